From an optimization exercise on the open Yosys and OpenROAD flow, aimed at small area; shortcuts taken in it are not production practice.
Function was checked by simulation only, so behaviour that the tests miss may differ from the original.
Order is by start time. A run may have started before the one above it ended, and the first run may already hold edits.
Some runs may be left out. An edit can pass the tests and still lose a function that they never use.
The clock cells of run 11 come from the design's own scripts or RTL, not from TritonCTS.
No driver is modelled on the clock port, so clock power and skew are understated where the tree is cut down; a real chip needs a root buffer or a tree.
No activity file was given, so power comes from the tool's default toggle rates.

`flow/run.sh`:
```
#!/bin/bash
# synth_recipe.tcl (not shown) runs the flow's synth.tcl, then flattens the netlist and writes it again
# the make line also repeats each setting of config.mk as NAME=value (left out here)
make -C /OpenROAD-flow-scripts/flow DESIGN_CONFIG=/design/flow/config.mk WORK_HOME=/design/flow/orfs CLKGATE_MAP_FILE= SYNTH_SCRIPT=/design/flow/synth_recipe.tcl finish
```
`flow/config.mk`:
```
export PLATFORM = sky130hd
export DESIGN_NAME = dodge_top
export DESIGN_NICKNAME = dodge_top
export VERILOG_FILES = /design/flow/design.v
export SDC_FILE = /design/flow/constraint.sdc
export NUM_CORES = 4
export LEC_CHECK = 0
export CAP_MARGIN = 20
export CORE_MARGIN = 2
export CORE_UTILIZATION = 40
export SLEW_MARGIN = 20
```
`flow/constraint.sdc`:
```
create_clock -name core_clock -period 10.0 [get_ports {clock}]
set_input_delay 2.0000 -clock core_clock [delete_from_list [all_inputs] [get_ports {clock}]]
set_output_delay 2.0000 -clock core_clock [all_outputs]
set_load 0.01 [all_outputs]
```
`flow/design.v`:
```
package dodge_pkg;
	localparam int GRID_CELLS = 5;
	localparam int BLOCK_SLOTS = 10;
	localparam int CELL_BITS = 3;
	localparam int MAP_BITS = GRID_CELLS * GRID_CELLS;
	localparam logic [3:0] ROTATE_SECONDS = 4'd5;
	localparam logic [3:0] SECONDS_MAX = 4'd15;
	localparam logic [CELL_BITS-1:0] CELL_LAST = CELL_BITS'(GRID_CELLS - 1);
	localparam logic [CELL_BITS-1:0] CELL_MID = CELL_BITS'(GRID_CELLS / 2);
	typedef struct packed
	{
		logic [CELL_BITS-1:0] col;
		logic [CELL_BITS-1:0] row;
	} grid_pos_t;
	typedef enum logic [1:0]
	{
		DIR_DOWN  = 2'd0,
		DIR_LEFT  = 2'd1,
		DIR_UP    = 2'd2,
		DIR_RIGHT = 2'd3
	} dir_t;
	typedef struct packed
	{
		logic left;
		logic right;
		logic up;
		logic down;
	} buttons_t;
	typedef struct packed
	{
		logic clear;
		logic step;
		logic spawn;
	} block_cmd_t;
endpackage
module seg_decoder (
	input  logic [3:0] digit,
	output logic [6:0] segments
);
	always_comb
	begin
		case (digit)
			4'd0: segments = 7'b100_0000;
			4'd1: segments = 7'b111_1001;
			4'd2: segments = 7'b010_0100;
			4'd3: segments = 7'b011_0000;
			4'd4: segments = 7'b001_1001;
			4'd5: segments = 7'b001_0010;
			4'd6: segments = 7'b000_0010;
			4'd7: segments = 7'b111_1000;
			4'd8: segments = 7'b000_0000;
			4'd9: segments = 7'b001_1000;
			default: segments = 7'b111_1111;
		endcase
	end
endmodule
module second_counter #(
	parameter int SECOND_CYCLES = 50_000_000
) (
	input  logic       clock,
	input  logic       reset,
	input  logic       playing,
	output logic [3:0] seconds,
	output logic [6:0] hex0,
	output logic [6:0] hex1
);
	localparam int TICK_BITS = (SECOND_CYCLES > 1) ? $clog2(SECOND_CYCLES) : 1;
	logic [TICK_BITS-1:0] tick_timer;
	logic playing_q;
	logic start;
	logic tick;
	logic [3:0] ones;
	logic [3:0] tens;
	assign start = playing && !playing_q;
	assign tick = playing && (tick_timer == TICK_BITS'(SECOND_CYCLES - 1));
	always_ff @(posedge clock)
	begin
		if (!reset)
		begin
			playing_q <= 1'b0;
			tick_timer <= '0;
			seconds <= '0;
			ones <= '0;
			tens <= '0;
		end
		else
		begin
			playing_q <= playing;
			tick_timer <= (!playing || tick) ? '0 : tick_timer + 1'b1;
			if (start)
			begin
				seconds <= '0;
				ones <= '0;
				tens <= '0;
			end
			else if (tick)
			begin
				if (seconds != dodge_pkg::SECONDS_MAX)
					seconds <= seconds + 1'b1;
				ones <= (ones == 4'd9) ? '0 : ones + 1'b1;
				if (ones == 4'd9)
					tens <= (tens == 4'd9) ? '0 : tens + 1'b1;
			end
		end
	end
	seg_decoder low_digit (.digit(ones), .segments(hex0));
	seg_decoder high_digit (.digit(tens), .segments(hex1));
endmodule
module player_mover (
	input  logic       clock,
	input  logic       reset,
	input  dodge_pkg::block_cmd_t cmd,
	input  dodge_pkg::dir_t       direction,
	input  dodge_pkg::buttons_t   buttons,
	output dodge_pkg::grid_pos_t  player
);
	dodge_pkg::buttons_t moves;
	dodge_pkg::dir_t last_dir;
	always_comb
	begin
		case (direction)
			dodge_pkg::DIR_LEFT:
				moves = {buttons.down, buttons.up, buttons.left, buttons.right};
			dodge_pkg::DIR_UP:
				moves = {buttons.right, buttons.left, buttons.down, buttons.up};
			dodge_pkg::DIR_RIGHT:
				moves = {buttons.up, buttons.down, buttons.right, buttons.left};
			default:
				moves = buttons;
		endcase
	end
	always_ff @(posedge clock)
	begin
		if (!reset)
		begin
			player <= {dodge_pkg::CELL_MID, dodge_pkg::CELL_MID};
			last_dir <= dodge_pkg::DIR_DOWN;
		end
		else
		begin
			last_dir <= direction;
			if (cmd.clear && direction == last_dir)
				player <= {dodge_pkg::CELL_MID, dodge_pkg::CELL_MID};  
			else if (cmd.step)
			begin
				if (moves.left && !moves.right && player.col != '0)
					player.col <= player.col - 1'b1;
				else if (moves.right && !moves.left && player.col != dodge_pkg::CELL_LAST)
					player.col <= player.col + 1'b1;
				if (moves.up && !moves.down && player.row != '0)
					player.row <= player.row - 1'b1;
				else if (moves.down && !moves.up && player.row != dodge_pkg::CELL_LAST)
					player.row <= player.row + 1'b1;
			end
		end
	end
endmodule
module block_field (
	input  logic                clock,
	input  logic                reset,
	input  dodge_pkg::block_cmd_t          cmd,
	input  dodge_pkg::dir_t                direction,
	input  dodge_pkg::grid_pos_t           spawn_cell,
	input  dodge_pkg::grid_pos_t           player,
	output logic [dodge_pkg::MAP_BITS-1:0] block_map,
	output logic                collision
);
	logic [dodge_pkg::BLOCK_SLOTS-1:0] slot_valid;
	logic [dodge_pkg::CELL_BITS-1:0] slot_col [dodge_pkg::BLOCK_SLOTS];
	logic [dodge_pkg::CELL_BITS-1:0] slot_row [dodge_pkg::BLOCK_SLOTS];
	logic [dodge_pkg::BLOCK_SLOTS-1:0] far_edge;
	logic [3:0] load_ptr;
	always_comb
	begin
		for (int i = 0; i < dodge_pkg::BLOCK_SLOTS; i++)
		begin
			case (direction)
				dodge_pkg::DIR_LEFT:  far_edge[i] = (slot_col[i] == '0);
				dodge_pkg::DIR_UP:    far_edge[i] = (slot_row[i] == '0);
				dodge_pkg::DIR_RIGHT: far_edge[i] = (slot_col[i] == dodge_pkg::CELL_LAST);
				default:              far_edge[i] = (slot_row[i] == dodge_pkg::CELL_LAST);
			endcase
		end
	end
	always_ff @(posedge clock)
	begin
		if (!reset)
		begin
			slot_valid <= '0;
			load_ptr <= '0;
		end
		else if (cmd.clear)
		begin
			slot_valid <= '0;
			load_ptr <= '0;
		end
		else
		begin
			for (int i = 0; i < dodge_pkg::BLOCK_SLOTS; i++)
			begin
				if (cmd.spawn && load_ptr == 4'(i))
					slot_valid[i] <= 1'b1;  
				else if (cmd.step && slot_valid[i] && far_edge[i])
					slot_valid[i] <= 1'b0;
			end
			if (cmd.spawn)
				load_ptr <= (load_ptr == 4'(dodge_pkg::BLOCK_SLOTS - 1)) ? '0 : load_ptr + 1'b1;
		end
	end
	always_ff @(posedge clock)
	begin
		for (int i = 0; i < dodge_pkg::BLOCK_SLOTS; i++)
		begin
			if (cmd.spawn && load_ptr == 4'(i))
			begin
				slot_col[i] <= spawn_cell.col;
				slot_row[i] <= spawn_cell.row;
			end
			else if (cmd.step)
			begin
				case (direction)
					dodge_pkg::DIR_LEFT:  slot_col[i] <= slot_col[i] - 1'b1;
					dodge_pkg::DIR_UP:    slot_row[i] <= slot_row[i] - 1'b1;
					dodge_pkg::DIR_RIGHT: slot_col[i] <= slot_col[i] + 1'b1;
					default:              slot_row[i] <= slot_row[i] + 1'b1;
				endcase
			end
		end
	end
	always_comb
	begin
		block_map = '0;
		collision = 1'b0;
		for (int i = 0; i < dodge_pkg::BLOCK_SLOTS; i++)
		begin
			if (slot_valid[i])
			begin
				block_map[slot_row[i] * dodge_pkg::GRID_CELLS + slot_col[i]] = 1'b1;
				if (slot_col[i] == player.col && slot_row[i] == player.row)
					collision = 1'b1;
			end
		end
	end
endmodule
module spawn_random (
	input  logic       clock,
	input  logic       reset,
	input  dodge_pkg::block_cmd_t cmd,
	input  dodge_pkg::dir_t       direction,
	output dodge_pkg::grid_pos_t  spawn_cell
);
	logic [3:0] shift_reg;
	logic [3:0] lane;
	assign lane = shift_reg % 4'd5;
	always_ff @(posedge clock)
	begin
		if (!reset)
			shift_reg <= 4'b0110;
		else if (cmd.spawn)
			shift_reg <= {shift_reg[2:0], shift_reg[3] ^ shift_reg[2]};
	end
	always_comb
	begin
		case (direction)
			dodge_pkg::DIR_LEFT:
				spawn_cell = {dodge_pkg::CELL_LAST, lane[dodge_pkg::CELL_BITS-1:0]};
			dodge_pkg::DIR_UP:
				spawn_cell = {lane[dodge_pkg::CELL_BITS-1:0], dodge_pkg::CELL_LAST};
			dodge_pkg::DIR_RIGHT:
				spawn_cell = {dodge_pkg::CELL_BITS'(0), lane[dodge_pkg::CELL_BITS-1:0]};
			default:
				spawn_cell = {lane[dodge_pkg::CELL_BITS-1:0], dodge_pkg::CELL_BITS'(0)};
		endcase
	end
endmodule
module game_control #(
	parameter int STEP_CYCLES = 12_500_000
) (
	input  logic       clock,
	input  logic       reset,
	input  logic       go,
	input  logic       go2,
	input  logic       collision,
	input  logic [3:0] seconds,
	output dodge_pkg::block_cmd_t cmd,
	output dodge_pkg::dir_t       direction,
	output logic       playing,
	output logic       game_over
);
	localparam int TIMER_BITS = (STEP_CYCLES > 1) ? $clog2(STEP_CYCLES) : 1;
	typedef enum logic [1:0]
	{
		IDLE = 2'd0,
		PLAY = 2'd1,
		OVER = 2'd2
	} state_t;
	state_t state, next_state;
	logic [TIMER_BITS-1:0] step_timer;
	logic step_due;
	logic rotate;
	logic rot_pass;  
	assign step_due = (state == PLAY) && (step_timer == TIMER_BITS'(STEP_CYCLES - 1));
	assign rotate = go2 && (seconds > dodge_pkg::ROTATE_SECONDS);
	assign playing = (state == PLAY);
	assign game_over = (state == OVER);
	always_comb
	begin
		next_state = state;
		case (state)
			IDLE: if (go || rot_pass) next_state = PLAY;
			PLAY:
			begin
				if (collision)
					next_state = OVER;  
				else if (rotate)
					next_state = IDLE;
			end
			OVER: if (go2) next_state = IDLE;
			default: next_state = IDLE;
		endcase
	end
	always_comb
	begin
		cmd = '0;
		cmd.clear = (state == IDLE) && (go || rot_pass);
		cmd.step = step_due;
		cmd.spawn = step_due;
	end
	always_ff @(posedge clock)
	begin
		if (!reset)
		begin
			state <= IDLE;
			step_timer <= '0;
			direction <= dodge_pkg::DIR_DOWN;
			rot_pass <= 1'b0;
		end
		else
		begin
			state <= next_state;
			if (cmd.clear || step_due)
				step_timer <= '0;
			else if (state == PLAY)
				step_timer <= step_timer + 1'b1;
			if (state == PLAY && !collision && rotate)
			begin
				direction <= dodge_pkg::dir_t'(direction + 2'd1);
				rot_pass <= 1'b1;
			end
			else if (state == IDLE)
				rot_pass <= 1'b0;
		end
	end
endmodule
module dodge_top #(
	parameter int STEP_CYCLES = 50,
	parameter int SECOND_CYCLES = 200
) (
	input  logic                clock,
	input  logic                reset,
	input  logic                go,
	input  logic                go2,
	input  dodge_pkg::buttons_t            buttons,
	output logic                playing,
	output logic                game_over,
	output dodge_pkg::dir_t                direction,
	output dodge_pkg::grid_pos_t           player,
	output logic [dodge_pkg::MAP_BITS-1:0] block_map,
	output logic [6:0]          hex0,
	output logic [6:0]          hex1
);
	dodge_pkg::block_cmd_t cmd;
	dodge_pkg::grid_pos_t spawn_cell;
	logic collision;
	logic [3:0] seconds;
	game_control #(
		.STEP_CYCLES(STEP_CYCLES)
	) control0 (
		.clock     (clock),
		.reset     (reset),
		.go        (go),
		.go2       (go2),
		.collision (collision),
		.seconds   (seconds),
		.cmd       (cmd),
		.direction (direction),
		.playing   (playing),
		.game_over (game_over)
	);
	spawn_random random0 (
		.clock      (clock),
		.reset      (reset),
		.cmd        (cmd),
		.direction  (direction),
		.spawn_cell (spawn_cell)
	);
	block_field field0 (
		.clock      (clock),
		.reset      (reset),
		.cmd        (cmd),
		.direction  (direction),
		.spawn_cell (spawn_cell),
		.player     (player),
		.block_map  (block_map),
		.collision  (collision)
	);
	player_mover mover0 (
		.clock     (clock),
		.reset     (reset),
		.cmd       (cmd),
		.direction (direction),
		.buttons   (buttons),
		.player    (player)
	);
	second_counter #(
		.SECOND_CYCLES(SECOND_CYCLES)
	) seconds0 (
		.clock   (clock),
		.reset   (reset),
		.playing (playing),
		.seconds (seconds),
		.hex0    (hex0),
		.hex1    (hex1)
	);
endmodule
```
==> results.py, run 1 <==
metrics = {
    "global_route": {
        "gr-total-overflow": 0,
        "grt_pass1_wl_um": 90200,
        "grt_pass1_vias": 15000,
        "track_usage_pct": 28.1,
        "antenna_found_initial": 0,
        "grt_max_degree": 30,
    },
    "critical_path": {
        "reg2reg_to": "field0.slot_col[7][1]$_DFFE_PP_",
        "r2r-start": "random0.shift_reg[2]$_SDFFE_PN1P_",
        "worst_ep_required_time_ns": 8.00,
        "crit_path_start_kind": "register",
        "rrSetupSlack_ns": 5.24,
        "rr_worst_depth": 13,
        "path_class": "reg -> out",
        "endpoint_kind": "output port",
        "crit_path_end": "block_map[8]",
        "cp_max_fo": 14,
        "critPathLaunch": "field0.slot_row[2][2]$_DFFE_PP_",
        "cp.arrival_ns": 5.73,
    },
    "drt": {
        "drt_iter0_drc": 1690,
        "viasPerCell": 6.30,
        "drtPass1Iterations": 8,
        "routedWlPerCell_um": 22.9,
        "vias": 16200,
        "drc_errors": 0,
        "wl_um": 59100,
        "ant_nets": 0,
    },
    "sta": {
        "setup_ws_ns": 2.27,
        "finalMaxSlewViolations": 0,
        "clock_skew_ns": 0.00773,
        "setup_viol": 0,
        "post-route-period-util_pct": 77.3,
        "rsz0062_at_grt": "no",
        "tightestPinTransition_ns": 1.15,
        "finalSetupTns_ns": 0,
        "finalHoldViolations": 0,
        "fmax_mhz": 129,
        "relSlewSlack_pct": 21.8,
        "fin_crit_ns": 7.73,
    },
    "clock_network": {
        "htreeDepth": 4,
        "cts_tree": "built",
        "post-cts-setup-buffer-count": 0,
        "cts-root-buf": "clkbuf_16",
        "cts.sinks": 132,
        "clk_latency_ns": 0.44,
        "cts.repair.resized": 0,
        "cts_buffers": 17,
        "clkTransAtPathRegs_ns": 0.06,
        "clockBufferDepth": 2,
        "hold_buffers": 0,
    },
    "synth": {
        "synthesis.area_sq_um": 16100,
        "synth_area_per_cell_sq_um": 7.86,
        "ys_seq_area_share_pct": 20.2,
        "ys_ff_latch": 132,
        "synth_top_area_share_pct": 11.2,
        "syn_inst": 2045,
        "yosys_warnings": 8,
        "synth-async-reset-ratio_pct": 0,
        "yosysUniqueCellTypes": 111,
        "syn_nets": 2192,
        "synth.area.top_cells": "edfxtp_1 (11%), dfxtp_1 (9.0%), ha_1 (8.3%)",
        "synthFlopType": "dfxtp_1",
        "synth_top_cell_by_area": "edfxtp_1",
        "synth_edf_count": 60,
    },
    "floorplanning": {
        "dieArea_sq_um": 41800,
        "initial_utilization_pct": 40.5,
        "fp.coreArea_sq_um": 39700,
        "num_rows": 73,
        "pin_count": 57,
        "die_h_um": 204,
        "die_x_um": 204,
    },
    "run_status": {
        "status": "complete, no violations",
    },
    "layout": {
        "synthToLayoutAreaGrowth_pct": 9.64,
        "drive_above_1_share_pct": 5.76,
        "instances_no_fill": 2575,
        "layout.nets": 2184,
        "insertedDiodeCount": 0,
        "largestRegisters": "field0.slot_col (30), field0.slot_row (30), field0.slot_valid (10)",
        "final_cell_mix": "nand2_1 (184), nor2_1 (168), a21oi_1 (129), xnor2_1 (115), inv_1 (110)",
        "final_common_cell": "nand2_1",
    },
    "placement": {
        "pre_cts_slack_ns": 3.01,
        "place_congestion": 1.08,
        "io_buffers": 56,
        "hpwl_um": 46300,
        "dp.cells": 2543,
    },
    "job": {
        "maxCapViolations": 0,
    },
    "hold_path": {
        "hold_class": "reg -> reg",
    },
}
## Yosys cell counts, types with 14 or more instances
library cell and instances:
nand2_1 184, nor2_1 169, a21oi_1 129, xnor2_1 116, inv_1 110, ha_1 107
nand3_1 88, clkbuf_1 76, o21ai_0 76, dfxtp_1 72, nor3_1 71, xor2_1 63
edfxtp_1 60, nor4_1 46, nand4_1 41, mux2i_1 36, fa_1 32, nor2b_1 31
a211oi_1 26, o22ai_1 26, or3_1 25, and3_1 23, nand2b_1 23, and2_1 21
a21o_1 17, nor4b_1 17, or2_2 17, nor3b_1 14, o211ai_1 14, or4_1 14
## worst max-delay path, cell delays in order, from the launching register on
cell and delay [ns]:
edfxtp_1 0.52, ha_1 0.33, ha_1 0.46, and3_1 0.29, or4b_2 0.69, o21ai_0 0.11
nand3_1 0.13, ha_1 0.32, nor3b_1 0.18, buf_4 0.18, nand3_1 0.33, nor3_1 0.80
a311oi_1 0.14, nand3b_1 0.18, clkdlybuf4s50_1 0.61
## layout make-up
type	instances	area [sq um]
Timing Repair Buffer	74	696
Clock inverter	11	100
Tap cell	525	657
Clock buffer	21	472
Sequential cell	132	3240
Inverter	111	417
Fill cell	3963	22100
Multi-Input combinational cell	1701	12000
## worst min-delay path by stage
stage	startpoint	end	slack, ns	depth (start not counted)
2_1_floorplan	seconds0.tick_timer[0]$_SDFF_PP0_	seconds0.tick_timer[0]$_SDFF_PP0_	0.41	1
4_1_cts	seconds0.tick_timer[0]$_SDFF_PP0_	seconds0.tick_timer[0]$_SDFF_PP0_	0.45	1
6_report	seconds0.tick_timer[0]$_SDFF_PP0_	seconds0.tick_timer[0]$_SDFF_PP0_	0.45	1
3_5_place_dp	seconds0.tick_timer[0]$_SDFF_PP0_	seconds0.tick_timer[0]$_SDFF_PP0_	0.43	1
3_3_place_gp	seconds0.tick_timer[0]$_SDFF_PP0_	seconds0.tick_timer[0]$_SDFF_PP0_	0.43	1
5_1_grt	seconds0.tick_timer[0]$_SDFF_PP0_	seconds0.tick_timer[0]$_SDFF_PP0_	0.47	1
## layer usage
layer	global-route usage [%]	wire length, um	vias up
met5	0	0	-
met4	13.4	2630	0
met3	3.89	3770	129
met2	45.2	27100	696
met1	37.0	25600	7823
li1	-	-	7587
## stage by stage
stage | instance area [sq um] | hold slack, ns | utilization, %
final | 17600 | 0.452 | 44.4
after global placement | 17000 | 0.426 | 42.9
after detailed placement | 17000 | 0.433 | 42.9
after CTS | 17600 | 0.448 | 44.3
after global routing | 17600 | 0.466 | 44.4
after floorplan | 16100 | 0.413 | -
## cell families after synthesis
kind of cell | Yosys count | share of synthesized area [%]
adder cells (fa/ha/maj) | 139 | 12.3
XOR/XNOR | 188 | 10.8
AND/OR/NAND/NOR | 834 | 27.1
AO/OA/AOI/OAI | 501 | 22.0
flip-flops | 132 | 20.2
multiplexers | 39 | 2.45
buffers and inverters | 212 | 5.15
Power of run 1 is not shown: the default activity estimate is doubtful for this run.
==> run 2, diff against run 1 <==
==> flow/design.v (replaced) <==
module dodge_top #(
	parameter int STEP_CYCLES = 50,
	parameter int SECOND_CYCLES = 200
) (
	input  logic        clock,
	input  logic        reset,
	input  logic        go,
	input  logic        go2,
	input  logic [3:0]  buttons,
	output logic        playing,
	output logic        game_over,
	output logic [1:0]  direction,
	output logic [5:0]  player,
	output logic [24:0] block_map,
	output logic [6:0]  hex0,
	output logic [6:0]  hex1
);
	logic p, g, x;
	logic [5:0] step_timer;  
	logic [3:0] steps;       
	logic [3:0] hist;        
	logic       sec_gt5;     
	logic [3:0] ones, tens;
	logic [2:0] pcol, prow;
	logic clear, step, tick, collision, rotate, rot_ok, start;
	assign playing = p;
	assign game_over = g;
	assign player = {pcol, prow};
	assign clear = !p && !g && (go || x);
	assign start = p && x;
	assign step = p && (step_timer == 6'b001001);
	assign rotate = go2 && sec_gt5;
	assign rot_ok = p && !collision && rotate;
	logic [3:0] steps_inc;
	logic [4:0] valid;   
	logic at3;           
	assign steps_inc[0] = (!steps[0]);
	assign steps_inc[1] = (steps[0] && !steps[1]) || (!steps[0] && steps[1]);
	assign steps_inc[2] = (!steps[1] && steps[2]) || (steps[3]) || (!steps[0] && steps[2]) || (steps[0] && steps[1] && !steps[2]);
	assign steps_inc[3] = (steps[0] && steps[1] && steps[2]);
	assign valid[0] = (steps[2]) || (steps[0]) || (steps[3]) || (steps[1]);
	assign valid[1] = (steps[2]) || (steps[1]) || (steps[3]);
	assign valid[2] = (steps[2]) || (steps[3]) || (steps[0] && steps[1]);
	assign valid[3] = (steps[2]) || (steps[3]);
	assign valid[4] = (steps[0] && steps[2]) || (steps[3]) || (steps[1] && steps[2]);
	assign at3 = (steps[0] && steps[1]);
	assign tick = step && at3;
	logic b1, b2, b3, b8;  
	assign b3 = hist[3] ^ hist[2];
	assign b2 = hist[2] ^ hist[1];
	assign b1 = hist[1] ^ hist[0];
	assign b8 = hist[0] ^ hist[3];
	logic [3:0] win [5];
	assign win[0] = {hist[0], b3, b2, b1};
	assign win[1] = {hist[1], hist[0], b3, b2};
	assign win[2] = {hist[2], hist[1], hist[0], b3};
	assign win[3] = hist;
	assign win[4] = {b8, hist[3], hist[2], hist[1]};
	logic horiz, rev;
	assign horiz = direction[0] ^ x;
	assign rev = direction[1] ^ (direction[0] && !x);
	logic [4:0] hot [5];
	logic [4:0] rel [5];
	assign hot[0][0] = (win[0][0] && win[0][1] && win[0][2] && win[0][3]) || (!win[0][0] && win[0][1] && !win[0][2] && win[0][3]) || (win[0][0] && !win[0][1] && win[0][2] && !win[0][3]);
	assign hot[0][1] = (!win[0][1] && !win[0][2] && !win[0][3]) || (!win[0][0] && win[0][1] && win[0][2] && !win[0][3]) || (win[0][0] && win[0][1] && !win[0][2] && win[0][3]);
	assign hot[0][2] = (!win[0][0] && !win[0][2] && !win[0][3]) || (!win[0][0] && !win[0][1] && win[0][2] && win[0][3]) || (win[0][0] && win[0][1] && win[0][2] && !win[0][3]);
	assign hot[0][3] = (!win[0][0] && !win[0][1] && !win[0][2]) || (win[0][0] && !win[0][1] && win[0][2] && win[0][3]) || (win[0][0] && win[0][1] && !win[0][2] && !win[0][3]);
	assign hot[0][4] = (!win[0][0] && !win[0][1] && !win[0][3]) || (win[0][0] && !win[0][1] && !win[0][2] && win[0][3]) || (!win[0][0] && win[0][1] && win[0][2] && win[0][3]);
	assign rel[0] = hot[0] & {5{valid[0]}};
	assign hot[1][0] = (win[1][0] && win[1][1] && win[1][2] && win[1][3]) || (!win[1][0] && win[1][1] && !win[1][2] && win[1][3]) || (win[1][0] && !win[1][1] && win[1][2] && !win[1][3]);
	assign hot[1][1] = (!win[1][1] && !win[1][2] && !win[1][3]) || (!win[1][0] && win[1][1] && win[1][2] && !win[1][3]) || (win[1][0] && win[1][1] && !win[1][2] && win[1][3]);
	assign hot[1][2] = (!win[1][0] && !win[1][2] && !win[1][3]) || (!win[1][0] && !win[1][1] && win[1][2] && win[1][3]) || (win[1][0] && win[1][1] && win[1][2] && !win[1][3]);
	assign hot[1][3] = (!win[1][0] && !win[1][1] && !win[1][2]) || (win[1][0] && !win[1][1] && win[1][2] && win[1][3]) || (win[1][0] && win[1][1] && !win[1][2] && !win[1][3]);
	assign hot[1][4] = (!win[1][0] && !win[1][1] && !win[1][3]) || (win[1][0] && !win[1][1] && !win[1][2] && win[1][3]) || (!win[1][0] && win[1][1] && win[1][2] && win[1][3]);
	assign rel[1] = hot[1] & {5{valid[1]}};
	assign hot[2][0] = (win[2][0] && win[2][1] && win[2][2] && win[2][3]) || (!win[2][0] && win[2][1] && !win[2][2] && win[2][3]) || (win[2][0] && !win[2][1] && win[2][2] && !win[2][3]);
	assign hot[2][1] = (!win[2][1] && !win[2][2] && !win[2][3]) || (!win[2][0] && win[2][1] && win[2][2] && !win[2][3]) || (win[2][0] && win[2][1] && !win[2][2] && win[2][3]);
	assign hot[2][2] = (!win[2][0] && !win[2][2] && !win[2][3]) || (!win[2][0] && !win[2][1] && win[2][2] && win[2][3]) || (win[2][0] && win[2][1] && win[2][2] && !win[2][3]);
	assign hot[2][3] = (!win[2][0] && !win[2][1] && !win[2][2]) || (win[2][0] && !win[2][1] && win[2][2] && win[2][3]) || (win[2][0] && win[2][1] && !win[2][2] && !win[2][3]);
	assign hot[2][4] = (!win[2][0] && !win[2][1] && !win[2][3]) || (win[2][0] && !win[2][1] && !win[2][2] && win[2][3]) || (!win[2][0] && win[2][1] && win[2][2] && win[2][3]);
	assign rel[2] = hot[2] & {5{valid[2]}};
	assign hot[3][0] = (win[3][0] && win[3][1] && win[3][2] && win[3][3]) || (!win[3][0] && win[3][1] && !win[3][2] && win[3][3]) || (win[3][0] && !win[3][1] && win[3][2] && !win[3][3]);
	assign hot[3][1] = (!win[3][1] && !win[3][2] && !win[3][3]) || (!win[3][0] && win[3][1] && win[3][2] && !win[3][3]) || (win[3][0] && win[3][1] && !win[3][2] && win[3][3]);
	assign hot[3][2] = (!win[3][0] && !win[3][2] && !win[3][3]) || (!win[3][0] && !win[3][1] && win[3][2] && win[3][3]) || (win[3][0] && win[3][1] && win[3][2] && !win[3][3]);
	assign hot[3][3] = (!win[3][0] && !win[3][1] && !win[3][2]) || (win[3][0] && !win[3][1] && win[3][2] && win[3][3]) || (win[3][0] && win[3][1] && !win[3][2] && !win[3][3]);
	assign hot[3][4] = (!win[3][0] && !win[3][1] && !win[3][3]) || (win[3][0] && !win[3][1] && !win[3][2] && win[3][3]) || (!win[3][0] && win[3][1] && win[3][2] && win[3][3]);
	assign rel[3] = hot[3] & {5{valid[3]}};
	assign hot[4][0] = (win[4][0] && win[4][1] && win[4][2] && win[4][3]) || (!win[4][0] && win[4][1] && !win[4][2] && win[4][3]) || (win[4][0] && !win[4][1] && win[4][2] && !win[4][3]);
	assign hot[4][1] = (!win[4][1] && !win[4][2] && !win[4][3]) || (!win[4][0] && win[4][1] && win[4][2] && !win[4][3]) || (win[4][0] && win[4][1] && !win[4][2] && win[4][3]);
	assign hot[4][2] = (!win[4][0] && !win[4][2] && !win[4][3]) || (!win[4][0] && !win[4][1] && win[4][2] && win[4][3]) || (win[4][0] && win[4][1] && win[4][2] && !win[4][3]);
	assign hot[4][3] = (!win[4][0] && !win[4][1] && !win[4][2]) || (win[4][0] && !win[4][1] && win[4][2] && win[4][3]) || (win[4][0] && win[4][1] && !win[4][2] && !win[4][3]);
	assign hot[4][4] = (!win[4][0] && !win[4][1] && !win[4][3]) || (win[4][0] && !win[4][1] && !win[4][2] && win[4][3]) || (!win[4][0] && win[4][1] && win[4][2] && win[4][3]);
	assign rel[4] = hot[4] & {5{valid[4]}};
	logic [4:0] line [5];
	always_comb
		for (int i = 0; i < 5; i++)
			line[i] = rev ? rel[4-i] : rel[i];
	always_comb
		for (int i = 0; i < 5; i++)
			for (int j = 0; j < 5; j++)
				block_map[i*5 + j] = horiz ? line[j][i] : line[i][j];
	logic [4:0] prow_hot, pcol_hot;
	assign prow_hot[0] = (!prow[0] && !prow[1] && !prow[2]);
	assign prow_hot[1] = (prow[0] && !prow[1]);
	assign prow_hot[2] = (!prow[0] && prow[1]);
	assign prow_hot[3] = (prow[0] && prow[1]);
	assign prow_hot[4] = (prow[2]);
	assign pcol_hot[0] = (!pcol[0] && !pcol[1] && !pcol[2]);
	assign pcol_hot[1] = (pcol[0] && !pcol[1]);
	assign pcol_hot[2] = (!pcol[0] && pcol[1]);
	assign pcol_hot[3] = (pcol[0] && pcol[1]);
	assign pcol_hot[4] = (pcol[2]);
	always_comb
	begin
		collision = 1'b0;
		for (int i = 0; i < 5; i++)
			for (int j = 0; j < 5; j++)
				collision = collision | (block_map[i*5 + j] && prow_hot[i] && pcol_hot[j]);
	end
	logic [3:0] moves;
	always_comb
		case (direction)
			2'd1: moves = {buttons[0], buttons[1], buttons[3], buttons[2]};
			2'd2: moves = {buttons[2], buttons[3], buttons[0], buttons[1]};
			2'd3: moves = {buttons[1], buttons[0], buttons[2], buttons[3]};
			default: moves = buttons;
		endcase
	logic [2:0] pcol_mv, prow_mv;
	assign pcol_mv[0] = (pcol[0] && moves[3] && moves[2]) || (pcol[0] && !moves[3] && !moves[2]) || (!pcol[0] && !pcol[2] && !moves[3] && moves[2]) || (pcol[2] && moves[3] && !moves[2]) || (!pcol[0] && pcol[1] && moves[3] && !moves[2]);
	assign pcol_mv[1] = (pcol[1] && moves[3] && moves[2]) || (!pcol[0] && pcol[1] && !moves[3]) || (pcol[0] && pcol[1] && !moves[2]) || (pcol[2] && moves[3] && !moves[2]) || (pcol[0] && !pcol[1] && !moves[3] && moves[2]);
	assign pcol_mv[2] = (pcol[2] && moves[2]) || (pcol[2] && !moves[3]) || (pcol[0] && pcol[1] && !moves[3] && moves[2]);
	assign prow_mv[0] = (prow[0] && moves[1] && moves[0]) || (prow[0] && !moves[1] && !moves[0]) || (!prow[0] && !prow[2] && !moves[1] && moves[0]) || (prow[2] && moves[1] && !moves[0]) || (!prow[0] && prow[1] && moves[1] && !moves[0]);
	assign prow_mv[1] = (prow[1] && moves[1] && moves[0]) || (!prow[0] && prow[1] && !moves[1]) || (prow[0] && prow[1] && !moves[0]) || (prow[2] && moves[1] && !moves[0]) || (prow[0] && !prow[1] && !moves[1] && moves[0]);
	assign prow_mv[2] = (prow[2] && moves[0]) || (prow[2] && !moves[1]) || (prow[0] && prow[1] && !moves[1] && moves[0]);
	logic [3:0] ones_inc, tens_inc;
	logic ones_wrap, ones_five;
	assign ones_inc[0] = (!ones[0]);
	assign ones_inc[1] = (!ones[0] && ones[1]) || (ones[0] && !ones[1] && !ones[3]);
	assign ones_inc[2] = (!ones[0] && ones[2]) || (!ones[1] && ones[2]) || (ones[0] && ones[1] && !ones[2]);
	assign ones_inc[3] = (!ones[0] && ones[3]) || (ones[0] && ones[1] && ones[2]);
	assign tens_inc[0] = (!tens[0]);
	assign tens_inc[1] = (!tens[0] && tens[1]) || (tens[0] && !tens[1] && !tens[3]);
	assign tens_inc[2] = (!tens[0] && tens[2]) || (!tens[1] && tens[2]) || (tens[0] && tens[1] && !tens[2]);
	assign tens_inc[3] = (!tens[0] && tens[3]) || (tens[0] && tens[1] && tens[2]);
	assign ones_wrap = (ones[0] && ones[3]);
	assign ones_five = (ones[0] && !ones[1] && ones[2]);
	always_ff @(posedge clock)
	begin
		step_timer <= (!p || step) ? 6'd0 : {step_timer[4:0], !(step_timer[5] ^ step_timer[4])};
		if (!reset)
		begin
			p <= 1'b0;
			g <= 1'b0;
			x <= 1'b0;
			direction <= 2'd0;
			steps <= 4'd0;
			hist <= 4'b0010;
			sec_gt5 <= 1'b0;
			ones <= 4'd0;
			tens <= 4'd0;
			pcol <= 3'd2;
			prow <= 3'd2;
		end
		else
		begin
			p <= clear || (p && !collision && !rotate);
			x <= clear || rot_ok;
			g <= (p && collision) || (g && !go2);
			if (rot_ok)
				direction <= {direction[1] ^ direction[0], !direction[0]};
			if (clear)
				steps <= 4'd0;
			else if (step)
				steps <= steps_inc;
			if (step)
				hist <= {hist[2:0], b3};
			if (start)
			begin
				sec_gt5 <= 1'b0;
				ones <= 4'd0;
				tens <= 4'd0;
			end
			else if (tick)
			begin
				if (ones_five)
					sec_gt5 <= 1'b1;
				ones <= ones_inc;
				if (ones_wrap)
					tens <= tens_inc;
			end
			if (clear && !x)
			begin
				pcol <= 3'd2;
				prow <= 3'd2;
			end
			else if (step)
			begin
				pcol <= pcol_mv;
				prow <= prow_mv;
			end
		end
	end
	assign hex0[0] = (!ones[0] && !ones[1] && ones[2]) || (ones[0] && !ones[1] && !ones[2] && !ones[3]);
	assign hex0[1] = (!ones[0] && ones[1] && ones[2]) || (ones[0] && !ones[1] && ones[2]);
	assign hex0[2] = (!ones[0] && ones[1] && !ones[2]);
	assign hex0[3] = (ones[0] && !ones[1] && !ones[2]) || (!ones[0] && !ones[1] && ones[2]) || (ones[0] && ones[1] && ones[2]);
	assign hex0[4] = (ones[0]) || (!ones[1] && ones[2]);
	assign hex0[5] = (ones[1] && !ones[2]) || (ones[0] && ones[1]) || (ones[0] && !ones[2] && !ones[3]);
	assign hex0[6] = (!ones[1] && !ones[2] && !ones[3]) || (ones[0] && ones[1] && ones[2]);
	assign hex1[0] = (!tens[0] && !tens[1] && tens[2]) || (tens[0] && !tens[1] && !tens[2] && !tens[3]);
	assign hex1[1] = (!tens[0] && tens[1] && tens[2]) || (tens[0] && !tens[1] && tens[2]);
	assign hex1[2] = (!tens[0] && tens[1] && !tens[2]);
	assign hex1[3] = (tens[0] && !tens[1] && !tens[2]) || (!tens[0] && !tens[1] && tens[2]) || (tens[0] && tens[1] && tens[2]);
	assign hex1[4] = (tens[0]) || (!tens[1] && tens[2]);
	assign hex1[5] = (tens[1] && !tens[2]) || (tens[0] && tens[1]) || (tens[0] && !tens[2] && !tens[3]);
	assign hex1[6] = (!tens[1] && !tens[2] && !tens[3]) || (tens[0] && tens[1] && tens[2]);
endmodule
--- a/flow/config.mk
+++ b/flow/config.mk
@@ -7,5 +7,6 @@
 export LEC_CHECK = 0
+export ABC_AREA = 1
 export CAP_MARGIN = 20
 export CORE_MARGIN = 2
-export CORE_UTILIZATION = 40
+export CORE_UTILIZATION = 75
 export SLEW_MARGIN = 20
==> run 2 against run 1 <==
Against the previous run:
- the run now fails in global placement (3_3_place_gp)
- area after synthesis is 78% lower
- synthesized cell count fell by 70%
==> results.py, run 2 <==
metrics = {
    "floorplanning": {
        "die_x_um": 72.5,
        "initial_utilization_pct": 79.1,
        "num_rows": 24,
        "pin_count": 57,
        "die_h_um": 72.5,
    },
    "synth": {
        "synthTopCellsByCount": "nand2_1 (145), nand3_1 (128), inv_1 (79)",
        "yosys_warnings": 5,
        "syn_inst": 614,
        "synth_top_area_share_pct": 19.4,
        "synthMostInstantiatedCell": "nand2_1",
        "ys_ff_latch": 34,
        "yosysUniqueCellTypes": 38,
        "synthesis.area_sq_um": 3520,
        "synth.area.top_cells": "dfxtp_1 (19%), nand3_1 (18%), nand2_1 (15%)",
        "synth_area_per_cell_sq_um": 5.73,
        "syn_nets": 638,
        "synthFlopType": "dfxtp_1",
        "ys_seq_area_share_pct": 19.4,
        "synth_edf_count": 0,
        "synth-async-reset-ratio_pct": 0,
        "synth_top_cell_by_area": "dfxtp_1",
    },
    "run_status": {
        "status": "stopped before the end",
        "stop_stage": "global placement (3_3_place_gp)",
        "firstError": "[ERROR GPL-0301] Utilization 106.658 % exceeds 100%.",
    },
    "placement": {
        "io_buffers": 56,
    },
}
run 2: cell types whose count changed after synthesis, moves of 60 or more:
cell	delta
a21oi_1	-106
clkbuf_1	-68
edfxtp_1	-60
ha_1	-91
nor2_1	-110
nor3_1	-66
xnor2_1	-115
xor2_1	-63
run 2: cell families after synthesis:
| kind of cell | count (synthesis) | synth area share (%) |
|---|---|---|
| flip-flops | 34 | 19.4 |
| XOR/XNOR | 2 | 0.712 |
| AO/OA/AOI/OAI | 72 | 11.8 |
| AND/OR/NAND/NOR | 382 | 49.7 |
| adder cells (fa/ha/maj) | 16 | 5.69 |
| buffers and inverters | 108 | 12.7 |
==> run 3, diff against run 2 <==
--- a/flow/config.mk
+++ b/flow/config.mk
@@ -10,3 +10,3 @@
 export CORE_MARGIN = 2
-export CORE_UTILIZATION = 75
+export CORE_UTILIZATION = 40
 export SLEW_MARGIN = 20
==> run 3 against run 2 <==
Against the previous run:
- area after synthesis unchanged
- synthesized cell count unchanged
- the run now finishes clean
==> results.py, run 3 <==
metrics = {
    "synth": {
        "synth.area.top_cells": "dfxtp_1 (19%), nand3_1 (18%), nand2_1 (15%)",
        "syn_nets": 638,
        "yosys_warnings": 5,
        "synthFlopType": "dfxtp_1",
        "synthTopCellsByCount": "nand2_1 (145), nand3_1 (128), inv_1 (79)",
        "syn_inst": 614,
        "yosysUniqueCellTypes": 38,
        "synthesis.area_sq_um": 3520,
        "synth_area_per_cell_sq_um": 5.73,
        "synthMostInstantiatedCell": "nand2_1",
        "ys_ff_latch": 34,
        "ys_seq_area_share_pct": 19.4,
        "synth_top_cell_by_area": "dfxtp_1",
        "synth-async-reset-ratio_pct": 0,
        "synth_edf_count": 0,
        "synth_top_area_share_pct": 19.4,
    },
    "clock_network": {
        "cts_buffers": 5,
        "cts.sinks": 34,
        "cts.repair.resized": 0,
        "cts_tree": "built",
        "clkTransAtPathRegs_ns": 0.07,
        "hold_buffers": 0,
        "cts-root-buf": "clkbuf_8",
        "htreeDepth": 2,
        "clockBufferDepth": 2,
        "post-cts-setup-buffer-count": 0,
        "clk_latency_ns": 0.30,
    },
    "floorplanning": {
        "pin_count": 57,
        "die_h_um": 97.8,
        "initial_utilization_pct": 40.7,
        "num_rows": 34,
        "fp.coreArea_sq_um": 8640,
        "die_x_um": 97.8,
        "dieArea_sq_um": 9560,
    },
    "hold_path": {
        "hold_class": "reg -> reg",
    },
    "sta": {
        "setup_viol": 0,
        "relSlewSlack_pct": 45.3,
        "clock_skew_ns": 0.0130,
        "fmax_mhz": 185,
        "tightestPinTransition_ns": 0.821,
        "post-route-period-util_pct": 53.9,
        "fin_crit_ns": 5.39,
        "finalSetupTns_ns": 0,
        "finalMaxSlewViolations": 0,
        "finalHoldViolations": 0,
        "rsz0062_at_grt": "no",
    },
    "layout": {
        "layout.nets": 680,
        "instances_no_fill": 765,
        "regMostFlops": "step_timer",
        "final_cell_mix": "nand2_1 (145), nand3_1 (128), inv_1 (79), nor2_1 (58), clkdlybuf4s50_1 (56)",
        "insertedDiodeCount": 0,
        "final_util_pct": 48.6,
        "drive_above_1_share_pct": 3.81,
        "n_fill_cell": 944,
        "largest_register_ffs": 6,
        "final_common_cell": "nand2_1",
        "synthToLayoutAreaGrowth_pct": 19.2,
    },
    "power": {
        "ir_worst_vdd_v": 0.0000618,
        "power.total_mw": 0.306,
        "power_density_nw_per_um2": 73.0,
        "power_leakage_nw": 1.88,
    },
    "critical_path": {
        "cp_max_fo": 17,
        "crit_path_start_kind": "register",
        "cp.arrival_ns": 3.39,
        "rr_worst_depth": 15,
        "critPathLaunch": "hist[1]$_SDFFE_PN1P_",
        "crit_path_end": "block_map[21]",
        "reg2reg_to": "direction[0]$_SDFFE_PN0P_",
        "endpoint_kind": "output port",
        "path_class": "reg -> out",
        "worst_ep_required_time_ns": 8.00,
        "r2r-start": "hist[1]$_SDFFE_PN1P_",
        "rrSetupSlack_ns": 6.73,
    },
    "drt": {
        "viasPerCell": 5.52,
        "vias": 4220,
        "drc_errors": 0,
        "routedWlPerCell_um": 14.4,
        "wl_um": 11000,
        "ant_nets": 0,
        "drt_iter0_drc": 339,
        "drtPass1Iterations": 5,
    },
    "global_route": {
        "grt_pass1_wl_um": 18400,
        "grt_pass1_vias": 3818,
        "track_usage_pct": 23.3,
        "antenna_found_initial": 0,
        "gr-total-overflow": 0,
        "grt_max_degree": 24,
    },
    "placement": {
        "hpwl_um": 8660,
        "place_congestion": 0.938,
        "io_buffers": 56,
        "dp.cells": 757,
    },
    "run_status": {
        "status": "complete, no violations",
    },
    "job": {
        "maxCapViolations": 0,
    },
}
run 3: cell type report:
cell class | count | area (sq um) | area share, %
Clock inverter | 1 | 5.00 | 0.119
Sequential cell | 34 | 681 | 16.2
Inverter | 86 | 325 | 7.76
Clock buffer | 7 | 86.3 | 2.06
Timing Repair Buffer | 57 | 568 | 13.5
Tap cell | 108 | 135 | 3.22
Multi-Input combinational cell | 472 | 2390 | 57.1
run 3: metal layers:
layer / vias up / share of wire [%] / GRT usage (%)
li1: 2110 / - / -
met1: 1931 / 45 / 30.5
met2: 158 / 47 / 38.7
met3: 21 / 5.7 / 4.01
met4: 0 / 2.5 / 8.76
met5: - / 0 / 0
run 3: logic make-up after synthesis:
logic type	count (synthesis)	share of synthesized area (%)
XOR/XNOR	2	0.712
flip-flops	34	19.4
adder cells (fa/ha/maj)	16	5.69
buffers and inverters	108	12.7
AO/OA/AOI/OAI	72	11.8
AND/OR/NAND/NOR	382	49.7
run 3: report_power, final:
part	switching [mW]	leakage (nW)	internal, mW
Clock	0.0535	0.0482	0.0556
Sequential	0.00193	0.275	0.137
Combinational	0.0311	1.56	0.0268
run 3: worst min path at each step:
stage	startpoint	end	slack, ns	cells after the start
2_1_floorplan	step_timer[1]$_SDFF_PP0_	step_timer[2]$_SDFF_PP0_	0.42	2
3_3_place_gp	step_timer[1]$_SDFF_PP0_	step_timer[2]$_SDFF_PP0_	0.43	2
3_5_place_dp	step_timer[1]$_SDFF_PP0_	step_timer[2]$_SDFF_PP0_	0.43	2
4_1_cts	step_timer[1]$_SDFF_PP0_	step_timer[2]$_SDFF_PP0_	0.44	2
5_1_grt	step_timer[0]$_SDFF_PP0_	step_timer[1]$_SDFF_PP0_	0.48	2
6_report	step_timer[1]$_SDFF_PP0_	step_timer[2]$_SDFF_PP0_	0.44	2
run 3: per-stage QoR:
step / worst slack (ns) / area, sq um / hold slack, ns
after floorplan: 6.02 / 3520 / 0.416
after global placement: 4.92 / 4100 / 0.426
after detailed placement: 4.99 / 4100 / 0.432
after CTS: 4.64 / 4190 / 0.440
after global routing: 4.39 / 4190 / 0.475
final: 4.61 / 4190 / 0.441
run 3: worst max-delay path, stage by stage, from the launching register on:
cell	delay (ns)
dfxtp_1	0.71
inv_2	0.25
ha_1	0.62
inv_1	0.18
nor2_1	0.21
nand2_1	0.07
nand3_1	0.12
nand3_1	0.10
nand3_1	0.15
and2_1	0.16
clkdlybuf4s50_1	0.53
==> run 4, diff against run 3 <==
==> flow/flow/run.sh (new file) <==
#!/bin/bash
# Standard layout, with the port buffers made of the smallest buffer cell.
set -euo pipefail
bash standard.sh "BUFFER_PORTS_ARGS=-buffer_cell sky130_fd_sc_hd__buf_1" finish > standard_flow.log 2>&1
==> flow/standard.sh (new file) <==
#!/bin/bash
# synth_recipe.tcl (not shown) runs the flow's synth.tcl, then flattens the netlist and writes it again
# the make line also repeats each setting of config.mk as NAME=value (left out here)
make -C /OpenROAD-flow-scripts/flow DESIGN_CONFIG=/design/flow/config.mk WORK_HOME=/design/flow/orfs CLKGATE_MAP_FILE= SYNTH_SCRIPT=/design/flow/synth_recipe.tcl "${@:-finish}"
--- a/flow/config.mk
+++ b/flow/config.mk
@@ -11,2 +11,3 @@
 export CORE_UTILIZATION = 40
+export CTS_BUF_LIST = sky130_fd_sc_hd__clkbuf_4
 export SLEW_MARGIN = 20
removed: flow/run.sh
==> run 4 against run 3 <==
Against the previous run:
- highest routed layer unchanged
- clock power fell by about 30%
- utilization fell by 4.4 points
- clock skew fell by 0.0093 ns
- clock-buffer cell count fell by 2
- still clean on timing, DRC and antenna
- synthesized cell count did not move
- register-to-register slack got worse by 0.02 ns
- worst setup slack improved by 0.31 ns
- worst hold slack improved by 0.0086 ns
- via count fell by 2.4%
==> results.py, run 4 <==
metrics = {
    "sta": {
        "post-route-period-util_pct": 50.8,
        "tightestPinTransition_ns": 0.832,
        "setup_viol": 0,
        "fin_crit_ns": 5.08,
        "fmax_mhz": 197,
        "finalHoldViolations": 0,
        "clock_skew_ns": 0.00370,
        "rsz0062_at_grt": "no",
        "finalMaxSlewViolations": 0,
        "relSlewSlack_pct": 44.5,
        "finalSetupTns_ns": 0,
    },
    "synth": {
        "synth_edf_count": 0,
        "synth_area_per_cell_sq_um": 5.73,
        "synth_top_cell_by_area": "dfxtp_1",
        "syn_nets": 638,
        "yosys_warnings": 5,
        "synth-async-reset-ratio_pct": 0,
        "synth_top_area_share_pct": 19.4,
        "ys_ff_latch": 34,
        "synthTopCellsByCount": "nand2_1 (145), nand3_1 (128), inv_1 (79)",
        "synthMostInstantiatedCell": "nand2_1",
        "ys_seq_area_share_pct": 19.4,
        "synthesis.area_sq_um": 3520,
        "synth.area.top_cells": "dfxtp_1 (19%), nand3_1 (18%), nand2_1 (15%)",
        "synthFlopType": "dfxtp_1",
        "yosysUniqueCellTypes": 38,
        "syn_inst": 614,
    },
    "drt": {
        "drc_errors": 0,
        "ant_nets": 0,
        "drtPass1Iterations": 5,
        "routedWlPerCell_um": 13.6,
        "vias": 4117,
        "drt_iter0_drc": 287,
        "wl_um": 10400,
        "viasPerCell": 5.38,
    },
    "floorplanning": {
        "initial_utilization_pct": 40.7,
        "die_x_um": 97.8,
        "num_rows": 34,
        "fp.coreArea_sq_um": 8640,
        "die_h_um": 97.8,
        "pin_count": 57,
        "dieArea_sq_um": 9560,
    },
    "critical_path": {
        "critPathLaunch": "hist[1]$_SDFFE_PN1P_",
        "endpoint_kind": "output port",
        "reg2reg_to": "direction[1]$_SDFFE_PN0P_",
        "max_stage_delay_ns": 0.75,
        "crit_path_cell_trace": "inv_2, ha_1, inv_1, nor2_1, nand2_1, nand3_1, nand3_1, nand3_1, and2_1, buf_1",
        "crit_path_end": "block_map[9]",
        "cp.arrival_ns": 3.08,
        "crit_path_start_kind": "register",
        "rr_worst_depth": 16,
        "worst_path_most_repeated_cell": "nand3_1",
        "rrSetupSlack_ns": 6.71,
        "cp_top_family": "simple AND/OR/NAND/NOR gates",
        "r2r-start": "hist[1]$_SDFFE_PN1P_",
        "worst-path-stages": 10,
        "cp_max_fo": 17,
        "worst_ep_required_time_ns": 8.00,
        "critical-path-slowest-cell": "dfxtp_1",
        "timing.critical_path.buf_inv": 3,
        "path_class": "reg -> out",
    },
    "layout": {
        "insertedDiodeCount": 0,
        "final_cell_mix": "nand2_1 (145), nand3_1 (128), inv_1 (79), nor2_1 (59), buf_1 (56)",
        "regMostFlops": "step_timer",
        "final_common_cell": "nand2_1",
        "instances_no_fill": 765,
        "drive_above_1_share_pct": 3.81,
        "largest_register_ffs": 6,
        "layout.nets": 681,
        "synthToLayoutAreaGrowth_pct": 8.29,
        "n_fill_cell": 977,
    },
    "placement": {
        "dp.cells": 757,
        "io_buffers": 56,
        "place_congestion": 0.945,
        "hpwl_um": 8270,
    },
    "clock_network": {
        "clk_latency_ns": 0.34,
        "cts_tree": "built",
        "htreeDepth": 2,
        "cts-root-buf": "clkbuf_4",
        "post-cts-setup-buffer-count": 0,
        "clkTransAtPathRegs_ns": 0.11,
        "cts.repair.resized": 0,
        "clockBufferDepth": 2,
        "cts_buffers": 5,
        "cts.sinks": 34,
        "hold_buffers": 0,
    },
    "run_status": {
        "status": "complete, no violations",
    },
    "power": {
        "comb_power_share_pct": 17.8,
        "ir_worst_vdd_v": 0.0000747,
        "p_int_mw": 0.179,
        "switchingPower_mw": 0.0837,
        "power_density_nw_per_um2": 68.9,
        "clkPwrFrac_pct": 29.3,
        "swShare_pct": 31.9,
        "power_leakage_nw": 1.73,
        "power_frac_seq_pct": 52.9,
    },
    "global_route": {
        "grt_pass1_wl_um": 17700,
        "grt_pass1_vias": 3761,
        "track_usage_pct": 22.4,
        "antenna_found_initial": 0,
        "grt_max_degree": 24,
        "gr-total-overflow": 0,
    },
    "job": {
        "maxCapViolations": 0,
    },
    "hold_path": {
        "hold_class": "reg -> reg",
    },
}
## run 4: cell counts after synthesis
Identical to the previous run, type by type.
## run 4: cells by family (layout without fill, tap and decap cells)
family / count (synthesis) / in the layout / synth area share, %
adder cells (fa/ha/maj): 16 / 16 / 5.69
buffers and inverters: 108 / 151 / 12.7
flip-flops: 34 / 34 / 19.4
AO/OA/AOI/OAI: 72 / 72 / 11.8
AND/OR/NAND/NOR: 382 / 382 / 49.7
XOR/XNOR: 2 / 2 / 0.712
## run 4: how the worst min path moves through the flow
stage	start	endpoint	cells past startpoint
floorplan	step_timer[1]$_SDFF_PP0_	step_timer[2]$_SDFF_PP0_	2
global placement	step_timer[0]$_SDFF_PP0_	step_timer[1]$_SDFF_PP0_	2
detailed placement	step_timer[1]$_SDFF_PP0_	step_timer[2]$_SDFF_PP0_	2
CTS	step_timer[1]$_SDFF_PP0_	step_timer[2]$_SDFF_PP0_	2
global route	step_timer[0]$_SDFF_PP0_	step_timer[1]$_SDFF_PP0_	2
finish	step_timer[1]$_SDFF_PP0_	step_timer[2]$_SDFF_PP0_	2
## run 4: worst min-delay path, cell delays in order (launching register included)
cell     delay, ns
dfxtp_1       0.32
inv_1         0.06
nor2_1        0.04
## run 4: power by group through the flow
stage               logic, mW  registers [mW]  clock network, mW
floorplan              0.0331           0.141                  0
global placement       0.0460           0.142                  0
detailed placement     0.0464           0.142                  0
CTS                    0.0466           0.139             0.0794
global route           0.0527           0.139             0.0855
finish                 0.0467           0.139             0.0768
## run 4: layer usage
layer,track usage (%),vias to the layer above,part of all wire (%)
met5,0,-,0
met4,8.33,0,3.0
met3,2.93,27,6.2
met2,35.9,166,45
met1,30.8,1823,46
li1,-,2101,-
## run 4: layout make-up
cell class / count / area, sq um / area share (%)
Timing Repair Buffer: 58 / 225 / 5.91
Sequential cell: 34 / 681 / 17.9
Clock buffer: 5 / 37.5 / 0.986
Clock inverter: 2 / 15.0 / 0.394
Tap cell: 108 / 135 / 3.55
Inverter: 86 / 325 / 8.54
Multi-Input combinational cell: 472 / 2390 / 62.7
## run 4: through the flow
stage / power, mW / hold slack, ns / utilization [%] / instance area [sq um] / setup WS, ns
6_report: 0.262 / 0.449 / 44.1 / 3810 / 4.92
5_1_grt: 0.278 / 0.476 / 44.1 / 3810 / 4.65
4_1_cts: 0.265 / 0.453 / 44.0 / 3800 / 4.97
3_5_place_dp: 0.189 / 0.435 / 43.4 / 3750 / 5.36
3_3_place_gp: 0.188 / 0.434 / 43.4 / 3750 / 5.32
2_1_floorplan: 0.174 / 0.416 / - / 3520 / 6.02
==> run 5, diff against run 4 <==
==> flow/flow/run.sh (replaced) <==
#!/bin/bash
# Own layout flow: the standard synthesis, then its combinational logic re-mapped
# for area (flip-flops untouched), then the standard layout with the port
# buffers made of the smallest buffer cell. Each tool's output goes to a log here.
set -euo pipefail
here=$(cd "$(dirname "$0")" && pwd)
R=orfs/results/${FLOW_PLATFORM:-sky130hd}/dodge_top/base
bash standard.sh synth > flow_synth.log 2>&1
cp $R/1_2_yosys.v $R/1_2_yosys_standard.v
bash "$here/reabc.sh" $R/1_2_yosys_standard.v $R/1_2_yosys.v reabc_stat.txt ${FLOW_TOP:-dodge_top} > flow_reabc.log 2>&1
rm -f $R/1_synth.odb $R/1_synth.sdc
bash standard.sh "BUFFER_PORTS_ARGS=-buffer_cell sky130_fd_sc_hd__buf_1" finish > flow_layout.log 2>&1
==> flow/flow/abc_strong.script (new file) <==
strash
&get -n
&fraig -x
&put
dc2
balance; rewrite; refactor; balance; rewrite; rewrite -z; balance; refactor -z; rewrite -z; balance
dc2
dch -f
map -a
mfs2
strash
dc2
dch -f
map -a
topo
==> flow/flow/reabc.sh (new file) <==
#!/bin/bash
# usage: reabc.sh NETLIST_IN NETLIST_OUT STAT_OUT TOP
set -euo pipefail
here=$(cd "$(dirname "$0")" && pwd)
LIB=${FLOW_HOME:-/OpenROAD-flow-scripts/flow}/platforms/sky130hd/lib/sky130_fd_sc_hd__tt_025C_1v80.lib
DU="-dont_use *probe* -dont_use *lpflow* -dont_use *clkbuf* -dont_use *clkinv* -dont_use *clkdly* -dont_use *dlygate* -dont_use *dlymetal* -dont_use *ha_* -dont_use *fa_* -dont_use *fah* -dont_use *dfxtp* -dont_use *conb*"
sed -e "s#LIB_FILE#$LIB#g" -e "s#NETLIST_IN#$1#" -e "s#NETLIST_OUT#$2#" -e "s#STAT_OUT#$3#" -e "s#TOP#$4#" -e "s#ABC_SCRIPT#$here/abc_strong.script#" -e "s#DONT_USE#$DU#" $here/reabc.ys > reabc_run.ys
yosys -s reabc_run.ys
==> flow/flow/reabc.ys (new file) <==
# Re-maps the combinational logic of the standard synthesis netlist for area.
# The flip-flops stay as they are (same instances, names and cells).
read_liberty -ignore_miss_func LIB_FILE
blackbox sky130_fd_sc_hd__dfxtp_1 sky130_fd_sc_hd__dfxtp_2 sky130_fd_sc_hd__dfxtp_4 sky130_fd_sc_hd__conb_1
read_verilog NETLIST_IN
hierarchy -top TOP
flatten
rename -hide w:*.*
opt_clean -purge
abc -script ABC_SCRIPT -liberty LIB_FILE DONT_USE
opt_clean -purge
hilomap -singleton -hicell sky130_fd_sc_hd__conb_1 HI -locell sky130_fd_sc_hd__conb_1 LO
insbuf -buf sky130_fd_sc_hd__buf_1 A X
opt_clean -purge
tee -o STAT_OUT stat -liberty LIB_FILE
write_verilog -noattr -nohex -nodec NETLIST_OUT
==> run 5 against run 4 <==
Against the previous run:
- clock-buffer cell count stayed put
- largest cell class unchanged
- worst hold slack worse by 0.0092 ns
- synthesized cell count is 26% lower
- die area is 25% lower
- area after synthesis is 26% lower
==> results.py, run 5 <==
metrics = {
    "sta": {
        "setup_ws_ns": 5.24,
        "finalHoldViolations": 0,
        "finalSetupTns_ns": 0,
        "finalMaxSlewViolations": 0,
        "fmax_mhz": 210,
        "post-route-period-util_pct": 47.6,
        "setup_viol": 0,
        "clock_skew_ns": 0.00385,
        "fin_crit_ns": 4.76,
        "rsz0062_at_grt": "no",
        "tightestPinTransition_ns": 1.13,
        "relSlewSlack_pct": 22.6,
    },
    "clock_network": {
        "cts.sinks": 34,
        "htreeDepth": 2,
        "clockBufferDepth": 2,
        "hold_buffers": 0,
        "clkTransAtPathRegs_ns": 0.10,
        "clk_latency_ns": 0.33,
        "cts_buffers": 5,
        "post-cts-setup-buffer-count": 0,
        "cts_tree": "built",
        "cts.repair.resized": 0,
        "cts-root-buf": "clkbuf_4",
    },
    "floorplanning": {
        "num_rows": 29,
        "pin_count": 57,
        "dieArea_sq_um": 7170,
        "initial_utilization_pct": 41.2,
        "fp.coreArea_sq_um": 6310,
        "die_x_um": 84.7,
        "die_h_um": 84.7,
    },
    "global_route": {
        "grtUsageMet1_pct": 26.2,
        "antenna_found_initial": 0,
        "grt_max_degree": 22,
        "use_met3_pct": 4.13,
        "grt_pass1_vias": 2924,
        "grt_pass1_wl_um": 12900,
        "gr-total-overflow": 0,
        "top_usage_layer": "met2",
        "track_usage_pct": 21.7,
        "use_met2_pct": 38.4,
    },
    "power": {
        "ir_worst_vdd_v": 0.0000586,
        "power_leakage_nw": 1.11,
        "power_density_nw_per_um2": 76.3,
    },
    "critical_path": {
        "max_stage_delay_ns": 0.50,
        "crit_path_cell_trace": "inv_1, nor2_1, nand2_1, nand2_1, inv_1, nor2_1, nor2_1, a21oi_1, nand2_1, o21ai_0, buf_1",
        "cp.arrival_ns": 2.76,
        "reg2reg_to": "direction[1]$_SDFFE_PN0P_",
        "cp_top_family": "simple AND/OR/NAND/NOR gates",
        "worst_ep_required_time_ns": 8.00,
        "cp_max_fo": 13,
        "r2r-start": "direction[0]$_SDFFE_PN0P_",
        "timing.critical_path.buf_inv": 3,
        "critPathLaunch": "direction[0]$_SDFFE_PN0P_",
        "rrSetupSlack_ns": 5.65,
        "rr_worst_depth": 20,
        "critical-path-slowest-cell": "dfxtp_1",
        "crit_path_end": "block_map[20]",
        "worst-path-stages": 11,
        "endpoint_kind": "output port",
        "crit_path_start_kind": "register",
        "path_class": "reg -> out",
    },
    "layout": {
        "final_cell_mix": "nor2_1 (89), nand2_1 (84), inv_1 (71), buf_1 (56), o21ai_0 (54)",
        "synthToLayoutAreaGrowth_pct": 13.6,
        "n_fill_cell": 709,
        "seq_area_sq_um": 681,
        "insertedDiodeCount": 0,
        "regMostFlops": "step_timer",
        "final_common_cell": "nor2_1",
        "layout.nets": 522,
        "largest_register_ffs": 6,
        "drive_above_1_share_pct": 2.33,
        "multi_input_area_sq_um": 1650,
    },
    "synth": {
        "synth_area_per_cell_sq_um": 5.76,
        "syn_inst": 452,
        "yosys_warnings": 5,
        "synthesis.area_sq_um": 2600,
        "syn_nets": 460,
    },
    "drt": {
        "drtPass1Iterations": 5,
        "ant_nets": 0,
        "routedWlPerCell_um": 13.3,
        "wl_um": 7850,
        "drc_errors": 0,
        "drt_iter0_drc": 268,
        "viasPerCell": 5.51,
        "vias": 3255,
    },
    "job": {
        "maxCapViolations": 0,
    },
    "placement": {
        "place_congestion": 0.973,
        "pre_cts_slack_ns": 5.44,
        "hpwl_um": 6320,
        "io_buffers": 56,
    },
    "run_status": {
        "status": "complete, no violations",
    },
    "hold_path": {
        "hold_class": "reg -> reg",
    },
}
-- run 5: worst min-delay path by stage --
stage                                  start                  endpoint  slack (ns)  cells after the start
global placement    step_timer[1]$_SDFF_PP0_  step_timer[2]$_SDFF_PP0_        0.42                      2
global route        step_timer[3]$_SDFF_PP0_  step_timer[4]$_SDFF_PP0_        0.47                      2
floorplan           step_timer[3]$_SDFF_PP0_  step_timer[4]$_SDFF_PP0_        0.41                      2
finish              step_timer[2]$_SDFF_PP0_  step_timer[3]$_SDFF_PP0_        0.44                      2
detailed placement  step_timer[2]$_SDFF_PP0_  step_timer[3]$_SDFF_PP0_        0.42                      2
CTS                 step_timer[2]$_SDFF_PP0_  step_timer[3]$_SDFF_PP0_        0.44                      2
-- run 5: through the flow --
| step | instance area, sq um | total power, mW | util [%] | hold slack (ns) | cells |
|---|---|---|---|---|---|
| after global placement | 2910 | 0.159 | 46.0 | 0.424 | 584 |
| after detailed placement | 2910 | 0.159 | 46.0 | 0.421 | 584 |
| after CTS | 2950 | 0.229 | 46.8 | 0.440 | 591 |
| final | 2960 | 0.225 | 46.8 | 0.440 | 591 |
| after global routing | 2960 | 0.238 | 46.8 | 0.470 | 591 |
| after floorplan | 2600 | 0.153 | - | 0.409 | 452 |
-- run 5: routing by layer --
metal / vias to the layer above / routed length [um]
met5: - / 0
met3: 23 / 567
met4: 0 / 203
met1: 1438 / 3480
met2: 147 / 3600
li1: 1647 / -
-- run 5: report_power, final --
group / switching (mW) / total (mW) / internal [mW]
logic: 0.0125 / 0.0174 / 0.00491
clock network: 0.0444 / 0.0696 / 0.0253
registers: 0.00144 / 0.138 / 0.137
total: 0.0583 / 0.225 / 0.167
-- run 5: layout make-up --
cell class	instances	share of cell area, %
multi-input cells	346	56.0
flip-flops and latches	34	23.0
inverters	71	9.02
clock inverters	2	0.339
repair buffers	56	7.11
well taps	77	3.26
clock buffers	5	1.27
-- run 5: tightest hold or removal path, stage by stage, from the launching register on --
cell and delay (ns):
dfxtp_1 0.32, inv_1 0.05, nor2_1 0.04
==> run 6, diff against run 5 <==
--- a/flow/config.mk
+++ b/flow/config.mk
@@ -11,3 +11,5 @@
 export CORE_UTILIZATION = 40
-export CTS_BUF_LIST = sky130_fd_sc_hd__clkbuf_4
+export CTS_BUF_LIST = sky130_fd_sc_hd__clkbuf_16
+export CTS_CLUSTER_DIAMETER = 500
+export CTS_CLUSTER_SIZE = 40
 export SLEW_MARGIN = 20
==> run 6 against run 5 <==
Against the previous run:
- still clean
- utilization grew 1.4 points
- critical path depth is the same
- global-route usage grew 0.52 points
- worst hold slack lost 0.0068 ns
- maximum frequency grew 1.3%
- synthesized cell count is the same
- register-to-register slack is essentially flat
- clock power grew 110%
- area after synthesis is the same
- flip-flop and latch count is the same
- sequential power is essentially flat
==> results.py, run 6 <==
metrics = {
    "run_status": {
        "status": "complete, no violations",
    },
    "floorplanning": {
        "initial_utilization_pct": 41.2,
        "die_x_um": 84.7,
        "pin_count": 57,
        "die_h_um": 84.7,
        "num_rows": 29,
        "dieArea_sq_um": 7170,
        "fp.coreArea_sq_um": 6310,
    },
    "sta": {
        "tightestPinTransition_ns": 1.03,
        "finalHoldViolations": 0,
        "setup_viol": 0,
        "fin_crit_ns": 4.70,
        "clock_skew_ns": 0.00256,
        "fmax_mhz": 213,
        "post-route-period-util_pct": 47.0,
        "hold_slack_ns": 0.433,
        "finalSetupTns_ns": 0,
        "rsz0062_at_grt": "no",
        "finalMaxSlewViolations": 0,
        "setup_ws_ns": 5.30,
        "relSlewSlack_pct": 29.5,
    },
    "global_route": {
        "gr-total-overflow": 0,
        "grt_pass1_vias": 2940,
        "grt_max_degree": 22,
        "track_usage_pct": 22.2,
        "antenna_found_initial": 0,
        "grt_pass1_wl_um": 13100,
    },
    "layout": {
        "synthToLayoutAreaGrowth_pct": 16.9,
        "drive_above_1_share_pct": 2.33,
        "largest_register_ffs": 6,
        "final_common_cell": "nor2_1",
        "regMostFlops": "step_timer",
        "insertedDiodeCount": 0,
        "final_cell_mix": "nor2_1 (89), nand2_1 (84), inv_1 (71), buf_1 (56), o21ai_0 (54)",
        "layout.nets": 522,
        "design_area_sq_um": 3040,
        "n_fill_cell": 699,
    },
    "clock_network": {
        "cts-root-buf": "clkbuf_16",
        "clockBufferDepth": 2,
        "post-cts-setup-buffer-count": 0,
        "cts.repair.resized": 0,
        "cts.sinks": 34,
        "hold_buffers": 0,
        "htreeDepth": 2,
        "clk_latency_ns": 0.28,
        "cts_tree": "built",
        "clkTransAtPathRegs_ns": 0.05,
        "cts_buffers": 5,
    },
    "power": {
        "ir_worst_vdd_v": 0.0000798,
        "switchingPower_mw": 0.0682,
        "p_int_mw": 0.232,
        "clkPwrFrac_pct": 48.0,
        "power_frac_seq_pct": 46.2,
        "power_leakage_nw": 1.15,
        "power_density_nw_per_um2": 98.6,
        "comb_power_share_pct": 5.8,
        "swShare_pct": 22.7,
    },
    "critical_path": {
        "critical-path-slowest-cell": "dfxtp_1",
        "timing.critical_path.buf_inv": 3,
        "endpoint_kind": "output port",
        "crit_path_start_kind": "register",
        "path_class": "reg -> out",
        "crit_path_cell_trace": "inv_1, nor2_1, nand2_1, nand2_1, inv_1, nor2_1, nor2_1, a21oi_1, nand2_1, o21ai_0, buf_1",
        "cp_max_fo": 13,
        "max_stage_delay_ns": 0.48,
        "worst_ep_required_time_ns": 8.00,
        "cp_top_family": "simple AND/OR/NAND/NOR gates",
        "cp.arrival_ns": 2.70,
    },
    "synth": {
        "synthesis.area_sq_um": 2600,
        "yosys_warnings": 5,
        "syn_nets": 460,
        "synth_area_per_cell_sq_um": 5.76,
        "syn_inst": 452,
    },
    "hold_path": {
        "hold_class": "reg -> reg",
    },
    "drt": {
        "viasPerCell": 5.48,
        "wl_um": 7900,
        "drt_iter0_drc": 230,
        "ant_nets": 0,
        "drtPass1Iterations": 5,
        "vias": 3237,
        "routedWlPerCell_um": 13.4,
        "drc_errors": 0,
    },
    "job": {
        "maxCapViolations": 0,
    },
    "placement": {
        "io_buffers": 56,
        "hpwl_um": 6320,
        "place_congestion": 0.973,
        "pre_cts_slack_ns": 5.44,
        "dpl_cell_area_sq_um": 2910,
    },
}
## run 6: final timing paths
path / startpoint / endpoint / slack (ns) / cells past startpoint
min reg2reg: step_timer[2]$_SDFF_PP0_ / step_timer[3]$_SDFF_PP0_ / 0.43 / 2
max: direction[0]$_SDFFE_PN0P_ / block_map[20] / 5.30 / 11
max reg2reg: direction[0]$_SDFFE_PN0P_ / direction[1]$_SDFFE_PN0P_ / 5.66 / 20
min: step_timer[2]$_SDFF_PP0_ / step_timer[3]$_SDFF_PP0_ / 0.43 / 2
## run 6: worst reg2reg max path: stages, from the launching register on
cell and delay [ns]:
dfxtp_1 0.48, inv_1 0.16, nor2_1 0.18, nand2_1 0.07, nand2_1 0.30, inv_1 0.21, nor2_1 0.32, o21ai_0 0.23
nand2_1 0.09, o21ai_0 0.12, nand2_1 0.09, nand3_1 0.09, a22oi_1 0.19, o2111ai_1 0.12, a2111oi_0 0.77, and2_2 0.30
nand3_1 0.11, nor2_1 0.11, inv_1 0.06, o21ai_0 0.14, a21oi_1 0.06
## run 6: layer usage
layer	global-route usage, %	part of all wire [%]	vias to the layer above
met4	8.08	2.6	0
met2	39.0	46	126
li1	-	-	1646
met1	26.7	45	1446
met5	0	0	-
met3	4.42	6.4	19
## run 6: power groups by stage
stage	Sequential (mW)	Clock, mW	Combinational (mW)
after global placement	0.142	0	0.0171
after global routing	0.139	0.153	0.0201
final	0.139	0.144	0.0174
after floorplan	0.141	0	0.0120
after CTS	0.139	0.146	0.0173
after detailed placement	0.142	0	0.0172
## run 6: layout make-up
type	instances	area (sq um)	area share, %
Multi-Input combinational cell	346	1650	54.4
Sequential cell	34	681	22.4
Inverter	71	267	8.76
Timing Repair Buffer	56	210	6.91
Clock buffer	5	125	4.11
Tap cell	77	96.3	3.17
Clock inverter	2	10.0	0.329
## run 6: per-stage QoR
step	util [%]	total power, mW	cells
finish	48.2	0.300	591
global route	48.2	0.312	591
CTS	48.2	0.302	591
detailed placement	46.0	0.159	584
global placement	46.0	0.159	584
floorplan	-	0.153	452
==> run 7, diff against run 6 <==
--- a/flow/config.mk
+++ b/flow/config.mk
@@ -11,3 +11,3 @@
 export CORE_UTILIZATION = 40
-export CTS_BUF_LIST = sky130_fd_sc_hd__clkbuf_16
+export CTS_BUF_LIST = sky130_fd_sc_hd__clkbuf_8
 export CTS_CLUSTER_DIAMETER = 500
==> run 7 against run 6 <==
Against the previous run:
- die area did not move
- first-iteration DRC count fell by 9.1%
- global-route usage fell by 0.56 points
- sequential power barely moved
- via count fell by 0.96%
- combinational power barely moved
- clock-buffer cell count did not move
- clock power fell by 34%
==> results.py, run 7 <==
metrics = {
    "sta": {
        "fmax_mhz": 212,
        "clock_skew_ns": 0.00331,
        "hold_slack_ns": 0.435,
        "tightestPinTransition_ns": 1.15,
        "setup_viol": 0,
        "relSlewSlack_pct": 21.3,
        "rsz0062_at_grt": "no",
        "finalHoldViolations": 0,
        "post-route-period-util_pct": 47.1,
        "finalMaxSlewViolations": 0,
        "fin_crit_ns": 4.71,
        "finalSetupTns_ns": 0,
    },
    "clock_network": {
        "cts.repair.resized": 0,
        "hold_buffers": 0,
        "cts-root-buf": "clkbuf_8",
        "clk_latency_ns": 0.28,
        "clockBufferDepth": 2,
        "cts.sinks": 34,
        "post-cts-setup-buffer-count": 0,
        "htreeDepth": 2,
        "cts_tree": "built",
        "cts_buffers": 5,
        "clkTransAtPathRegs_ns": 0.06,
    },
    "floorplanning": {
        "fp.coreArea_sq_um": 6310,
        "die_x_um": 84.7,
        "num_rows": 29,
        "pin_count": 57,
        "initial_utilization_pct": 41.2,
        "die_h_um": 84.7,
        "dieArea_sq_um": 7170,
    },
    "critical_path": {
        "worst_ep_required_time_ns": 8.00,
        "critPathLaunch": "direction[0]$_SDFFE_PN0P_",
        "worst-path-stages": 11,
        "cp.arrival_ns": 2.71,
        "path_class": "reg -> out",
        "reg2reg_to": "direction[1]$_SDFFE_PN0P_",
        "cp_top_family": "simple AND/OR/NAND/NOR gates",
        "endpoint_kind": "output port",
        "cp_max_fo": 13,
        "max_stage_delay_ns": 0.49,
        "timing.critical_path.buf_inv": 3,
        "crit_path_start_kind": "register",
        "critical-path-slowest-cell": "dfxtp_1",
        "r2r-start": "direction[0]$_SDFFE_PN0P_",
        "crit_path_end": "block_map[20]",
        "crit_path_cell_trace": "inv_1, nor2_1, nand2_1, nand2_1, inv_1, nor2_1, nor2_1, a21oi_1, nand2_1, o21ai_0, buf_1",
        "rrSetupSlack_ns": 5.66,
        "rr_worst_depth": 20,
    },
    "drt": {
        "drtPass1Iterations": 7,
        "ant_nets": 0,
        "vias": 3206,
        "viasPerCell": 5.42,
        "wl_um": 7830,
        "drt_iter0_drc": 209,
        "routedWlPerCell_um": 13.2,
        "drc_errors": 0,
    },
    "job": {
        "maxCapViolations": 0,
    },
    "global_route": {
        "track_usage_pct": 21.6,
        "grt_pass1_wl_um": 12900,
        "grt_pass1_vias": 2923,
        "grt_max_degree": 22,
        "antenna_found_initial": 0,
        "gr-total-overflow": 0,
    },
    "layout": {
        "insertedDiodeCount": 0,
        "drive_above_1_share_pct": 2.33,
        "regMostFlops": "step_timer",
        "synthToLayoutAreaGrowth_pct": 14.8,
        "layout.nets": 522,
        "n_fill_cell": 703,
        "final_cell_mix": "nor2_1 (89), nand2_1 (84), inv_1 (71), buf_1 (56), o21ai_0 (54)",
        "final_util_pct": 47.3,
        "largest_register_ffs": 6,
        "instances_no_fill": 591,
        "final_common_cell": "nor2_1",
    },
    "power": {
        "ir_worst_vdd_v": 0.0000696,
        "power_density_nw_per_um2": 83.8,
        "power.total_mw": 0.250,
        "power_leakage_nw": 1.12,
    },
    "synth": {
        "synthesis.area_sq_um": 2600,
        "yosys_warnings": 5,
        "syn_inst": 452,
        "synth_area_per_cell_sq_um": 5.76,
        "syn_nets": 460,
    },
    "placement": {
        "place_congestion": 0.973,
        "hpwl_um": 6320,
        "dp.cells": 584,
        "io_buffers": 56,
    },
    "hold_path": {
        "hold_class": "reg -> reg",
    },
    "run_status": {
        "status": "complete, no violations",
    },
}
## run 7: cell types whose count changed in the layout (fill, tap and decap cells not counted)
cell / previous run / this run
clkbuf_16: 5 / 0
clkbuf_8: 0 / 5
## run 7: worst min path at each step
stage / startpoint / to / slack (ns) / depth (start not counted)
detailed placement: step_timer[2]$_SDFF_PP0_ / step_timer[3]$_SDFF_PP0_ / 0.42 / 2
floorplan: step_timer[3]$_SDFF_PP0_ / step_timer[4]$_SDFF_PP0_ / 0.41 / 2
global placement: step_timer[1]$_SDFF_PP0_ / step_timer[2]$_SDFF_PP0_ / 0.42 / 2
CTS: step_timer[2]$_SDFF_PP0_ / step_timer[3]$_SDFF_PP0_ / 0.43 / 2
finish: step_timer[2]$_SDFF_PP0_ / step_timer[3]$_SDFF_PP0_ / 0.44 / 2
global route: step_timer[3]$_SDFF_PP0_ / step_timer[4]$_SDFF_PP0_ / 0.46 / 2
## run 7: through the flow
step	instance area, sq um	worst slack, ns
floorplan	2600	5.98
global placement	2910	5.54
detailed placement	2910	5.44
CTS	2980	5.14
global route	2990	4.92
finish	2990	5.29
## run 7: per-layer routing
layer,track usage (%),part of all wire (%),vias to the layer above
met5,0,0,-
met4,7.07,2.3,0
met3,3.83,6.7,20
met2,38.4,47,135
met1,26.4,44,1404
li1,-,-,1647
## run 7: worst min-delay path, cell delays in order (launching register included)
cell and delay [ns]:
dfxtp_1 0.31, inv_1 0.05, nor2_1 0.04
## run 7: final cells by class
type	instances	area, sq um	area share (%)
tap	77	96.3	3.23
clock buffer	5	68.8	2.30
inverter	71	267	8.92
multi-input combinational	346	1650	55.4
timing repair buffer	56	210	7.04
clock inverter	2	10.0	0.335
sequential	34	681	22.8
## run 7: power by group
part	total [mW]	switching [mW]	internal, mW
Combinational	0.0174	0.0125	0.00491
Sequential	0.138	0.00143	0.137
Clock	0.0946	0.0479	0.0467
Total	0.250	0.0618	0.189
==> run 8, diff against run 7 <==
--- a/flow/flow/run.sh
+++ b/flow/flow/run.sh
@@ -11,2 +11,2 @@
 rm -f $R/1_synth.odb $R/1_synth.sdc
-bash standard.sh "BUFFER_PORTS_ARGS=-buffer_cell sky130_fd_sc_hd__buf_1" finish > flow_layout.log 2>&1
+bash standard.sh "BUFFER_PORTS_ARGS=-buffer_cell sky130_fd_sc_hd__buf_1" "CTS_ARGS=-root_buf sky130_fd_sc_hd__clkbuf_8 -buf_list sky130_fd_sc_hd__clkbuf_8 -dont_use_dummy_load -sink_clustering_enable -sink_clustering_size 50 -sink_clustering_max_diameter 500" finish > flow_layout.log 2>&1
--- a/flow/config.mk
+++ b/flow/config.mk
@@ -11,5 +11,3 @@
 export CORE_UTILIZATION = 40
-export CTS_BUF_LIST = sky130_fd_sc_hd__clkbuf_8
-export CTS_CLUSTER_DIAMETER = 500
-export CTS_CLUSTER_SIZE = 40
+export CTS_BUF_LIST = sky130_fd_sc_hd__clkbuf_4
 export SLEW_MARGIN = 20
==> run 8 against run 7 <==
Against the previous run:
- first-iteration DRC count is 17% higher
- flip-flop and latch count did not move
- cell count down 0.34%
- via count is 0.75% higher
- total power is 2.3% lower
- critical endpoint unchanged
- highest routed layer unchanged
- clock-buffer cell count did not move
- worst hold slack hardly changed
- maximum frequency about the same
==> results.py, run 8 <==
metrics = {
    "sta": {
        "hold_slack_ns": 0.435,
        "clock_skew_ns": 0.00718,
        "tightestPinTransition_ns": 1.17,
        "rsz0062_at_grt": "no",
        "relSlewSlack_pct": 20.2,
        "setup_viol": 0,
        "post-route-period-util_pct": 47.1,
        "finalHoldViolations": 0,
        "finalMaxSlewViolations": 0,
        "fin_crit_ns": 4.71,
        "finalSetupTns_ns": 0,
        "fmax_mhz": 212,
    },
    "placement": {
        "hpwl_um": 6320,
        "dpl_cell_area_sq_um": 2910,
        "io_buffers": 56,
        "dp.cells": 584,
        "place_congestion": 0.973,
    },
    "critical_path": {
        "cp.arrival_ns": 2.71,
        "rr_worst_depth": 20,
        "path_class": "reg -> out",
        "reg2reg_to": "direction[1]$_SDFFE_PN0P_",
        "crit_path_start_kind": "register",
        "crit_path_cell_trace": "inv_1, nor2_1, nand2_1, nand2_1, inv_1, nor2_1, nor2_1, a21oi_1, nand2_1, o21ai_0, buf_1",
        "rrSetupSlack_ns": 5.69,
        "cp_max_fo": 13,
        "r2r-start": "direction[0]$_SDFFE_PN0P_",
        "endpoint_kind": "output port",
        "worst_ep_required_time_ns": 8.00,
        "max_stage_delay_ns": 0.49,
        "cp_top_family": "simple AND/OR/NAND/NOR gates",
        "critical-path-slowest-cell": "dfxtp_1",
        "timing.critical_path.buf_inv": 3,
    },
    "layout": {
        "final_common_cell": "nor2_1",
        "design_area_sq_um": 2980,
        "largest_register_ffs": 6,
        "synthToLayoutAreaGrowth_pct": 14.4,
        "regMostFlops": "step_timer",
        "final_cell_mix": "nor2_1 (89), nand2_1 (84), inv_1 (71), buf_1 (56), o21ai_0 (54)",
        "insertedDiodeCount": 0,
        "seq_area_sq_um": 681,
        "instances_no_fill": 589,
        "drive_above_1_share_pct": 1.95,
        "n_fill_cell": 705,
        "multi_input_area_sq_um": 1650,
        "layout.nets": 522,
    },
    "clock_network": {
        "post-cts-setup-buffer-count": 0,
        "htreeDepth": 2,
        "cts_buffers": 5,
        "hold_buffers": 0,
        "cts-root-buf": "clkbuf_8",
        "cts_tree": "built",
        "clk_latency_ns": 0.28,
        "cts.repair.resized": 0,
        "cts.sinks": 34,
        "clkTransAtPathRegs_ns": 0.06,
        "clockBufferDepth": 2,
    },
    "drt": {
        "routedWlPerCell_um": 13.4,
        "wl_um": 7870,
        "ant_nets": 0,
        "viasPerCell": 5.48,
        "drt_iter0_drc": 244,
        "drc_errors": 0,
        "vias": 3230,
        "drtPass1Iterations": 6,
    },
    "global_route": {
        "grt_max_degree": 22,
        "gr-total-overflow": 0,
        "grt_pass1_vias": 2926,
        "grt_pass1_wl_um": 12900,
        "antenna_found_initial": 0,
        "track_usage_pct": 21.6,
    },
    "job": {
        "maxCapViolations": 0,
    },
    "floorplanning": {
        "pin_count": 57,
        "dieArea_sq_um": 7170,
        "num_rows": 29,
        "die_h_um": 84.7,
        "fp.coreArea_sq_um": 6310,
        "die_x_um": 84.7,
        "initial_utilization_pct": 41.2,
    },
    "power": {
        "power_leakage_nw": 1.11,
        "power.total_mw": 0.245,
        "ir_worst_vdd_v": 0.0000691,
        "power_density_nw_per_um2": 82.2,
    },
    "synth": {
        "yosys_warnings": 5,
        "synthesis.area_sq_um": 2600,
        "synth_area_per_cell_sq_um": 5.76,
        "syn_nets": 460,
        "syn_inst": 452,
    },
    "hold_path": {
        "min_to": "step_timer[3]$_SDFF_PP0_",
        "min_from": "step_timer[2]$_SDFF_PP0_",
        "min_path_cells": 2,
        "hold_class": "reg -> reg",
    },
    "run_status": {
        "status": "complete, no violations",
    },
}
[run 8: worst max-delay path by stage]
stage                                    startpoint             to  slack [ns]  depth (start not counted)
after CTS                 direction[0]$_SDFFE_PN0P_  block_map[13]        5.14                          6
after global placement    direction[0]$_SDFFE_PN0P_  block_map[13]        5.54                          6
after global routing      direction[0]$_SDFFE_PN0P_  block_map[20]        4.92                         11
final                     direction[0]$_SDFFE_PN0P_  block_map[20]        5.29                         11
after floorplan           direction[0]$_SDFFE_PN0P_  block_map[11]        5.98                          5
after detailed placement  direction[0]$_SDFFE_PN0P_  block_map[13]        5.44                          6
[run 8: layer usage]
layer  GRT usage (%)  part of all wire (%)
met5               0                     0
met4            7.07                   2.3
met3            3.83                   6.8
met2            38.5                    47
met1            26.3                    44
[run 8: metrics by stage]
stage	utilization (%)	setup slack (ns)
2_1_floorplan	-	5.98
4_1_cts	47.1	5.14
3_5_place_dp	46.0	5.44
6_report	47.1	5.29
3_3_place_gp	46.0	5.54
5_1_grt	47.1	4.92
[run 8: tightest hold or removal path, cell delays in order, from the launching register on]
cell     delay [ns]
dfxtp_1        0.31
inv_1          0.05
nor2_1         0.04
[run 8: cell type report]
class / instances / area share (%)
clock buffers: 5 / 2.31
flip-flops and latches: 34 / 22.9
well taps: 77 / 3.24
repair buffers: 56 / 7.06
inverters: 71 / 8.95
multi-input cells: 346 / 55.6
[run 8: power breakdown]
group	switching [mW]	leakage [nW]	internal, mW
combinational	0.0125	0.804	0.00491
sequential	0.00146	0.275	0.137
clock	0.0439	0.0359	0.0448
==> run 9, diff against run 8 <==
--- a/flow/flow/run.sh
+++ b/flow/flow/run.sh
@@ -11,2 +11,2 @@
 rm -f $R/1_synth.odb $R/1_synth.sdc
-bash standard.sh "BUFFER_PORTS_ARGS=-buffer_cell sky130_fd_sc_hd__buf_1" "CTS_ARGS=-root_buf sky130_fd_sc_hd__clkbuf_8 -buf_list sky130_fd_sc_hd__clkbuf_8 -dont_use_dummy_load -sink_clustering_enable -sink_clustering_size 50 -sink_clustering_max_diameter 500" finish > flow_layout.log 2>&1
+bash standard.sh "BUFFER_PORTS_ARGS=-buffer_cell sky130_fd_sc_hd__buf_1" "CTS_ARGS=-root_buf sky130_fd_sc_hd__clkbuf_4 -buf_list sky130_fd_sc_hd__clkbuf_4 -dont_use_dummy_load -sink_clustering_enable -sink_clustering_size 20 -sink_clustering_max_diameter 100" finish > flow_layout.log 2>&1
==> run 9 against run 8 <==
Against the previous run:
- sequential share of layout area grew 0.24 points
- worst hold slack gained 0.0048 ns
- combinational power is essentially flat
- maximum frequency shrank 1.3%
- still clean on timing, DRC and antenna
- highest routed layer unchanged
- total power shrank 9.8%
- routed wire length shrank 0.55%
- area after synthesis is the same
==> results.py, run 9 <==
metrics = {
    "clock_network": {
        "clk_latency_ns": 0.33,
        "cts-root-buf": "clkbuf_4",
        "clockBufferDepth": 2,
        "cts.repair.resized": 0,
        "cts_tree": "built",
        "cts.sinks": 34,
        "htreeDepth": 2,
        "cts_buffers": 5,
        "clkTransAtPathRegs_ns": 0.10,
        "post-cts-setup-buffer-count": 0,
        "hold_buffers": 0,
    },
    "critical_path": {
        "cp.arrival_ns": 2.77,
        "r2r-start": "direction[0]$_SDFFE_PN0P_",
        "cp_max_fo": 9,
        "crit_path_start_kind": "register",
        "critPathLaunch": "hist[3]$_SDFFE_PN0P_",
        "path_class": "reg -> out",
        "worst_ep_required_time_ns": 8.00,
        "endpoint_kind": "output port",
    },
    "synth": {
        "synthesis.area_sq_um": 2600,
        "syn_inst": 452,
        "synth_area_per_cell_sq_um": 5.76,
        "syn_nets": 460,
        "yosys_warnings": 5,
    },
    "sta": {
        "clock_skew_ns": 0.0128,
        "tightestPinTransition_ns": 1.17,
        "relSlewSlack_pct": 19.7,
        "fmax_mhz": 209,
        "hold_slack_ns": 0.440,
        "fin_crit_ns": 4.77,
        "finalSetupTns_ns": 0,
        "finalHoldViolations": 0,
        "rsz0062_at_grt": "no",
        "finalMaxSlewViolations": 0,
        "setup_viol": 0,
        "post-route-period-util_pct": 47.7,
    },
    "floorplanning": {
        "initial_utilization_pct": 41.2,
        "dieArea_sq_um": 7170,
        "num_rows": 29,
        "die_x_um": 84.7,
        "fp.coreArea_sq_um": 6310,
        "die_h_um": 84.7,
        "pin_count": 57,
    },
    "power": {
        "power_density_nw_per_um2": 74.9,
        "ir_worst_vdd_v": 0.0000671,
        "power_leakage_nw": 1.10,
        "power.total_mw": 0.221,
    },
    "global_route": {
        "gr-total-overflow": 0,
        "grt_max_degree": 22,
        "track_usage_pct": 21.7,
        "grt_pass1_vias": 2930,
        "antenna_found_initial": 0,
        "grt_pass1_wl_um": 12900,
    },
    "drt": {
        "vias": 3226,
        "wl_met2_um": 3650,
        "highest_layer": "met4",
        "drt-met1-wl_um": 3450,
        "drtPass1Iterations": 5,
        "routedWlPerCell_um": 13.3,
        "routed-wl-met3_um": 552,
        "viasPerCell": 5.48,
        "wl_um": 7820,
        "ant_nets": 0,
        "drc_errors": 0,
        "drt_iter0_drc": 259,
    },
    "layout": {
        "largest_register_ffs": 6,
        "drive_above_1_share_pct": 1.95,
        "regMostFlops": "step_timer",
        "design_area_sq_um": 2950,
        "synthToLayoutAreaGrowth_pct": 13.2,
        "insertedDiodeCount": 0,
        "final_cell_mix": "nor2_1 (89), nand2_1 (84), inv_1 (71), buf_1 (56), o21ai_0 (54)",
        "final_util_pct": 46.7,
        "final_common_cell": "nor2_1",
        "layout.nets": 522,
    },
    "placement": {
        "hpwl_um": 6320,
        "io_buffers": 56,
        "place_congestion": 0.973,
        "dpl_cell_area_sq_um": 2910,
    },
    "run_status": {
        "status": "complete, no violations",
    },
    "hold_path": {
        "hold_class": "reg -> reg",
        "min_from": "step_timer[2]$_SDFF_PP0_",
    },
    "job": {
        "maxCapViolations": 0,
    },
}
## run 9: cell types whose count changed in the layout (fill, tap and decap cells not counted)
cell	change
clkbuf_4	+5
clkbuf_8	-5
## run 9: layout make-up
class	instances	area [sq um]
fill	709	3370
multi-input combinational	346	1650
sequential	34	681
inverter	71	267
timing repair buffer	56	210
tap	77	96.3
clock buffer	5	37.5
## run 9: where the power goes
part	total [mW]	internal [mW]	switching (mW)
logic	0.0174	0.00491	0.0125
registers	0.138	0.137	0.00143
clock network	0.0649	0.0235	0.0414
## run 9: metrics by stage
stage | worst slack (ns) | std cells
finish | 5.23 | 589
global route | 4.84 | 589
global placement | 5.54 | 584
floorplan | 5.98 | 452
detailed placement | 5.44 | 584
CTS | 5.07 | 589
## run 9: critical path: stages (launching register included)
cell,delay [ns]
dfxtp_1,0.38
inv_1,0.25
nor2_1,0.12
nor2_1,0.27
nor2_1,0.06
a2111oi_0,0.92
nand2_1,0.09
o21ai_0,0.18
buf_1,0.19
## run 9: worst paths after layout
path         depth (start not counted)  slack [ns]                        end
max                                  8        5.23              block_map[14]
min                                  2        0.44   step_timer[3]$_SDFF_PP0_
max reg2reg                         20        5.68  direction[1]$_SDFFE_PN0P_
min reg2reg                          2        0.44   step_timer[3]$_SDFF_PP0_
## run 9: per-layer routing
layer	vias up	global-route usage, %
met5	-	0
li1	1645	-
met1	1416	26.2
met2	147	38.5
met3	18	4.13
met4	0	7.07
==> run 10, diff against run 9 <==
==> flow/flow/run.sh (replaced) <==
#!/bin/bash
# Own layout flow: the standard synthesis, then its combinational logic re-mapped
# for area (flip-flops untouched), then the standard layout with the port
# buffers made of the smallest buffer cell and a clock tree without dummy loads.
# Each tool's output goes to a log file here.
set -euo pipefail
here=$(cd "$(dirname "$0")" && pwd)
R=orfs/results/${FLOW_PLATFORM:-sky130hd}/dodge_top/base
bash standard.sh synth > flow_synth.log 2>&1
cp $R/1_2_yosys.v $R/1_2_yosys_standard.v
bash "$here/reabc.sh" $R/1_2_yosys_standard.v $R/1_2_yosys.v reabc_stat.txt ${FLOW_TOP:-dodge_top} > flow_reabc.log 2>&1
rm -f $R/1_synth.odb $R/1_synth.sdc
bash standard.sh "BUFFER_PORTS_ARGS=-buffer_cell sky130_fd_sc_hd__buf_1" \
	"CTS_ARGS=-root_buf sky130_fd_sc_hd__clkbuf_4 -buf_list sky130_fd_sc_hd__clkbuf_4 -dont_use_dummy_load -sink_clustering_enable -sink_clustering_size 20 -sink_clustering_max_diameter 100" \
	finish > flow_layout.log 2>&1
==> flow/flow/abc_area.script (new file) <==
strash
&get -n
&fraig -x
&put
dc2
balance; rewrite; refactor; balance; rewrite; rewrite -z; balance; refactor -z; rewrite -z; balance
dc2
&get -n
&dch -f
&nf -a -R 1000
&put
mfs2
strash
dc2
&get -n
&dch -f
&nf -a -R 1000
&put
topo
==> flow/flow/reabc.sh (replaced) <==
#!/bin/bash
# usage: reabc.sh NETLIST_IN NETLIST_OUT STAT_OUT TOP
set -euo pipefail
here=$(cd "$(dirname "$0")" && pwd)
LIB=${FLOW_HOME:-/OpenROAD-flow-scripts/flow}/platforms/sky130hd/lib/sky130_fd_sc_hd__tt_025C_1v80.lib
DU="-dont_use *probe* -dont_use *lpflow* -dont_use *clkbuf* -dont_use *clkinv* -dont_use *clkdly* -dont_use *dlygate* -dont_use *dlymetal* -dont_use *ha_* -dont_use *fa_* -dont_use *fah* -dont_use *dfxtp* -dont_use *conb*"
sed -e "s#LIB_FILE#$LIB#g" -e "s#NETLIST_IN#$1#" -e "s#NETLIST_OUT#$2#" -e "s#STAT_OUT#$3#" -e "s#TOP#$4#" -e "s#ABC_SCRIPT#$here/abc_area.script#" -e "s#DONT_USE#$DU#" $here/reabc.ys > reabc_run.ys
yosys -s reabc_run.ys
removed: flow/flow/abc_strong.script
==> run 10 against run 9 <==
Against the previous run:
- routed wire length is 6.7% lower
- via count down 10%
- sequential power barely moved
- critical endpoint is now block_map[19]
- clock-buffer cell count unchanged
- sequential share of layout area rose by 0.38 points
- combinational power up 23%
- largest cell class unchanged
- non-clock buffer count increased by 1
- clock power is essentially flat
- first-iteration DRC count grew 26%
==> results.py, run 10 <==
metrics = {
    "run_status": {
        "status": "complete, no violations",
    },
    "placement": {
        "io_buffers": 56,
        "pre_cts_slack_ns": 5.53,
        "dp.cells": 503,
        "place_congestion": 0.966,
        "hpwl_um": 5590,
    },
    "drt": {
        "ant_nets": 0,
        "wl_um": 7300,
        "routedWlPerCell_um": 14.4,
        "drtPass1Iterations": 5,
        "vias": 2888,
        "viasPerCell": 5.69,
        "drt_iter0_drc": 327,
        "drc_errors": 0,
    },
    "power": {
        "power_density_nw_per_um2": 77.6,
        "power_leakage_nw": 0.983,
        "ir_worst_vdd_v": 0.0000589,
    },
    "floorplanning": {
        "die_h_um": 83.6,
        "num_rows": 29,
        "pin_count": 57,
        "die_x_um": 83.6,
        "dieArea_sq_um": 6990,
        "fp.coreArea_sq_um": 6240,
        "initial_utilization_pct": 40.6,
    },
    "layout": {
        "final_common_cell": "nor2_1",
        "synthToLayoutAreaGrowth_pct": 14.3,
        "regMostFlops": "step_timer",
        "final_util_pct": 46.4,
        "instances_no_fill": 508,
        "largest_register_ffs": 6,
        "final_cell_mix": "nor2_1 (57), buf_1 (56), nand2_1 (52), a21oi_1 (46), dfxtp_1 (34)",
        "layout.nets": 441,
        "drive_above_1_share_pct": 1.86,
        "n_fill_cell": 666,
        "insertedDiodeCount": 0,
    },
    "hold_path": {
        "min_from": "step_timer[1]$_SDFF_PP0_",
        "min_path_cells": 1,
        "hold_class": "reg -> reg",
        "min_to": "step_timer[2]$_SDFF_PP0_",
    },
    "synth": {
        "synth_area_per_cell_sq_um": 6.85,
        "syn_nets": 378,
        "yosys_warnings": 5,
        "synthesis.area_sq_um": 2530,
        "syn_inst": 370,
    },
    "global_route": {
        "grt_max_degree": 33,
        "antenna_found_initial": 0,
        "grt_pass1_vias": 2439,
        "track_usage_pct": 20.4,
        "grt_pass1_wl_um": 12000,
        "gr-total-overflow": 0,
    },
    "clock_network": {
        "cts.repair.resized": 0,
        "cts-root-buf": "clkbuf_4",
        "clkTransAtPathRegs_ns": 0.10,
        "cts.sinks": 34,
        "clockBufferDepth": 2,
        "cts_buffers": 5,
        "clk_latency_ns": 0.32,
        "htreeDepth": 2,
        "hold_buffers": 0,
        "post-cts-setup-buffer-count": 0,
        "cts_tree": "built",
    },
    "sta": {
        "rsz0062_at_grt": "no",
        "finalMaxSlewViolations": 0,
        "tightestPinTransition_ns": 0.741,
        "setup_ws_ns": 5.42,
        "finalHoldViolations": 0,
        "post-route-period-util_pct": 45.8,
        "fmax_mhz": 219,
        "relSlewSlack_pct": 50.2,
        "clock_skew_ns": 0.0120,
        "finalSetupTns_ns": 0,
        "hold_slack_ns": 0.472,
        "setup_viol": 0,
        "fin_crit_ns": 4.58,
    },
    "critical_path": {
        "cp.arrival_ns": 2.58,
        "endpoint_kind": "output port",
        "rr_worst_depth": 15,
        "crit_path_start_kind": "register",
        "cp_max_fo": 14,
        "reg2reg_to": "direction[1]$_SDFFE_PN0P_",
        "path_class": "reg -> out",
        "worst_ep_required_time_ns": 8.00,
        "r2r-start": "hist[3]$_SDFFE_PN0P_",
        "rrSetupSlack_ns": 5.99,
    },
    "job": {
        "maxCapViolations": 0,
    },
}
## run 10: how the worst max path moves through the flow
stage,start,to,slack (ns),depth (start not counted)
2_1_floorplan,direction[0]$_SDFFE_PN0P_,block_map[13],5.61,2
3_3_place_gp,direction[0]$_SDFFE_PN0P_,block_map[7],5.60,7
3_5_place_dp,direction[0]$_SDFFE_PN0P_,block_map[7],5.53,7
4_1_cts,direction[0]$_SDFFE_PN0P_,block_map[7],5.14,7
5_1_grt,hist[0]$_SDFFE_PN0P_,block_map[19],5.13,9
6_report,hist[0]$_SDFFE_PN0P_,block_map[19],5.42,9
## run 10: final cells by class
class	instances	area, sq um	share of cell area (%)
multi-input cells	328	1840	63.5
well taps	77	96.3	3.32
clock buffers	5	37.5	1.30
flip-flops and latches	34	681	23.5
repair buffers	57	218	7.51
inverters	7	26.3	0.907
## run 10: through the flow
step | total power, mW | cell area [sq um]
after floorplan | 0.156 | 2530
after global placement | 0.164 | 2850
after detailed placement | 0.164 | 2850
after CTS | 0.228 | 2890
after global routing | 0.238 | 2900
final | 0.225 | 2900
## run 10: per-layer routing
layer	vias up	routed length [um]	GRT usage [%]
li1	1468	-	-
met5	-	0	0
met4	0	17	2.49
met3	2	459	3.07
met2	100	3300	31.6
met1	1318	3520	30.8
## run 10: power by group
| group | internal (mW) | switching (mW) |
|---|---|---|
| clock | 0.0235 | 0.0411 |
| sequential | 0.137 | 0.00202 |
| combinational | 0.00774 | 0.0137 |
| total | 0.168 | 0.0568 |
## run 10: worst max-delay path, stage by stage (launching register included)
cell and delay, ns:
dfxtp_1 0.60, nand2_1 0.20, nand2_1 0.13, nor2b_1 0.32
nor3b_1 0.29, nor2_1 0.07, a21oi_1 0.23, nor2_1 0.07
a21oi_1 0.18, buf_1 0.17
==> run 11, diff against run 10 <==
==> flow/flow/run.sh (replaced) <==
#!/bin/bash
# Own layout flow: the standard synthesis, then its combinational logic re-mapped
# for area (flip-flops untouched), then the standard layout with the port
# buffers made of the smallest buffer cell and one clock buffer in place of the
# clock tree. Each tool's output goes to a log file here.
set -euo pipefail
here=$(cd "$(dirname "$0")" && pwd)
mkdir -p tmp
export TMPDIR=$PWD/tmp
R=orfs/results/${FLOW_PLATFORM:-sky130hd}/dodge_top/base
bash standard.sh synth > flow_synth.log 2>&1
cp $R/1_2_yosys.v $R/1_2_yosys_standard.v
bash "$here/reabc.sh" $R/1_2_yosys_standard.v $R/1_2_yosys.v reabc_stat.txt ${FLOW_TOP:-dodge_top} > flow_reabc.log 2>&1
rm -f $R/1_synth.odb $R/1_synth.sdc
export ONE_CLOCK_BUFFER=${ONE_CLOCK_BUFFER:-sky130_fd_sc_hd__clkbuf_16}
export ONE_CLOCK_NET=clock
bash standard.sh "BUFFER_PORTS_ARGS=-buffer_cell sky130_fd_sc_hd__buf_1" \
	"PRE_CTS_TCL=$here/one_clock_buffer.tcl" \
	finish > flow_layout.log 2>&1
==> flow/flow/abc_st2.script (new file) <==
strash
&get -n
&fraig -x
&put
dc2
balance; rewrite; refactor; balance; rewrite; rewrite -z; balance; refactor -z; rewrite -z; balance
dc2
dch -f
map -a
mfs2
strash
dc2
dch -f
map -a
mfs2
strash
dc2
dch -f
map -a
topo
==> flow/flow/abc_st3.script (new file) <==
strash
&get -n
&fraig -x
&put
dc2
balance; rewrite; refactor; balance; rewrite; rewrite -z; balance; refactor -z; rewrite -z; balance
dc2
&get -n
&dch -f
&nf -a -R 1000
&put
mfs2
strash
dc2
&get -n
&dch -f
&nf -a -R 1000
&put
topo
==> flow/flow/abc_strong.script (new file) <==
strash
&get -n
&fraig -x
&put
dc2
balance; rewrite; refactor; balance; rewrite; rewrite -z; balance; refactor -z; rewrite -z; balance
dc2
dch -f
map -a
mfs2
strash
dc2
dch -f
map -a
topo
==> flow/flow/one_clock_buffer.tcl (new file) <==
# Sourced before ORFS's CTS step (PRE_CTS_TCL). The design is small enough for
# one clock buffer to drive every flip-flop, so ORFS's clock_tree_synthesis call
# is replaced by inserting that buffer at the centre of the flip-flops; the rest
# of the CTS step (legalisation, timing repair) runs as usual.
rename clock_tree_synthesis orfs_clock_tree_synthesis
proc clock_tree_synthesis { args } {
  set block [ord::get_db_block]
  set master [[ord::get_db] findMaster $::env(ONE_CLOCK_BUFFER)]
  set clk_net [$block findNet $::env(ONE_CLOCK_NET)]
  set sinks [$clk_net getITerms]
  set sx 0
  set sy 0
  set n 0
  foreach it $sinks {
    set bb [[$it getInst] getBBox]
    set sx [expr {$sx + ([$bb xMin] + [$bb xMax]) / 2}]
    set sy [expr {$sy + ([$bb yMin] + [$bb yMax]) / 2}]
    incr n
  }
  set buf [odb::dbInst_create $block $master clkbuf_root]
  set leaf [odb::dbNet_create $block clknet_root]
  $leaf setSigType CLOCK
  foreach it $sinks {
    $it disconnect
    $it connect $leaf
  }
  [$buf findITerm A] connect $clk_net
  [$buf findITerm X] connect $leaf
  $buf setLocation [expr {$sx / $n}] [expr {$sy / $n}]
  $buf setPlacementStatus PLACED
  puts "one_clock_buffer: $::env(ONE_CLOCK_BUFFER) drives $n clock pins"
}
==> flow/flow/reabc.sh (replaced) <==
#!/bin/bash
# usage: reabc.sh NETLIST_IN NETLIST_OUT STAT_OUT TOP
# Re-maps the combinational logic with each ABC script here and keeps the
# smallest result.
set -euo pipefail
here=$(cd "$(dirname "$0")" && pwd)
LIB=${FLOW_HOME:-/OpenROAD-flow-scripts/flow}/platforms/sky130hd/lib/sky130_fd_sc_hd__tt_025C_1v80.lib
DU="-dont_use *probe* -dont_use *lpflow* -dont_use *clkbuf* -dont_use *clkinv* -dont_use *clkdly* -dont_use *dlygate* -dont_use *dlymetal* -dont_use *ha_* -dont_use *fa_* -dont_use *fah* -dont_use *dfxtp* -dont_use *conb*"
best=""
best_area=""
for s in "$here"/abc_*.script; do
	n=$(basename "$s" .script)
	sed -e "s#LIB_FILE#$LIB#g" -e "s#NETLIST_IN#$1#" -e "s#NETLIST_OUT#$2.$n#" -e "s#STAT_OUT#$3.$n#" -e "s#TOP#$4#" -e "s#ABC_SCRIPT#$s#" -e "s#DONT_USE#$DU#" "$here/reabc.ys" > reabc_$n.ys
	yosys -s reabc_$n.ys > reabc_$n.log 2>&1
	a=$(awk '/Chip area/ {print $NF}' "$3.$n")
	echo "$n: $a"
	if [[ -z "$best" ]] || awk -v a="$a" -v b="$best_area" 'BEGIN {exit !(a < b)}'; then
		best=$n
		best_area=$a
	fi
done
echo "kept $best ($best_area)"
cp "$2.$best" "$2"
cp "$3.$best" "$3"
removed: flow/flow/abc_area.script
==> run 11 against run 10 <==
Against the previous run:
- still clean
- utilization decreased by 0.20 points
- via count about the same
- critical path depth unchanged
- worst setup slack improved by 0.12 ns
- area after synthesis stayed put
- critical endpoint unchanged
- largest cell class unchanged
==> results.py, run 11 <==
metrics = {
    "critical_path": {
        "reg2reg_to": "direction[1]$_SDFFE_PN0P_",
        "rr_worst_depth": 15,
        "rrSetupSlack_ns": 5.96,
        "cp.arrival_ns": 2.45,
        "worst_ep_required_time_ns": 8.00,
        "r2r-start": "hist[3]$_SDFFE_PN0P_",
        "endpoint_kind": "output port",
        "critPathLaunch": "hist[0]$_SDFFE_PN0P_",
        "crit_path_start_kind": "register",
        "path_class": "reg -> out",
        "crit_path_end": "block_map[19]",
        "cp_max_fo": 14,
    },
    "clock_network": {
        "cts.repair.resized": 0,
        "hold_buffers": 0,
        "clkTransAtPathRegs_ns": 0.12,
        "post-cts-setup-buffer-count": 0,
        "clk_latency_ns": 0.18,
    },
    "sta": {
        "fmax_mhz": 225,
        "clock_skew_ns": 0.00452,
        "relSlewSlack_pct": 51.8,
        "tightestPinTransition_ns": 0.716,
        "setup_viol": 0,
        "finalHoldViolations": 0,
        "fin_crit_ns": 4.45,
        "post-route-period-util_pct": 44.5,
        "rsz0062_at_grt": "no",
        "setup_ws_ns": 5.55,
        "finalSetupTns_ns": 0,
        "finalMaxSlewViolations": 0,
    },
    "drt": {
        "wl_um": 7190,
        "viasPerCell": 5.73,
        "drtPass1Iterations": 5,
        "vias": 2886,
        "drc_errors": 0,
        "ant_nets": 0,
        "routedWlPerCell_um": 14.3,
        "drt_iter0_drc": 294,
    },
    "placement": {
        "hpwl_um": 5590,
        "place_congestion": 0.966,
        "pre_cts_slack_ns": 5.53,
        "io_buffers": 56,
    },
    "synth": {
        "synthesis.area_sq_um": 2530,
        "yosys_warnings": 5,
        "synth_area_per_cell_sq_um": 6.85,
        "syn_inst": 370,
        "syn_nets": 378,
    },
    "floorplanning": {
        "num_rows": 29,
        "initial_utilization_pct": 40.6,
        "dieArea_sq_um": 6990,
        "pin_count": 57,
        "die_h_um": 83.6,
        "fp.coreArea_sq_um": 6240,
        "die_x_um": 83.6,
    },
    "layout": {
        "final_cell_mix": "nor2_1 (57), buf_1 (56), nand2_1 (52), a21oi_1 (46), dfxtp_1 (34)",
        "drive_above_1_share_pct": 0.937,
        "insertedDiodeCount": 0,
        "largest_register_ffs": 6,
        "layout.nets": 437,
        "regMostFlops": "step_timer",
        "synthToLayoutAreaGrowth_pct": 13.8,
        "final_util_pct": 46.2,
        "final_common_cell": "nor2_1",
    },
    "hold_path": {
        "min_from": "step_timer[1]$_SDFF_PP0_",
        "hold_class": "reg -> reg",
    },
    "global_route": {
        "grt_pass1_vias": 2405,
        "antenna_found_initial": 0,
        "grt_max_degree": 35,
        "gr-total-overflow": 0,
        "track_usage_pct": 19.5,
        "grt_pass1_wl_um": 11900,
    },
    "power": {
        "power_density_nw_per_um2": 74.1,
        "clkPwrFrac_pct": 25.0,
        "comb_power_share_pct": 10.0,
        "power_frac_seq_pct": 65.0,
        "power_leakage_nw": 0.972,
        "switchingPower_mw": 0.0502,
        "ir_worst_vdd_v": 0.0000893,
        "p_int_mw": 0.164,
        "swShare_pct": 23.5,
    },
    "run_status": {
        "status": "complete, no violations",
    },
    "job": {
        "maxCapViolations": 0,
    },
}
==> run 11: changes by cell type in the layout (fill, tap and decap cells not counted) <==
cell,previous run,this run
clkbuf_4,5,0
clkbuf_16,0,1
==> run 11: routing by layer <==
metal  up-vias  routed length, um  part of all wire [%]  track usage (%)
met5         -                  0                     0                0
met4         0                 23                  0.32            0.880
met3         4                443                   6.2            0.593
met2       101               3250                    45             31.7
met1      1321               3470                    48             30.3
li1       1460                  -                     -                -
==> run 11: critical path, stage by stage, from the launching register on <==
cell	delay, ns
dfxtp_1	0.62
nand2_1	0.20
nand2_1	0.13
nor2b_1	0.32
nor3b_1	0.29
nor2_1	0.07
a21oi_1	0.22
nor2_1	0.07
a21oi_1	0.19
buf_1	0.17
==> run 11: cell type report <==
class | count | area (sq um)
plain buffers | 1 | 25.0
repair buffers | 57 | 218
multi-input cells | 328 | 1840
well taps | 77 | 96.3
flip-flops and latches | 34 | 681
fillers | 663 | 3360
inverters | 7 | 26.3
==> run 11: stage by stage <==
step                area, sq um  hold WS (ns)  instances  power [mW]
floorplan                  2530         0.431        370       0.156
global placement           2850         0.445        503       0.164
detailed placement         2850         0.450        503       0.164
CTS                        2880         0.451        504       0.203
global route               2890         0.508        504       0.222
finish                     2890         0.474        504       0.214
==> run 11: worst min-delay path by stage <==
stage,to,cells past startpoint
after floorplan,step_timer[4]$_SDFF_PP0_,1
after global placement,step_timer[3]$_SDFF_PP0_,1
after detailed placement,step_timer[2]$_SDFF_PP0_,1
after CTS,step_timer[2]$_SDFF_PP0_,1
after global routing,step_timer[2]$_SDFF_PP0_,1
final,step_timer[2]$_SDFF_PP0_,1
==> run 11: power groups by stage <==
stage	logic, mW	clock network, mW	registers, mW
floorplan	0.0147	0	0.142
global placement	0.0214	0	0.142
detailed placement	0.0215	0	0.142
CTS	0.0216	0.0389	0.142
global route	0.0242	0.0587	0.140
finish	0.0214	0.0534	0.139
==> run 12, diff against run 11 <==
--- a/flow/design.v
+++ b/flow/design.v
@@ -19,3 +19,3 @@
 	logic [5:0] step_timer;  
-	logic [3:0] steps;       
+	logic [1:0] q;           
 	logic [3:0] hist;        
@@ -33,15 +33,12 @@
 	assign rot_ok = p && !collision && rotate;
-	logic [3:0] steps_inc;
-	logic [4:0] valid;   
-	logic at3;           
-	assign steps_inc[0] = (!steps[0]);
-	assign steps_inc[1] = (steps[0] && !steps[1]) || (!steps[0] && steps[1]);
-	assign steps_inc[2] = (!steps[1] && steps[2]) || (steps[3]) || (!steps[0] && steps[2]) || (steps[0] && steps[1] && !steps[2]);
-	assign steps_inc[3] = (steps[0] && steps[1] && steps[2]);
-	assign valid[0] = (steps[2]) || (steps[0]) || (steps[3]) || (steps[1]);
-	assign valid[1] = (steps[2]) || (steps[1]) || (steps[3]);
-	assign valid[2] = (steps[2]) || (steps[3]) || (steps[0] && steps[1]);
-	assign valid[3] = (steps[2]) || (steps[3]);
-	assign valid[4] = (steps[0] && steps[2]) || (steps[3]) || (steps[1] && steps[2]);
-	assign at3 = (steps[0] && steps[1]);
+	logic [4:0] valid;
+	logic t0, t1, at3;
+	assign t0 = !sec_gt5 && (tens == 4'd3) && (ones == 4'd3);
+	assign t1 = !sec_gt5 && (tens == 4'd3) && (ones == 4'd14);
+	assign valid[0] = !start && !(t0 && q == 2'd0);
+	assign valid[1] = !start && !(t0 && !q[1]);
+	assign valid[2] = !start && !(t0 && q != 2'd3);
+	assign valid[3] = !start && !t0;
+	assign valid[4] = !start && !t0 && !(t1 && q == 2'd0);
+	assign at3 = (q == 2'd3);
 	assign tick = step && at3;
@@ -136,12 +133,12 @@
 	logic ones_wrap, ones_five;
-	assign ones_inc[0] = (!ones[0]);
-	assign ones_inc[1] = (!ones[0] && ones[1]) || (ones[0] && !ones[1] && !ones[3]);
-	assign ones_inc[2] = (!ones[0] && ones[2]) || (!ones[1] && ones[2]) || (ones[0] && ones[1] && !ones[2]);
-	assign ones_inc[3] = (!ones[0] && ones[3]) || (ones[0] && ones[1] && ones[2]);
-	assign tens_inc[0] = (!tens[0]);
-	assign tens_inc[1] = (!tens[0] && tens[1]) || (tens[0] && !tens[1] && !tens[3]);
-	assign tens_inc[2] = (!tens[0] && tens[2]) || (!tens[1] && tens[2]) || (tens[0] && tens[1] && !tens[2]);
-	assign tens_inc[3] = (!tens[0] && tens[3]) || (tens[0] && tens[1] && tens[2]);
-	assign ones_wrap = (ones[0] && ones[3]);
-	assign ones_five = (ones[0] && !ones[1] && ones[2]);
+	assign ones_inc[0] = (!ones[0]) || (!ones[2] && ones[3]) || (!ones[1] && ones[3]);
+	assign ones_inc[1] = (!ones[0] && ones[2]) || (ones[0] && !ones[2]) || (!ones[1] && !ones[2]) || (ones[1] && ones[2] && ones[3]);
+	assign ones_inc[2] = (ones[1] && !ones[2]) || (!ones[1] && ones[2]);
+	assign ones_inc[3] = (ones[1]) || (!ones[3]);
+	assign tens_inc[0] = (!tens[0]) || (!tens[2] && tens[3]) || (!tens[1] && tens[3]);
+	assign tens_inc[1] = (!tens[0] && tens[2]) || (tens[0] && !tens[2]) || (!tens[1] && !tens[2]) || (tens[1] && tens[2] && tens[3]);
+	assign tens_inc[2] = (tens[1] && !tens[2]) || (!tens[1] && tens[2]);
+	assign tens_inc[3] = (tens[1]) || (!tens[3]);
+	assign ones_wrap = (!ones[1] && !ones[2]);
+	assign ones_five = (ones[0] && !ones[1] && ones[3]);
 	always_ff @(posedge clock)
@@ -155,7 +152,7 @@
 			direction <= 2'd0;
-			steps <= 4'd0;
+			q <= 2'd0;
 			hist <= 4'b0010;
 			sec_gt5 <= 1'b0;
-			ones <= 4'd0;
-			tens <= 4'd0;
+			ones <= 4'd3;
+			tens <= 4'd3;
 			pcol <= 3'd2;
@@ -171,5 +168,5 @@
 			if (clear)
-				steps <= 4'd0;
+				q <= 2'd0;
 			else if (step)
-				steps <= steps_inc;
+				q <= {q[1] ^ q[0], !q[0]};
 			if (step)
@@ -179,4 +176,4 @@
 				sec_gt5 <= 1'b0;
-				ones <= 4'd0;
-				tens <= 4'd0;
+				ones <= 4'd3;
+				tens <= 4'd3;
 			end
@@ -202,16 +199,16 @@
 	end
-	assign hex0[0] = (!ones[0] && !ones[1] && ones[2]) || (ones[0] && !ones[1] && !ones[2] && !ones[3]);
-	assign hex0[1] = (!ones[0] && ones[1] && ones[2]) || (ones[0] && !ones[1] && ones[2]);
-	assign hex0[2] = (!ones[0] && ones[1] && !ones[2]);
-	assign hex0[3] = (ones[0] && !ones[1] && !ones[2]) || (!ones[0] && !ones[1] && ones[2]) || (ones[0] && ones[1] && ones[2]);
-	assign hex0[4] = (ones[0]) || (!ones[1] && ones[2]);
-	assign hex0[5] = (ones[1] && !ones[2]) || (ones[0] && ones[1]) || (ones[0] && !ones[2] && !ones[3]);
-	assign hex0[6] = (!ones[1] && !ones[2] && !ones[3]) || (ones[0] && ones[1] && ones[2]);
-	assign hex1[0] = (!tens[0] && !tens[1] && tens[2]) || (tens[0] && !tens[1] && !tens[2] && !tens[3]);
-	assign hex1[1] = (!tens[0] && tens[1] && tens[2]) || (tens[0] && !tens[1] && tens[2]);
-	assign hex1[2] = (!tens[0] && tens[1] && !tens[2]);
-	assign hex1[3] = (tens[0] && !tens[1] && !tens[2]) || (!tens[0] && !tens[1] && tens[2]) || (tens[0] && tens[1] && tens[2]);
-	assign hex1[4] = (tens[0]) || (!tens[1] && tens[2]);
-	assign hex1[5] = (tens[1] && !tens[2]) || (tens[0] && tens[1]) || (tens[0] && !tens[2] && !tens[3]);
-	assign hex1[6] = (!tens[1] && !tens[2] && !tens[3]) || (tens[0] && tens[1] && tens[2]);
+	assign hex0[0] = (!ones[0] && ones[1]);
+	assign hex0[1] = (ones[0] && !ones[1]);
+	assign hex0[2] = (ones[0] && !ones[2] && ones[3]);
+	assign hex0[3] = (!ones[0]);
+	assign hex0[4] = (!ones[0]) || (ones[2] && ones[3]);
+	assign hex0[5] = (!ones[0] && ones[2]) || (ones[0] && ones[1] && ones[3]);
+	assign hex0[6] = (!ones[0] && ones[2]) || (!ones[2] && !ones[3]);
+	assign hex1[0] = (!tens[0] && tens[1]);
+	assign hex1[1] = (tens[0] && !tens[1]);
+	assign hex1[2] = (tens[0] && !tens[2] && tens[3]);
+	assign hex1[3] = (!tens[0]);
+	assign hex1[4] = (!tens[0]) || (tens[2] && tens[3]);
+	assign hex1[5] = (!tens[0] && tens[2]) || (tens[0] && tens[1] && tens[3]);
+	assign hex1[6] = (!tens[0] && tens[2]) || (!tens[2] && !tens[3]);
 endmodule
--- a/flow/flow/run.sh
+++ b/flow/flow/run.sh
@@ -3,4 +3,4 @@
 # for area (flip-flops untouched), then the standard layout with the port
-# buffers made of the smallest buffer cell and one clock buffer in place of the
-# clock tree. Each tool's output goes to a log file here.
+# buffers made of the smallest buffer cell and a clock tree without dummy loads.
+# Each tool's output goes to a log file here.
 set -euo pipefail
@@ -14,6 +14,4 @@
 rm -f $R/1_synth.odb $R/1_synth.sdc
-export ONE_CLOCK_BUFFER=${ONE_CLOCK_BUFFER:-sky130_fd_sc_hd__clkbuf_16}
-export ONE_CLOCK_NET=clock
 bash standard.sh "BUFFER_PORTS_ARGS=-buffer_cell sky130_fd_sc_hd__buf_1" \
-	"PRE_CTS_TCL=$here/one_clock_buffer.tcl" \
+	"CTS_ARGS=-root_buf sky130_fd_sc_hd__clkbuf_4 -buf_list sky130_fd_sc_hd__clkbuf_4 -dont_use_dummy_load -sink_clustering_enable -sink_clustering_size 20 -sink_clustering_max_diameter 100" \
 	finish > flow_layout.log 2>&1
==> flow/flow/abc_ds.script (new file) <==
strash
&get -n
&fraig -x
&put
dc2
&get -n
&deepsyn -T 150
&put
dch -f
map -a
mfs2
strash
dc2
&get -n
&dch -f
&nf -a -R 1000
&put
mfs2
strash
dc2
dch -f
map -a
topo
removed: flow/flow/one_clock_buffer.tcl
==> run 12 against run 11 <==
Against the previous run:
- highest routed layer unchanged
- still clean
- final area down 5.9%
- first-iteration DRC count shrank 29%
- critical endpoint is now block_map[9]
- register-to-register slack hardly changed
- worst setup slack worse by 0.43 ns
- clock power grew 17%
==> results.py, run 12 <==
metrics = {
    "placement": {
        "hpwl_um": 5730,
        "place_congestion": 0.939,
        "io_buffers": 56,
    },
    "drt": {
        "highest_layer": "met4",
        "drtPass1Iterations": 5,
        "wl_um": 7000,
        "drt_iter0_drc": 208,
        "ant_nets": 0,
        "vias": 2857,
        "wl_met2_um": 3230,
        "routedWlPerCell_um": 13.1,
        "viasPerCell": 5.34,
        "routed-wl-met3_um": 462,
        "drt-met1-wl_um": 3140,
        "drc_errors": 0,
    },
    "power": {
        "comb_power_share_pct": 10.1,
        "clkPwrFrac_pct": 29.0,
        "swShare_pct": 26.4,
        "power.total_mw": 0.216,
        "power_density_nw_per_um2": 79.5,
        "ir_worst_vdd_v": 0.0000430,
        "power_frac_seq_pct": 61.0,
        "power_leakage_nw": 1.10,
        "switchingPower_mw": 0.0569,
        "p_int_mw": 0.159,
    },
    "critical_path": {
        "endpoint_kind": "output port",
        "r2r-start": "tens[0]$_SDFFE_PP1P_",
        "crit_path_start_kind": "register",
        "worst_ep_required_time_ns": 8.00,
        "rr_worst_depth": 17,
        "rrSetupSlack_ns": 5.95,
        "path_class": "reg -> out",
        "crit_path_end": "block_map[9]",
        "cp.arrival_ns": 2.89,
        "cp_max_fo": 7,
        "reg2reg_to": "direction[1]$_SDFFE_PN0P_",
        "critPathLaunch": "tens[0]$_SDFFE_PP1P_",
    },
    "clock_network": {
        "clk_latency_ns": 0.33,
        "cts_buffers": 5,
        "cts.sinks": 32,
        "cts_tree": "built",
        "post-cts-setup-buffer-count": 0,
        "cts.repair.resized": 0,
        "htreeDepth": 2,
        "cts-root-buf": "clkbuf_4",
        "clockBufferDepth": 2,
        "clkTransAtPathRegs_ns": 0.10,
        "hold_buffers": 0,
    },
    "global_route": {
        "gr-total-overflow": 0,
        "grt_pass1_vias": 2529,
        "grt_max_degree": 22,
        "grt_pass1_wl_um": 11300,
        "antenna_found_initial": 0,
        "track_usage_pct": 21.8,
    },
    "synth": {
        "syn_inst": 400,
        "syn_nets": 408,
        "synth_area_per_cell_sq_um": 5.94,
        "synthesis.area_sq_um": 2380,
        "yosys_warnings": 5,
    },
    "sta": {
        "setup_viol": 0,
        "clock_skew_ns": 0.0208,
        "finalHoldViolations": 0,
        "relSlewSlack_pct": 48.7,
        "post-route-period-util_pct": 48.9,
        "finalMaxSlewViolations": 0,
        "rsz0062_at_grt": "no",
        "fin_crit_ns": 4.89,
        "finalSetupTns_ns": 0,
        "tightestPinTransition_ns": 0.763,
        "fmax_mhz": 205,
    },
    "layout": {
        "final_cell_mix": "nand2_1 (72), nor2_1 (70), inv_1 (69), buf_1 (56), a21oi_1 (37)",
        "drive_above_1_share_pct": 3.04,
        "regMostFlops": "step_timer",
        "final_common_cell": "nand2_1",
        "n_fill_cell": 676,
        "synthToLayoutAreaGrowth_pct": 14.3,
        "layout.nets": 470,
        "largest_register_ffs": 6,
        "insertedDiodeCount": 0,
    },
    "floorplanning": {
        "initial_utilization_pct": 40.9,
        "dieArea_sq_um": 6570,
        "num_rows": 28,
        "fp.coreArea_sq_um": 5820,
        "die_x_um": 81.1,
        "pin_count": 57,
        "die_h_um": 81.1,
    },
    "job": {
        "maxCapViolations": 0,
    },
    "hold_path": {
        "hold_class": "reg -> reg",
    },
    "run_status": {
        "status": "complete, no violations",
    },
}
run 12: power groups by stage:
stage	clock, mW	sequential (mW)	combinational [mW]
finish	0.0625	0.132	0.0217
global route	0.0723	0.132	0.0251
CTS	0.0657	0.132	0.0215
detailed placement	0	0.135	0.0215
global placement	0	0.135	0.0215
floorplan	0	0.134	0.0147
run 12: layer usage:
metal	vias up	GRT usage, %
met2	111	37.0
met4	0	8.14
li1	1460	-
met1	1271	27.2
met5	-	0
met3	15	4.11
run 12: cell type report:
cell class | count | area [sq um] | area share (%)
inverters | 69 | 259 | 9.53
multi-input cells | 298 | 1480 | 54.3
well taps | 75 | 93.8 | 3.45
clock buffers | 5 | 37.5 | 1.38
flip-flops and latches | 32 | 641 | 23.6
repair buffers | 56 | 210 | 7.74
run 12: worst min-delay path by stage:
stage / from / endpoint / slack, ns / cells past startpoint
final: step_timer[2]$_SDFF_PP0_ / step_timer[3]$_SDFF_PP0_ / 0.43 / 2
after global routing: step_timer[3]$_SDFF_PP0_ / step_timer[4]$_SDFF_PP0_ / 0.46 / 2
after CTS: step_timer[2]$_SDFF_PP0_ / step_timer[3]$_SDFF_PP0_ / 0.44 / 2
after detailed placement: step_timer[2]$_SDFF_PP0_ / step_timer[3]$_SDFF_PP0_ / 0.42 / 2
after global placement: step_timer[2]$_SDFF_PP0_ / step_timer[3]$_SDFF_PP0_ / 0.42 / 2
after floorplan: step_timer[2]$_SDFF_PP0_ / step_timer[3]$_SDFF_PP0_ / 0.40 / 2
run 12: critical path, stage by stage (launching register included):
cell	delay, ns
dfxtp_1	0.43
inv_1	0.15
nor4_1	0.29
nand3_1	0.17
nor4_1	0.61
nor2_1	0.24
a22o_2	0.29
nand2_1	0.06
o21ai_0	0.12
buf_1	0.17
run 12: stage by stage:
step / std cells / util, % / instance area, sq um / setup WS, ns / hold slack, ns
floorplan: 400 / - / 2380 / 5.99 / 0.404
global placement: 530 / 46.0 / 2680 / 5.46 / 0.421
detailed placement: 530 / 46.0 / 2680 / 5.41 / 0.423
CTS: 535 / 46.7 / 2710 / 5.03 / 0.437
global route: 535 / 46.7 / 2720 / 4.86 / 0.456
finish: 535 / 46.7 / 2720 / 5.11 / 0.432
==> run 13, diff against run 12 <==
--- a/flow/design.v
+++ b/flow/design.v
@@ -35,4 +35,4 @@
 	logic t0, t1, at3;
-	assign t0 = !sec_gt5 && (tens == 4'd3) && (ones == 4'd3);
-	assign t1 = !sec_gt5 && (tens == 4'd3) && (ones == 4'd14);
+	assign t0 = !sec_gt5 && (tens == 4'd10) && (ones == 4'd3);
+	assign t1 = !sec_gt5 && (tens == 4'd10) && (ones == 4'd14);
 	assign valid[0] = !start && !(t0 && q == 2'd0);
@@ -137,6 +137,6 @@
 	assign ones_inc[3] = (ones[1]) || (!ones[3]);
-	assign tens_inc[0] = (!tens[0]) || (!tens[2] && tens[3]) || (!tens[1] && tens[3]);
-	assign tens_inc[1] = (!tens[0] && tens[2]) || (tens[0] && !tens[2]) || (!tens[1] && !tens[2]) || (tens[1] && tens[2] && tens[3]);
-	assign tens_inc[2] = (tens[1] && !tens[2]) || (!tens[1] && tens[2]);
-	assign tens_inc[3] = (tens[1]) || (!tens[3]);
+	assign tens_inc[0] = (!tens[0] && tens[3]) || (!tens[1] && !tens[2]) || (!tens[0] && tens[1] && tens[2]);
+	assign tens_inc[1] = (!tens[2]);
+	assign tens_inc[2] = (!tens[0] && tens[1]) || (tens[1] && tens[2]);
+	assign tens_inc[3] = (tens[0] && tens[3]) || (!tens[1] && tens[3]) || (!tens[0] && tens[1] && tens[2]);
 	assign ones_wrap = (!ones[1] && !ones[2]);
@@ -156,3 +156,3 @@
 			ones <= 4'd3;
-			tens <= 4'd3;
+			tens <= 4'd10;
 			pcol <= 3'd2;
@@ -177,3 +177,3 @@
 				ones <= 4'd3;
-				tens <= 4'd3;
+				tens <= 4'd10;
 			end
@@ -206,9 +206,9 @@
 	assign hex0[6] = (!ones[0] && ones[2]) || (!ones[2] && !ones[3]);
-	assign hex1[0] = (!tens[0] && tens[1]);
-	assign hex1[1] = (tens[0] && !tens[1]);
-	assign hex1[2] = (tens[0] && !tens[2] && tens[3]);
-	assign hex1[3] = (!tens[0]);
-	assign hex1[4] = (!tens[0]) || (tens[2] && tens[3]);
-	assign hex1[5] = (!tens[0] && tens[2]) || (tens[0] && tens[1] && tens[3]);
-	assign hex1[6] = (!tens[0] && tens[2]) || (!tens[2] && !tens[3]);
+	assign hex1[0] = (tens[0] && !tens[3]);
+	assign hex1[1] = (!tens[0] && tens[1] && !tens[3]);
+	assign hex1[2] = (!tens[0] && !tens[1] && tens[2]);
+	assign hex1[3] = (tens[0]);
+	assign hex1[4] = (tens[0]) || (!tens[2] && !tens[3]);
+	assign hex1[5] = (tens[0] && tens[2]) || (!tens[1] && !tens[3]);
+	assign hex1[6] = (tens[0] && tens[2]) || (!tens[0] && tens[1] && tens[3]);
 endmodule
==> flow/flow/abc_ds.template (new file) <==
strash
&get -n
&fraig -x
&put
dc2
&get -n
&deepsyn -T DS_TIME -S DS_SEED
&put
dch -f
map -a
mfs2
strash
dc2
&get -n
&dch -f
&nf -a -R 1000
&put
mfs2
strash
dc2
dch -f
map -a
topo
==> flow/flow/reabc.sh (replaced) <==
#!/bin/bash
# usage: reabc.sh NETLIST_IN NETLIST_OUT STAT_OUT TOP
# Re-maps the combinational logic with several ABC scripts (the fixed abc_*.script
# files here, and abc_ds.template with each seed in DS_SEEDS) in parallel and
# keeps the smallest result. The flip-flops are left as they are.
set -euo pipefail
here=$(cd "$(dirname "$0")" && pwd)
LIB=${FLOW_HOME:-/OpenROAD-flow-scripts/flow}/platforms/sky130hd/lib/sky130_fd_sc_hd__tt_025C_1v80.lib
DU="-dont_use *probe* -dont_use *lpflow* -dont_use *clkbuf* -dont_use *clkinv* -dont_use *clkdly* -dont_use *dlygate* -dont_use *dlymetal* -dont_use *ha_* -dont_use *fa_* -dont_use *fah* -dont_use *dfxtp* -dont_use *conb*"
mkdir -p reabc
cp "$here"/abc_*.script reabc/
for s in ${DS_SEEDS:-0 1 2 3 4 5 6 7}; do
	sed -e "s/DS_TIME/${DS_TIME:-150}/" -e "s/DS_SEED/$s/" "$here/abc_ds.template" > reabc/abc_ds$s.script
done
for s in reabc/abc_*.script; do
	n=$(basename "$s" .script)
	sed -e "s#LIB_FILE#$LIB#g" -e "s#NETLIST_IN#$1#" -e "s#NETLIST_OUT#reabc/$n.v#" -e "s#STAT_OUT#reabc/$n.stat#" -e "s#TOP#$4#" -e "s#ABC_SCRIPT#$PWD/$s#" -e "s#DONT_USE#$DU#" "$here/reabc.ys" > reabc/$n.ys
	echo "yosys -s reabc/$n.ys > reabc/$n.log 2>&1"
done | xargs -P ${NUM_CORES:-4} -I{} bash -c "{}"
best=""
best_area=""
for f in reabc/*.stat; do
	n=$(basename "$f" .stat)
	a=$(awk '/Chip area/ {print $NF}' "$f")
	echo "$n: $a"
	if [[ -z "$best" ]] || awk -v a="$a" -v b="$best_area" 'BEGIN {exit !(a < b)}'; then
		best=$n
		best_area=$a
	fi
done
echo "kept $best ($best_area)"
cp "reabc/$best.v" "$2"
cp "reabc/$best.stat" "$3"
removed: flow/flow/abc_ds.script
==> run 13 against run 12 <==
Against the previous run:
- utilization increased by 1.2 points
- sequential share of layout area grew 0.41 points
- largest cell class unchanged
- critical path depth is 1 higher
- still clean
- worst setup slack gained 0.17 ns
- area after synthesis is 1.6% lower
- global-route usage up 0.94 points
- routed wire length up 1.3%
- critical endpoint is now block_map[10]
- flip-flop and latch count did not move
- register-to-register slack gained 0.38 ns
- via count increased by 0.77%
- maximum frequency grew 3.7%
==> results.py, run 13 <==
metrics = {
    "power": {
        "switchingPower_mw": 0.0563,
        "clkPwrFrac_pct": 29.5,
        "swShare_pct": 26.2,
        "p_int_mw": 0.158,
        "power_density_nw_per_um2": 80.4,
        "power_frac_seq_pct": 60.6,
        "comb_power_share_pct": 10.0,
        "ir_worst_vdd_v": 0.0000622,
        "power_leakage_nw": 1.06,
    },
    "drt": {
        "wl_um": 7090,
        "drc_errors": 0,
        "drtPass1Iterations": 5,
        "ant_nets": 0,
        "routedWlPerCell_um": 13.7,
        "viasPerCell": 5.57,
        "drt_iter0_drc": 211,
        "vias": 2879,
    },
    "critical_path": {
        "rrSetupSlack_ns": 6.33,
        "reg2reg_to": "direction[1]$_SDFFE_PN0P_",
        "endpoint_kind": "output port",
        "max_stage_delay_ns": 0.44,
        "crit_path_cell_trace": "inv_1, nor2_1, inv_1, o21ai_0, inv_1, nor2_1, a32o_1, inv_1, o21ai_0, buf_1",
        "r2r-start": "direction[0]$_SDFFE_PN0P_",
        "cp_top_family": "compound AO/OA/AOI/OAI gates",
        "worst_path_most_repeated_cell": "inv_1",
        "critPathLaunch": "direction[0]$_SDFFE_PN0P_",
        "timing.critical_path.buf_inv": 5,
        "cp.arrival_ns": 2.71,
        "crit_path_end": "block_map[10]",
        "critical-path-slowest-cell": "nor2_1",
        "crit_path_start_kind": "register",
        "worst-path-stages": 10,
        "worst_ep_required_time_ns": 8.00,
        "path_class": "reg -> out",
        "cp_max_fo": 9,
        "rr_worst_depth": 18,
    },
    "sta": {
        "relSlewSlack_pct": 54.6,
        "clock_skew_ns": 0.0123,
        "setup_viol": 0,
        "tightestPinTransition_ns": 0.680,
        "finalMaxSlewViolations": 0,
        "finalHoldViolations": 0,
        "rsz0062_at_grt": "no",
        "fin_crit_ns": 4.71,
        "fmax_mhz": 212,
        "finalSetupTns_ns": 0,
        "post-route-period-util_pct": 47.1,
    },
    "global_route": {
        "antenna_found_initial": 0,
        "grt_pass1_wl_um": 11600,
        "use_met2_pct": 36.2,
        "grtUsageMet1_pct": 30.1,
        "use_met3_pct": 2.92,
        "grt_pass1_vias": 2517,
        "gr-total-overflow": 0,
        "track_usage_pct": 22.7,
        "grt_max_degree": 22,
        "top_usage_layer": "met2",
    },
    "floorplanning": {
        "initial_utilization_pct": 41.9,
        "pin_count": 57,
        "die_x_um": 80.4,
        "fp.coreArea_sq_um": 5570,
        "die_h_um": 80.4,
        "dieArea_sq_um": 6470,
        "num_rows": 27,
    },
    "synth": {
        "yosys_warnings": 5,
        "syn_nets": 394,
        "synth_area_per_cell_sq_um": 6.06,
        "synthesis.area_sq_um": 2340,
        "syn_inst": 386,
    },
    "layout": {
        "final_util_pct": 47.9,
        "final_cell_mix": "nor2_1 (69), inv_1 (61), nand2_1 (59), buf_1 (56), o21ai_0 (42)",
        "regMostFlops": "step_timer",
        "synthToLayoutAreaGrowth_pct": 14.2,
        "largest_register_ffs": 6,
        "layout.nets": 455,
        "drive_above_1_share_pct": 2.70,
        "final_common_cell": "nor2_1",
        "insertedDiodeCount": 0,
    },
    "hold_path": {
        "hold_class": "reg -> reg",
    },
    "clock_network": {
        "cts_buffers": 5,
        "clk_latency_ns": 0.33,
        "hold_buffers": 0,
        "post-cts-setup-buffer-count": 0,
        "cts.repair.resized": 0,
        "htreeDepth": 2,
        "cts_tree": "built",
        "clockBufferDepth": 2,
        "cts.sinks": 32,
        "cts-root-buf": "clkbuf_4",
        "clkTransAtPathRegs_ns": 0.09,
    },
    "placement": {
        "place_congestion": 0.846,
        "io_buffers": 56,
        "hpwl_um": 5610,
    },
    "run_status": {
        "status": "complete, no violations",
    },
    "job": {
        "maxCapViolations": 0,
    },
}
run 13: how the worst min path moves through the flow:
stage,start,end,cells after the start
global placement,step_timer[3]$_SDFF_PP0_,step_timer[4]$_SDFF_PP0_,2
finish,step_timer[2]$_SDFF_PP0_,step_timer[3]$_SDFF_PP0_,2
detailed placement,step_timer[2]$_SDFF_PP0_,step_timer[3]$_SDFF_PP0_,2
CTS,step_timer[2]$_SDFF_PP0_,step_timer[3]$_SDFF_PP0_,2
floorplan,step_timer[2]$_SDFF_PP0_,step_timer[3]$_SDFF_PP0_,2
global route,step_timer[2]$_SDFF_PP0_,step_timer[3]$_SDFF_PP0_,2
run 13: area by class of cell:
type | count | area, sq um
fillers | 621 | 2900
multi-input cells | 291 | 1460
flip-flops and latches | 32 | 641
inverters | 61 | 229
repair buffers | 56 | 210
well taps | 72 | 90.1
clock buffers | 5 | 37.5
run 13: tightest hold or removal path: cells and delay by family (launching register included):
| kind | cells | cell delay [ns] |
|---|---|---|
| DFF | 1 | 0.32 |
| buffers and inverters | 1 | 0.05 |
| and+or+nand+nor | 1 | 0.03 |
run 13: stage by stage:
| step | instance area, sq um | setup slack [ns] | power, mW | hold slack, ns | cells |
|---|---|---|---|---|---|
| 2_1_floorplan | 2340 | 5.93 | 0.147 | 0.404 | 386 |
| 3_3_place_gp | 2630 | 5.48 | 0.154 | 0.418 | 512 |
| 3_5_place_dp | 2630 | 5.42 | 0.154 | 0.417 | 512 |
| 6_report | 2670 | 5.29 | 0.215 | 0.436 | 517 |
| 5_1_grt | 2670 | 4.92 | 0.226 | 0.448 | 517 |
| 4_1_cts | 2670 | 5.07 | 0.218 | 0.434 | 517 |
run 13: power by group through the flow:
stage               combinational, mW  clock, mW  sequential [mW]
floorplan                      0.0141          0            0.133
global route                   0.0242     0.0717            0.130
global placement               0.0212          0            0.133
CTS                            0.0210     0.0671            0.130
finish                         0.0214     0.0633            0.130
detailed placement             0.0209          0            0.133
run 13: per-layer routing:
| metal | wire [um] | share of wire [%] | up-vias |
|---|---|---|---|
| li1 | - | - | 1445 |
| met1 | 3190 | 45 | 1285 |
| met2 | 3220 | 45 | 128 |
| met3 | 461 | 6.5 | 21 |
| met4 | 215 | 3.0 | 0 |
| met5 | 0 | 0 | - |
==> run 14, diff against run 13 <==
--- a/flow/flow/run.sh
+++ b/flow/flow/run.sh
@@ -15,3 +15,3 @@
 bash standard.sh "BUFFER_PORTS_ARGS=-buffer_cell sky130_fd_sc_hd__buf_1" \
-	"CTS_ARGS=-root_buf sky130_fd_sc_hd__clkbuf_4 -buf_list sky130_fd_sc_hd__clkbuf_4 -dont_use_dummy_load -sink_clustering_enable -sink_clustering_size 20 -sink_clustering_max_diameter 100" \
+	"CTS_ARGS=-root_buf sky130_fd_sc_hd__clkbuf_4 -buf_list sky130_fd_sc_hd__clkbuf_2 -dont_use_dummy_load -sink_clustering_enable -sink_clustering_size 20 -sink_clustering_max_diameter 100" \
 	finish > flow_layout.log 2>&1
--- a/flow/flow/reabc.sh
+++ b/flow/flow/reabc.sh
@@ -11,3 +11,3 @@
 cp "$here"/abc_*.script reabc/
-for s in ${DS_SEEDS:-0 1 2 3 4 5 6 7}; do
+for s in ${DS_SEEDS:-0}; do
 	sed -e "s/DS_TIME/${DS_TIME:-150}/" -e "s/DS_SEED/$s/" "$here/abc_ds.template" > reabc/abc_ds$s.script
==> run 14 against run 13 <==
Against the previous run:
- still clean on timing, DRC and antenna
- cell count is 1.4% lower
- clock skew grew 0.013 ns
- register-to-register slack got worse by 0.20 ns
- first-iteration DRC count grew 32%
- critical path depth rose by 3
- clock power is essentially flat
- non-clock buffer count stayed put
- combinational power decreased by 12%
- via count decreased by 0.83%
- synthesized cell count decreased by 1.8%
- final area is 0.23% lower
- critical path type unchanged
- critical endpoint is now block_map[23]
==> results.py, run 14 <==
metrics = {
    "clock_network": {
        "clk_latency_ns": 0.33,
        "cts_tree": "built",
        "cts.sinks": 32,
        "cts.repair.resized": 0,
        "cts-root-buf": "clkbuf_4",
        "cts_buffers": 5,
        "post-cts-setup-buffer-count": 0,
        "clkTransAtPathRegs_ns": 0.11,
        "htreeDepth": 2,
        "hold_buffers": 0,
        "clockBufferDepth": 2,
    },
    "synth": {
        "synthesis.area_sq_um": 2330,
        "synth_area_per_cell_sq_um": 6.16,
        "yosys_warnings": 5,
        "syn_inst": 379,
        "syn_nets": 387,
    },
    "critical_path": {
        "crit_path_cell_trace": "nor2_1, nand2_1, nor3_1, nand2_1, inv_1, nor2_1, inv_1, nor2_1, nand2_1, inv_1, a22oi_1, o21ai_0, buf_1",
        "critPathLaunch": "tens[0]$_SDFFE_PP0P_",
        "crit_path_start_kind": "register",
        "cp_max_fo": 8,
        "path_class": "reg -> out",
        "max_stage_delay_ns": 0.44,
        "critical-path-slowest-cell": "dfxtp_1",
        "worst_ep_required_time_ns": 8.00,
        "cp.arrival_ns": 2.74,
        "endpoint_kind": "output port",
        "r2r-start": "tens[1]$_SDFFE_PP1P_",
    },
    "run_status": {
        "status": "complete, no violations",
    },
    "layout": {
        "insertedDiodeCount": 0,
        "regMostFlops": "step_timer",
        "final_cell_mix": "nand2_1 (66), inv_1 (63), nor2_1 (59), buf_1 (56), o21ai_0 (39)",
        "layout.nets": 448,
        "synthToLayoutAreaGrowth_pct": 14.2,
        "n_fill_cell": 609,
        "design_area_sq_um": 2660,
        "drive_above_1_share_pct": 1.83,
        "largest_register_ffs": 6,
        "final_common_cell": "nand2_1",
    },
    "sta": {
        "relSlewSlack_pct": 59.3,
        "setup_viol": 0,
        "tightestPinTransition_ns": 0.606,
        "fmax_mhz": 211,
        "finalMaxSlewViolations": 0,
        "rsz0062_at_grt": "no",
        "clock_skew_ns": 0.0253,
        "finalHoldViolations": 0,
        "finalSetupTns_ns": 0,
        "fin_crit_ns": 4.74,
        "post-route-period-util_pct": 47.4,
        "setup_ws_ns": 5.26,
    },
    "global_route": {
        "grt_max_degree": 22,
        "antenna_found_initial": 0,
        "grtUsageMet1_pct": 30.0,
        "use_met2_pct": 37.2,
        "grt_pass1_vias": 2521,
        "top_usage_layer": "met2",
        "track_usage_pct": 22.9,
        "grt_pass1_wl_um": 11700,
        "gr-total-overflow": 0,
        "use_met3_pct": 4.38,
    },
    "placement": {
        "io_buffers": 56,
        "pre_cts_slack_ns": 5.70,
        "dpl_cell_area_sq_um": 2630,
        "hpwl_um": 5710,
        "place_congestion": 0.927,
    },
    "power": {
        "power.total_mw": 0.212,
        "power_leakage_nw": 1.01,
        "power_density_nw_per_um2": 79.6,
        "ir_worst_vdd_v": 0.0000507,
    },
    "floorplanning": {
        "fp.coreArea_sq_um": 5570,
        "initial_utilization_pct": 41.9,
        "dieArea_sq_um": 6460,
        "die_x_um": 80.4,
        "num_rows": 27,
        "pin_count": 57,
        "die_h_um": 80.4,
    },
    "drt": {
        "routedWlPerCell_um": 13.9,
        "ant_nets": 0,
        "drt_iter0_drc": 278,
        "drc_errors": 0,
        "viasPerCell": 5.60,
        "wl_um": 7080,
        "vias": 2855,
        "drtPass1Iterations": 5,
    },
    "hold_path": {
        "min_from": "step_timer[1]$_SDFF_PP0_",
        "hold_class": "reg -> reg",
    },
    "job": {
        "maxCapViolations": 0,
    },
}
==> run 14: routing by layer <==
layer	vias to the layer above	share of wire [%]
li1	1427	-
met1	1290	45
met2	122	46
met3	16	6.8
met4	0	2.2
met5	-	0
==> run 14: critical path: cells and delay by family (launching register included) <==
kind                   cells  cell delay (ns)
buffers and inverters      4             0.48
flip-flops                 1             0.44
AND/OR/NAND/NOR            7             1.10
AO/OA/AOI/OAI              2             0.42
==> run 14: where the power goes <==
| part | total, mW | switching [mW] | leakage (nW) | internal, mW |
|---|---|---|---|---|
| sequential | 0.130 | 0.00108 | 0.259 | 0.129 |
| clock | 0.0632 | 0.0397 | 0.0230 | 0.0235 |
| combinational | 0.0189 | 0.0136 | 0.727 | 0.00527 |
==> run 14: path summary, 6_finish.rpt <==
path	slack (ns)	depth (start not counted)	end
worst min register to register	0.44	2	step_timer[2]$_SDFF_PP0_
worst max-delay path	5.26	13	block_map[23]
worst max register to register	6.13	23	direction[1]$_SDFFE_PN0P_
worst min-delay path	0.44	2	step_timer[2]$_SDFF_PP0_
==> run 14: metrics by stage <==
step | util (%) | hold WS, ns | cells
global placement | 47.1 | 0.427 | 505
global route | 47.8 | 0.467 | 510
CTS | 47.8 | 0.446 | 510
detailed placement | 47.1 | 0.419 | 505
floorplan | - | 0.404 | 379
finish | 47.8 | 0.445 | 510
==> run 14: cell type report <==
cell class,count,area (sq um),area share (%)
clock buffers,5,37.5,1.41
inverters,63,236,8.88
multi-input cells,282,1450,54.4
flip-flops and latches,32,641,24.0
well taps,72,90.1,3.38
repair buffers,56,210,7.89
==> run 15, diff against run 14 <==
--- a/flow/flow/reabc.sh
+++ b/flow/flow/reabc.sh
@@ -11,3 +11,3 @@
 cp "$here"/abc_*.script reabc/
-for s in ${DS_SEEDS:-0}; do
+for s in ${DS_SEEDS:-0 1 2 3 4 5 6 7}; do
 	sed -e "s/DS_TIME/${DS_TIME:-150}/" -e "s/DS_SEED/$s/" "$here/abc_ds.template" > reabc/abc_ds$s.script
==> run 15 against run 14 <==
Against the previous run:
- critical path depth did not move
- clock skew did not move
- via count did not move
- non-clock buffer count did not move
- synthesized cell count did not move
- routed wire length did not move
- critical path type unchanged
- sequential share of layout area did not move
- area after synthesis did not move
- combinational power barely moved
- highest routed layer unchanged
- flip-flop and latch count did not move
==> results.py, run 15 <==
metrics = {
    "global_route": {
        "track_usage_pct": 22.9,
        "gr-total-overflow": 0,
        "grt_pass1_wl_um": 11700,
        "antenna_found_initial": 0,
        "grt_max_degree": 22,
        "grt_pass1_vias": 2521,
    },
    "drt": {
        "routedWlPerCell_um": 13.9,
        "drt_iter0_drc": 278,
        "drc_errors": 0,
        "wl_um": 7080,
        "vias": 2855,
        "drtPass1Iterations": 5,
        "ant_nets": 0,
        "viasPerCell": 5.60,
    },
    "critical_path": {
        "path_class": "reg -> out",
        "cp_max_fo": 8,
        "critical-path-slowest-cell": "dfxtp_1",
        "r2r-start": "tens[1]$_SDFFE_PP1P_",
        "crit_path_start_kind": "register",
        "rr_worst_depth": 23,
        "rrSetupSlack_ns": 6.13,
        "cp.arrival_ns": 2.74,
        "crit_path_cell_trace": "nor2_1, nand2_1, nor3_1, nand2_1, inv_1, nor2_1, inv_1, nor2_1, nand2_1, inv_1, a22oi_1, o21ai_0, buf_1",
        "endpoint_kind": "output port",
        "reg2reg_to": "direction[1]$_SDFFE_PN0P_",
        "max_stage_delay_ns": 0.44,
        "worst_ep_required_time_ns": 8.00,
    },
    "layout": {
        "final_cell_mix": "nand2_1 (66), inv_1 (63), nor2_1 (59), buf_1 (56), o21ai_0 (39)",
        "largest_register_ffs": 6,
        "final_util_pct": 47.8,
        "multi_input_area_sq_um": 1450,
        "seq_area_sq_um": 641,
        "regMostFlops": "step_timer",
        "layout.nets": 448,
        "drive_above_1_share_pct": 1.83,
        "final_common_cell": "nand2_1",
        "n_fill_cell": 609,
        "insertedDiodeCount": 0,
        "synthToLayoutAreaGrowth_pct": 14.2,
    },
    "hold_path": {
        "min_to": "step_timer[2]$_SDFF_PP0_",
        "hold_class": "reg -> reg",
        "min_from": "step_timer[1]$_SDFF_PP0_",
        "min_path_cells": 2,
    },
    "clock_network": {
        "cts.repair.resized": 0,
        "cts_buffers": 5,
        "clk_latency_ns": 0.33,
        "cts-root-buf": "clkbuf_4",
        "post-cts-setup-buffer-count": 0,
        "clkTransAtPathRegs_ns": 0.11,
        "clockBufferDepth": 2,
        "cts.sinks": 32,
        "cts_tree": "built",
        "htreeDepth": 2,
        "hold_buffers": 0,
    },
    "floorplanning": {
        "pin_count": 57,
        "die_h_um": 80.4,
        "dieArea_sq_um": 6460,
        "die_x_um": 80.4,
        "num_rows": 27,
        "fp.coreArea_sq_um": 5570,
        "initial_utilization_pct": 41.9,
    },
    "synth": {
        "synth_area_per_cell_sq_um": 6.16,
        "yosys_warnings": 5,
        "synthesis.area_sq_um": 2330,
        "syn_nets": 387,
        "syn_inst": 379,
    },
    "run_status": {
        "status": "complete, no violations",
    },
    "sta": {
        "fmax_mhz": 211,
        "finalSetupTns_ns": 0,
        "tightestPinTransition_ns": 0.606,
        "fin_crit_ns": 4.74,
        "finalHoldViolations": 0,
        "clock_skew_ns": 0.0253,
        "post-route-period-util_pct": 47.4,
        "setup_viol": 0,
        "relSlewSlack_pct": 59.3,
        "finalMaxSlewViolations": 0,
        "hold_slack_ns": 0.445,
        "setup_ws_ns": 5.26,
        "rsz0062_at_grt": "no",
    },
    "placement": {
        "place_congestion": 0.927,
        "hpwl_um": 5710,
        "pre_cts_slack_ns": 5.70,
        "io_buffers": 56,
    },
    "power": {
        "power_leakage_nw": 1.01,
        "power_density_nw_per_um2": 79.6,
        "ir_worst_vdd_v": 0.0000507,
    },
    "job": {
        "maxCapViolations": 0,
    },
}
-- run 15: layer usage --
layer / vias to the layer above / part of all wire, % / wire length, um / GRT usage, %
met2: 122 / 46 / 3260 / 37.2
met3: 16 / 6.8 / 484 / 4.38
li1: 1427 / - / - / -
met1: 1290 / 45 / 3190 / 30.0
met4: 0 / 2.2 / 156 / 8.31
met5: - / 0 / 0 / 0
-- run 15: worst max-delay path by stage --
| stage | from | to | depth (start not counted) |
|---|---|---|---|
| 2_1_floorplan | direction[0]$_SDFFE_PN0P_ | block_map[19] | 8 |
| 3_3_place_gp | tens[0]$_SDFFE_PP0P_ | block_map[15] | 13 |
| 3_5_place_dp | tens[0]$_SDFFE_PP0P_ | block_map[23] | 13 |
| 4_1_cts | tens[0]$_SDFFE_PP0P_ | block_map[23] | 13 |
| 5_1_grt | tens[0]$_SDFFE_PP0P_ | block_map[4] | 12 |
| 6_report | tens[0]$_SDFFE_PP0P_ | block_map[23] | 13 |
-- run 15: per-stage QoR --
step | power (mW) | cell area [sq um] | instances
2_1_floorplan | 0.146 | 2330 | 379
3_5_place_dp | 0.152 | 2630 | 505
6_report | 0.212 | 2660 | 510
5_1_grt | 0.226 | 2660 | 510
3_3_place_gp | 0.152 | 2630 | 505
4_1_cts | 0.217 | 2660 | 510
-- run 15: critical path: cells and delay by family (launching register included) --
family,cells,cell delay (ns)
compound gates,2,0.42
simple gates,7,1.10
buf+inv,4,0.48
flops,1,0.44
-- run 15: layout make-up --
type / instances / share of cell area, %
repair buffers: 56 / 7.89
multi-input cells: 282 / 54.4
inverters: 63 / 8.88
clock buffers: 5 / 1.41
well taps: 72 / 3.38
flip-flops and latches: 32 / 24.0
-- run 15: power by group --
| group | internal (mW) | switching (mW) |
|---|---|---|
| registers | 0.129 | 0.00108 |
| logic | 0.00527 | 0.0136 |
| clock network | 0.0235 | 0.0397 |
| total | 0.158 | 0.0544 |
==> run 16, diff against run 15 <==
==> flow/flow/reabc.sh (replaced) <==
#!/bin/bash
# usage: reabc.sh NETLIST_IN NETLIST_OUT STAT_OUT TOP
# Re-maps the combinational logic of the standard synthesis netlist for area;
# the flip-flops are left as they are.
# Stage 1: the fixed abc_*.script files here, and abc_ds.template with each seed
# in DS_SEEDS, run in parallel on the input; the smallest result is kept.
# Stage 2: each stage 1 result through the ref_*.script re-mappings, then
# REFINE_ROUNDS rounds of them, each on the previous round's smallest result;
# the smallest netlist seen is kept.
set -euo pipefail
here=$(cd "$(dirname "$0")" && pwd)
LIB=${FLOW_HOME:-/OpenROAD-flow-scripts/flow}/platforms/sky130hd/lib/sky130_fd_sc_hd__tt_025C_1v80.lib
DU="-dont_use *probe* -dont_use *lpflow* -dont_use *clkbuf* -dont_use *clkinv* -dont_use *clkdly* -dont_use *dlygate* -dont_use *dlymetal* -dont_use *ha_* -dont_use *fa_* -dont_use *fah* -dont_use *dfxtp* -dont_use *conb*"
mkdir -p reabc

# run_set DIR INPUT SCRIPT... : map INPUT with each script in parallel into DIR
run_set() {
	local dir=$1 in=$2
	shift 2
	mkdir -p "$dir"
	for s in "$@"; do
		local n
		n=$(basename "$s" .script)
		sed -e "s#LIB_FILE#$LIB#g" -e "s#NETLIST_IN#$in#" -e "s#NETLIST_OUT#$dir/$n.v#" -e "s#STAT_OUT#$dir/$n.stat#" -e "s#TOP#$TOPNAME#" -e "s#ABC_SCRIPT#$s#" -e "s#DONT_USE#$DU#" "$here/reabc.ys" > "$dir/$n.ys"
		echo "yosys -s $dir/$n.ys > $dir/$n.log 2>&1"
	done | xargs -P ${NUM_CORES:-4} -I{} bash -c "{}"
}
# smallest DIR : prints "area name" of the smallest result in DIR
smallest() {
	for f in "$1"/*.stat; do
		echo "$(awk '/Chip area/ {print $NF}' "$f") $(basename "$f" .stat)"
	done | sort -g | head -1
}

TOPNAME=$4
cp "$here"/abc_*.script reabc/
for s in ${DS_SEEDS:-0 1 2 3 4 5 6 7}; do
	sed -e "s/DS_TIME/${DS_TIME:-150}/" -e "s/DS_SEED/$s/" "$here/abc_ds.template" > reabc/abc_ds$s.script
done
run_set "$PWD/reabc/s1" "$1" "$PWD"/reabc/abc_*.script
for f in reabc/s1/*.stat; do echo "stage 1 $(basename "$f" .stat): $(awk '/Chip area/ {print $NF}' "$f")"; done
read -r best_area best < <(smallest reabc/s1)
best_v=$PWD/reabc/s1/$best.v
echo "stage 1 kept $best ($best_area)"
# round 0: every stage 1 result through each re-mapping
for f in reabc/s1/*.v; do
	n=$(basename "$f" .v)
	run_set "$PWD/reabc/r0_$n" "$PWD/$f" "$here"/ref_*.script
	read -r a m < <(smallest reabc/r0_$n)
	echo "round 0 from $n: $m $a"
	if awk -v a="$a" -v b="$best_area" 'BEGIN {exit !(a < b)}'; then
		best_area=$a
		best_v=$PWD/reabc/r0_$n/$m.v
	fi
done
cur_v=$best_v
for r in $(seq 1 ${REFINE_ROUNDS:-8}); do
	run_set "$PWD/reabc/r$r" "$cur_v" "$here"/ref_*.script
	read -r a n < <(smallest reabc/r$r)
	echo "round $r: $n $a"
	cur_v=$PWD/reabc/r$r/$n.v
	if awk -v a="$a" -v b="$best_area" 'BEGIN {exit !(a < b)}'; then
		best_area=$a
		best_v=$cur_v
	fi
done
echo "kept $best_v ($best_area)"
cp "$best_v" "$2"
cp "${best_v%.v}.stat" "$3"
==> flow/flow/ref_a1.script (new file) <==
strash
dch -f
amap
topo
==> flow/flow/ref_a2.script (new file) <==
strash
dc2
dch -f
amap
topo
==> flow/flow/ref_a3.script (new file) <==
strash
dch
amap
topo
==> flow/flow/ref_a4.script (new file) <==
strash
dch -f
amap -m
topo
==> flow/flow/ref_a5.script (new file) <==
strash
&get -n
&dch -f
&nf -a -R 2000 -E 0.5
&put
topo
==> run 16 against run 15 <==
Against the previous run:
- sequential share of layout area increased by 1.1 points
- area after synthesis fell by 5.1%
- sequential power is essentially flat
- via count is 5.3% lower
- total power shrank 1.9%
- first-iteration DRC count is 42% lower
- register-to-register slack lost 0.76 ns
- worst setup slack got worse by 0.54 ns
- utilization fell by 0.88 points
- clock power shrank 3%
- maximum frequency down 10%
- flip-flop and latch count unchanged
- largest cell class unchanged
- highest routed layer unchanged
==> results.py, run 16 <==
metrics = {
    "sta": {
        "relSlewSlack_pct": 59.3,
        "finalMaxSlewViolations": 0,
        "fin_crit_ns": 5.28,
        "finalHoldViolations": 0,
        "setup_viol": 0,
        "finalSetupTns_ns": 0,
        "clock_skew_ns": 0.0136,
        "tightestPinTransition_ns": 0.605,
        "hold_slack_ns": 0.467,
        "setup_ws_ns": 4.72,
        "rsz0062_at_grt": "no",
        "post-route-period-util_pct": 52.8,
        "fmax_mhz": 189,
    },
    "drt": {
        "drc_errors": 0,
        "ant_nets": 0,
        "vias": 2703,
        "viasPerCell": 5.78,
        "wl_um": 6530,
        "drtPass1Iterations": 7,
        "routedWlPerCell_um": 14.0,
        "drt_iter0_drc": 161,
    },
    "clock_network": {
        "post-cts-setup-buffer-count": 0,
        "hold_buffers": 0,
        "clkTransAtPathRegs_ns": 0.09,
        "cts.sinks": 32,
        "cts-root-buf": "clkbuf_4",
        "cts.repair.resized": 0,
        "htreeDepth": 2,
        "clockBufferDepth": 2,
        "clk_latency_ns": 0.31,
        "cts_tree": "built",
        "cts_buffers": 5,
    },
    "critical_path": {
        "rr_worst_depth": 17,
        "reg2reg_to": "direction[1]$_SDFFE_PN0P_",
        "path_class": "reg -> out",
        "crit_path_end": "block_map[14]",
        "cp_max_fo": 6,
        "max_stage_delay_ns": 0.56,
        "endpoint_kind": "output port",
        "r2r-start": "tens[0]$_SDFFE_PP0P_",
        "worst_path_most_repeated_cell": "inv_1",
        "rrSetupSlack_ns": 5.37,
        "critical-path-slowest-cell": "or4_1",
        "crit_path_start_kind": "register",
        "critPathLaunch": "tens[0]$_SDFFE_PP0P_",
        "worst_ep_required_time_ns": 8.00,
        "crit_path_cell_trace": "inv_1, nand2_1, or4_1, o41ai_1, inv_1, o21ai_0, o22a_1, o22ai_1, buf_1",
        "cp.arrival_ns": 3.28,
    },
    "placement": {
        "place_congestion": 0.944,
        "pre_cts_slack_ns": 5.17,
        "io_buffers": 56,
        "hpwl_um": 5230,
    },
    "synth": {
        "syn_inst": 336,
        "synthesis.area_sq_um": 2210,
        "yosys_warnings": 5,
        "syn_nets": 344,
        "synth_area_per_cell_sq_um": 6.59,
    },
    "power": {
        "p_int_mw": 0.157,
        "power_frac_seq_pct": 62.8,
        "power_density_nw_per_um2": 81.6,
        "ir_worst_vdd_v": 0.0000701,
        "power_leakage_nw": 0.881,
        "comb_power_share_pct": 7.7,
        "power.total_mw": 0.208,
        "swShare_pct": 24.5,
        "switchingPower_mw": 0.0511,
        "clkPwrFrac_pct": 29.5,
    },
    "floorplanning": {
        "pin_count": 57,
        "num_rows": 27,
        "fp.coreArea_sq_um": 5440,
        "dieArea_sq_um": 6140,
        "die_h_um": 78.4,
        "die_x_um": 78.4,
        "initial_utilization_pct": 40.7,
    },
    "hold_path": {
        "hold_class": "reg -> reg",
        "min_from": "step_timer[1]$_SDFF_PP0_",
    },
    "job": {
        "maxCapViolations": 0,
    },
    "layout": {
        "largest_register_ffs": 6,
        "final_cell_mix": "nor2_1 (77), buf_1 (56), inv_1 (41), o22ai_1 (35), dfxtp_1 (32)",
        "synthToLayoutAreaGrowth_pct": 15.3,
        "insertedDiodeCount": 0,
        "layout.nets": 406,
        "final_common_cell": "nor2_1",
        "regMostFlops": "step_timer",
        "drive_above_1_share_pct": 1.52,
    },
    "global_route": {
        "grt_max_degree": 22,
        "antenna_found_initial": 0,
        "gr-total-overflow": 0,
        "track_usage_pct": 21.6,
        "grt_pass1_wl_um": 10800,
        "grt_pass1_vias": 2399,
    },
    "run_status": {
        "status": "complete, no violations",
    },
}
[run 16: worst max-delay path: cells and delay by family, from the launching register on]
| kind | cells | cell delay, ns |
|---|---|---|
| AND/OR/NAND/NOR | 2 | 0.70 |
| buffers and inverters | 3 | 0.52 |
| AO/OA/AOI/OAI | 4 | 1.40 |
| flip-flops | 1 | 0.34 |
[run 16: per-stage QoR]
stage,utilization (%),std cells,instance area (sq um)
final,46.9,468,2550
after global routing,46.9,468,2550
after CTS,46.9,468,2550
after detailed placement,46.2,463,2510
after global placement,46.2,463,2510
after floorplan,-,336,2210
[run 16: power groups by stage]
stage	combinational, mW	clock (mW)	sequential (mW)
after floorplan	0.0104	0	0.133
after global placement	0.0158	0	0.134
after detailed placement	0.0159	0	0.134
after CTS	0.0159	0.0642	0.131
after global routing	0.0185	0.0670	0.131
final	0.0159	0.0614	0.131
[run 16: worst min-delay path by stage]
stage	endpoint	slack, ns	depth (start not counted)
after floorplan	step_timer[3]$_SDFF_PP0_	0.44	1
after global placement	step_timer[2]$_SDFF_PP0_	0.45	1
after detailed placement	step_timer[2]$_SDFF_PP0_	0.46	1
after CTS	step_timer[2]$_SDFF_PP0_	0.47	1
after global routing	step_timer[2]$_SDFF_PP0_	0.50	1
final	step_timer[2]$_SDFF_PP0_	0.47	1
[run 16: area by class of cell]
type / instances / area, sq um
clock buffer: 5 / 37.5
tap: 72 / 90.1
inverter: 41 / 154
fill: 580 / 2890
timing repair buffer: 57 / 218
sequential: 32 / 641
multi-input combinational: 261 / 1410
[run 16: layer usage]
metal,part of all wire (%),track usage [%]
met5,0,0
met4,1.1,5.26
met3,6.9,4.25
met2,46,35.0
met1,46,29.7
==> run 17, diff against run 16 <==
--- a/flow/flow/reabc.sh
+++ b/flow/flow/reabc.sh
@@ -7,3 +7,4 @@
 # Stage 2: each stage 1 result through the ref_*.script re-mappings, then
-# REFINE_ROUNDS rounds of them, each on the previous round's smallest result;
+# REFINE_ROUNDS rounds of them, each on the BEAM smallest results of the round
+# before;
 # the smallest netlist seen is kept.
@@ -55,11 +56,16 @@
 done
-cur_v=$best_v
+# later rounds: a beam of the BEAM smallest distinct results of the last round
+beam=$(for d in reabc/r0_*; do for f in "$d"/*.stat; do echo "$(awk '/Chip area/ {print $NF}' "$f") $PWD/${f%.stat}.v"; done; done | sort -g -u -k1,1 | head -${BEAM:-3} | awk '{print $2}')
 for r in $(seq 1 ${REFINE_ROUNDS:-8}); do
-	run_set "$PWD/reabc/r$r" "$cur_v" "$here"/ref_*.script
-	read -r a n < <(smallest reabc/r$r)
-	echo "round $r: $n $a"
-	cur_v=$PWD/reabc/r$r/$n.v
+	k=0
+	for v in $beam; do
+		k=$((k + 1))
+		run_set "$PWD/reabc/r${r}_$k" "$v" "$here"/ref_*.script
+	done
+	beam=$(for f in reabc/r${r}_*/*.stat; do echo "$(awk '/Chip area/ {print $NF}' "$f") $PWD/${f%.stat}.v"; done | sort -g -u -k1,1 | head -${BEAM:-3} | awk '{print $2}')
+	read -r a v < <(for f in reabc/r${r}_*/*.stat; do echo "$(awk '/Chip area/ {print $NF}' "$f") $PWD/${f%.stat}.v"; done | sort -g | head -1)
+	echo "round $r: $a"
 	if awk -v a="$a" -v b="$best_area" 'BEGIN {exit !(a < b)}'; then
 		best_area=$a
-		best_v=$cur_v
+		best_v=$v
 	fi
==> run 17 against run 16 <==
Against the previous run:
- still clean on timing, DRC and antenna
- sequential power hardly changed
- non-clock buffer count stayed put
- global-route usage hardly changed
- via count is 1.5% higher
- final area is 0.20% lower
- critical path type unchanged
- critical endpoint is now block_map[9]
- highest routed layer unchanged
==> results.py, run 17 <==
metrics = {
    "critical_path": {
        "endpoint_kind": "output port",
        "worst_ep_required_time_ns": 8.00,
        "worst-path-stages": 9,
        "critical-path-slowest-cell": "or3_1",
        "reg2reg_to": "direction[1]$_SDFFE_PN0P_",
        "worst_path_most_repeated_cell": "inv_1",
        "crit_path_start_kind": "register",
        "r2r-start": "tens[0]$_SDFFE_PP0P_",
        "rr_worst_depth": 19,
        "max_stage_delay_ns": 0.44,
        "rrSetupSlack_ns": 5.51,
        "cp.arrival_ns": 2.72,
        "cp_top_family": "compound AO/OA/AOI/OAI gates",
        "path_class": "reg -> out",
        "timing.critical_path.buf_inv": 3,
        "crit_path_cell_trace": "inv_1, nand2_1, nor4_1, a31oi_1, inv_1, or3_1, o22a_1, o22ai_1, buf_1",
        "cp_max_fo": 6,
    },
    "job": {
        "maxCapViolations": 0,
    },
    "global_route": {
        "antenna_found_initial": 0,
        "track_usage_pct": 21.6,
        "gr-total-overflow": 0,
        "grt_pass1_wl_um": 10700,
        "grt_pass1_vias": 2288,
        "grt_max_degree": 22,
    },
    "floorplanning": {
        "fp.coreArea_sq_um": 5410,
        "initial_utilization_pct": 40.9,
        "die_h_um": 78.3,
        "dieArea_sq_um": 6130,
        "pin_count": 57,
        "die_x_um": 78.3,
        "num_rows": 27,
    },
    "placement": {
        "place_congestion": 0.945,
        "io_buffers": 56,
        "hpwl_um": 5420,
    },
    "sta": {
        "finalSetupTns_ns": 0,
        "finalHoldViolations": 0,
        "tightestPinTransition_ns": 0.605,
        "fmax_mhz": 212,
        "relSlewSlack_pct": 59.4,
        "rsz0062_at_grt": "no",
        "setup_viol": 0,
        "fin_crit_ns": 4.72,
        "clock_skew_ns": 0.0116,
        "finalMaxSlewViolations": 0,
        "post-route-period-util_pct": 47.2,
    },
    "hold_path": {
        "min_to": "step_timer[2]$_SDFF_PP0_",
        "min_path_cells": 1,
        "hold_class": "reg -> reg",
        "min_from": "step_timer[1]$_SDFF_PP0_",
    },
    "clock_network": {
        "cts.repair.resized": 0,
        "cts.sinks": 32,
        "clk_latency_ns": 0.32,
        "cts_buffers": 5,
        "cts_tree": "built",
        "hold_buffers": 0,
        "clkTransAtPathRegs_ns": 0.10,
        "post-cts-setup-buffer-count": 0,
        "clockBufferDepth": 2,
        "cts-root-buf": "clkbuf_4",
        "htreeDepth": 2,
    },
    "layout": {
        "layout.nets": 403,
        "regMostFlops": "step_timer",
        "insertedDiodeCount": 0,
        "synthToLayoutAreaGrowth_pct": 15.3,
        "final_cell_mix": "nor2_1 (76), buf_1 (56), inv_1 (41), o22ai_1 (37), dfxtp_1 (32)",
        "final_common_cell": "nor2_1",
        "drive_above_1_share_pct": 1.53,
        "largest_register_ffs": 6,
    },
    "drt": {
        "routedWlPerCell_um": 14.7,
        "drt_iter0_drc": 184,
        "drtPass1Iterations": 6,
        "wl_um": 6860,
        "vias": 2743,
        "drc_errors": 0,
        "wl_met2_um": 3300,
        "ant_nets": 0,
        "highest_layer": "met4",
        "drt-met1-wl_um": 2950,
        "routed-wl-met3_um": 470,
        "viasPerCell": 5.90,
    },
    "run_status": {
        "status": "complete, no violations",
    },
    "synth": {
        "synthesis.area_sq_um": 2210,
        "yosys_warnings": 5,
        "syn_nets": 341,
        "synth_area_per_cell_sq_um": 6.63,
        "syn_inst": 333,
    },
    "power": {
        "ir_worst_vdd_v": 0.0000646,
        "power_leakage_nw": 0.867,
        "power.total_mw": 0.212,
        "power_density_nw_per_um2": 83.1,
    },
}
==> run 17: power by group <==
part	leakage, nW	total (mW)	switching (mW)	internal, mW
Clock	0.0230	0.0638	0.0403	0.0235
Combinational	0.585	0.0174	0.0125	0.00498
Sequential	0.259	0.130	0.00136	0.129
Total	0.867	0.212	0.0541	0.158
==> run 17: worst reg2reg max path, cell delays in order (launching register included) <==
cell and delay (ns):
dfxtp_1 0.35, inv_1 0.13, nand2_1 0.12, nor4_1 0.43
a31oi_1 0.27, o21ai_0 0.51, o22a_1 0.27, o22ai_1 0.10
a222oi_1 0.38, inv_1 0.10, a221oi_1 0.24, nor2_1 0.08
nor2_1 0.10, a311oi_1 0.05, a311oi_1 0.46, nor2b_1 0.25
nand3_1 0.14, nor2_1 0.18, nor2_1 0.06, a211oi_1 0.20
==> run 17: layout make-up <==
class                      instances  area [sq um]
fill                             603          2860
timing repair buffer              57           218
multi-input combinational        258          1410
inverter                          41           154
tap                               72          90.1
clock buffer                       5          37.5
sequential                        32           641
==> run 17: layer usage <==
layer | vias up | GRT usage (%)
met5 | - | 0
met4 | 0 | 7.19
met3 | 14 | 4.14
met2 | 123 | 36.7
met1 | 1252 | 27.6
li1 | 1354 | -
==> run 17: worst max path at each step <==
stage                                   start                         to
floorplan           direction[0]$_SDFFE_PN0P_              block_map[13]
global placement         tens[0]$_SDFFE_PP0P_  direction[1]$_SDFFE_PN0P_
detailed placement       tens[0]$_SDFFE_PP0P_              block_map[23]
CTS                      tens[0]$_SDFFE_PP0P_              block_map[23]
global route             tens[0]$_SDFFE_PP0P_              block_map[20]
finish                   tens[0]$_SDFFE_PP0P_               block_map[9]
==> run 17: per-stage QoR <==
stage | util (%) | cells | setup WS [ns] | cell area, sq um | hold slack (ns)
floorplan | - | 333 | 5.49 | 2210 | 0.439
CTS | 47.1 | 465 | 5.29 | 2550 | 0.481
finish | 47.1 | 465 | 5.28 | 2550 | 0.474
detailed placement | 46.4 | 460 | 5.67 | 2510 | 0.461
global route | 47.1 | 465 | 5.05 | 2550 | 0.484
global placement | 46.4 | 460 | 5.67 | 2510 | 0.466
==> run 18, diff against run 17 <==
--- a/flow/design.v
+++ b/flow/design.v
@@ -30,3 +30,3 @@
 	assign start = p && x;
-	assign step = p && (step_timer == 6'b001001);
+	assign step = p && (&step_timer);
 	assign rotate = go2 && sec_gt5;
@@ -145,3 +145,3 @@
 	begin
-		step_timer <= (!p || step) ? 6'd0 : {step_timer[4:0], !(step_timer[5] ^ step_timer[4])};
+		step_timer <= (!p || step) ? 6'b001100 : {step_timer[4:0], step_timer[5] ^ step_timer[4]};
 		if (!reset)
==> run 18 against run 17 <==
Against the previous run:
- clock skew increased by 0.016 ns
- routed wire length decreased by 2.0%
- combinational power increased by 31%
- via count decreased by 2.2%
- non-clock buffer count decreased by 1
- final area decreased by 0.44%
- first-iteration DRC count increased by 47%
- die area decreased by 0.32%
- clock power increased by 2%
- synthesized cell count decreased by 0.90%
- total power increased by 4.5%
- area after synthesis decreased by 0.34%
==> results.py, run 18 <==
metrics = {
    "sta": {
        "finalMaxSlewViolations": 0,
        "rsz0062_at_grt": "no",
        "tightestPinTransition_ns": 0.961,
        "clock_skew_ns": 0.0278,
        "setup_viol": 0,
        "relSlewSlack_pct": 34.3,
        "finalSetupTns_ns": 0,
        "fin_crit_ns": 5.27,
        "fmax_mhz": 190,
        "finalHoldViolations": 0,
        "post-route-period-util_pct": 52.7,
        "hold_slack_ns": 0.451,
    },
    "layout": {
        "final_cell_mix": "nor2_1 (75), buf_1 (56), inv_1 (46), o22ai_1 (35), dfxtp_1 (32)",
        "final_common_cell": "nor2_1",
        "layout.nets": 399,
        "drive_above_1_share_pct": 1.54,
        "insertedDiodeCount": 0,
        "regMostFlops": "step_timer",
        "n_fill_cell": 571,
        "largest_register_ffs": 6,
        "synthToLayoutAreaGrowth_pct": 15.2,
    },
    "drt": {
        "routedWlPerCell_um": 14.6,
        "vias": 2682,
        "drtPass1Iterations": 5,
        "drt_iter0_drc": 271,
        "wl_um": 6720,
        "drc_errors": 0,
        "ant_nets": 0,
        "viasPerCell": 5.82,
    },
    "critical_path": {
        "endpoint_kind": "output port",
        "path_class": "reg -> out",
        "worst_ep_required_time_ns": 8.00,
        "crit_path_start_kind": "register",
        "cp.arrival_ns": 3.27,
        "cp_max_fo": 13,
    },
    "clock_network": {
        "cts_buffers": 5,
        "hold_buffers": 0,
        "clk_latency_ns": 0.34,
        "cts-root-buf": "clkbuf_4",
        "clockBufferDepth": 2,
        "cts.repair.resized": 0,
        "post-cts-setup-buffer-count": 0,
        "cts_tree": "built",
        "clkTransAtPathRegs_ns": 0.11,
        "cts.sinks": 32,
        "htreeDepth": 2,
    },
    "floorplanning": {
        "die_h_um": 78.2,
        "die_x_um": 78.2,
        "pin_count": 57,
        "initial_utilization_pct": 40.7,
        "fp.coreArea_sq_um": 5410,
        "num_rows": 27,
        "dieArea_sq_um": 6110,
    },
    "power": {
        "ir_worst_vdd_v": 0.0000596,
        "power_leakage_nw": 0.909,
        "power_density_nw_per_um2": 87.2,
    },
    "run_status": {
        "status": "complete, no violations",
    },
    "synth": {
        "syn_nets": 338,
        "synth_area_per_cell_sq_um": 6.67,
        "synthesis.area_sq_um": 2200,
        "syn_inst": 330,
        "yosys_warnings": 5,
    },
    "hold_path": {
        "hold_class": "reg -> reg",
    },
    "placement": {
        "place_congestion": 0.912,
        "io_buffers": 56,
        "hpwl_um": 5280,
    },
    "global_route": {
        "track_usage_pct": 21.7,
        "antenna_found_initial": 0,
        "gr-total-overflow": 0,
        "grt_pass1_wl_um": 10800,
        "grt_max_degree": 22,
        "grt_pass1_vias": 2268,
    },
    "job": {
        "maxCapViolations": 0,
    },
}
[run 18: path summary, 6_finish.rpt]
| kind | start | end | slack [ns] | depth (start not counted) |
|---|---|---|---|---|
| worst max-delay path | direction[0]$_SDFFE_PN0P_ | block_map[3] | 4.73 | 10 |
| worst min-delay path | step_timer[3]$_SDFF_PP1_ | step_timer[4]$_SDFF_PP0_ | 0.45 | 2 |
| worst max register to register | direction[0]$_SDFFE_PN0P_ | direction[1]$_SDFFE_PN0P_ | 5.35 | 15 |
| worst min register to register | step_timer[3]$_SDFF_PP1_ | step_timer[4]$_SDFF_PP0_ | 0.45 | 2 |
[run 18: where the power goes]
group / internal [mW] / switching [mW] / leakage [nW]
sequential: 0.131 / 0.00231 / 0.260
combinational: 0.00662 / 0.0162 / 0.627
clock: 0.0235 / 0.0416 / 0.0230
[run 18: through the flow]
stage / util [%] / instances / area [sq um] / setup slack, ns / power [mW]
2_1_floorplan: - / 330 / 2200 / 5.48 / 0.151
6_report: 46.9 / 461 / 2530 / 4.73 / 0.221
3_5_place_dp: 46.1 / 456 / 2490 / 5.23 / 0.159
3_3_place_gp: 46.1 / 456 / 2490 / 5.32 / 0.159
5_1_grt: 46.9 / 461 / 2530 / 4.44 / 0.233
4_1_cts: 46.8 / 461 / 2530 / 4.85 / 0.223
[run 18: cell type report]
class,count,area (sq um),area share [%]
inverters,46,173,6.81
clock buffers,5,37.5,1.48
multi-input cells,250,1380,54.6
repair buffers,56,210,8.29
well taps,72,90.1,3.55
flip-flops and latches,32,641,25.3
[run 18: critical path: stages (launching register included)]
cell and delay, ns:
dfxtp_1 0.45, inv_1 0.17, nor2_1 0.15, inv_1 0.08
o22ai_1 0.69, inv_1 0.39, nor2_1 0.23, inv_1 0.12
o22a_1 0.24, o22ai_1 0.23, buf_1 0.19
[run 18: layer usage]
| metal | GRT usage, % | wire length [um] | share of wire [%] | vias up |
|---|---|---|---|---|
| met5 | 0 | 0 | 0 | - |
| met4 | 6.32 | 100 | 1.5 | 0 |
| met3 | 3.56 | 452 | 6.7 | 11 |
| met2 | 34.5 | 3000 | 45 | 109 |
| met1 | 30.4 | 3160 | 47 | 1214 |
| li1 | - | - | - | 1348 |
==> run 19, diff against run 18 <==
--- a/flow/flow/reabc.sh
+++ b/flow/flow/reabc.sh
@@ -37,3 +37,3 @@
 cp "$here"/abc_*.script reabc/
-for s in ${DS_SEEDS:-0 1 2 3 4 5 6 7}; do
+for s in ${DS_SEEDS:-0 1 2 3 4 5 6 7 8 9 10 11 12 13 14 15}; do
 	sed -e "s/DS_TIME/${DS_TIME:-150}/" -e "s/DS_SEED/$s/" "$here/abc_ds.template" > reabc/abc_ds$s.script
@@ -57,4 +57,4 @@
 # later rounds: a beam of the BEAM smallest distinct results of the last round
-beam=$(for d in reabc/r0_*; do for f in "$d"/*.stat; do echo "$(awk '/Chip area/ {print $NF}' "$f") $PWD/${f%.stat}.v"; done; done | sort -g -u -k1,1 | head -${BEAM:-3} | awk '{print $2}')
-for r in $(seq 1 ${REFINE_ROUNDS:-8}); do
+beam=$(for d in reabc/r0_*; do for f in "$d"/*.stat; do echo "$(awk '/Chip area/ {print $NF}' "$f") $PWD/${f%.stat}.v"; done; done | sort -g -u -k1,1 | head -${BEAM:-4} | awk '{print $2}')
+for r in $(seq 1 ${REFINE_ROUNDS:-12}); do
 	k=0
@@ -64,3 +64,3 @@
 	done
-	beam=$(for f in reabc/r${r}_*/*.stat; do echo "$(awk '/Chip area/ {print $NF}' "$f") $PWD/${f%.stat}.v"; done | sort -g -u -k1,1 | head -${BEAM:-3} | awk '{print $2}')
+	beam=$(for f in reabc/r${r}_*/*.stat; do echo "$(awk '/Chip area/ {print $NF}' "$f") $PWD/${f%.stat}.v"; done | sort -g -u -k1,1 | head -${BEAM:-4} | awk '{print $2}')
 	read -r a v < <(for f in reabc/r${r}_*/*.stat; do echo "$(awk '/Chip area/ {print $NF}' "$f") $PWD/${f%.stat}.v"; done | sort -g | head -1)
==> run 19 against run 18 <==
Against the previous run:
- critical path depth increased by 3
- cell count down 0.22%
- worst hold slack better by 0.0062 ns
- routed wire length up 1.1%
- clock power decreased by 5.4%
- utilization rose by 1.7 points
- still clean on timing, DRC and antenna
- flip-flop and latch count unchanged
==> results.py, run 19 <==
metrics = {
    "power": {
        "p_int_mw": 0.161,
        "swShare_pct": 25.5,
        "clkPwrFrac_pct": 28.4,
        "comb_power_share_pct": 9.2,
        "switchingPower_mw": 0.0553,
        "power_leakage_nw": 0.901,
        "ir_worst_vdd_v": 0.0000697,
        "power_frac_seq_pct": 62.4,
        "power_density_nw_per_um2": 85.6,
    },
    "clock_network": {
        "cts.repair.resized": 0,
        "cts_tree": "built",
        "cts_buffers": 5,
        "clk_latency_ns": 0.32,
        "cts.sinks": 32,
        "cts-root-buf": "clkbuf_4",
        "clockBufferDepth": 2,
        "hold_buffers": 0,
        "post-cts-setup-buffer-count": 0,
        "clkTransAtPathRegs_ns": 0.11,
        "htreeDepth": 2,
    },
    "sta": {
        "finalMaxSlewViolations": 0,
        "fmax_mhz": 201,
        "tightestPinTransition_ns": 0.573,
        "finalHoldViolations": 0,
        "clock_skew_ns": 0.0260,
        "post-route-period-util_pct": 49.7,
        "relSlewSlack_pct": 61.5,
        "finalSetupTns_ns": 0,
        "rsz0062_at_grt": "no",
        "setup_viol": 0,
        "fin_crit_ns": 4.97,
    },
    "job": {
        "maxCapViolations": 0,
    },
    "global_route": {
        "antenna_found_initial": 0,
        "gr-total-overflow": 0,
        "grt_pass1_vias": 2392,
        "grt_max_degree": 22,
        "track_usage_pct": 22.1,
        "grt_pass1_wl_um": 11100,
    },
    "drt": {
        "vias": 2713,
        "drtPass1Iterations": 6,
        "viasPerCell": 5.90,
        "ant_nets": 0,
        "routedWlPerCell_um": 14.8,
        "drc_errors": 0,
        "wl_um": 6790,
        "drt_iter0_drc": 326,
    },
    "critical_path": {
        "rr_worst_depth": 21,
        "worst_ep_required_time_ns": 8.00,
        "r2r-start": "ones[0]$_SDFFE_PP1P_",
        "endpoint_kind": "output port",
        "rrSetupSlack_ns": 5.89,
        "crit_path_end": "block_map[10]",
        "cp_max_fo": 6,
        "reg2reg_to": "direction[1]$_SDFFE_PN0P_",
        "path_class": "reg -> out",
        "critPathLaunch": "ones[0]$_SDFFE_PP1P_",
        "cp.arrival_ns": 2.97,
        "crit_path_start_kind": "register",
    },
    "placement": {
        "dpl_cell_area_sq_um": 2490,
        "hpwl_um": 5310,
        "place_congestion": 0.952,
        "io_buffers": 56,
    },
    "layout": {
        "largest_register_ffs": 6,
        "layout.nets": 400,
        "design_area_sq_um": 2530,
        "drive_above_1_share_pct": 1.79,
        "final_cell_mix": "nor2_1 (81), buf_1 (56), inv_1 (38), o22ai_1 (37), dfxtp_1 (32)",
        "final_common_cell": "nor2_1",
        "synthToLayoutAreaGrowth_pct": 15.7,
        "regMostFlops": "step_timer",
        "insertedDiodeCount": 0,
    },
    "floorplanning": {
        "die_h_um": 77.9,
        "dieArea_sq_um": 6080,
        "fp.coreArea_sq_um": 5200,
        "num_rows": 26,
        "die_x_um": 77.9,
        "initial_utilization_pct": 42.0,
        "pin_count": 57,
    },
    "synth": {
        "synthesis.area_sq_um": 2190,
        "syn_inst": 329,
        "synth_area_per_cell_sq_um": 6.65,
        "yosys_warnings": 5,
        "syn_nets": 337,
    },
    "hold_path": {
        "hold_class": "reg -> reg",
    },
    "run_status": {
        "status": "complete, no violations",
    },
}
run 19: cell types whose count changed in the layout (fill, tap and decap cells not counted), sizes merged, moves of 4 or more:
cell / previous run / this run
a21oi: 15 / 11
o22a: 15 / 11
inv: 46 / 38
o32a: 0 / 4
nand3: 1 / 6
nor2: 75 / 81
run 19: final cells by class:
type	instances	area, sq um
multi-input combinational	257	1400
tap	70	87.6
fill	582	2680
sequential	32	641
inverter	38	143
clock buffer	5	37.5
timing repair buffer	58	225
run 19: worst min path at each step:
stage,endpoint,cells past startpoint,slack [ns],startpoint
after floorplan,step_timer[3]$_SDFF_PP1_,1,0.42,step_timer[2]$_SDFF_PP1_
after global placement,step_timer[3]$_SDFF_PP1_,1,0.43,step_timer[2]$_SDFF_PP1_
after detailed placement,step_timer[2]$_SDFF_PP1_,1,0.44,step_timer[1]$_SDFF_PP0_
after CTS,step_timer[3]$_SDFF_PP1_,1,0.46,step_timer[2]$_SDFF_PP1_
after global routing,step_timer[3]$_SDFF_PP1_,1,0.49,step_timer[2]$_SDFF_PP1_
final,step_timer[3]$_SDFF_PP1_,1,0.46,step_timer[2]$_SDFF_PP1_
run 19: power by group through the flow:
stage / Sequential (mW) / Clock [mW] / Combinational, mW
after CTS: 0.135 / 0.0647 / 0.0200
after detailed placement: 0.138 / 0 / 0.0200
after global routing: 0.136 / 0.0700 / 0.0229
after floorplan: 0.137 / 0 / 0.0133
after global placement: 0.138 / 0 / 0.0196
final: 0.135 / 0.0615 / 0.0200
run 19: stage by stage:
| step | power (mW) | worst slack (ns) | std cells | hold WS [ns] | utilization [%] |
|---|---|---|---|---|---|
| 4_1_cts | 0.220 | 5.09 | 460 | 0.465 | 48.6 |
| 3_3_place_gp | 0.158 | 5.61 | 455 | 0.429 | 47.9 |
| 2_1_floorplan | 0.151 | 5.45 | 329 | 0.415 | - |
| 6_report | 0.217 | 5.03 | 460 | 0.457 | 48.6 |
| 5_1_grt | 0.229 | 4.67 | 460 | 0.488 | 48.6 |
| 3_5_place_dp | 0.158 | 5.48 | 455 | 0.436 | 47.9 |
run 19: metal layers:
metal,vias up,GRT usage (%),routed length [um]
met1,1209,28.9,3180
li1,1351,-,-
met5,-,0,0
met3,16,4.53,529
met2,137,35.9,2930
met4,0,8.25,157
run 19: worst max-delay path: stages (launching register included):
cell and delay [ns]:
dfxtp_1 0.44, inv_1 0.15, nand2_1 0.09, o21ai_0 0.12, nand2_1 0.09, nor3_1 0.06, a21oi_1 0.29, inv_1 0.17
o21ai_0 0.15, inv_1 0.13, a21oi_1 0.31, o21ai_0 0.22, o22ai_1 0.25, buf_1 0.18

[re-timing with driven ports]
In the flow no input, the clock included, has a driving cell. The finished layouts below were timed again as built, in two steps.
Step 1, drivers: a clkbuf_16 drives clock and a buf_2 each remaining input, both assumed.
Step 2 moves the port delays by t, midway between the first and last clock arrival at a register: inputs arrive t later, outputs are due t later. That takes back most of the time a late clock gives input paths.
Three values: ideal ports, drivers, drivers and shift; two values: the first two.
run | t (ns) | setup slack, ns | worst hold slack (ns) | worst setup path at the end
run 1 | 0.486 | 2.265 / 2.217 / 2.703 | 0.452 / 0.452 / 0.452 | register to output
run 3 | 0.326 | 4.608 / 4.572 / 4.898 | 0.441 / 0.441 / 0.441 | register to output
run 4 | 0.373 | 4.920 / 4.890 / 5.263 | 0.449 / 0.449 / 0.449 | register to output
run 5 | 0.348 | 5.236 / 5.212 / 5.561 | 0.440 / 0.440 / 0.440 | register to output
run 6 | 0.307 | 5.296 / 5.263 / 5.570 | 0.433 / 0.433 / 0.433 | register to output
run 7 | 0.304 | 5.286 / 5.260 / 5.565 | 0.435 / 0.435 / 0.435 | register to output
run 8 | 0.300 | 5.288 / 5.262 / 5.562 | 0.435 / 0.435 / 0.435 | register to output
run 9 | 0.347 | 5.226 / 5.202 / 5.549 | 0.440 / 0.440 / 0.440 | register to output
run 10 | 0.336 | 5.424 / 5.400 / 5.736 | 0.472 / 0.472 / 0.472 | register to output
run 11 | 0.211 | 5.547 / 5.515 / 5.726 | 0.474 / 0.474 / 0.474 | register to output
run 12 | 0.345 | 5.115 / 5.087 / 5.432 | 0.432 / 0.432 / 0.432 | register to output
run 13 | 0.343 | 5.289 / 5.266 / 5.609 | 0.436 / 0.436 / 0.436 | register to output
run 14 | 0.344 | 5.257 / 5.232 / 5.576 | 0.445 / 0.445 / 0.445 | register to output
run 15 | 0.344 | 5.257 / 5.232 / 5.576 | 0.445 / 0.445 / 0.445 | register to output
run 16 | 0.334 | 4.719 / 4.692 / 5.026 | 0.467 / 0.467 / 0.467 | register to output
run 17 | 0.343 | 5.283 / 5.258 / 5.512 | 0.474 / 0.474 / 0.474 | register to register
run 18 | 0.348 | 4.734 / 4.708 / 5.056 | 0.451 / 0.451 / 0.451 | register to output
run 19 | 0.336 | 5.027 / 5.002 / 5.338 | 0.457 / 0.457 / 0.457 | register to output
After both steps setup and hold are still met in every run listed.
